Context: an optimization exercise on an open-source flow, tuned for small area and a short achievable clock period. The choices shown serve that exercise and are no tape-out recipe.
Where RTL was checked, it was by simulation tests only, not by an equivalence proof against the original.
Order is by start time. A run may have started before the one above it ended, and the first run may already hold edits.
Not every run is shown, and edits may drop behaviour that the tests do not exercise.
Only the layout flow was run in runs 2 to 4 and 8; the RTL was not checked for function there.
The clock port is modelled as an ideal driver, which makes a skipped or thinned clock tree look cheaper than it is; a real chip needs a root buffer or a tree.
Power and IR drop assume default switching activity.

<file path="design/flow/config.mk">
export PLATFORM = sky130hd
export DESIGN_NAME = ahb_block_port
export DESIGN_NICKNAME = ahb_block_port
export VERILOG_FILES = /design/flow/design.v
export SDC_FILE = /design/flow/constraint.sdc
export NUM_CORES = 4
export LEC_CHECK = 0
export CAP_MARGIN = 20
export CORE_MARGIN = 2
export CORE_UTILIZATION = 40
export SLEW_MARGIN = 20
</file>
<file path="design/flow/constraint.sdc">
create_clock -name core_clock -period 3.2 [get_ports {tb_HCLK}]
set_input_delay 0.6400 -clock core_clock [delete_from_list [all_inputs] [get_ports {tb_HCLK}]]
set_output_delay 0.6400 -clock core_clock [all_outputs]
set_load 0.01 [all_outputs]
</file>
<file path="design/flow/design.v">
`timescale 1ns/10ps
module ahb_slave_decode
(
	input logic tb_HCLK,
	input logic reset,
	input logic hsel,
	input logic [31:0] haddr,
	input logic [1:0] htrans,
	input logic hwrite,
	input logic [31:0] hwdata,
	input logic tx_fifo_empty,
	output logic hready,
	output logic hresp,
	output logic acc_rd_strobe,
	output logic acc_wr_strobe,
	output logic [2:0] acc_region,
	output logic [1:0] acc_word_index,
	output logic [31:0] acc_wdata
);
	localparam logic [2:0] REGION_STATUS = 3'd0;
	localparam logic [2:0] REGION_ENCRYPT = 3'd1;
	localparam logic [2:0] REGION_DECRYPT = 3'd2;
	localparam logic [2:0] REGION_KEY = 3'd3;
	localparam logic [2:0] REGION_DATA = 3'd4;
	localparam logic [2:0] REGION_TX = 3'd5;
	localparam logic [2:0] REGION_NONE = 3'd6;
	localparam logic [31:0] ADDR_STATUS = 32'h0000_0000;
	localparam logic [31:0] ADDR_ENCRYPT = 32'h0000_0004;
	localparam logic [31:0] ADDR_DECRYPT = 32'h0000_0008;
	localparam logic [31:0] KEY_BASE = 32'h0000_0010;
	localparam logic [31:0] DATA_BASE = 32'h0000_0040;
	localparam logic [31:0] TX_BASE = 32'h0000_0080;
	localparam logic [1:0] HTRANS_NONSEQ = 2'b10;
	localparam logic [1:0] HTRANS_SEQ = 2'b11;
	localparam logic [1:0] RESP_OKAY = 2'd0;
	localparam logic [1:0] RESP_ERR_FIRST = 2'd1;
	localparam logic [1:0] RESP_ERR_SECOND = 2'd2;
	logic [1:0] state;
	logic [1:0] next_state;
	logic [2:0] addr_region;
	logic [2:0] dp_region;
	logic [1:0] dp_index;
	logic selected;
	logic accepted;
	logic legal;
	logic dp_write;
	always_comb
	begin
		addr_region = REGION_NONE;
		if (haddr[31:2] == ADDR_STATUS[31:2])
			addr_region = REGION_STATUS;
		else if (haddr[31:2] == ADDR_ENCRYPT[31:2])
			addr_region = REGION_ENCRYPT;
		else if (haddr[31:2] == ADDR_DECRYPT[31:2])
			addr_region = REGION_DECRYPT;
		else if (haddr[31:4] == KEY_BASE[31:4])
			addr_region = REGION_KEY;
		else if (haddr[31:6] == DATA_BASE[31:6])
			addr_region = REGION_DATA;
		else if (haddr[31:7] == TX_BASE[31:7])
			addr_region = REGION_TX;
	end
	always_comb
	begin
		case (addr_region)
			REGION_STATUS: legal = !hwrite;
			REGION_ENCRYPT, REGION_DECRYPT, REGION_KEY, REGION_DATA: legal = hwrite;
			REGION_TX: legal = !hwrite && !tx_fifo_empty;
			default: legal = 1'b0;
		endcase
	end
	assign selected = hsel && (htrans == HTRANS_NONSEQ || htrans == HTRANS_SEQ);
	assign accepted = selected && (state != RESP_ERR_FIRST);
	always_comb
	begin
		if (accepted && !legal)
			next_state = RESP_ERR_FIRST;
		else if (state == RESP_ERR_FIRST)
			next_state = RESP_ERR_SECOND;
		else
			next_state = RESP_OKAY;
	end
	always_ff @(posedge tb_HCLK)
	begin
		if (reset)
		begin
			state <= RESP_OKAY;
			dp_write <= 1'b0;
		end
		else
		begin
			state <= next_state;
			dp_write <= accepted && legal && hwrite;
		end
	end
	always_ff @(posedge tb_HCLK)
	begin
		dp_region <= addr_region;
		dp_index <= haddr[3:2];
	end
	assign hready = (state != RESP_ERR_FIRST);
	assign hresp = (state != RESP_OKAY);
	assign acc_rd_strobe = accepted && legal && !hwrite;
	assign acc_wr_strobe = dp_write;
	assign acc_region = dp_write ? dp_region : addr_region;
	assign acc_word_index = dp_write ? dp_index : haddr[3:2];
	assign acc_wdata = hwdata;
endmodule
`timescale 1ns/10ps
module block_assembler
(
	input logic tb_HCLK,
	input logic reset,
	input logic acc_wr_strobe,
	input logic [2:0] acc_region,
	input logic [1:0] acc_word_index,
	input logic [31:0] acc_wdata,
	output logic push,
	output logic [127:0] block
);
	localparam logic [2:0] REGION_KEY = 3'd3;
	localparam logic [2:0] REGION_DATA = 3'd4;
	localparam logic [1:0] LAST_INDEX = 2'd3;
	logic [31:0] words_q [3];
	logic is_block_write;
	assign is_block_write = acc_wr_strobe
		&& (acc_region == REGION_KEY || acc_region == REGION_DATA);
	always_ff @(posedge tb_HCLK)
	begin
		if (reset)
		begin
			for (int i = 0; i < 3; i++)
				words_q[i] <= '0;
		end
		else if (is_block_write && acc_word_index != LAST_INDEX)
			words_q[acc_word_index] <= acc_wdata;
	end
	always_comb
	begin
		for (int i = 0; i < 3; i++)
			block[127-i*32 -: 32] = words_q[i];
		block[31:0] = acc_wdata;
	end
	assign push = is_block_write && (acc_word_index == LAST_INDEX);
endmodule
`timescale 1ns/10ps
module block_fifo
#(
	parameter int DEPTH = 4
)
(
	input logic tb_HCLK,
	input logic reset,
	input logic push,
	input logic [127:0] push_data,
	input logic pop,
	output logic [127:0] head,
	output logic full,
	output logic empty
);
	localparam int PTR_W = (DEPTH > 1) ? $clog2(DEPTH) : 1;
	localparam int CNT_W = $clog2(DEPTH + 1);
	localparam logic [PTR_W-1:0] LAST_PTR = PTR_W'(DEPTH - 1);
	localparam logic [CNT_W-1:0] FULL_COUNT = CNT_W'(DEPTH);
	logic [127:0] mem [DEPTH];
	logic [PTR_W-1:0] wr_ptr;
	logic [PTR_W-1:0] rd_ptr;
	logic [CNT_W-1:0] count;
	logic do_push;
	logic do_pop;
	assign do_push = push && !full;
	assign do_pop = pop && !empty;
	always_ff @(posedge tb_HCLK)
	begin
		if (do_push)
			mem[wr_ptr] <= push_data;
	end
	always_ff @(posedge tb_HCLK)
	begin
		if (reset)
		begin
			wr_ptr <= '0;
			rd_ptr <= '0;
			count <= '0;
		end
		else
		begin
			if (do_push)
				wr_ptr <= (wr_ptr == LAST_PTR) ? '0 : wr_ptr + 1'b1;
			if (do_pop)
				rd_ptr <= (rd_ptr == LAST_PTR) ? '0 : rd_ptr + 1'b1;
			case ({do_push, do_pop})
				2'b10: count <= count + 1'b1;
				2'b01: count <= count - 1'b1;
				default: count <= count;
			endcase
		end
	end
	assign head = mem[rd_ptr];
	assign full = (count == FULL_COUNT);
	assign empty = (count == '0);
endmodule
`timescale 1ns/10ps
module slave_regs
(
	input logic tb_HCLK,
	input logic reset,
	input logic [3:0] status,
	input logic [127:0] tx_head,
	input logic rcv_full,
	input logic rcv_empty,
	input logic tx_full,
	input logic tx_empty,
	input logic acc_rd_strobe,
	input logic acc_wr_strobe,
	input logic [2:0] acc_region,
	input logic [1:0] acc_word_index,
	output logic [31:0] hrdata,
	output logic tx_pop,
	output logic is_encrypt_pulse,
	output logic is_decrypt_pulse
);
	localparam logic [2:0] REGION_STATUS = 3'd0;
	localparam logic [2:0] REGION_ENCRYPT = 3'd1;
	localparam logic [2:0] REGION_DECRYPT = 3'd2;
	localparam logic [2:0] REGION_TX = 3'd5;
	localparam logic [1:0] LAST_INDEX = 2'd3;
	logic [31:0] tx_word;
	logic [31:0] status_word;
	assign tx_word = tx_head[127-32*acc_word_index -: 32];
	assign status_word = {24'd0, rcv_empty, rcv_full, tx_empty, tx_full, status};
	always_ff @(posedge tb_HCLK)
	begin
		if (reset)
			hrdata <= '0;
		else if (acc_rd_strobe)
		begin
			case (acc_region)
				REGION_STATUS: hrdata <= status_word;
				REGION_TX: hrdata <= tx_word;
				default: hrdata <= '0;
			endcase
		end
	end
	assign tx_pop = acc_rd_strobe && (acc_region == REGION_TX) && (acc_word_index == LAST_INDEX);
	assign is_encrypt_pulse = acc_wr_strobe && (acc_region == REGION_ENCRYPT);
	assign is_decrypt_pulse = acc_wr_strobe && (acc_region == REGION_DECRYPT);
endmodule
`timescale 1ns/10ps
module ahb_block_port
#(
	parameter int RCV_DEPTH = 4,
	parameter int TX_DEPTH = 4
)
(
	input logic tb_HCLK,
	input logic reset,
	input logic hsel,
	input logic [31:0] haddr,
	input logic [1:0] htrans,
	input logic hwrite,
	input logic [31:0] hwdata,
	input logic [3:0] status,
	input logic [127:0] data_in,
	input logic tx_enq,
	input logic rcv_deq,
	output logic [31:0] hrdata,
	output logic hready,
	output logic hresp,
	output logic is_encrypt_pulse,
	output logic is_decrypt_pulse,
	output logic [127:0] rcv_fifo_out,
	output logic tx_fifo_full,
	output logic tx_fifo_empty,
	output logic rcv_fifo_full,
	output logic rcv_fifo_empty
);
	logic acc_rd_strobe;
	logic acc_wr_strobe;
	logic [2:0] acc_region;
	logic [1:0] acc_word_index;
	logic [31:0] acc_wdata;
	logic rcv_push;
	logic [127:0] rcv_block;
	logic tx_pop;
	logic [127:0] tx_head;
	ahb_slave_decode decode_i
	(
		.tb_HCLK(tb_HCLK),
		.reset(reset),
		.hsel(hsel),
		.haddr(haddr),
		.htrans(htrans),
		.hwrite(hwrite),
		.hwdata(hwdata),
		.tx_fifo_empty(tx_fifo_empty),
		.hready(hready),
		.hresp(hresp),
		.acc_rd_strobe(acc_rd_strobe),
		.acc_wr_strobe(acc_wr_strobe),
		.acc_region(acc_region),
		.acc_word_index(acc_word_index),
		.acc_wdata(acc_wdata)
	);
	block_assembler assembler_i
	(
		.tb_HCLK(tb_HCLK),
		.reset(reset),
		.acc_wr_strobe(acc_wr_strobe),
		.acc_region(acc_region),
		.acc_word_index(acc_word_index),
		.acc_wdata(acc_wdata),
		.push(rcv_push),
		.block(rcv_block)
	);
	slave_regs regs_i
	(
		.tb_HCLK(tb_HCLK),
		.reset(reset),
		.status(status),
		.tx_head(tx_head),
		.rcv_full(rcv_fifo_full),
		.rcv_empty(rcv_fifo_empty),
		.tx_full(tx_fifo_full),
		.tx_empty(tx_fifo_empty),
		.acc_rd_strobe(acc_rd_strobe),
		.acc_wr_strobe(acc_wr_strobe),
		.acc_region(acc_region),
		.acc_word_index(acc_word_index),
		.hrdata(hrdata),
		.tx_pop(tx_pop),
		.is_encrypt_pulse(is_encrypt_pulse),
		.is_decrypt_pulse(is_decrypt_pulse)
	);
	block_fifo #(.DEPTH(RCV_DEPTH)) rcv_fifo_i
	(
		.tb_HCLK(tb_HCLK),
		.reset(reset),
		.push(rcv_push),
		.push_data(rcv_block),
		.pop(rcv_deq),
		.head(rcv_fifo_out),
		.full(rcv_fifo_full),
		.empty(rcv_fifo_empty)
	);
	block_fifo #(.DEPTH(TX_DEPTH)) tx_fifo_i
	(
		.tb_HCLK(tb_HCLK),
		.reset(reset),
		.push(tx_enq),
		.push_data(data_in),
		.pop(tx_pop),
		.head(tx_head),
		.full(tx_fifo_full),
		.empty(tx_fifo_empty)
	);
endmodule
</file>
<file path="design/flow/run.sh">
#!/bin/bash
# synth_recipe.tcl (not shown) runs the flow's synth.tcl, then flattens the netlist and writes it again
# the make line also repeats each setting of config.mk as NAME=value (left out here)
make -C /OpenROAD-flow-scripts/flow DESIGN_CONFIG=/design/flow/config.mk WORK_HOME=/design/flow/orfs CLKGATE_MAP_FILE= SYNTH_SCRIPT=/design/flow/synth_recipe.tcl finish
</file>
==> flow_metrics.env, run 1 <==
export IMPL_vias=20850
export IMPL_cts_hold_buf=0
export IMPL_synthArstFlopShare_pct=0
export IMPL_cts_max_path_buffers=3
export IMPL_yosysSeqAreaShare_pct=79.62
export IMPL_synthCells=1877
export IMPL_globalRouteOverflowTotal=0
export IMPL_startpoint_type="flop"
export IMPL_synth_warnings=4
export IMPL_layout_nets=2625
export IMPL_crit_family="buffers and inverters"
export IMPL_gp_congestion=0.7857
export IMPL_final_hold_viol_count=0
export IMPL_powerDensity_nw_per_um2=588.7
export IMPL_grt_antenna_before_repair=23
export IMPL_worstPathArrival_ps=2480
export IMPL_placed_area_sq_um=50210
export IMPL_grt_pass1_wl_microns=143500
export IMPL_drv_slew=0
export IMPL_start_util_pct=40.26
export IMPL_synth_cell_types=43
export IMPL_final_common_cell="edfxtp_1"
export IMPL_finalSetupViolCount=0
export IMPL_max_slew_margin_pct=39.13
export IMPL_cp_slowest_stage_delay_ps=510
export IMPL_timing_worst_slew_pin_value_ps=913.0
export IMPL_place_ws_ps=-498.2
export IMPL_synth_area_sq_um=43700
export IMPL_final_layout_size_suffix_gt1_share_pct=24.79
export IMPL_die_height_microns=334.5
export IMPL_htreeDepth=3
export IMPL_rsz0062_at_grt="no"
export IMPL_die_area_sq_um=111900
export IMPL_insertion_delay_ps=710
export IMPL_row_count=121
export IMPL_worst_slack_ps=76.52
export IMPL_synth_area_top_cells="edfxtp_1 77%, mux4_2 14%, dfxtp_1 2.7%, and2_1 1.5%, a32o_1 0.55%"
export IMPL_avgSynthCellArea_sq_um=23.28
export IMPL_firstDrtPassIters=5
export IMPL_dp_hpwl_microns=60070
export IMPL_postLayoutCellArea_sq_um=54410
export IMPL_root_buffer="clkbuf_16"
export IMPL_fmax_mhz=320.2
export IMPL_numCtsBuffers=118
export IMPL_yosysTopAreaCellShare_pct=76.96
export IMPL_path_cells="buf_12 -> buf_16 -> mux4_2 -> clkdlybuf4s50_1"
export IMPL_drc_errors=0
export IMPL_cts_sinks=1178
export IMPL_mostFrequentLayoutCells="1120 x edfxtp_1, 280 x mux4_2, 268 x clkdlybuf4s50_1"
export IMPL_hold_path_class="reg2reg"
export IMPL_core_sq_um=108600
export IMPL_fin_crit_ps=3123
export IMPL_die_x_microns=334.5
export IMPL_synth_seq_cells=1178
export IMPL_drt_iter0_markers=1658
export IMPL_first_global_vias=22160
export IMPL_whs_ps=463.4
export IMPL_grt_max_degree=56
export IMPL_critPathSlowestCell="mux4_2"
export IMPL_drt_wl_total_microns=96940
export IMPL_portBuffers=368
export IMPL_critPathBufInv=3
export IMPL_wire_per_inst_microns=24.67
export IMPL_ios=372
export IMPL_period_share_pct=97.61
export IMPL_synth_top_area_cell="edfxtp_1"
export IMPL_viasPerCell=5.305
export IMPL_synth_fp_nets=2095
export IMPL_groute_usage_overall_pct=17.30
export IMPL_status="timing/DRC/antenna clean"
export IMPL_path_clk_slew_ps=60
export IMPL_critPathKind="reg2out"
export IMPL_worstSetupEndpointType="output port"
export IMPL_ir_drop_uv=505.6
export IMPL_final_antenna_net_count=0
export IMPL_ys_flop_type="edfxtp_1"
export IMPL_leakage_nw=17.50
export IMPL_cts_tree="done"
export IMPL_area_growth_pct=24.50
export IMPL_drv_cap=0
export IMPL_fin_setup_tns_ps=0
export IMPL_total_power_w=0.03203
export IMPL_worstPathMaxFanout=13
export IMPL_finClkSkew_ps=15.07
export IMPL_synth_edf_count=1120
export IMPL_cp_required_ps=2560
[final timing paths]
check	start	slack [ps]	cells after the start	to
worst max register to register	decode_i.dp_write$_SDFF_PP0_	610	10	rcv_fifo_i.count[2]$_SDFFE_PP0P_
worst min-delay path	regs_i.hrdata[9]$_SDFFE_PP0N_	460	1	regs_i.hrdata[9]$_SDFFE_PP0N_
worst max-delay path	flop	80	4	rcv_fifo_out[20]
worst min register to register	regs_i.hrdata[9]$_SDFFE_PP0N_	460	1	regs_i.hrdata[9]$_SDFFE_PP0N_
[cell usage after synthesis, drive strengths merged, types with 11 or more instances]
cell type  number
edfxtp       1120
mux4          280
and2          102
dfxtp          58
clkbuf         44
buf            41
nand2          34
a32o           24
inv            21
mux2i          21
nor2           16
nand3          13
ha             12
a21oi          11
[stage by stage]
stage,instances,util (%)
floorplan,1877,-
global placement,3676,46.25
detailed placement,3676,46.25
CTS,3911,50.00
global route,3928,50.12
finish,3929,50.12
[where the power goes]
| group | total (W) | switching, W | internal [W] |
|---|---|---|---|
| clock | 0.0138 | 0.00579 | 0.00796 |
| combinational | 0.00102 | 0.000525 | 0.000492 |
| sequential | 0.0173 | 0.0000959 | 0.0172 |
[state kept, by name (all words and copies together), names as in the netlist, named ones only]
signal               flops
tx_fifo_i.count          3
assembler_i.words_q     96
tx_fifo_i.rd_ptr         2
rcv_fifo_i.count         3
decode_i.dp_region       3
decode_i.state           2
regs_i.hrdata           32
rcv_fifo_i.mem         512
rcv_fifo_i.wr_ptr        2
decode_i.dp_write        1
tx_fifo_i.mem          512
decode_i.dp_index        2
rcv_fifo_i.rd_ptr        2
tx_fifo_i.wr_ptr         2
[cell families (layout without fill, tap and decap cells)]
group / count (synthesis) / after routing / share of synthesized area (%)
xor+xnor: 5 / 5 / 0.1002
other cells: 0 / 6 / 0
fa+ha+maj: 14 / 14 / 0.4352
simple gates: 221 / 221 / 2.963
compound gates: 52 / 52 / 0.9306
mux: 301 / 301 / 14.94
buf+inv: 106 / 738 / 1.008
flops: 1178 / 1178 / 79.62
[repair_timing]
item | in CTS | in global routing
gates cloned | 4 | 0
setup buffers | 9 | 12
endpoints found under the setup margin | 123 | 15
gates resized for setup | 113 | 9
[per-layer routing]
| layer | vias up | share of wire (%) | GRT usage [%] |
|---|---|---|---|
| met5 | - | 0.18 | 0 |
| met4 | 26 | 1.7 | 4.811 |
| met3 | 142 | 7.3 | 4.331 |
| met2 | 651 | 50 | 28.75 |
| met1 | 11060 | 41 | 22.69 |
| li1 | 8966 | - | - |
[area by class of cell]
cell class                 instances  area [sq um]
fill                            8522         54140
sequential                      1178         34810
tap                             1414          1769
clock inverter                    74         763.2
inverter                          21         78.83
multi-input combinational        593          8541
antenna                            6         15.01
clock buffer                     148          3147
timing repair buffer             495          5284
==> inputs of run 2 (changes only) <==
==> design/flow/design.v (replaced) <==
`timescale 1ns/10ps
module ahb_slave_decode
(
	input logic tb_HCLK,
	input logic reset,
	input logic hsel,
	input logic [31:0] haddr,
	input logic [1:0] htrans,
	input logic hwrite,
	input logic tx_fifo_empty,
	output logic hready,
	output logic hresp,
	output logic rd_strobe,
	output logic rd_status,
	output logic rd_tx,
	output logic tx_pop,
	output logic [3:0] hold_we,
	output logic is_encrypt_pulse,
	output logic is_decrypt_pulse
);
	logic hi_zero;
	logic is_status;
	logic is_enc;
	logic is_dec;
	logic is_block;
	logic is_tx;
	logic legal;
	logic accepted;
	logic wr_ok;
	logic dp_write;
	assign hi_zero = (haddr[31:8] == 24'd0);
	assign is_status = hi_zero && (haddr[7:2] == 6'd0);
	assign is_enc = hi_zero && (haddr[7:2] == 6'd1);
	assign is_dec = hi_zero && (haddr[7:2] == 6'd2);
	assign is_block = hi_zero && !haddr[7] && ((haddr[6:4] == 3'b001) || haddr[6]);
	assign is_tx = hi_zero && haddr[7];
	assign legal = hwrite ? (is_enc || is_dec || is_block)
		: (is_status || (is_tx && !tx_fifo_empty));
	assign accepted = hsel && htrans[1] && hready;
	assign wr_ok = accepted && hwrite;
	always_ff @(posedge tb_HCLK)
	begin
		if (reset)
		begin
			hready <= 1'b1;
			hresp <= 1'b0;
			dp_write <= 1'b0;
			hold_we <= '0;
			is_encrypt_pulse <= 1'b0;
			is_decrypt_pulse <= 1'b0;
		end
		else
		begin
			hready <= !(accepted && !legal);
			hresp <= (accepted && !legal) || !hready;
			dp_write <= wr_ok && legal;
			for (int i = 0; i < 4; i++)
				hold_we[i] <= wr_ok && is_block && (haddr[3:2] == 2'(i));
			is_encrypt_pulse <= wr_ok && is_enc;
			is_decrypt_pulse <= wr_ok && is_dec;
		end
	end
	assign rd_strobe = accepted && !hwrite && legal;
	assign rd_status = !dp_write && is_status;
	assign rd_tx = !dp_write && is_tx;
	assign tx_pop = rd_strobe && rd_tx && (haddr[3:2] == 2'd3);
endmodule
`timescale 1ns/10ps
module block_assembler
(
	input logic tb_HCLK,
	input logic reset,
	input logic [3:0] hold_we,
	input logic [31:0] hwdata,
	output logic push,
	output logic [127:0] block
);
	logic [31:0] words_q [3];
	always_ff @(posedge tb_HCLK)
	begin
		for (int i = 0; i < 3; i++)
		begin
			if (reset)
				words_q[i] <= '0;
			else if (hold_we[i])
				words_q[i] <= hwdata;
		end
	end
	assign block = {words_q[0], words_q[1], words_q[2], hwdata};
	assign push = hold_we[3];
endmodule
`timescale 1ns/10ps
module block_fifo
(
	input logic tb_HCLK,
	input logic reset,
	input logic push,
	input logic [127:0] push_data,
	input logic pop,
	input logic [1:0] word_index,
	output logic [31:0] head_word,
	output logic full,
	output logic empty
);
	logic [127:0] mem [4];
	logic [3:0] wr_sel;
	logic [3:0] rd_sel;
	logic [4:0] cnt;
	logic do_push;
	logic do_pop;
	assign do_push = push && !full;
	assign do_pop = pop && !empty;
	always_ff @(posedge tb_HCLK)
	begin
		for (int i = 0; i < 4; i++)
			if (push && !full && wr_sel[i])
				mem[i] <= push_data;
	end
	always_ff @(posedge tb_HCLK)
	begin
		if (reset)
		begin
			wr_sel <= 4'b0001;
			rd_sel <= 4'b0001;
			cnt <= 5'b00001;
		end
		else
		begin
			if (do_push)
				wr_sel <= {wr_sel[2:0], wr_sel[3]};
			if (do_pop)
				rd_sel <= {rd_sel[2:0], rd_sel[3]};
			if (do_push && !do_pop)
				cnt <= {cnt[3:0], 1'b0};
			else if (do_pop && !do_push)
				cnt <= {1'b0, cnt[4:1]};
		end
	end
	assign full = cnt[4];
	assign empty = cnt[0];
	always_comb
	begin
		head_word = '0;
		for (int i = 0; i < 4; i++)
			for (int w = 0; w < 4; w++)
				if (rd_sel[i] && word_index == 2'(w))
					head_word = head_word | mem[i][127-32*w -: 32];
	end
endmodule
module rcv_block_fifo
(
	input logic tb_HCLK,
	input logic reset,
	input logic push,
	input logic [127:0] push_data,
	input logic pop,
	output logic [127:0] head,
	output logic full,
	output logic empty
);
	logic [127:0] ring [3];
	logic [2:0] wr_sel;
	logic [2:0] rd_sel;
	logic [4:0] cnt;
	logic one;
	logic more;
	logic do_push;
	logic do_pop;
	logic head_load;
	logic ring_write;
	logic [127:0] ring_head;
	assign one = cnt[1];
	assign more = cnt[2] || cnt[3] || cnt[4];
	assign do_push = push && !full;
	assign do_pop = pop && !empty;
	assign head_load = pop ? (do_push || more) : (empty && push);
	assign ring_write = do_push && !empty && !(one && pop);
	always_comb
	begin
		ring_head = '0;
		for (int i = 0; i < 3; i++)
			if (rd_sel[i])
				ring_head = ring_head | ring[i];
	end
	always_ff @(posedge tb_HCLK)
	begin
		if (head_load)
			head <= more ? ring_head : push_data;
		for (int i = 0; i < 3; i++)
			if (ring_write && wr_sel[i])
				ring[i] <= push_data;
	end
	always_ff @(posedge tb_HCLK)
	begin
		if (reset)
		begin
			wr_sel <= 3'b001;
			rd_sel <= 3'b001;
			cnt <= 5'b00001;
		end
		else
		begin
			if (ring_write)
				wr_sel <= {wr_sel[1:0], wr_sel[2]};
			if (do_pop && more)
				rd_sel <= {rd_sel[1:0], rd_sel[2]};
			if (do_push && !do_pop)
				cnt <= {cnt[3:0], 1'b0};
			else if (do_pop && !do_push)
				cnt <= {1'b0, cnt[4:1]};
		end
	end
	assign full = cnt[4];
	assign empty = cnt[0];
endmodule
`timescale 1ns/10ps
module slave_regs
(
	input logic tb_HCLK,
	input logic reset,
	input logic [3:0] status,
	input logic [31:0] tx_word,
	input logic rcv_full,
	input logic rcv_empty,
	input logic tx_full,
	input logic tx_empty,
	input logic rd_strobe,
	input logic rd_status,
	input logic rd_tx,
	output logic [31:0] hrdata
);
	logic [31:0] status_word;
	logic [31:0] rd_word;
	assign status_word = {24'd0, rcv_empty, rcv_full, tx_empty, tx_full, status};
	assign rd_word = ({32{rd_status}} & status_word) | ({32{rd_tx}} & tx_word);
	always_ff @(posedge tb_HCLK)
	begin
		if (reset)
			hrdata <= '0;
		else if (rd_strobe)
			hrdata <= rd_word;
	end
endmodule
`timescale 1ns/10ps
module ahb_block_port
#(
	parameter int RCV_DEPTH = 4,
	parameter int TX_DEPTH = 4
)
(
	input logic tb_HCLK,
	input logic reset,
	input logic hsel,
	input logic [31:0] haddr,
	input logic [1:0] htrans,
	input logic hwrite,
	input logic [31:0] hwdata,
	input logic [3:0] status,
	input logic [127:0] data_in,
	input logic tx_enq,
	input logic rcv_deq,
	output logic [31:0] hrdata,
	output logic hready,
	output logic hresp,
	output logic is_encrypt_pulse,
	output logic is_decrypt_pulse,
	output logic [127:0] rcv_fifo_out,
	output logic tx_fifo_full,
	output logic tx_fifo_empty,
	output logic rcv_fifo_full,
	output logic rcv_fifo_empty
);
	logic rd_strobe;
	logic rd_status;
	logic rd_tx;
	logic tx_pop;
	logic [3:0] hold_we;
	logic rcv_push;
	logic [127:0] rcv_block;
	logic [31:0] tx_word;
	ahb_slave_decode decode_i
	(
		.tb_HCLK(tb_HCLK),
		.reset(reset),
		.hsel(hsel),
		.haddr(haddr),
		.htrans(htrans),
		.hwrite(hwrite),
		.tx_fifo_empty(tx_fifo_empty),
		.hready(hready),
		.hresp(hresp),
		.rd_strobe(rd_strobe),
		.rd_status(rd_status),
		.rd_tx(rd_tx),
		.tx_pop(tx_pop),
		.hold_we(hold_we),
		.is_encrypt_pulse(is_encrypt_pulse),
		.is_decrypt_pulse(is_decrypt_pulse)
	);
	block_assembler assembler_i
	(
		.tb_HCLK(tb_HCLK),
		.reset(reset),
		.hold_we(hold_we),
		.hwdata(hwdata),
		.push(rcv_push),
		.block(rcv_block)
	);
	slave_regs regs_i
	(
		.tb_HCLK(tb_HCLK),
		.reset(reset),
		.status(status),
		.tx_word(tx_word),
		.rcv_full(rcv_fifo_full),
		.rcv_empty(rcv_fifo_empty),
		.tx_full(tx_fifo_full),
		.tx_empty(tx_fifo_empty),
		.rd_strobe(rd_strobe),
		.rd_status(rd_status),
		.rd_tx(rd_tx),
		.hrdata(hrdata)
	);
	rcv_block_fifo rcv_fifo_i
	(
		.tb_HCLK(tb_HCLK),
		.reset(reset),
		.push(rcv_push),
		.push_data(rcv_block),
		.pop(rcv_deq),
		.head(rcv_fifo_out),
		.full(rcv_fifo_full),
		.empty(rcv_fifo_empty)
	);
	block_fifo tx_fifo_i
	(
		.tb_HCLK(tb_HCLK),
		.reset(reset),
		.push(tx_enq),
		.push_data(data_in),
		.pop(tx_pop),
		.word_index(haddr[3:2]),
		.head_word(tx_word),
		.full(tx_fifo_full),
		.empty(tx_fifo_empty)
	);
endmodule
==> flow_metrics.env, run 2 <==
export IMPL_status="timing/DRC/antenna clean"
export IMPL_synth_cell_types=57
export IMPL_ios=372
export IMPL_start_util_pct=40.32
export IMPL_dp_hpwl_microns=73900
export IMPL_final_util_pct=49.39
export IMPL_synth_fp_nets=2798
export IMPL_worst_slack_ps=620.2
export IMPL_synth_area_sq_um=43170
export IMPL_top_regs="tx_fifo_i.mem (512), rcv_fifo_i.ring (384), rcv_fifo_i.head (128)"
export IMPL_mostFrequentLayoutCells="1024 x edfxtp_1, 365 x clkdlybuf4s50_1, 271 x nor2_1"
export IMPL_drt_wl_total_microns=118700
export IMPL_firstDrtPassIters=6
export IMPL_first_global_vias=25540
export IMPL_ir_drop_uv=503.1
export IMPL_grt_antenna_before_repair=22
export IMPL_die_x_microns=332.5
export IMPL_reg2reg_from="tx_fifo_i.rd_sel[3]$_SDFFE_PP0P_"
export IMPL_place_ws_ps=-146.2
export IMPL_seq_area_sq_um=34000
export IMPL_synth_top_area_cell="edfxtp_1"
export IMPL_worstSetupEndpointType="flop"
export IMPL_multiInputGateArea_sq_um=8457
export IMPL_cp_required_ps=3780
export IMPL_worstPathArrival_ps=3160
export IMPL_final_cells=4521
export IMPL_top_register="tx_fifo_i.mem"
export IMPL_cts_tree="done"
export IMPL_die_area_sq_um=110600
export IMPL_postLayoutCellArea_sq_um=52870
export IMPL_wire_per_inst_microns=26.25
export IMPL_path_clk_slew_ps=60
export IMPL_final_layout_size_suffix_gt1_share_pct=10.78
export IMPL_row_count=120
export IMPL_post_cts_buffers=0
export IMPL_drt_iter0_markers=3445
export IMPL_min_to="tx_fifo_i.rd_sel[2]$_SDFFE_PP0P_"
export IMPL_synth_seq_cells=1185
export IMPL_leakage_nw=17.39
export IMPL_p_int_w=0.02462
export IMPL_synth_common_cells="1024 x edfxtp_1, 272 x nor2_1, 163 x a21oi_1"
export IMPL_area_growth_pct=22.49
export IMPL_hold_depth=2
export IMPL_gp_congestion=0.8435
export IMPL_yosysTopAreaCellShare_pct=71.23
export IMPL_avgSynthCellArea_sq_um=16.65
export IMPL_p_switching_w=0.006432
export IMPL_viasPerCell=5.683
export IMPL_final_antenna_net_count=0
export IMPL_largest_reg_flops=512
export IMPL_hold_path_startpoint="reset"
export IMPL_finalSetupViolCount=0
export IMPL_rr_worst_depth=5
export IMPL_r2r_end="regs_i.hrdata[7]$_SDFFE_PP0P_"
export IMPL_timing_worst_slew_pin_value_ps=1127
export IMPL_comb_power_share_pct=3.4
export IMPL_root_buffer="clkbuf_16"
export IMPL_rsz0062_at_grt="no"
export IMPL_cts_max_path_buffers=3
export IMPL_groute_usage_overall_pct=20.89
export IMPL_p_clk_share_pct=42.0
export IMPL_n_fill_cell=8875
export IMPL_synthArstFlopShare_pct=0
export IMPL_cts_sinks=1185
export IMPL_max_slew_margin_pct=24.69
export IMPL_synthCells=2592
export IMPL_synth_edf_count=1024
export IMPL_placed_area_sq_um=49180
export IMPL_portBuffers=368
export IMPL_die_height_microns=332.5
export IMPL_synth_simple_area_share_pct=4.501
export IMPL_numCtsBuffers=116
export IMPL_htreeDepth=3
export IMPL_synth_most_common_cell="edfxtp_1"
export IMPL_final_hold_viol_count=0
export IMPL_powerDensity_nw_per_um2=587.3
export IMPL_drv_cap=0
export IMPL_worstPathMaxFanout=5
export IMPL_cts_hold_buf=0
export IMPL_critPathKind="in2reg"
export IMPL_power_frac_seq_pct=54.5
export IMPL_drv_slew=0
export IMPL_grt_pass1_wl_microns=171600
export IMPL_swShare_pct=20.71
export IMPL_place_inst=4289
export IMPL_synth_warnings=8
export IMPL_synth_adder_area_share_pct=0.05797
export IMPL_grt_max_degree=115
export IMPL_yosysSeqAreaShare_pct=78.70
export IMPL_vias=25690
export IMPL_final_common_cell="edfxtp_1"
export IMPL_fin_crit_ps=2580
export IMPL_insertion_delay_ps=730
export IMPL_synth_area_top_cells="edfxtp_1 71%, dfxtp_1 7.5%, mux2i_1 3.8%, a222oi_1 3.4%, nor2_1 2.4%"
export IMPL_ys_flop_type="edfxtp_1"
export IMPL_post_cts_resized=0
export IMPL_core_sq_um=107100
export IMPL_synth_compound_area_share_pct=10.41
export IMPL_drc_errors=0
export IMPL_startpoint_type="input pin"
export IMPL_layout_nets=3210
export IMPL_synth_comb_area_leader="compound AO/OA/AOI/OAI gates"
export IMPL_finClkSkew_ps=69.75
export IMPL_synth_xor_area_share_pct=0
export IMPL_hold_path_class="in2reg"
export IMPL_muxShareOfSynthArea_pct=4.487
export IMPL_rrSetupSlack_ps=670
export IMPL_period_share_pct=80.62
export IMPL_fmax_mhz=387.6
export IMPL_globalRouteOverflowTotal=0
export IMPL_total_power_w=0.03106
run 2: cell families (layout without fill, tap and decap cells):
group | after synthesis | in the layout
compound gates | 587 | 587
fa+ha+maj | 2 | 2
buf+inv | 200 | 715
flops | 1185 | 1185
mux | 186 | 186
other cells | 0 | 11
simple gates | 432 | 432
run 2: through the flow:
stage	hold WS [ps]	setup TNS [ps]
after floorplan	427.4	0
after global placement	448.6	-284.3
after detailed placement	461.4	-610.4
after CTS	327.1	0
after global routing	378.7	0
final	367.2	0
run 2: critical path, cell delays in order:
cell             delay, ps
clkdlybuf4s50_1        420
nor4_1                 340
nand4_1                170
buf_4                  200
or3_4                  370
or2_2                  310
ha_1                   290
mux2i_1                190
nor2_1                  50
a21oi_1                130
nor2_1                  50
run 2: area by class of cell:
cell class	instances	area share [%]
well taps	1403	3.320
clock inverters	63	0.9063
flip-flops and latches	1185	64.30
diodes	11	0.05206
repair buffers	478	9.295
clock buffers	158	6.020
inverters	16	0.1136
multi-input cells	1207	15.99
run 2: power groups by stage:
stage,Combinational [W],Clock (W),Sequential (W)
after floorplan,0.000389,0,0.0173
after global placement,0.00104,0,0.0173
after detailed placement,0.00106,0,0.0173
after CTS,0.00107,0.0133,0.0169
after global routing,0.00113,0.0139,0.0169
final,0.00107,0.0130,0.0169
run 2: worst max-delay path by stage:
stage | start | to | slack [ps]
6_report | haddr[20] | tx_fifo_i.cnt[3]$_SDFFE_PP0P_ | 620
5_1_grt | haddr[20] | tx_fifo_i.cnt[1]$_SDFFE_PP0P_ | 440
4_1_cts | haddr[20] | tx_fifo_i.cnt[3]$_SDFFE_PP0P_ | 610
3_5_place_dp | haddr[20] | tx_fifo_i.cnt[3]$_SDFFE_PP0P_ | -150
2_1_floorplan | rcv_deq | rcv_fifo_i.ring[2][0]$_DFFE_PP_ | 100
3_3_place_gp | haddr[21] | tx_fifo_i.cnt[3]$_SDFFE_PP0P_ | -80
run 2: routing by layer:
layer,vias up,track usage [%],share of wire (%)
met3,218,6.792,11
met2,1245,32.46,46
met1,12890,27.44,40
met5,-,0,0.11
li1,11320,-,-
met4,22,7.592,3.2
==> inputs of run 3 (changes only) <==
--- a/design/flow/config.mk
+++ b/design/flow/config.mk
@@ -8,4 +8,5 @@
 export CAP_MARGIN = 20
 export CORE_MARGIN = 2
 export CORE_UTILIZATION = 40
+export SETUP_SLACK_MARGIN = 1.3
 export SLEW_MARGIN = 20
==> flow_metrics.env, run 3 <==
export IMPL_leakage_nw=17.93
export IMPL_synthArstFlopShare_pct=0
export IMPL_synthCells=2592
export IMPL_timing_worst_slew_pin_value_ps=1049
export IMPL_grt_pass1_wl_microns=174500
export IMPL_die_x_microns=332.5
export IMPL_cts_max_path_buffers=3
export IMPL_drv_slew=0
export IMPL_grt_antenna_before_repair=15
export IMPL_first_global_vias=25950
export IMPL_drv_cap=0
export IMPL_fin_setup_tns_ps=0
export IMPL_portBuffers=368
export IMPL_synth_warnings=8
export IMPL_synth_common_cells="1024 x edfxtp_1, 272 x nor2_1, 163 x a21oi_1"
export IMPL_viasPerCell=5.786
export IMPL_final_common_cell="edfxtp_1"
export IMPL_fmax_mhz=497.3
export IMPL_gr_usage_met2_pct=33.79
export IMPL_critPathSlowestCell="edfxtp_1"
export IMPL_fin_crit_ps=2011
export IMPL_row_count=120
export IMPL_insertion_delay_ps=710
export IMPL_path_cells="buf_2"
export IMPL_final_hold_viol_count=0
export IMPL_globalRouteOverflowTotal=0
export IMPL_cts_sinks=1185
export IMPL_postLayoutCellArea_sq_um=53470
export IMPL_cp_required_ps=2560
export IMPL_drt_wl_total_microns=121300
export IMPL_comb_power_share_pct=3.5
export IMPL_critPathBufInv=1
export IMPL_mostFrequentLayoutCells="1024 x edfxtp_1, 271 x nor2_1, 169 x clkdlybuf4s50_1"
export IMPL_layout_nets=3255
export IMPL_p_int_w=0.02527
export IMPL_top_register="tx_fifo_i.mem"
export IMPL_path_clk_slew_ps=60
export IMPL_drt_iter0_markers=3056
export IMPL_synth_seq_cells=1185
export IMPL_powerDensity_nw_per_um2=595.2
export IMPL_final_cells=4563
export IMPL_synth_area_top_cells="edfxtp_1 71%, dfxtp_1 7.5%, mux2i_1 3.8%, a222oi_1 3.4%, nor2_1 2.4%"
export IMPL_yosysTopAreaCellShare_pct=71.23
export IMPL_finClkSkew_ps=54.29
export IMPL_gp_congestion=0.8454
export IMPL_top_regs="tx_fifo_i.mem (512), rcv_fifo_i.ring (384), rcv_fifo_i.head (128)"
export IMPL_core_sq_um=107100
export IMPL_synth_area_sq_um=43170
export IMPL_placed_area_sq_um=49330
export IMPL_hold_path_class="in2reg"
export IMPL_drc_errors=0
export IMPL_wire_per_inst_microns=26.59
export IMPL_ys_flop_type="edfxtp_1"
export IMPL_max_slew_margin_pct=30.07
export IMPL_worstPathArrival_ps=1370
export IMPL_numCtsBuffers=117
export IMPL_whs_ps=280.2
export IMPL_root_buffer="clkbuf_16"
export IMPL_worstSetupEndpointType="output port"
export IMPL_place_inst=4284
export IMPL_status="timing/DRC/antenna clean"
export IMPL_met1_usage_pct=29.32
export IMPL_synth_fp_nets=2798
export IMPL_ios=372
export IMPL_start_util_pct=40.32
export IMPL_cp_slowest_stage_delay_ps=490
export IMPL_grt_use_met3_pct=4.110
export IMPL_synth_cell_types=57
export IMPL_critPathKind="reg2out"
export IMPL_grt_busiest_layer="met2"
export IMPL_die_height_microns=332.5
export IMPL_firstDrtPassIters=10
export IMPL_groute_usage_overall_pct=21.18
export IMPL_synth_most_common_cell="edfxtp_1"
export IMPL_yosysSeqAreaShare_pct=78.70
export IMPL_rsz0062_at_grt="yes"
export IMPL_grt_max_degree=139
export IMPL_p_switching_w=0.006552
export IMPL_cts_tree="done"
export IMPL_swShare_pct=20.59
export IMPL_power_frac_seq_pct=53.2
export IMPL_synth_top_area_cell="edfxtp_1"
export IMPL_final_layout_size_suffix_gt1_share_pct=20.43
export IMPL_final_antenna_net_count=0
export IMPL_die_area_sq_um=110600
export IMPL_period_share_pct=62.84
export IMPL_vias=26400
export IMPL_worstPathMaxFanout=1
export IMPL_dp_hpwl_microns=72940
export IMPL_startpoint_type="flop"
export IMPL_ir_drop_uv=412.6
export IMPL_p_clk_share_pct=43.3
export IMPL_avgSynthCellArea_sq_um=16.65
export IMPL_synth_edf_count=1024
export IMPL_finalSetupViolCount=0
export IMPL_crit_family="flip-flops"
export IMPL_htreeDepth=3
export IMPL_area_growth_pct=23.87
export IMPL_largest_reg_flops=512
## run 3: changes by cell type in the layout (fill, tap and decap cells not counted), sizes merged, moves of 2 or more
cell,delta
buf,+219
diode,-3
dlygate4sd2,+2
clkinvlp,+5
clkinv,-12
clkbuf,+6
clkdlybuf4s15,+7
dlymetal6s2s,+3
clkdlybuf4s50,-196
inv,+3
bufinv,+6
## run 3: path summary, 6_finish.rpt
path	startpoint	to	slack, ps	cells past startpoint
worst max-delay path	rcv_fifo_i.head[98]$_DFFE_PP_	rcv_fifo_out[98]	1190	1
worst min-delay path	reset	decode_i.hresp$_SDFF_PP0_	280	2
worst max register to register	decode_i.hready$_SDFF_PP1_	tx_fifo_i.cnt[2]$_SDFFE_PP0P_	1290	8
worst min register to register	regs_i.hrdata[31]$_SDFFE_PP0P_	regs_i.hrdata[31]$_SDFFE_PP0P_	460	1
## run 3: kinds of logic after synthesis
logic type / synth area share, %
mux: 4.487
compound gates: 10.41
buf+inv: 1.849
simple gates: 4.501
flops: 78.70
fa+ha+maj: 0.05796
## run 3: cell type report
class,instances,area (sq um)
Fill cell,8833,53580
Sequential cell,1185,34060
Multi-Input combinational cell,1208,8743
Timing Repair Buffer,521,4930
Clock buffer,157,3231
Tap cell,1403,1755
Clock inverter,65,675.6
Inverter,16,60.06
Antenna cell,8,20.02
## run 3: metal layers
layer | up-vias | share of wire [%] | wire (microns)
met3 | 221 | 9.5 | 11510
met1 | 13390 | 41 | 49150
met5 | - | 0.035 | 42
met2 | 1356 | 47 | 57270
li1 | 11430 | - | -
met4 | 8 | 2.7 | 3335
## run 3: power groups by stage
stage | sequential, W | combinational (W) | clock (W)
floorplan | 0.0173 | 0.000395 | 0
global placement | 0.0173 | 0.00106 | 0
detailed placement | 0.0173 | 0.00108 | 0
CTS | 0.0169 | 0.00110 | 0.0140
global route | 0.0169 | 0.00119 | 0.0146
finish | 0.0169 | 0.00113 | 0.0138
## run 3: stage by stage
stage	power [W]	utilization, %	worst slack [ps]
5_1_grt	0.03269	49.94	1146
3_5_place_dp	0.01835	46.08	5.637
6_report	0.03183	49.95	1189
2_1_floorplan	0.01766	-	690.9
3_3_place_gp	0.01832	46.08	49.42
4_1_cts	0.03201	49.53	1146
## run 3: repair_timing
item / CTS / global route
cloned: 2 / 3
pin swaps: 21 / 28
setup buffers: 27 / 17
setup endpoints to repair: 468 / 353
gates resized for setup: 855 / 62
hold buffers: 0 / 0
==> inputs of run 4 (changes only) <==
--- a/design/flow/config.mk
+++ b/design/flow/config.mk
@@ -7,6 +7,7 @@
 export LEC_CHECK = 0
 export CAP_MARGIN = 20
 export CORE_MARGIN = 2
-export CORE_UTILIZATION = 40
+export CORE_UTILIZATION = 65
+export PLACE_DENSITY = 0.75
 export SETUP_SLACK_MARGIN = 1.3
 export SLEW_MARGIN = 20
==> flow_metrics.env, run 4 <==
export IMPL_grt_pass1_wl_microns=165900
export IMPL_globalRouteOverflowTotal=0
export IMPL_cts_hold_buf=0
export IMPL_drv_slew=0
export IMPL_synthCells=2592
export IMPL_hold_depth=2
export IMPL_synth_compound_area_share_pct=10.41
export IMPL_cts_tree="done"
export IMPL_muxShareOfSynthArea_pct=4.487
export IMPL_fmax_mhz=500.1
export IMPL_mostFrequentLayoutCells="1024 x edfxtp_1, 269 x nor2_1, 166 x clkdlybuf4s50_1"
export IMPL_drc_errors=0
export IMPL_synth_warnings=8
export IMPL_groute_usage_overall_pct=32.84
export IMPL_core_sq_um=65750
export IMPL_max_slew_margin_pct=40.68
export IMPL_ios=372
export IMPL_yosysSeqAreaShare_pct=78.70
export IMPL_viasPerCell=6.704
export IMPL_synth_seq_cells=1185
export IMPL_final_hold_viol_count=0
export IMPL_path_clk_slew_ps=70
export IMPL_ir_drop_uv=508.6
export IMPL_synthArstFlopShare_pct=0
export IMPL_drt_iter0_markers=4094
export IMPL_critPathSlowestCell="a2111oi_1"
export IMPL_seq_area_sq_um=34060
export IMPL_worstPathArrival_ps=2540
export IMPL_final_common_cell="edfxtp_1"
export IMPL_die_x_microns=261.7
export IMPL_cts_max_path_buffers=3
export IMPL_synth_most_common_cell="edfxtp_1"
export IMPL_period_share_pct=62.49
export IMPL_final_util_pct=80.37
export IMPL_portBuffers=368
export IMPL_top_register="tx_fifo_i.mem"
export IMPL_fin_setup_tns_ps=0
export IMPL_powerDensity_nw_per_um2=604.8
export IMPL_grt_antenna_before_repair=5
export IMPL_die_area_sq_um=68490
export IMPL_synth_fp_nets=2798
export IMPL_synth_comb_area_leader="compound AO/OA/AOI/OAI gates"
export IMPL_total_power_w=0.03196
export IMPL_path_cells="buf_8 -> buf_16 -> buf_12 -> mux2_2 -> a22oi_1 -> nor2_1 -> a2111oi_1 -> o2bb2ai_2"
export IMPL_cts_sinks=1185
export IMPL_synth_area_top_cells="edfxtp_1 71%, dfxtp_1 7.5%, mux2i_1 3.8%, a222oi_1 3.4%, nor2_1 2.4%"
export IMPL_whs_ps=337.8
export IMPL_leakage_nw=17.94
export IMPL_gp_congestion=0.8954
export IMPL_multiInputGateArea_sq_um=8777
export IMPL_finalSetupViolCount=0
export IMPL_numCtsBuffers=113
export IMPL_avgSynthCellArea_sq_um=16.65
export IMPL_finClkSkew_ps=17.00
export IMPL_yosysTopAreaCellShare_pct=71.23
export IMPL_vias=26980
export IMPL_comb_power_share_pct=3.5
export IMPL_worstPathMaxFanout=30
export IMPL_n_fill_cell=3418
export IMPL_top_regs="tx_fifo_i.mem (512), rcv_fifo_i.ring (384), rcv_fifo_i.head (128)"
export IMPL_dp_hpwl_microns=65350
export IMPL_ys_flop_type="edfxtp_1"
export IMPL_critPathKind="in2reg"
export IMPL_row_count=94
export IMPL_synth_top_area_cell="edfxtp_1"
export IMPL_synth_area_sq_um=43170
export IMPL_worstSetupEndpointType="flop"
export IMPL_synth_xor_area_share_pct=0
export IMPL_largest_reg_flops=512
export IMPL_drv_cap=0
export IMPL_synth_cell_types=57
export IMPL_drt_wl_total_microns=114500
export IMPL_synth_adder_area_share_pct=0.05797
export IMPL_layout_nets=3262
export IMPL_fin_crit_ps=2000
export IMPL_status="timing/DRC/antenna clean"
export IMPL_die_height_microns=261.7
export IMPL_swShare_pct=19.87
export IMPL_synth_common_cells="1024 x edfxtp_1, 272 x nor2_1, 163 x a21oi_1"
export IMPL_rsz0062_at_grt="yes"
export IMPL_first_global_vias=26510
export IMPL_rr_worst_depth=6
export IMPL_p_int_w=0.02561
export IMPL_power_frac_seq_pct=53.0
export IMPL_insertion_delay_ps=670
export IMPL_hold_path_class="in2reg"
export IMPL_final_antenna_net_count=0
export IMPL_area_growth_pct=22.41
export IMPL_synth_simple_area_share_pct=4.501
export IMPL_cp_required_ps=3740
export IMPL_grt_max_degree=112
export IMPL_wire_per_inst_microns=28.46
export IMPL_start_util_pct=65.66
export IMPL_root_buffer="clkbuf_16"
export IMPL_cp_slowest_stage_delay_ps=420
export IMPL_startpoint_type="input pin"
export IMPL_timing_worst_slew_pin_value_ps=889.7
export IMPL_final_layout_size_suffix_gt1_share_pct=21.26
export IMPL_p_clk_share_pct=43.5
export IMPL_firstDrtPassIters=8
export IMPL_htreeDepth=3
export IMPL_p_switching_w=0.006352
export IMPL_synth_edf_count=1024
run 4: cell counts after synthesis:
Identical to the previous run, type by type.
run 4: cells by family after synthesis:
kind of cell | after synthesis
muxes | 186
AOI/OAI and AO/OA | 587
buffers and inverters | 200
DFF | 1185
adders and majority gates | 2
and+or+nand+nor | 432
run 4: per-stage QoR:
| step | setup slack (ps) | cell area (sq um) | std cells |
|---|---|---|---|
| after floorplan | 690.9 | 43330 | 2592 |
| after global placement | 85.76 | 48550 | 3739 |
| after detailed placement | 33.27 | 48550 | 3739 |
| after CTS | 1193 | 52460 | 3997 |
| after global routing | 1098 | 52840 | 4023 |
| final | 1200 | 52840 | 4024 |
run 4: routing by layer:
| metal | global-route usage, % | wire length (microns) |
|---|---|---|
| met3 | 6.076 | 11920 |
| met2 | 53.40 | 56680 |
| met4 | 15.15 | 5041 |
| met5 | 0 | 9 |
| met1 | 43.71 | 40860 |
run 4: what timing repair did:
item,in CTS,in global routing
cloned,7,2
setup buffers,36,21
hold endpoints to repair,0,0
gates resized for setup,835,77
pin swaps,22,25
endpoints found under the setup margin,653,406
run 4: critical path, delay by kind of cell:
family	cells	cell delay (ps)
AO/OA/AOI/OAI	3	710
buffers and inverters	3	690
multiplexers	1	350
AND/OR/NAND/NOR	1	60
run 4: power by group through the flow:
| stage | Sequential [W] | Clock [W] | Combinational [W] |
|---|---|---|---|
| 2_1_floorplan | 0.0173 | 0 | 0.000395 |
| 3_3_place_gp | 0.0173 | 0 | 0.00102 |
| 3_5_place_dp | 0.0173 | 0 | 0.00104 |
| 4_1_cts | 0.0169 | 0.0140 | 0.00109 |
| 5_1_grt | 0.0169 | 0.0146 | 0.00117 |
| 6_report | 0.0169 | 0.0139 | 0.00112 |
run 4: worst paths after layout:
path,start,to,slack (ps)
setup reg to reg,tx_fifo_i.rd_sel[1]$_SDFFE_PP0P_,regs_i.hrdata[30]$_SDFFE_PP0P_,1220
setup / recovery,haddr[2],regs_i.hrdata[16]$_SDFFE_PP0P_,1200
hold reg to reg,regs_i.hrdata[24]$_SDFFE_PP0P_,regs_i.hrdata[24]$_SDFFE_PP0P_,480
hold / removal,reset,tx_fifo_i.wr_sel[2]$_SDFFE_PP0P_,340
run 4: area by class of cell:
| cell class | count | share of cell area [%] |
|---|---|---|
| Multi-Input combinational cell | 1209 | 16.61 |
| Timing Repair Buffer | 531 | 9.313 |
| Sequential cell | 1185 | 64.47 |
| Tap cell | 864 | 2.046 |
| Clock inverter | 60 | 1.463 |
| Antenna cell | 4 | 0.01894 |
| Inverter | 16 | 0.1279 |
| Clock buffer | 155 | 5.955 |
==> inputs of run 5 (changes only) <==
--- a/design/flow/design.v
+++ b/design/flow/design.v
@@ -107,13 +107,15 @@
 	logic [3:0] rd_sel;
 	logic [4:0] cnt;
 	logic do_push;
-	logic do_pop;
+	logic [4:0] cnt_if_pop;
+	logic [4:0] cnt_if_no_pop;
 	assign do_push = push && !full;
-	assign do_pop = pop && !empty;
+	assign cnt_if_pop = do_push ? cnt : {1'b0, cnt[4:1]};
+	assign cnt_if_no_pop = do_push ? {cnt[3:0], 1'b0} : cnt;
 	always_ff @(posedge tb_HCLK)
 	begin
 		for (int i = 0; i < 4; i++)
-			if (push && !full && wr_sel[i])
+			if (do_push && wr_sel[i])
 				mem[i] <= push_data;
 	end
 	always_ff @(posedge tb_HCLK)
@@ -128,12 +130,9 @@
 		begin
 			if (do_push)
 				wr_sel <= {wr_sel[2:0], wr_sel[3]};
-			if (do_pop)
+			if (pop)
 				rd_sel <= {rd_sel[2:0], rd_sel[3]};
-			if (do_push && !do_pop)
-				cnt <= {cnt[3:0], 1'b0};
-			else if (do_pop && !do_push)
-				cnt <= {1'b0, cnt[4:1]};
+			cnt <= pop ? cnt_if_pop : cnt_if_no_pop;
 		end
 	end
 	assign full = cnt[4];
@@ -184,8 +183,13 @@
 	end
 	always_ff @(posedge tb_HCLK)
 	begin
-		if (head_load)
+		if (reset)
+			head <= '0;
+		else if (head_load)
 			head <= more ? ring_head : push_data;
+	end
+	always_ff @(posedge tb_HCLK)
+	begin
 		for (int i = 0; i < 3; i++)
 			if (ring_write && wr_sel[i])
 				ring[i] <= push_data;
==> design/flow/flow/run.sh (new file) <==
#!/bin/bash
export POST_CTS_TCL=$(pwd)/flow/post_cts.tcl
export SKIP_CTS_REPAIR_TIMING=1
export BUFFER_PORTS_ARGS="-buffer_cell sky130_fd_sc_hd__buf_2"
bash standard.sh > standard.log 2>&1
==> design/flow/flow/post_cts.tcl (new file) <==
set block [ord::get_db_block]
set port_net [$block findNet tb_HCLK]
set loads [$port_net getITerms]
if {[llength $loads] == 1} {
  set root [[lindex $loads 0] getInst]
  set out_net [[$root findITerm X] getNet]
  set sinks {}
  foreach it [$out_net getITerms] {
    if {[$it getInst] ne $root} { lappend sinks $it }
  }
  if {[string match "sky130_fd_sc_hd__clkbuf*" [[$root getMaster] getName]] && [llength $sinks] <= 4} {
    puts "post_cts: removing root clock buffer [$root getName] driving [llength $sinks] pins"
    foreach it $sinks {
      $it disconnect
      $it connect $port_net
    }
    odb::dbInst_destroy $root
    odb::dbNet_destroy $out_net
  } else {
    puts "post_cts: root clock buffer kept ([llength $sinks] pins)"
  }
}
estimate_parasitics -placement
report_clock_latency
repair_timing_helper
detailed_placement
check_placement -verbose
==> design/flow/standard.sh (new file) <==
#!/bin/bash
# synth_recipe.tcl (not shown) runs the flow's synth.tcl, then flattens the netlist and writes it again
# the make line also repeats each setting of config.mk as NAME=value (left out here)
make -C /OpenROAD-flow-scripts/flow DESIGN_CONFIG=/design/flow/config.mk WORK_HOME=/design/flow/orfs CLKGATE_MAP_FILE= SYNTH_SCRIPT=/design/flow/synth_recipe.tcl "${@:-finish}"
--- a/design/flow/config.mk
+++ b/design/flow/config.mk
@@ -7,7 +7,8 @@
 export LEC_CHECK = 0
 export CAP_MARGIN = 20
 export CORE_MARGIN = 2
-export CORE_UTILIZATION = 65
-export PLACE_DENSITY = 0.75
-export SETUP_SLACK_MARGIN = 1.3
+export CORE_UTILIZATION = 40
+export CTS_CLUSTER_DIAMETER = 150
+export CTS_CLUSTER_SIZE = 25
+export SETUP_SLACK_MARGIN = 1.5
 export SLEW_MARGIN = 20
removed: design/flow/run.sh
==> flow_metrics.env, run 5 <==
export IMPL_insertion_delay_ps=490
export IMPL_fin_crit_ps=2125
export IMPL_ir_drop_uv=419.2
export IMPL_timing_worst_slew_pin_value_ps=919.0
export IMPL_status="timing/DRC/antenna clean"
export IMPL_vias=30290
export IMPL_synth_seq_cells=1185
export IMPL_start_util_pct=40.25
export IMPL_final_common_cell="edfxtp_1"
export IMPL_drt_iter0_markers=4310
export IMPL_worstPathMaxFanout=15
export IMPL_portBuffers=368
export IMPL_cp_slowest_stage_delay_ps=660
export IMPL_area_growth_pct=27.47
export IMPL_worstSetupEndpointType="flop"
export IMPL_synth_fp_nets=3135
export IMPL_synth_common_cells="896 x edfxtp_1, 308 x nand2_1, 289 x dfxtp_1"
export IMPL_final_layout_size_suffix_gt1_share_pct=30.23
export IMPL_die_x_microns=334.7
export IMPL_die_area_sq_um=112000
export IMPL_powerDensity_nw_per_um2=462.1
export IMPL_n_fill_cell=8958
export IMPL_path_cells="buf_6 -> nor4_4 -> nand4_4 -> or4b_4 -> buf_12 -> a22oi_2 -> a21oi_1"
export IMPL_leakage_nw=19.27
export IMPL_mostFrequentLayoutCells="896 x edfxtp_1, 347 x buf_2, 252 x dfxtp_1"
export IMPL_synthCells=2930
export IMPL_drc_errors=0
export IMPL_path_clk_slew_ps=100
export IMPL_first_global_vias=28310
export IMPL_final_hold_viol_count=0
export IMPL_drv_cap=0
export IMPL_drt_wl_total_microns=146100
export IMPL_fin_setup_tns_ps=0
export IMPL_grt_pass1_wl_microns=201800
export IMPL_cts_sinks=1185
export IMPL_ys_flop_type="edfxtp_1"
export IMPL_largest_reg_flops=512
export IMPL_synthArstFlopShare_pct=0
export IMPL_globalRouteOverflowTotal=0
export IMPL_avgSynthCellArea_sq_um=14.93
export IMPL_grt_max_degree=114
export IMPL_synth_warnings=8
export IMPL_fmax_mhz=470.7
export IMPL_synth_cell_types=64
export IMPL_multiInputGateArea_sq_um=10960
export IMPL_synth_edf_count=896
export IMPL_synth_area_top_cells="edfxtp_1 61%, dfxtp_1 13%, a222oi_1 3.4%, mux2i_1 3.2%, nand2_1 2.6%"
export IMPL_rsz0062_at_grt="yes"
export IMPL_die_height_microns=334.7
export IMPL_ios=372
export IMPL_layout_nets=3709
export IMPL_grt_antenna_before_repair=30
export IMPL_final_antenna_net_count=0
export IMPL_postLayoutCellArea_sq_um=55770
export IMPL_period_share_pct=66.39
export IMPL_cp_required_ps=3540
export IMPL_synth_most_common_cell="edfxtp_1"
export IMPL_gp_congestion=0.8164
export IMPL_groute_usage_overall_pct=24.45
export IMPL_whs_ps=361.6
export IMPL_synth_area_sq_um=43750
export IMPL_synth_top_area_cell="edfxtp_1"
export IMPL_crit_family="simple AND/OR/NAND/NOR gates"
export IMPL_drv_slew=0
export IMPL_firstDrtPassIters=10
export IMPL_wire_per_inst_microns=29.39
export IMPL_dp_hpwl_microns=77540
export IMPL_row_count=121
export IMPL_viasPerCell=6.093
export IMPL_top_regs="tx_fifo_i.mem (512), rcv_fifo_i.ring (384), rcv_fifo_i.head (128)"
export IMPL_top_register="tx_fifo_i.mem"
export IMPL_hold_path_class="in2reg"
export IMPL_cts_tree="done"
export IMPL_critPathSlowestCell="or4b_4"
export IMPL_placed_area_sq_um=47960
export IMPL_finalSetupViolCount=0
export IMPL_critPathBufInv=2
export IMPL_seq_area_sq_um=32770
export IMPL_core_sq_um=108700
export IMPL_max_slew_margin_pct=38.74
export IMPL_finClkSkew_ps=36.13
export IMPL_yosysSeqAreaShare_pct=74.72
export IMPL_startpoint_type="input pin"
export IMPL_yosysTopAreaCellShare_pct=61.50
export IMPL_critPathKind="in2reg"
export IMPL_worstPathArrival_ps=2460
==> run 5: layer usage <==
metal  GRT usage (%)  share of wire (%)  vias to the layer above
li1                -                  -                    12800
met1           33.66                 40                    15420
met2           39.87                 47                     1758
met3           3.851                9.4                      290
met4           7.595                3.6                       26
met5               0               0.11                        -
==> run 5: worst paths after layout <==
kind	from	endpoint	slack, ps	depth (start not counted)
max	haddr[28]	regs_i.hrdata[4]$_SDFFE_PP0P_	1080	7
min	data_in[97]	tx_fifo_i.mem[3][97]$_DFFE_PP_	360	1
max reg2reg	tx_fifo_i.rd_sel[0]$_SDFFE_PP1P_	regs_i.hrdata[5]$_SDFFE_PP0P_	1170	5
min reg2reg	rcv_fifo_i.head[74]$_SDFFE_PP0P_	rcv_fifo_i.head[74]$_SDFFE_PP0P_	450	2
==> run 5: power breakdown <==
| part | total (W) | switching (W) | internal [W] | leakage [nW] |
|---|---|---|---|---|
| sequential | 0.0167 | 0.0000542 | 0.0166 | 11.3 |
| clock | 0.00803 | 0.00476 | 0.00327 | 0.750 |
| combinational | 0.00105 | 0.000697 | 0.000355 | 7.26 |
==> run 5: worst register-to-register path, cell delays in order, from the launching register on <==
cell and delay (ps):
dfxtp_4 410, inv_1 610, o32ai_1 220, a221o_1 280, o21ai_0 270, a21oi_1 110
==> run 5: layout make-up <==
| type | instances | share of cell area [%] |
|---|---|---|
| inverters | 12 | 0.1122 |
| well taps | 1414 | 3.172 |
| clock buffers | 94 | 2.692 |
| flip-flops and latches | 1185 | 58.76 |
| repair buffers | 749 | 15.43 |
| clock inverters | 6 | 0.1346 |
| diodes | 9 | 0.04038 |
| multi-input cells | 1503 | 19.66 |
==> run 5: logic make-up after synthesis <==
family          Yosys count  synth area share [%]
simple gates            552                 5.488
compound gates          753                 12.94
mux                     189                 4.510
xor+xnor                  1               0.02002
flops                  1185                 74.72
fa+ha+maj                 1               0.02859
buf+inv                 249                 2.294
==> run 5: through the flow <==
step,total power (W),instances,util [%],setup slack [ps]
after floorplan,0.01748,2930,-,-46.97
after global placement,0.01800,4593,44.12,383.8
after detailed placement,0.01801,4593,44.12,306.7
after global routing,0.02641,4972,51.30,1059
final,0.02577,4972,51.30,1075
==> inputs of run 6 (changes only) <==
--- a/design/flow/config.mk
+++ b/design/flow/config.mk
@@ -10,5 +10,5 @@
 export CORE_UTILIZATION = 40
 export CTS_CLUSTER_DIAMETER = 150
 export CTS_CLUSTER_SIZE = 25
-export SETUP_SLACK_MARGIN = 1.5
+export SETUP_SLACK_MARGIN = 1.3
 export SLEW_MARGIN = 20
==> flow_metrics.env, run 6 <==
export IMPL_drt_wl_total_microns=127700
export IMPL_worstPathMaxFanout=7
export IMPL_final_hold_viol_count=0
export IMPL_mostFrequentLayoutCells="896 x edfxtp_1, 357 x buf_2, 289 x nand2_1"
export IMPL_place_inst=4593
export IMPL_synth_common_cells="896 x edfxtp_1, 308 x nand2_1, 289 x dfxtp_1"
export IMPL_n_fill_cell=9572
export IMPL_synthCells=2930
export IMPL_powerDensity_nw_per_um2=504.2
export IMPL_die_area_sq_um=112000
export IMPL_core_sq_um=108700
export IMPL_finalSetupViolCount=0
export IMPL_die_x_microns=334.7
export IMPL_viasPerCell=5.888
export IMPL_top_register="tx_fifo_i.mem"
export IMPL_whs_ps=362.5
export IMPL_die_height_microns=334.7
export IMPL_ys_flop_type="edfxtp_1"
export IMPL_first_global_vias=26550
export IMPL_synth_simple_area_share_pct=5.488
export IMPL_fin_setup_tns_ps=0
export IMPL_synth_area_top_cells="edfxtp_1 61%, dfxtp_1 13%, a222oi_1 3.4%, mux2i_1 3.2%, nand2_1 2.6%"
export IMPL_fmax_mhz=471.8
export IMPL_max_slew_margin_pct=40.95
export IMPL_synth_comb_area_leader="compound AO/OA/AOI/OAI gates"
export IMPL_drt_iter0_markers=3488
export IMPL_synth_compound_area_share_pct=12.94
export IMPL_placed_area_sq_um=47960
export IMPL_grt_max_degree=114
export IMPL_wire_per_inst_microns=26.79
export IMPL_final_antenna_net_count=0
export IMPL_worstPathArrival_ps=2460
export IMPL_vias=28060
export IMPL_groute_usage_overall_pct=21.68
export IMPL_cts_sinks=1185
export IMPL_layout_nets=3503
export IMPL_dp_hpwl_microns=77540
export IMPL_r2r_end="regs_i.hrdata[0]$_SDFFE_PP0P_"
export IMPL_top_regs="tx_fifo_i.mem (512), rcv_fifo_i.ring (384), rcv_fifo_i.head (128)"
export IMPL_rrSetupSlack_ps=1140
export IMPL_postLayoutCellArea_sq_um=50920
export IMPL_status="timing/DRC/antenna clean"
export IMPL_row_count=121
export IMPL_yosysSeqAreaShare_pct=74.72
export IMPL_rr_worst_depth=7
export IMPL_grt_antenna_before_repair=30
export IMPL_finClkSkew_ps=22.50
export IMPL_min_to="tx_fifo_i.mem[3][97]$_DFFE_PP_"
export IMPL_drc_errors=0
export IMPL_worstSetupEndpointType="flop"
export IMPL_fin_crit_ps=2120
export IMPL_period_share_pct=66.23
export IMPL_ios=372
export IMPL_synth_xor_area_share_pct=0.02002
export IMPL_rsz0062_at_grt="yes"
export IMPL_drv_slew=0
export IMPL_hold_path_class="in2reg"
export IMPL_critPathKind="in2reg"
export IMPL_firstDrtPassIters=9
export IMPL_setup_worst_path_start="haddr[28]"
export IMPL_path_clk_slew_ps=100
export IMPL_gp_congestion=0.8164
export IMPL_startpoint_type="input pin"
export IMPL_largest_reg_flops=512
export IMPL_synth_adder_area_share_pct=0.02860
export IMPL_synth_top_area_cell="edfxtp_1"
export IMPL_portBuffers=368
export IMPL_muxShareOfSynthArea_pct=4.510
export IMPL_timing_worst_slew_pin_value_ps=885.7
export IMPL_cp_required_ps=3540
export IMPL_drv_cap=0
export IMPL_ir_drop_uv=405.8
export IMPL_grt_pass1_wl_microns=182100
export IMPL_final_common_cell="edfxtp_1"
export IMPL_final_layout_size_suffix_gt1_share_pct=22.94
export IMPL_synth_warnings=8
export IMPL_synth_most_common_cell="edfxtp_1"
export IMPL_final_cells=4766
export IMPL_final_util_pct=46.85
export IMPL_synth_seq_cells=1185
export IMPL_start_util_pct=40.25
export IMPL_cts_tree="done"
export IMPL_synth_cell_types=64
export IMPL_insertion_delay_ps=480
export IMPL_reg2reg_from="decode_i.hready$_SDFF_PP1_"
export IMPL_yosysTopAreaCellShare_pct=61.50
export IMPL_synth_edf_count=896
export IMPL_synth_fp_nets=3135
export IMPL_avgSynthCellArea_sq_um=14.93
export IMPL_hold_depth=1
export IMPL_hold_path_startpoint="data_in[97]"
export IMPL_synthArstFlopShare_pct=0
export IMPL_synth_area_sq_um=43750
export IMPL_leakage_nw=17.20
export IMPL_globalRouteOverflowTotal=0
export IMPL_area_growth_pct=16.40
[run 6: cell counts after synthesis]
Identical to the previous run, type by type.
[run 6: cells by family (layout without fill, tap and decap cells)]
group                    count (synthesis)  in the layout
XOR/XNOR                                 1              1
other                                    0              9
flip-flops                            1185           1185
adder cells (fa/ha/maj)                  1              1
AO/OA/AOI/OAI                          753            755
AND/OR/NAND/NOR                        552            554
multiplexers                           189            189
buffers and inverters                  249            658
[run 6: worst max path at each step]
stage | end | slack (ps) | cells past startpoint
6_report | regs_i.hrdata[1]$_SDFFE_PP0P_ | 1080 | 8
5_1_grt | regs_i.hrdata[1]$_SDFFE_PP0P_ | 1030 | 9
3_5_place_dp | decode_i.hold_we[1]$_SDFF_PP0_ | 310 | 7
3_3_place_gp | decode_i.hold_we[3]$_SDFF_PP0_ | 380 | 7
2_1_floorplan | tx_fifo_i.mem[0][0]$_DFFE_PP_ | -50 | 4
[run 6: critical path, cell delays in order]
cell,delay [ps]
buf_6,100
nor4_4,310
nand4_4,270
or4b_4,670
buf_12,170
buf_16,150
nand2_4,50
a31oi_1,70
[run 6: area by class of cell]
class / count / area [sq um] / area share (%)
clock buffers: 94 / 1501 / 2.948
multi-input cells: 1500 / 10560 / 20.73
inverters: 12 / 60.06 / 0.1179
clock inverters: 6 / 75.07 / 0.1474
well taps: 1414 / 1769 / 3.474
diodes: 9 / 22.52 / 0.04423
flip-flops and latches: 1185 / 32730 / 64.28
repair buffers: 546 / 4205 / 8.258
[run 6: power by group]
part	total, W	internal [W]	leakage (nW)	switching, W
Combinational	0.00102	0.000346	5.20	0.000678
Sequential	0.0167	0.0166	11.2	0.0000545
Clock	0.00796	0.00326	0.750	0.00469
[run 6: metrics by stage]
step                      total power, W  worst slack [ps]
after detailed placement         0.01801             306.7
after global placement           0.01800             383.8
after global routing             0.02638              1027
after floorplan                  0.01748            -46.97
final                            0.02568              1081
[run 6: metal layers]
metal  GRT usage [%]  share of wire (%)  vias to the layer above
met1           29.87                 41                    14290
met4           6.717                2.9                       24
met3           3.128                8.0                      208
met2           35.56                 48                     1228
met5               0               0.11                        -
li1                -                  -                    12310
==> inputs of run 7 (changes only) <==
--- a/design/flow/config.mk
+++ b/design/flow/config.mk
@@ -5,6 +5,7 @@
 export SDC_FILE = /design/flow/constraint.sdc
 export NUM_CORES = 4
 export LEC_CHECK = 0
+export ABC_AREA = 1
 export CAP_MARGIN = 20
 export CORE_MARGIN = 2
 export CORE_UTILIZATION = 40
==> flow_metrics.env, run 7 <==
export IMPL_powerDensity_nw_per_um2=501.2
export IMPL_critPathKind="in2reg"
export IMPL_top_register="tx_fifo_i.mem"
export IMPL_hold_path_startpoint="data_in[67]"
export IMPL_final_util_pct=46.48
export IMPL_largest_reg_flops=512
export IMPL_start_util_pct=40.16
export IMPL_reg2reg_from="tx_fifo_i.cnt[4]$_SDFFE_PP0P_"
export IMPL_final_antenna_net_count=0
export IMPL_drt_wl_total_microns=126000
export IMPL_status="timing/DRC/antenna clean"
export IMPL_dp_hpwl_microns=72720
export IMPL_firstDrtPassIters=5
export IMPL_finClkSkew_ps=38.23
export IMPL_min_to="tx_fifo_i.mem[0][67]$_DFFE_PP_"
export IMPL_yosysSeqAreaShare_pct=74.98
export IMPL_critPathBufInv=2
export IMPL_yosysTopAreaCellShare_pct=61.71
export IMPL_synth_top_area_cell="edfxtp_1"
export IMPL_top_regs="tx_fifo_i.mem (512), rcv_fifo_i.ring (384), rcv_fifo_i.head (128)"
export IMPL_fin_setup_tns_ps=0
export IMPL_die_area_sq_um=111700
export IMPL_gp_congestion=0.7867
export IMPL_worstPathArrival_ps=2260
export IMPL_final_common_cell="nand2_1"
export IMPL_wire_per_inst_microns=23.66
export IMPL_worstPathMaxFanout=7
export IMPL_hold_depth=1
export IMPL_drv_cap=0
export IMPL_max_slew_margin_pct=41.81
export IMPL_ys_flop_type="edfxtp_1"
export IMPL_cp_required_ps=3530
export IMPL_avgSynthCellArea_sq_um=12.46
export IMPL_synthCells=3500
export IMPL_critPathSlowestCell="o21ai_4"
export IMPL_synth_seq_cells=1185
export IMPL_hold_path_class="in2reg"
export IMPL_final_layout_size_suffix_gt1_share_pct=17.24
export IMPL_cts_sinks=1185
export IMPL_drt_iter0_markers=2697
export IMPL_final_hold_viol_count=0
export IMPL_startpoint_type="input pin"
export IMPL_multiInputGateArea_sq_um=10330
export IMPL_core_sq_um=108600
export IMPL_place_ws_ps=569.3
export IMPL_synth_area_sq_um=43600
export IMPL_synthArstFlopShare_pct=0
export IMPL_first_global_vias=26990
export IMPL_die_x_microns=334.1
export IMPL_grt_pass1_wl_microns=180800
export IMPL_path_cells="buf_2 -> nor2_1 -> nand2_1 -> nor2_2 -> nand2_2 -> nor2_4 -> nand3_2 -> nand2_4 -> nand4_4 -> buf_12 -> o21ai_4 -> nand2_2 -> nand2_1 -> a21oi_1"
export IMPL_synth_fp_nets=3705
export IMPL_n_fill_cell=9743
export IMPL_cts_tree="done"
export IMPL_layout_nets=4057
export IMPL_drc_errors=0
export IMPL_crit_family="simple AND/OR/NAND/NOR gates"
export IMPL_r2r_end="tx_fifo_i.mem[0][30]$_DFFE_PP_"
export IMPL_path_clk_slew_ps=100
export IMPL_fin_crit_ps=1929
export IMPL_drv_slew=0
export IMPL_synth_warnings=8
export IMPL_worstSetupEndpointType="flop"
export IMPL_synth_edf_count=896
export IMPL_insertion_delay_ps=480
export IMPL_period_share_pct=60.29
export IMPL_portBuffers=368
export IMPL_viasPerCell=5.402
export IMPL_synth_common_cells="969 x nand2_1, 896 x edfxtp_1, 289 x dfxtp_1"
export IMPL_grt_antenna_before_repair=28
export IMPL_groute_usage_overall_pct=21.60
export IMPL_finalSetupViolCount=0
export IMPL_ios=372
export IMPL_worst_slack_ps=1271
export IMPL_globalRouteOverflowTotal=0
export IMPL_rsz0062_at_grt="yes"
export IMPL_die_height_microns=334.1
export IMPL_vias=28760
export IMPL_row_count=121
export IMPL_mostFrequentLayoutCells="950 x nand2_1, 896 x edfxtp_1, 358 x buf_2"
export IMPL_rr_worst_depth=6
export IMPL_area_growth_pct=15.72
export IMPL_postLayoutCellArea_sq_um=50450
export IMPL_fmax_mhz=518.4
export IMPL_synth_most_common_cell="nand2_1"
export IMPL_rrSetupSlack_ps=1380
export IMPL_ir_drop_uv=413.1
export IMPL_cp_slowest_stage_delay_ps=210
export IMPL_grt_max_degree=129
export IMPL_leakage_nw=17.86
export IMPL_synth_area_top_cells="edfxtp_1 62%, dfxtp_1 13%, nand2_1 8.3%, a41o_1 2.9%, o21ai_0 2.8%"
export IMPL_synth_cell_types=41
export IMPL_placed_area_sq_um=47780
export IMPL_timing_worst_slew_pin_value_ps=872.9
export IMPL_seq_area_sq_um=32710
run 7: cell types whose count changed after synthesis, sizes merged, moves of 49 or more:
cell / change
nor2: +125
nand4: +53
a22oi: -49
o211ai: -129
o21ai: +222
mux2i: -142
a222oi: -150
a41o: +126
nand2: +665
run 7: worst reg2reg max path: stages, from the launching register on:
cell,delay [ps]
dfxtp_1,380
inv_1,160
nand2_8,100
inv_8,100
nand2_4,60
clkinvlp_4,130
buf_12,330
run 7: how the worst max path moves through the flow:
stage / from / to / slack, ps / cells after the start
floorplan: rcv_deq / rcv_fifo_i.ring[0][0]$_DFFE_PP_ / 30 / 5
global placement: haddr[3] / regs_i.hrdata[4]$_SDFFE_PP0P_ / 550 / 11
detailed placement: haddr[2] / regs_i.hrdata[4]$_SDFFE_PP0P_ / 570 / 10
global route: haddr[29] / tx_fifo_i.cnt[3]$_SDFFE_PP0P_ / 1160 / 14
finish: haddr[17] / tx_fifo_i.cnt[3]$_SDFFE_PP0P_ / 1270 / 14
run 7: cells by family after synthesis:
| family | after synthesis | synth area share (%) |
|---|---|---|
| simple gates | 1380 | 12.66 |
| flops | 1185 | 74.98 |
| compound gates | 674 | 9.933 |
| buf+inv | 260 | 2.391 |
| fa+ha+maj | 1 | 0.02869 |
run 7: where the power goes:
group / internal [W] / switching [W]
combinational: 0.000218 / 0.000550
clock: 0.00317 / 0.00465
sequential: 0.0166 / 0.0000497
total: 0.0200 / 0.00525
run 7: cell type report:
| class | count | area share, % |
|---|---|---|
| Clock inverter | 4 | 0.1141 |
| Sequential cell | 1185 | 64.84 |
| Inverter | 58 | 0.5754 |
| Antenna cell | 14 | 0.06944 |
| Clock buffer | 95 | 2.919 |
| Timing Repair inverter | 1 | 0.01736 |
| Timing Repair Buffer | 499 | 7.475 |
| Multi-Input combinational cell | 2055 | 20.48 |
| Tap cell | 1414 | 3.507 |
run 7: per-layer routing:
layer	vias to the layer above	routed length [microns]	GRT usage, %
met5	-	254	0
met4	40	2765	4.878
met3	184	9773	4.157
met2	991	61200	36.74
met1	14300	52000	28.65
li1	13250	-	-
run 7: through the flow:
stage	hold slack [ps]	total power [W]	instances
floorplan	439.5	0.01730	3500
global placement	449.1	0.01777	5166
detailed placement	451.7	0.01778	5167
global route	371.4	0.02601	5315
finish	373.2	0.02529	5325
==> inputs of run 8 (changes only) <==
--- a/design/flow/design.v
+++ b/design/flow/design.v
@@ -11,8 +11,7 @@
 	output logic hready,
 	output logic hresp,
 	output logic rd_strobe,
-	output logic rd_status,
-	output logic rd_tx,
+	output logic rd_zero,
 	output logic tx_pop,
 	output logic [3:0] hold_we,
 	output logic is_encrypt_pulse,
@@ -61,9 +60,8 @@
 		end
 	end
 	assign rd_strobe = accepted && !hwrite && legal;
-	assign rd_status = !dp_write && is_status;
-	assign rd_tx = !dp_write && is_tx;
-	assign tx_pop = rd_strobe && rd_tx && (haddr[3:2] == 2'd3);
+	assign rd_zero = dp_write;
+	assign tx_pop = rd_strobe && !dp_write && is_tx && (haddr[3:2] == 2'd3);
 endmodule
 `timescale 1ns/10ps
 module block_assembler
@@ -115,7 +113,7 @@
 	always_ff @(posedge tb_HCLK)
 	begin
 		for (int i = 0; i < 4; i++)
-			if (do_push && wr_sel[i])
+			if (wr_sel[i] && !full)
 				mem[i] <= push_data;
 	end
 	always_ff @(posedge tb_HCLK)
@@ -161,6 +159,7 @@
 	logic [2:0] wr_sel;
 	logic [2:0] rd_sel;
 	logic [4:0] cnt;
+	logic [4:0] cnt_next;
 	logic one;
 	logic more;
 	logic do_push;
@@ -169,10 +168,9 @@
 	logic ring_write;
 	logic [127:0] ring_head;
 	assign one = cnt[1];
-	assign more = cnt[2] || cnt[3] || cnt[4];
 	assign do_push = push && !full;
 	assign do_pop = pop && !empty;
-	assign head_load = pop ? (do_push || more) : (empty && push);
+	assign head_load = empty || pop;
 	assign ring_write = do_push && !empty && !(one && pop);
 	always_comb
 	begin
@@ -191,9 +189,17 @@
 	always_ff @(posedge tb_HCLK)
 	begin
 		for (int i = 0; i < 3; i++)
-			if (ring_write && wr_sel[i])
+			if (wr_sel[i] && !full)
 				ring[i] <= push_data;
 	end
+	always_comb
+	begin
+		cnt_next = cnt;
+		if (do_push && !do_pop)
+			cnt_next = {cnt[3:0], 1'b0};
+		else if (do_pop && !do_push)
+			cnt_next = {1'b0, cnt[4:1]};
+	end
 	always_ff @(posedge tb_HCLK)
 	begin
 		if (reset)
@@ -201,6 +207,7 @@
 			wr_sel <= 3'b001;
 			rd_sel <= 3'b001;
 			cnt <= 5'b00001;
+			more <= 1'b0;
 		end
 		else
 		begin
@@ -208,10 +215,8 @@
 				wr_sel <= {wr_sel[1:0], wr_sel[2]};
 			if (do_pop && more)
 				rd_sel <= {rd_sel[1:0], rd_sel[2]};
-			if (do_push && !do_pop)
-				cnt <= {cnt[3:0], 1'b0};
-			else if (do_pop && !do_push)
-				cnt <= {1'b0, cnt[4:1]};
+			cnt <= cnt_next;
+			more <= cnt_next[2] || cnt_next[3] || cnt_next[4];
 		end
 	end
 	assign full = cnt[4];
@@ -229,14 +234,14 @@
 	input logic tx_full,
 	input logic tx_empty,
 	input logic rd_strobe,
-	input logic rd_status,
-	input logic rd_tx,
+	input logic rd_zero,
+	input logic rd_tx_region,
 	output logic [31:0] hrdata
 );
 	logic [31:0] status_word;
 	logic [31:0] rd_word;
 	assign status_word = {24'd0, rcv_empty, rcv_full, tx_empty, tx_full, status};
-	assign rd_word = ({32{rd_status}} & status_word) | ({32{rd_tx}} & tx_word);
+	assign rd_word = rd_zero ? 32'd0 : (rd_tx_region ? tx_word : status_word);
 	always_ff @(posedge tb_HCLK)
 	begin
 		if (reset)
@@ -275,8 +280,7 @@
 	output logic rcv_fifo_empty
 );
 	logic rd_strobe;
-	logic rd_status;
-	logic rd_tx;
+	logic rd_zero;
 	logic tx_pop;
 	logic [3:0] hold_we;
 	logic rcv_push;
@@ -294,8 +298,7 @@
 		.hready(hready),
 		.hresp(hresp),
 		.rd_strobe(rd_strobe),
-		.rd_status(rd_status),
-		.rd_tx(rd_tx),
+		.rd_zero(rd_zero),
 		.tx_pop(tx_pop),
 		.hold_we(hold_we),
 		.is_encrypt_pulse(is_encrypt_pulse),
@@ -321,8 +324,8 @@
 		.tx_full(tx_fifo_full),
 		.tx_empty(tx_fifo_empty),
 		.rd_strobe(rd_strobe),
-		.rd_status(rd_status),
-		.rd_tx(rd_tx),
+		.rd_zero(rd_zero),
+		.rd_tx_region(haddr[7]),
 		.hrdata(hrdata)
 	);
 	rcv_block_fifo rcv_fifo_i
--- a/design/flow/config.mk
+++ b/design/flow/config.mk
@@ -11,5 +11,5 @@
 export CORE_UTILIZATION = 40
 export CTS_CLUSTER_DIAMETER = 150
 export CTS_CLUSTER_SIZE = 25
-export SETUP_SLACK_MARGIN = 1.3
+export SETUP_SLACK_MARGIN = 1.45
 export SLEW_MARGIN = 20
==> flow_metrics.env, run 8 <==
export IMPL_status="timing/DRC/antenna clean"
export IMPL_synth_seq_cells=1186
export IMPL_die_x_microns=333.8
export IMPL_start_util_pct=40.47
export IMPL_synth_edf_count=896
export IMPL_worstSetupEndpointType="flop"
export IMPL_core_sq_um=107500
export IMPL_final_util_pct=47.35
export IMPL_drt_wl_total_microns=126200
export IMPL_drv_cap=0
export IMPL_finClkSkew_ps=29.25
export IMPL_timing_worst_slew_pin_value_ps=749.1
export IMPL_dp_hpwl_microns=74030
export IMPL_seq_area_sq_um=32760
export IMPL_synth_most_common_cell="edfxtp_1"
export IMPL_drc_errors=0
export IMPL_period_share_pct=58.52
export IMPL_yosysTopAreaCellShare_pct=61.84
export IMPL_synth_cell_types=43
export IMPL_fin_crit_ps=1873
export IMPL_synth_area_sq_um=43510
export IMPL_cts_tree="done"
export IMPL_wire_per_inst_microns=23.64
export IMPL_drt_iter0_markers=2936
export IMPL_synthArstFlopShare_pct=0
export IMPL_synth_area_top_cells="edfxtp_1 62%, dfxtp_1 13%, nand2_1 6.7%, o21ai_0 4.2%, nand4_1 2.7%"
export IMPL_firstDrtPassIters=5
export IMPL_drv_slew=0
export IMPL_startpoint_type="input pin"
export IMPL_worstPathMaxFanout=6
export IMPL_gp_congestion=0.7909
export IMPL_largest_reg_flops=512
export IMPL_avgSynthCellArea_sq_um=12.42
export IMPL_grt_pass1_wl_microns=181700
export IMPL_area_growth_pct=16.99
export IMPL_globalRouteOverflowTotal=0
export IMPL_layout_nets=4080
export IMPL_synth_fp_nets=3709
export IMPL_grt_max_degree=129
export IMPL_ys_flop_type="edfxtp_1"
export IMPL_first_global_vias=26950
export IMPL_path_clk_slew_ps=100
export IMPL_critPathBufInv=4
export IMPL_ir_drop_uv=440.8
export IMPL_hold_path_class="in2reg"
export IMPL_synth_common_cells="896 x edfxtp_1, 774 x nand2_1, 368 x o21ai_0"
export IMPL_die_area_sq_um=111400
export IMPL_cts_sinks=1186
export IMPL_cp_required_ps=3540
export IMPL_final_antenna_net_count=0
export IMPL_synth_warnings=8
export IMPL_n_fill_cell=9544
export IMPL_final_hold_viol_count=0
export IMPL_final_common_cell="edfxtp_1"
export IMPL_fmax_mhz=534.0
export IMPL_critPathKind="in2reg"
export IMPL_path_cells="buf_2 -> nor2_1 -> nand4_1 -> buf_6 -> nor2_4 -> nand2_2 -> nand2_4 -> nand3_4 -> buf_12 -> buf_12 -> nand2_2 -> o21a_1 -> nor2_1"
export IMPL_top_register="tx_fifo_i.mem"
export IMPL_viasPerCell=5.408
export IMPL_cp_slowest_stage_delay_ps=210
export IMPL_worstPathArrival_ps=2210
export IMPL_row_count=120
export IMPL_insertion_delay_ps=480
export IMPL_max_slew_margin_pct=50.06
export IMPL_mostFrequentLayoutCells="896 x edfxtp_1, 748 x nand2_1, 364 x o21ai_0"
export IMPL_portBuffers=368
export IMPL_final_layout_size_suffix_gt1_share_pct=18.93
export IMPL_synthCells=3503
export IMPL_grt_antenna_before_repair=35
export IMPL_vias=28860
export IMPL_multiInputGateArea_sq_um=10250
export IMPL_leakage_nw=17.80
export IMPL_yosysSeqAreaShare_pct=75.18
export IMPL_finalSetupViolCount=0
export IMPL_critPathSlowestCell="buf_12"
export IMPL_fin_setup_tns_ps=0
export IMPL_top_regs="tx_fifo_i.mem (512), rcv_fifo_i.ring (384), rcv_fifo_i.head (128)"
export IMPL_rsz0062_at_grt="yes"
export IMPL_synth_top_area_cell="edfxtp_1"
export IMPL_die_height_microns=333.8
export IMPL_powerDensity_nw_per_um2=510.5
export IMPL_groute_usage_overall_pct=21.86
export IMPL_crit_family="simple AND/OR/NAND/NOR gates"
export IMPL_ios=372
## run 8: changes by cell type after synthesis, moves of 15 or more
| cell | previous run | this run |
|---|---|---|
| a22o_1 | 23 | 45 |
| a22oi_1 | 35 | 19 |
| a41o_1 | 126 | 0 |
| nand2_1 | 969 | 774 |
| nand4_1 | 56 | 189 |
| nor2_1 | 257 | 272 |
| o21ai_0 | 245 | 368 |
## run 8: routing by layer
metal / track usage [%] / vias up / wire (microns)
met5: 0 / - / 239
met4: 6.393 / 40 / 3723
met3: 4.575 / 202 / 11210
met2: 35.60 / 1082 / 59770
met1: 29.57 / 14180 / 51230
li1: - / 13360 / -
## run 8: worst register-to-register path, cell delays in order, from the launching register on
cell and delay (ps):
dfxtp_2 370, inv_4 100, nor2_4 50, buf_12 140, bufbuf_16 280, a221oi_1 280
nand3_1 190, nand4_1 140, a21oi_1 70
## run 8: area by class of cell
type                       instances  area share [%]
sequential                      1186           64.35
multi-input combinational       2039           20.14
timing repair buffer             523           8.249
tap                             1403           3.449
clock buffer                      95           2.915
inverter                          69          0.6120
clock inverter                     4          0.1082
timing repair inverter             3          0.1057
antenna                           15         0.07374
## run 8: path summary, 6_finish.rpt
| kind | to | depth (start not counted) | startpoint | slack, ps |
|---|---|---|---|---|
| max | regs_i.hrdata[5]$_SDFFE_PP0P_ | 13 | haddr[13] | 1330 |
| min | tx_fifo_i.mem[2][118]$_DFFE_PP_ | 1 | data_in[118] | 370 |
| max reg2reg | regs_i.hrdata[19]$_SDFFE_PP0P_ | 8 | tx_fifo_i.rd_sel[2]$_SDFFE_PP0P_ | 1410 |
| min reg2reg | regs_i.hrdata[26]$_SDFFE_PP0P_ | 2 | regs_i.hrdata[26]$_SDFFE_PP0P_ | 470 |
## run 8: stage by stage
step	worst slack [ps]	hold slack [ps]	total power [W]	instance area (sq um)	cells
floorplan	498.3	454.2	0.01784	43740	3503
global placement	372.2	448.3	0.01842	47560	5150
detailed placement	352.8	455.0	0.01843	47560	5150
global route	1257	361.5	0.02673	50880	5326
finish	1327	372.0	0.02599	50900	5337
## run 8: cells by family after synthesis
kind of cell    after synthesis  share of synthesized area [%]
fa+ha+maj                     2                        0.05750
compound gates              688                          8.860
buf+inv                     278                          2.628
simple gates               1349                          13.28
flops                      1186                          75.18
## run 8: power breakdown
part           total (W)  internal (W)  switching, W
Combinational    0.00107      0.000312      0.000761
Sequential        0.0171        0.0169      0.000123
Clock            0.00784       0.00320       0.00464
==> inputs of run 9 (changes only) <==
--- a/design/flow/design.v
+++ b/design/flow/design.v
@@ -10,14 +10,14 @@
 	input logic tx_fifo_empty,
 	output logic hready,
 	output logic hresp,
-	output logic rd_strobe,
+	output logic hi_zero,
+	output logic rd_strobe_lo,
 	output logic rd_zero,
-	output logic tx_pop,
+	output logic tx_pop_lo,
 	output logic [3:0] hold_we,
 	output logic is_encrypt_pulse,
 	output logic is_decrypt_pulse
 );
-	logic hi_zero;
 	logic is_status;
 	logic is_enc;
 	logic is_dec;
@@ -59,9 +59,11 @@
 			is_decrypt_pulse <= wr_ok && is_dec;
 		end
 	end
-	assign rd_strobe = accepted && !hwrite && legal;
+	assign rd_strobe_lo = accepted && !hwrite
+		&& ((haddr[7:2] == 6'd0) || (haddr[7] && !tx_fifo_empty));
 	assign rd_zero = dp_write;
-	assign tx_pop = rd_strobe && !dp_write && is_tx && (haddr[3:2] == 2'd3);
+	assign tx_pop_lo = accepted && !hwrite && !dp_write && haddr[7] && !tx_fifo_empty
+		&& (haddr[3:2] == 2'd3);
 endmodule
 `timescale 1ns/10ps
 module block_assembler
@@ -94,7 +96,8 @@
 	input logic reset,
 	input logic push,
 	input logic [127:0] push_data,
-	input logic pop,
+	input logic pop_hi,
+	input logic pop_lo,
 	input logic [1:0] word_index,
 	output logic [31:0] head_word,
 	output logic full,
@@ -107,9 +110,13 @@
 	logic do_push;
 	logic [4:0] cnt_if_pop;
 	logic [4:0] cnt_if_no_pop;
+	logic [4:0] cnt_if_hi;
+	logic [3:0] rd_sel_if_hi;
 	assign do_push = push && !full;
 	assign cnt_if_pop = do_push ? cnt : {1'b0, cnt[4:1]};
 	assign cnt_if_no_pop = do_push ? {cnt[3:0], 1'b0} : cnt;
+	assign cnt_if_hi = pop_lo ? cnt_if_pop : cnt_if_no_pop;
+	assign rd_sel_if_hi = pop_lo ? {rd_sel[2:0], rd_sel[3]} : rd_sel;
 	always_ff @(posedge tb_HCLK)
 	begin
 		for (int i = 0; i < 4; i++)
@@ -128,9 +135,8 @@
 		begin
 			if (do_push)
 				wr_sel <= {wr_sel[2:0], wr_sel[3]};
-			if (pop)
-				rd_sel <= {rd_sel[2:0], rd_sel[3]};
-			cnt <= pop ? cnt_if_pop : cnt_if_no_pop;
+			rd_sel <= pop_hi ? rd_sel_if_hi : rd_sel;
+			cnt <= pop_hi ? cnt_if_hi : cnt_if_no_pop;
 		end
 	end
 	assign full = cnt[4];
@@ -233,21 +239,24 @@
 	input logic rcv_empty,
 	input logic tx_full,
 	input logic tx_empty,
-	input logic rd_strobe,
+	input logic hi_zero,
+	input logic rd_strobe_lo,
 	input logic rd_zero,
 	input logic rd_tx_region,
 	output logic [31:0] hrdata
 );
 	logic [31:0] status_word;
 	logic [31:0] rd_word;
+	logic [31:0] rd_next;
 	assign status_word = {24'd0, rcv_empty, rcv_full, tx_empty, tx_full, status};
 	assign rd_word = rd_zero ? 32'd0 : (rd_tx_region ? tx_word : status_word);
+	assign rd_next = rd_strobe_lo ? rd_word : hrdata;
 	always_ff @(posedge tb_HCLK)
 	begin
 		if (reset)
 			hrdata <= '0;
-		else if (rd_strobe)
-			hrdata <= rd_word;
+		else if (hi_zero)
+			hrdata <= rd_next;
 	end
 endmodule
 `timescale 1ns/10ps
@@ -279,9 +288,10 @@
 	output logic rcv_fifo_full,
 	output logic rcv_fifo_empty
 );
-	logic rd_strobe;
+	logic hi_zero;
+	logic rd_strobe_lo;
 	logic rd_zero;
-	logic tx_pop;
+	logic tx_pop_lo;
 	logic [3:0] hold_we;
 	logic rcv_push;
 	logic [127:0] rcv_block;
@@ -297,9 +307,10 @@
 		.tx_fifo_empty(tx_fifo_empty),
 		.hready(hready),
 		.hresp(hresp),
-		.rd_strobe(rd_strobe),
+		.hi_zero(hi_zero),
+		.rd_strobe_lo(rd_strobe_lo),
 		.rd_zero(rd_zero),
-		.tx_pop(tx_pop),
+		.tx_pop_lo(tx_pop_lo),
 		.hold_we(hold_we),
 		.is_encrypt_pulse(is_encrypt_pulse),
 		.is_decrypt_pulse(is_decrypt_pulse)
@@ -323,7 +334,8 @@
 		.rcv_empty(rcv_fifo_empty),
 		.tx_full(tx_fifo_full),
 		.tx_empty(tx_fifo_empty),
-		.rd_strobe(rd_strobe),
+		.hi_zero(hi_zero),
+		.rd_strobe_lo(rd_strobe_lo),
 		.rd_zero(rd_zero),
 		.rd_tx_region(haddr[7]),
 		.hrdata(hrdata)
@@ -345,7 +357,8 @@
 		.reset(reset),
 		.push(tx_enq),
 		.push_data(data_in),
-		.pop(tx_pop),
+		.pop_hi(hi_zero),
+		.pop_lo(tx_pop_lo),
 		.word_index(haddr[3:2]),
 		.head_word(tx_word),
 		.full(tx_fifo_full),
==> flow_metrics.env, run 9 <==
export IMPL_status="timing/DRC/antenna clean"
export IMPL_met1_usage_pct=29.25
export IMPL_yosysSeqAreaShare_pct=73.69
export IMPL_leakage_nw=19.48
export IMPL_fin_crit_ps=1848
export IMPL_period_share_pct=57.75
export IMPL_synth_warnings=8
export IMPL_cp_required_ps=2560
export IMPL_path_clk_slew_ps=100
export IMPL_synth_comb_area_leader="simple AND/OR/NAND/NOR gates"
export IMPL_gp_congestion=0.7886
export IMPL_worstPathMaxFanout=4
export IMPL_finalSetupViolCount=0
export IMPL_grt_use_met3_pct=3.637
export IMPL_critPathBufInv=1
export IMPL_groute_usage_overall_pct=21.95
export IMPL_drv_cap=0
export IMPL_hold_path_class="in2reg"
export IMPL_synth_most_common_cell="nand2_1"
export IMPL_final_antenna_net_count=0
export IMPL_max_slew_margin_pct=48.29
export IMPL_avgSynthCellArea_sq_um=11.37
export IMPL_postLayoutCellArea_sq_um=52080
export IMPL_crit_family="flip-flops"
export IMPL_row_count=122
export IMPL_worstSetupEndpointType="output port"
export IMPL_grt_busiest_layer="met2"
export IMPL_dp_hpwl_microns=74710
export IMPL_wire_per_inst_microns=21.96
export IMPL_path_cells="buf_2"
export IMPL_die_area_sq_um=113700
export IMPL_final_common_cell="nand2_1"
export IMPL_top_register="tx_fifo_i.mem"
export IMPL_grt_pass1_wl_microns=185200
export IMPL_fin_setup_tns_ps=0
export IMPL_layout_nets=4533
export IMPL_finClkSkew_ps=31.42
export IMPL_synthCells=3904
export IMPL_critPathKind="reg2out"
export IMPL_drc_errors=0
export IMPL_synth_seq_cells=1186
export IMPL_insertion_delay_ps=480
export IMPL_mostFrequentLayoutCells="1142 x nand2_1, 896 x edfxtp_1, 398 x nor2_1"
export IMPL_synth_compound_area_share_pct=6.468
export IMPL_portBuffers=368
export IMPL_drt_iter0_markers=2835
export IMPL_final_hold_viol_count=0
export IMPL_synthArstFlopShare_pct=0
export IMPL_synth_area_sq_um=44390
export IMPL_start_util_pct=40.22
export IMPL_powerDensity_nw_per_um2=503.1
export IMPL_synth_area_top_cells="edfxtp_1 61%, dfxtp_1 13%, nand2_1 10%, o21ai_0 4.2%, nor2_1 3.7%"
export IMPL_firstDrtPassIters=5
export IMPL_grt_max_degree=113
export IMPL_muxShareOfSynthArea_pct=0
export IMPL_largest_reg_flops=512
export IMPL_synth_cell_types=32
export IMPL_area_growth_pct=17.31
export IMPL_cp_slowest_stage_delay_ps=470
export IMPL_synth_top_area_cell="edfxtp_1"
export IMPL_n_fill_cell=10030
export IMPL_drv_slew=0
export IMPL_rsz0062_at_grt="yes"
export IMPL_synth_edf_count=896
export IMPL_die_x_microns=337.1
export IMPL_placed_area_sq_um=48620
export IMPL_ys_flop_type="edfxtp_1"
export IMPL_worstPathArrival_ps=1210
export IMPL_cts_tree="done"
export IMPL_cts_sinks=1186
export IMPL_synth_xor_area_share_pct=0
export IMPL_synth_simple_area_share_pct=17.30
export IMPL_drt_wl_total_microns=128800
export IMPL_yosysTopAreaCellShare_pct=60.61
export IMPL_vias=30230
export IMPL_ios=372
export IMPL_fmax_mhz=541.2
export IMPL_top_regs="tx_fifo_i.mem (512), rcv_fifo_i.ring (384), rcv_fifo_i.head (128)"
export IMPL_gr_usage_met2_pct=37.01
export IMPL_final_layout_size_suffix_gt1_share_pct=17.89
export IMPL_ir_drop_uv=420.7
export IMPL_core_sq_um=110400
export IMPL_globalRouteOverflowTotal=0
export IMPL_die_height_microns=337.1
export IMPL_synth_fp_nets=4110
export IMPL_timing_worst_slew_pin_value_ps=775.6
export IMPL_critPathSlowestCell="dfxtp_1"
export IMPL_startpoint_type="flop"
export IMPL_synth_adder_area_share_pct=0.05637
export IMPL_synth_common_cells="1197 x nand2_1, 896 x edfxtp_1, 433 x nor2_1"
export IMPL_grt_antenna_before_repair=16
export IMPL_viasPerCell=5.154
export IMPL_first_global_vias=28000
==> run 9: cell count changes after synthesis, sizes merged, moves of 22 or more <==
| cell | change |
|---|---|
| nand2 | +422 |
| a21oi | -38 |
| o21a | +22 |
| nor2 | +161 |
| a221oi | -30 |
| a22o | -45 |
==> run 9: path summary, 6_finish.rpt <==
| path | start | end | slack (ps) | cells after the start |
|---|---|---|---|---|
| min reg2reg | regs_i.hrdata[2]$_SDFFE_PP0P_ | regs_i.hrdata[2]$_SDFFE_PP0P_ | 470 | 2 |
| max reg2reg | tx_fifo_i.rd_sel[0]$_SDFFE_PP1P_ | regs_i.hrdata[15]$_SDFFE_PP0P_ | 1390 | 12 |
| min | data_in[46] | tx_fifo_i.mem[2][46]$_DFFE_PP_ | 390 | 1 |
| max | rcv_fifo_i.cnt[0]$_SDFFE_PP1P_ | rcv_fifo_empty | 1350 | 1 |
==> run 9: final cells by class <==
| cell class | instances | area, sq um | area share, % |
|---|---|---|---|
| timing repair inverter | 1 | 7.507 | 0.01442 |
| antenna | 5 | 12.51 | 0.02403 |
| inverter | 65 | 299.0 | 0.5742 |
| clock buffer | 96 | 1509 | 2.898 |
| multi-input combinational | 2452 | 11210 | 21.52 |
| clock inverter | 3 | 26.28 | 0.05045 |
| tap | 1488 | 1862 | 3.575 |
| sequential | 1186 | 32740 | 62.87 |
| timing repair buffer | 569 | 4413 | 8.474 |
==> run 9: cell families after synthesis <==
group / count (synthesis)
fa+ha+maj: 2
buf+inv: 273
flops: 1186
simple gates: 1886
compound gates: 557
==> run 9: metrics by stage <==
step	power, W	cells	worst slack [ps]	hold slack [ps]	utilization, %
2_1_floorplan	0.01788	3904	502.4	454.2	-
3_3_place_gp	0.01851	5653	333.6	451.2	44.04
3_5_place_dp	0.01853	5654	341.4	454.8	44.05
5_1_grt	0.02694	5862	1298	376.9	47.18
6_report	0.02620	5865	1352	391.8	47.19
==> run 9: routing by layer <==
| layer | routed length [microns] | share of wire [%] |
|---|---|---|
| met5 | 141 | 0.11 |
| met4 | 3311 | 2.6 |
| met3 | 8814 | 6.8 |
| met2 | 62860 | 49 |
| met1 | 53660 | 42 |
==> run 9: report_power, final <==
| part | switching (W) | internal, W | leakage [nW] |
|---|---|---|---|
| combinational | 0.000884 | 0.000404 | 7.84 |
| sequential | 0.000123 | 0.0169 | 10.9 |
| clock | 0.00461 | 0.00323 | 0.728 |
| total | 0.00562 | 0.0206 | 19.5 |
==> inputs of run 10 (changes only) <==
--- a/design/flow/design.v
+++ b/design/flow/design.v
@@ -27,6 +27,7 @@
 	logic accepted;
 	logic wr_ok;
 	logic dp_write;
+	logic err_first;
 	assign hi_zero = (haddr[31:8] == 24'd0);
 	assign is_status = hi_zero && (haddr[7:2] == 6'd0);
 	assign is_enc = hi_zero && (haddr[7:2] == 6'd1);
@@ -35,13 +36,14 @@
 	assign is_tx = hi_zero && haddr[7];
 	assign legal = hwrite ? (is_enc || is_dec || is_block)
 		: (is_status || (is_tx && !tx_fifo_empty));
-	assign accepted = hsel && htrans[1] && hready;
+	assign accepted = hsel && htrans[1] && !err_first;
 	assign wr_ok = accepted && hwrite;
 	always_ff @(posedge tb_HCLK)
 	begin
 		if (reset)
 		begin
 			hready <= 1'b1;
+			err_first <= 1'b0;
 			hresp <= 1'b0;
 			dp_write <= 1'b0;
 			hold_we <= '0;
@@ -51,7 +53,8 @@
 		else
 		begin
 			hready <= !(accepted && !legal);
-			hresp <= (accepted && !legal) || !hready;
+			err_first <= accepted && !legal;
+			hresp <= (accepted && !legal) || err_first;
 			dp_write <= wr_ok && legal;
 			for (int i = 0; i < 4; i++)
 				hold_we[i] <= wr_ok && is_block && (haddr[3:2] == 2'(i));
@@ -101,7 +104,9 @@
 	input logic [1:0] word_index,
 	output logic [31:0] head_word,
 	output logic full,
-	output logic empty
+	output logic empty,
+	output logic full_out,
+	output logic empty_out
 );
 	logic [127:0] mem [4];
 	logic [3:0] wr_sel;
@@ -130,6 +135,8 @@
 			wr_sel <= 4'b0001;
 			rd_sel <= 4'b0001;
 			cnt <= 5'b00001;
+			full_out <= 1'b0;
+			empty_out <= 1'b1;
 		end
 		else
 		begin
@@ -137,6 +144,8 @@
 				wr_sel <= {wr_sel[2:0], wr_sel[3]};
 			rd_sel <= pop_hi ? rd_sel_if_hi : rd_sel;
 			cnt <= pop_hi ? cnt_if_hi : cnt_if_no_pop;
+			full_out <= (pop_hi && pop_lo) ? 1'b0 : (full_out || (cnt[3] && do_push));
+			empty_out <= do_push ? 1'b0 : (empty_out || (cnt[1] && pop_hi && pop_lo));
 		end
 	end
 	assign full = cnt[4];
@@ -159,7 +168,9 @@
 	input logic pop,
 	output logic [127:0] head,
 	output logic full,
-	output logic empty
+	output logic empty,
+	output logic full_out,
+	output logic empty_out
 );
 	logic [127:0] ring [3];
 	logic [2:0] wr_sel;
@@ -214,6 +225,8 @@
 			rd_sel <= 3'b001;
 			cnt <= 5'b00001;
 			more <= 1'b0;
+			full_out <= 1'b0;
+			empty_out <= 1'b1;
 		end
 		else
 		begin
@@ -223,6 +236,8 @@
 				rd_sel <= {rd_sel[1:0], rd_sel[2]};
 			cnt <= cnt_next;
 			more <= cnt_next[2] || cnt_next[3] || cnt_next[4];
+			full_out <= do_pop ? 1'b0 : (full_out || (cnt[3] && do_push));
+			empty_out <= do_push ? 1'b0 : (empty_out || (cnt[1] && do_pop));
 		end
 	end
 	assign full = cnt[4];
@@ -246,18 +261,17 @@
 	output logic [31:0] hrdata
 );
 	logic [31:0] status_word;
-	logic [31:0] rd_word;
-	logic [31:0] rd_next;
+	logic load;
+	logic take_tx;
+	logic take_status;
+	logic keep;
 	assign status_word = {24'd0, rcv_empty, rcv_full, tx_empty, tx_full, status};
-	assign rd_word = rd_zero ? 32'd0 : (rd_tx_region ? tx_word : status_word);
-	assign rd_next = rd_strobe_lo ? rd_word : hrdata;
+	assign load = hi_zero && rd_strobe_lo;
+	assign take_tx = !reset && load && !rd_zero && rd_tx_region;
+	assign take_status = !reset && load && !rd_zero && !rd_tx_region;
+	assign keep = !reset && !load;
 	always_ff @(posedge tb_HCLK)
-	begin
-		if (reset)
-			hrdata <= '0;
-		else if (hi_zero)
-			hrdata <= rd_next;
-	end
+		hrdata <= ({32{take_tx}} & tx_word) | ({32{take_status}} & status_word) | ({32{keep}} & hrdata);
 endmodule
 `timescale 1ns/10ps
 module ahb_block_port
@@ -296,6 +310,10 @@
 	logic rcv_push;
 	logic [127:0] rcv_block;
 	logic [31:0] tx_word;
+	logic rcv_full;
+	logic rcv_empty;
+	logic tx_full;
+	logic tx_empty;
 	ahb_slave_decode decode_i
 	(
 		.tb_HCLK(tb_HCLK),
@@ -304,7 +322,7 @@
 		.haddr(haddr),
 		.htrans(htrans),
 		.hwrite(hwrite),
-		.tx_fifo_empty(tx_fifo_empty),
+		.tx_fifo_empty(tx_empty),
 		.hready(hready),
 		.hresp(hresp),
 		.hi_zero(hi_zero),
@@ -330,10 +348,10 @@
 		.reset(reset),
 		.status(status),
 		.tx_word(tx_word),
-		.rcv_full(rcv_fifo_full),
-		.rcv_empty(rcv_fifo_empty),
-		.tx_full(tx_fifo_full),
-		.tx_empty(tx_fifo_empty),
+		.rcv_full(rcv_full),
+		.rcv_empty(rcv_empty),
+		.tx_full(tx_full),
+		.tx_empty(tx_empty),
 		.hi_zero(hi_zero),
 		.rd_strobe_lo(rd_strobe_lo),
 		.rd_zero(rd_zero),
@@ -348,8 +366,10 @@
 		.push_data(rcv_block),
 		.pop(rcv_deq),
 		.head(rcv_fifo_out),
-		.full(rcv_fifo_full),
-		.empty(rcv_fifo_empty)
+		.full(rcv_full),
+		.empty(rcv_empty),
+		.full_out(rcv_fifo_full),
+		.empty_out(rcv_fifo_empty)
 	);
 	block_fifo tx_fifo_i
 	(
@@ -361,7 +381,9 @@
 		.pop_lo(tx_pop_lo),
 		.word_index(haddr[3:2]),
 		.head_word(tx_word),
-		.full(tx_fifo_full),
-		.empty(tx_fifo_empty)
+		.full(tx_full),
+		.empty(tx_empty),
+		.full_out(tx_fifo_full),
+		.empty_out(tx_fifo_empty)
 	);
 endmodule
--- a/design/flow/config.mk
+++ b/design/flow/config.mk
@@ -11,5 +11,5 @@
 export CORE_UTILIZATION = 40
 export CTS_CLUSTER_DIAMETER = 150
 export CTS_CLUSTER_SIZE = 25
-export SETUP_SLACK_MARGIN = 1.45
+export SETUP_SLACK_MARGIN = 1.55
 export SLEW_MARGIN = 20
==> flow_metrics.env, run 10 <==
export IMPL_yosysTopAreaCellShare_pct=60.44
export IMPL_yosysSeqAreaShare_pct=73.70
export IMPL_place_ws_ps=729.2
export IMPL_synthArstFlopShare_pct=0
export IMPL_placed_area_sq_um=48720
export IMPL_final_antenna_net_count=0
export IMPL_synth_fp_nets=4087
export IMPL_synth_area_sq_um=44520
export IMPL_drt_iter0_markers=2657
export IMPL_ys_flop_type="edfxtp_1"
export IMPL_wire_per_inst_microns=22.27
export IMPL_ir_drop_uv=455.9
export IMPL_synth_common_cells="1224 x nand2_1, 896 x edfxtp_1, 378 x nor2_1"
export IMPL_max_slew_margin_pct=45.99
export IMPL_path_clk_slew_ps=110
export IMPL_critPathKind="reg2reg"
export IMPL_synth_warnings=8
export IMPL_rrSetupSlack_ps=1490
export IMPL_area_growth_pct=17.02
export IMPL_worstPathMaxFanout=16
export IMPL_synth_top_area_cell="edfxtp_1"
export IMPL_viasPerCell=5.158
export IMPL_fin_setup_tns_ps=0
export IMPL_drv_slew=0
export IMPL_period_share_pct=53.34
export IMPL_leakage_nw=19.47
export IMPL_firstDrtPassIters=7
export IMPL_synth_cell_types=35
export IMPL_n_fill_cell=10070
export IMPL_status="timing/DRC/antenna clean"
export IMPL_avgSynthCellArea_sq_um=11.47
export IMPL_drc_errors=0
export IMPL_top_register="tx_fifo_i.mem"
export IMPL_postLayoutCellArea_sq_um=52100
export IMPL_rsz0062_at_grt="yes"
export IMPL_timing_worst_slew_pin_value_ps=810.2
export IMPL_grt_max_degree=160
export IMPL_vias=29990
export IMPL_portBuffers=368
export IMPL_final_layout_size_suffix_gt1_share_pct=18.81
export IMPL_top_regs="tx_fifo_i.mem (512), rcv_fifo_i.ring (384), rcv_fifo_i.head (128)"
export IMPL_row_count=122
export IMPL_hold_path_class="in2reg"
export IMPL_synth_most_common_cell="nand2_1"
export IMPL_globalRouteOverflowTotal=0
export IMPL_grt_pass1_wl_microns=179700
export IMPL_cp_required_ps=3530
export IMPL_synth_edf_count=896
export IMPL_dp_hpwl_microns=72260
export IMPL_cts_tree="done"
export IMPL_grt_antenna_before_repair=25
export IMPL_worstPathArrival_ps=2030
export IMPL_first_global_vias=27440
export IMPL_core_sq_um=110500
export IMPL_cts_sinks=1191
export IMPL_synth_area_top_cells="edfxtp_1 60%, dfxtp_1 13%, nand2_1 10%, o21ai_0 4.1%, nor2_1 3.2%"
export IMPL_powerDensity_nw_per_um2=504.1
export IMPL_start_util_pct=40.28
export IMPL_whs_ps=379.4
export IMPL_final_common_cell="nand2_1"
export IMPL_largest_reg_flops=512
export IMPL_worstSetupEndpointType="flop"
export IMPL_gp_congestion=0.7842
export IMPL_worst_slack_ps=1493
export IMPL_insertion_delay_ps=470
export IMPL_die_height_microns=337.6
export IMPL_fmax_mhz=585.8
export IMPL_ios=372
export IMPL_die_x_microns=337.6
export IMPL_total_power_w=0.02626
export IMPL_mostFrequentLayoutCells="1217 x nand2_1, 896 x edfxtp_1, 367 x o21ai_0"
export IMPL_die_area_sq_um=114000
export IMPL_startpoint_type="flop"
export IMPL_layout_nets=4483
export IMPL_synthCells=3881
export IMPL_groute_usage_overall_pct=21.15
export IMPL_drv_cap=0
export IMPL_fin_crit_ps=1707
export IMPL_synth_seq_cells=1191
export IMPL_final_hold_viol_count=0
export IMPL_finalSetupViolCount=0
export IMPL_drt_wl_total_microns=129500
export IMPL_finClkSkew_ps=40.37
run 10: cell types whose count changed after synthesis, sizes merged, moves of 5 or more:
cell	previous run	this run
buf	54	86
nand2	1201	1231
or2	5	0
o21a	24	0
dfxtp	290	295
clkbuf	154	117
nand3	50	55
nor2	448	397
o21ai	372	394
inv	63	85
nand4	169	148
run 10: where the power goes:
group | switching, W | internal (W)
combinational | 0.000891 | 0.000377
sequential | 0.000122 | 0.0171
clock | 0.00462 | 0.00317
run 10: per-stage QoR:
step                      instances  utilization (%)
final                          5815            47.14
after global routing           5810            47.13
after detailed placement       5611            44.09
after global placement         5611            44.09
after floorplan                3881                -
run 10: per-layer routing:
| metal | GRT usage, % | vias to the layer above | wire [microns] |
|---|---|---|---|
| met5 | 0 | - | 261 |
| met4 | 4.473 | 40 | 2463 |
| met3 | 4.606 | 166 | 10490 |
| met2 | 35.69 | 997 | 63170 |
| met1 | 28.05 | 14650 | 53110 |
| li1 | - | 14150 | - |
run 10: final cells by class:
type | instances | area (sq um) | area share, %
Tap cell | 1488 | 1862 | 3.574
Clock inverter | 2 | 27.53 | 0.05284
Timing Repair Buffer | 541 | 4432 | 8.507
Timing Repair inverter | 2 | 15.01 | 0.02882
Multi-Input combinational cell | 2403 | 10950 | 21.02
Clock buffer | 93 | 1476 | 2.834
Antenna cell | 9 | 22.52 | 0.04323
Inverter | 86 | 382.9 | 0.7349
Sequential cell | 1191 | 32930 | 63.21
run 10: cell families after synthesis:
kind of cell	after synthesis	synth area share, %
AND/OR/NAND/NOR	1838	16.96
flip-flops	1191	73.70
AO/OA/AOI/OAI	561	6.472
buffers and inverters	289	2.808
adder cells (fa/ha/maj)	2	0.05620
run 10: final timing paths:
| check | from | to | depth (start not counted) |
|---|---|---|---|
| worst max-delay path | decode_i.hold_we[0]$_SDFF_PP0_ | assembler_i.words_q[0][20]$_SDFFE_PP0P_ | 3 |
| worst min-delay path | data_in[124] | tx_fifo_i.mem[3][124]$_DFFE_PP_ | 1 |
| worst max register to register | decode_i.hold_we[0]$_SDFF_PP0_ | assembler_i.words_q[0][20]$_SDFFE_PP0P_ | 3 |
| worst min register to register | tx_fifo_i.full_out$_SDFF_PP0_ | tx_fifo_i.full_out$_SDFF_PP0_ | 2 |
run 10: worst max-delay path, stage by stage (launching register included):
cell,delay (ps)
dfxtp_1,560
clkinvlp_4,470
nor2_1,440
nor2_1,90
==> inputs of run 11 (changes only) <==
--- a/design/flow/design.v
+++ b/design/flow/design.v
@@ -15,6 +15,7 @@
 	output logic rd_zero,
 	output logic tx_pop_lo,
 	output logic [3:0] hold_we,
+	output logic [2:0] hold_keep,
 	output logic is_encrypt_pulse,
 	output logic is_decrypt_pulse
 );
@@ -47,6 +48,7 @@
 			hresp <= 1'b0;
 			dp_write <= 1'b0;
 			hold_we <= '0;
+			hold_keep <= '1;
 			is_encrypt_pulse <= 1'b0;
 			is_decrypt_pulse <= 1'b0;
 		end
@@ -58,6 +60,8 @@
 			dp_write <= wr_ok && legal;
 			for (int i = 0; i < 4; i++)
 				hold_we[i] <= wr_ok && is_block && (haddr[3:2] == 2'(i));
+			for (int i = 0; i < 3; i++)
+				hold_keep[i] <= !(wr_ok && is_block && (haddr[3:2] == 2'(i)));
 			is_encrypt_pulse <= wr_ok && is_enc;
 			is_decrypt_pulse <= wr_ok && is_dec;
 		end
@@ -74,6 +78,7 @@
 	input logic tb_HCLK,
 	input logic reset,
 	input logic [3:0] hold_we,
+	input logic [2:0] hold_keep,
 	input logic [31:0] hwdata,
 	output logic push,
 	output logic [127:0] block
@@ -82,12 +87,7 @@
 	always_ff @(posedge tb_HCLK)
 	begin
 		for (int i = 0; i < 3; i++)
-		begin
-			if (reset)
-				words_q[i] <= '0;
-			else if (hold_we[i])
-				words_q[i] <= hwdata;
-		end
+			words_q[i] <= reset ? '0 : (({32{hold_we[i]}} & hwdata) | ({32{hold_keep[i]}} & words_q[i]));
 	end
 	assign block = {words_q[0], words_q[1], words_q[2], hwdata};
 	assign push = hold_we[3];
@@ -177,6 +177,8 @@
 	logic [2:0] rd_sel;
 	logic [4:0] cnt;
 	logic [4:0] cnt_next;
+	logic [4:0] cnt_if_no_pop;
+	logic [4:0] cnt_if_pop;
 	logic one;
 	logic more;
 	logic do_push;
@@ -209,14 +211,9 @@
 			if (wr_sel[i] && !full)
 				ring[i] <= push_data;
 	end
-	always_comb
-	begin
-		cnt_next = cnt;
-		if (do_push && !do_pop)
-			cnt_next = {cnt[3:0], 1'b0};
-		else if (do_pop && !do_push)
-			cnt_next = {1'b0, cnt[4:1]};
-	end
+	assign cnt_if_no_pop = do_push ? {cnt[3:0], 1'b0} : cnt;
+	assign cnt_if_pop = empty ? cnt_if_no_pop : (do_push ? cnt : {1'b0, cnt[4:1]});
+	assign cnt_next = pop ? cnt_if_pop : cnt_if_no_pop;
 	always_ff @(posedge tb_HCLK)
 	begin
 		if (reset)
@@ -307,6 +304,7 @@
 	logic rd_zero;
 	logic tx_pop_lo;
 	logic [3:0] hold_we;
+	logic [2:0] hold_keep;
 	logic rcv_push;
 	logic [127:0] rcv_block;
 	logic [31:0] tx_word;
@@ -330,6 +328,7 @@
 		.rd_zero(rd_zero),
 		.tx_pop_lo(tx_pop_lo),
 		.hold_we(hold_we),
+		.hold_keep(hold_keep),
 		.is_encrypt_pulse(is_encrypt_pulse),
 		.is_decrypt_pulse(is_decrypt_pulse)
 	);
@@ -338,6 +337,7 @@
 		.tb_HCLK(tb_HCLK),
 		.reset(reset),
 		.hold_we(hold_we),
+		.hold_keep(hold_keep),
 		.hwdata(hwdata),
 		.push(rcv_push),
 		.block(rcv_block)
==> flow_metrics.env, run 11 <==
export IMPL_rsz0062_at_grt="yes"
export IMPL_cp_slowest_stage_delay_ps=370
export IMPL_avgSynthCellArea_sq_um=11.46
export IMPL_synth_warnings=8
export IMPL_drc_errors=0
export IMPL_period_share_pct=50.86
export IMPL_mostFrequentLayoutCells="1401 x nand2_1, 896 x edfxtp_1, 349 x buf_2"
export IMPL_grt_max_degree=180
export IMPL_synth_fp_nets=4088
export IMPL_gp_congestion=0.8054
export IMPL_synth_common_cells="1420 x nand2_1, 896 x edfxtp_1, 298 x dfxtp_1"
export IMPL_synth_top_area_cell="edfxtp_1"
export IMPL_grt_antenna_before_repair=17
export IMPL_status="timing/DRC/antenna clean"
export IMPL_cp_depth=1
export IMPL_finalSetupViolCount=0
export IMPL_startpoint_type="flop"
export IMPL_synth_cell_types=31
export IMPL_ir_drop_uv=415.3
export IMPL_die_height_microns=337.7
export IMPL_critPathBufInv=1
export IMPL_synth_area_sq_um=44530
export IMPL_groute_usage_overall_pct=21.55
export IMPL_reg2reg_from="tx_fifo_i.rd_sel[2]$_SDFFE_PP0P_"
export IMPL_worstPathArrival_ps=990
export IMPL_critPathKind="reg2out"
export IMPL_first_global_vias=27550
export IMPL_synthCells=3884
export IMPL_final_layout_size_suffix_gt1_share_pct=19.47
export IMPL_ys_flop_type="edfxtp_1"
export IMPL_top_regs="tx_fifo_i.mem (512), rcv_fifo_i.ring (384), rcv_fifo_i.head (128)"
export IMPL_drt_iter0_markers=2745
export IMPL_drt_wl_total_microns=131400
export IMPL_hold_path_class="in2reg"
export IMPL_synthArstFlopShare_pct=0
export IMPL_synth_most_common_cell="nand2_1"
export IMPL_endpoint="rcv_fifo_out[5]"
export IMPL_globalRouteOverflowTotal=0
export IMPL_max_slew_margin_pct=41.86
export IMPL_cts_tree="done"
export IMPL_row_count=122
export IMPL_total_power_w=0.02622
export IMPL_die_area_sq_um=114000
export IMPL_worstPathMaxFanout=2
export IMPL_crit_family="flip-flops"
export IMPL_top_register="tx_fifo_i.mem"
export IMPL_leakage_nw=19.24
export IMPL_grt_pass1_wl_microns=182700
export IMPL_wire_per_inst_microns=22.50
export IMPL_postLayoutCellArea_sq_um=52450
export IMPL_path_clk_slew_ps=100
export IMPL_drv_cap=0
export IMPL_fmax_mhz=614.4
export IMPL_final_common_cell="nand2_1"
export IMPL_layout_nets=4506
export IMPL_drv_slew=0
export IMPL_hold_path_startpoint="data_in[83]"
export IMPL_path_cells="buf_2"
export IMPL_finClkSkew_ps=26.66
export IMPL_rr_worst_depth=11
export IMPL_ios=372
export IMPL_largest_reg_flops=512
export IMPL_fin_crit_ps=1628
export IMPL_insertion_delay_ps=470
export IMPL_die_x_microns=337.7
export IMPL_timing_worst_slew_pin_value_ps=872.0
export IMPL_powerDensity_nw_per_um2=499.9
export IMPL_firstDrtPassIters=6
export IMPL_placed_area_sq_um=48870
export IMPL_cts_sinks=1194
export IMPL_synth_edf_count=896
export IMPL_cp_required_ps=2560
export IMPL_portBuffers=368
export IMPL_dp_hpwl_microns=73070
export IMPL_yosysSeqAreaShare_pct=73.82
export IMPL_setup_worst_path_start="rcv_fifo_i.head[5]$_SDFFE_PP0P_"
export IMPL_start_util_pct=40.29
export IMPL_area_growth_pct=17.80
export IMPL_synth_seq_cells=1194
export IMPL_core_sq_um=110500
export IMPL_worstSetupEndpointType="output port"
export IMPL_r2r_end="regs_i.hrdata[15]$_DFF_P_"
export IMPL_rrSetupSlack_ps=1580
export IMPL_yosysTopAreaCellShare_pct=60.42
export IMPL_fin_setup_tns_ps=0
export IMPL_vias=30010
export IMPL_viasPerCell=5.139
export IMPL_synth_area_top_cells="edfxtp_1 60%, dfxtp_1 13%, nand2_1 12%, o21ai_0 3.1%, a21oi_1 2.8%"
export IMPL_critPathSlowestCell="dfxtp_2"
export IMPL_final_hold_viol_count=0
export IMPL_final_antenna_net_count=0
==> run 11: changes by cell type after synthesis, moves of 6 or more <==
cell,before,now
nand2_1,1224,1420
nor2_1,378,196
a21oi_1,155,251
o21ai_0,368,272
buf_2,53,69
buf_4,15,2
buf_1,13,3
o21ai_1,15,5
o21ai_2,11,20
clkbuf_1,117,123
==> run 11: cells by family after synthesis <==
| logic type | after synthesis | synth area share, % |
|---|---|---|
| and+or+nand+nor | 1847 | 17.01 |
| AOI/OAI and AO/OA | 554 | 6.423 |
| buffers and inverters | 289 | 2.742 |
| DFF | 1194 | 73.82 |
==> run 11: routing by layer <==
metal / wire length [microns] / GRT usage, %
met1: 53150 / 28.52
met2: 64810 / 36.82
met3: 9709 / 3.459
met4: 3589 / 5.759
met5: 142 / 0
==> run 11: worst min-delay path by stage <==
stage / to / slack [ps] / depth (start not counted)
6_report: tx_fifo_i.mem[0][83]$_DFFE_PP_ / 380 / 1
2_1_floorplan: decode_i.hresp$_SDFF_PP0_ / 430 / 2
3_3_place_gp: decode_i.hresp$_SDFF_PP0_ / 430 / 2
3_5_place_dp: tx_fifo_i.full_out$_SDFF_PP0_ / 440 / 2
5_1_grt: tx_fifo_i.mem[1][28]$_DFFE_PP_ / 370 / 1
==> run 11: where the power goes <==
group          internal (W)  switching [W]  total (W)
Sequential           0.0171       0.000118     0.0172
Combinational      0.000371       0.000875    0.00125
Clock               0.00318        0.00462    0.00780
==> run 11: per-stage QoR <==
step / worst slack, ps / hold WS [ps] / util, % / std cells
floorplan: 513.1 / 426.9 / - / 3884
global placement: 433.5 / 432.6 / 44.22 / 5624
detailed placement: 423.9 / 442.7 / 44.22 / 5624
global route: 1475 / 365.2 / 47.46 / 5837
finish: 1572 / 382.0 / 47.46 / 5840
==> run 11: area by class of cell <==
class                   count  area [sq um]
diodes                      6         15.01
clock buffers              95          1484
clock inverters             3         26.28
fillers                 10070         58060
inverters                  87         377.9
multi-input cells        2406         11050
flip-flops and latches   1194         32970
well taps                1488          1862
repair buffers            561          4668
==> inputs of run 12 (changes only) <==
==> design/flow/flow/run.sh (replaced) <==
#!/bin/bash
# Standard layout with these changes:
#  - ports are buffered with buf_2 instead of the delay-cell buffers buffer_ports picks by
#    default, and input ports then drop to buf_1 before repair_design (pre_resize.tcl);
#  - CTS runs without dummy loads;
#  - CTS's own timing repair is skipped and done in the post-CTS hook, on the final tree.
# Each tool's log stays in orfs/logs; standard.log holds make's output.
export POST_CTS_TCL=$(pwd)/flow/post_cts.tcl
export PRE_RESIZE_TCL=$(pwd)/flow/pre_resize.tcl
export SKIP_CTS_REPAIR_TIMING=1
export BUFFER_PORTS_ARGS="-buffer_cell sky130_fd_sc_hd__buf_2"
export CTS_ARGS="-sink_clustering_enable -repair_clock_nets -sink_clustering_size 25 -sink_clustering_max_diameter 150 -dont_use_dummy_load"
bash standard.sh > standard.log 2>&1
==> design/flow/flow/pre_resize.tcl (new file) <==
# Input ports are buffered with the smallest buffer; repair_design, which follows, resizes
# any that must be stronger. Output ports keep buf_2.
set block [ord::get_db_block]
set buf1 [[ord::get_db] findMaster sky130_fd_sc_hd__buf_1]
set n 0
foreach inst [$block getInsts] {
  if {[string match "input*" [$inst getName]] && [[$inst getMaster] getName] eq "sky130_fd_sc_hd__buf_2"} {
    $inst swapMaster $buf1
    incr n
  }
}
puts "pre_resize: $n input buffers set to buf_1"
==> flow_metrics.env, run 12 <==
export IMPL_cp_slowest_stage_delay_ps=180
export IMPL_synth_common_cells="1420 x nand2_1, 896 x edfxtp_1, 298 x dfxtp_1"
export IMPL_gp_congestion=0.8054
export IMPL_synthArstFlopShare_pct=0
export IMPL_first_global_vias=27290
export IMPL_finClkSkew_ps=59.45
export IMPL_synth_seq_cells=1194
export IMPL_critPathKind="in2reg"
export IMPL_hold_path_class="in2reg"
export IMPL_leakage_nw=18.71
export IMPL_ir_drop_uv=420.3
export IMPL_avgSynthCellArea_sq_um=11.46
export IMPL_fin_crit_ps=1696
export IMPL_synth_warnings=8
export IMPL_vias=29840
export IMPL_drt_wl_total_microns=129000
export IMPL_drt_iter0_markers=2600
export IMPL_core_sq_um=110500
export IMPL_startpoint_type="input pin"
export IMPL_final_layout_size_suffix_gt1_share_pct=15.38
export IMPL_die_height_microns=337.7
export IMPL_insertion_delay_ps=480
export IMPL_drv_slew=0
export IMPL_viasPerCell=5.152
export IMPL_area_growth_pct=17.20
export IMPL_yosysSeqAreaShare_pct=73.82
export IMPL_ios=372
export IMPL_synth_edf_count=896
export IMPL_crit_top_cell="buf_12"
export IMPL_fin_setup_tns_ps=0
export IMPL_worstSetupEndpointType="flop"
export IMPL_mostFrequentLayoutCells="1387 x nand2_1, 896 x edfxtp_1, 270 x o21ai_0"
export IMPL_n_fill_cell=10070
export IMPL_final_hold_viol_count=0
export IMPL_final_common_cell="nand2_1"
export IMPL_status="timing/DRC/antenna clean"
export IMPL_row_count=122
export IMPL_synth_cell_types=31
export IMPL_period_share_pct=52.99
export IMPL_path_clk_slew_ps=100
export IMPL_multiInputGateArea_sq_um=11160
export IMPL_critPathSlowestCell="nor2_4"
export IMPL_wire_per_inst_microns=22.26
export IMPL_firstDrtPassIters=6
export IMPL_postLayoutCellArea_sq_um=52190
export IMPL_top_register="tx_fifo_i.mem"
export IMPL_path_cells="buf_12 -> buf_8 -> nand3_4 -> clkinvlp_4 -> buf_12 -> buf_12 -> buf_16 -> nand2_2 -> nand2_1 -> nor2_1 -> nand2_1 -> nor2_4 -> o21ai_2"
export IMPL_synth_area_top_cells="edfxtp_1 60%, dfxtp_1 13%, nand2_1 12%, o21ai_0 3.1%, a21oi_1 2.8%"
export IMPL_drv_cap=0
export IMPL_max_slew_margin_pct=36.46
export IMPL_die_area_sq_um=114000
export IMPL_rsz0062_at_grt="yes"
export IMPL_synth_top_area_cell="edfxtp_1"
export IMPL_final_antenna_net_count=0
export IMPL_grt_max_degree=180
export IMPL_synth_most_common_cell="nand2_1"
export IMPL_layout_nets=4504
export IMPL_ys_flop_type="edfxtp_1"
export IMPL_yosysTopAreaCellShare_pct=60.42
export IMPL_globalRouteOverflowTotal=0
export IMPL_placed_area_sq_um=48620
export IMPL_dp_hpwl_microns=72930
export IMPL_synth_fp_nets=4088
export IMPL_largest_reg_flops=512
export IMPL_portBuffers=368
export IMPL_top_regs="tx_fifo_i.mem (512), rcv_fifo_i.ring (384), rcv_fifo_i.head (128)"
export IMPL_finalSetupViolCount=0
export IMPL_grt_pass1_wl_microns=181400
export IMPL_synthCells=3884
export IMPL_drc_errors=0
export IMPL_cp_required_ps=3560
export IMPL_powerDensity_nw_per_um2=494.1
export IMPL_fmax_mhz=589.8
export IMPL_seq_area_sq_um=32950
export IMPL_start_util_pct=40.29
export IMPL_worstPathMaxFanout=7
export IMPL_synth_area_sq_um=44530
export IMPL_worstPathArrival_ps=2060
export IMPL_final_util_pct=47.22
export IMPL_grt_antenna_before_repair=17
export IMPL_groute_usage_overall_pct=21.52
export IMPL_timing_worst_slew_pin_value_ps=953.1
export IMPL_die_x_microns=337.7
export IMPL_cts_sinks=1194
-- run 12: cell counts after synthesis --
No cell type changed its count.
-- run 12: through the flow --
step | setup slack [ps] | hold WS (ps) | cells | power, W
finish | 1504 | 431.5 | 5792 | 0.02579
global placement | 433.5 | 432.6 | 5624 | 0.01866
global route | 1448 | 423.4 | 5789 | 0.02659
floorplan | 513.1 | 426.9 | 3884 | 0.01802
detailed placement | 44.78 | 435.6 | 5624 | 0.01864
-- run 12: worst max-delay path: cells and delay by family --
kind	cells	cell delay (ps)
buf+inv	6	780
simple gates	6	570
compound gates	1	60
-- run 12: area by class of cell --
| type | instances | share of cell area [%] |
|---|---|---|
| Clock buffer | 52 | 2.493 |
| Sequential cell | 1194 | 63.14 |
| Antenna cell | 6 | 0.02877 |
| Timing Repair Buffer | 559 | 8.664 |
| Tap cell | 1488 | 3.567 |
| Multi-Input combinational cell | 2406 | 21.39 |
| Inverter | 87 | 0.7144 |
-- run 12: cell families after synthesis --
family	count (synthesis)	share of synthesized area (%)
buffers and inverters	289	2.742
AO/OA/AOI/OAI	554	6.423
AND/OR/NAND/NOR	1847	17.01
flip-flops	1194	73.82
-- run 12: per-layer routing --
layer / vias to the layer above / wire length [microns] / track usage [%]
met4: 24 / 3862 / 6.137
met3: 184 / 9319 / 3.906
li1: 14120 / - / -
met5: - / 164 / 0
met2: 978 / 63060 / 36.68
met1: 14540 / 52550 / 28.08
-- run 12: path summary, 6_finish.rpt --
path / depth (start not counted) / slack (ps) / startpoint / end
hold reg to reg: 2 / 450 / tx_fifo_i.full_out$_SDFF_PP0_ / tx_fifo_i.full_out$_SDFF_PP0_
hold / removal: 1 / 430 / data_in[83] / tx_fifo_i.mem[1][83]$_DFFE_PP_
setup / recovery: 13 / 1500 / haddr[2] / regs_i.hrdata[24]$_DFF_P_
setup reg to reg: 13 / 1540 / tx_fifo_i.rd_sel[2]$_SDFFE_PP0P_ / regs_i.hrdata[3]$_DFF_P_
-- run 12: report_power, final --
group          total, W  switching (W)  internal [W]
Combinational   0.00124       0.000879      0.000360
Sequential       0.0172       0.000120        0.0171
Clock           0.00736        0.00445       0.00291
Total            0.0258        0.00545        0.0203
==> inputs of run 13 (changes only) <==
==> design/flow/flow/run.sh (replaced) <==
#!/bin/bash
export POST_CTS_TCL=$(pwd)/flow/post_cts.tcl
export SKIP_CTS_REPAIR_TIMING=1
export BUFFER_PORTS_ARGS="-buffer_cell sky130_fd_sc_hd__buf_2"
bash standard.sh > standard.log 2>&1
--- a/design/flow/config.mk
+++ b/design/flow/config.mk
@@ -8,8 +8,9 @@
 export ABC_AREA = 1
 export CAP_MARGIN = 20
 export CORE_MARGIN = 2
-export CORE_UTILIZATION = 40
+export CORE_UTILIZATION = 55
 export CTS_CLUSTER_DIAMETER = 150
 export CTS_CLUSTER_SIZE = 25
+export PLACE_DENSITY = 0.65
 export SETUP_SLACK_MARGIN = 1.55
 export SLEW_MARGIN = 20
removed: design/flow/flow/pre_resize.tcl
==> flow_metrics.env, run 13 <==
export IMPL_core_sq_um=80290
export IMPL_period_share_pct=51.25
export IMPL_dp_hpwl_microns=67510
export IMPL_synth_most_common_cell="nand2_1"
export IMPL_die_area_sq_um=83250
export IMPL_wire_per_inst_microns=22.79
export IMPL_largest_reg_flops=512
export IMPL_startpoint_type="flop"
export IMPL_synthArstFlopShare_pct=0
export IMPL_seq_area_sq_um=32960
export IMPL_drv_cap=0
export IMPL_first_global_vias=27320
export IMPL_viasPerCell=5.619
export IMPL_leakage_nw=18.91
export IMPL_final_cells=5371
export IMPL_groute_usage_overall_pct=27.58
export IMPL_drv_slew=0
export IMPL_ios=372
export IMPL_worstPathMaxFanout=6
export IMPL_synth_seq_cells=1194
export IMPL_ir_drop_uv=497.0
export IMPL_top_register="tx_fifo_i.mem"
export IMPL_fin_crit_ps=1640
export IMPL_drt_iter0_markers=3002
export IMPL_row_count=104
export IMPL_die_x_microns=288.5
export IMPL_grt_max_degree=180
export IMPL_mostFrequentLayoutCells="1415 x nand2_1, 896 x edfxtp_1, 359 x buf_2"
export IMPL_synthCells=3884
export IMPL_rsz0062_at_grt="yes"
export IMPL_area_growth_pct=14.77
export IMPL_finalSetupViolCount=0
export IMPL_top_regs="tx_fifo_i.mem (512), rcv_fifo_i.ring (384), rcv_fifo_i.head (128)"
export IMPL_path_clk_slew_ps=110
export IMPL_yosysSeqAreaShare_pct=73.82
export IMPL_worstSetupEndpointType="flop"
export IMPL_synth_area_top_cells="edfxtp_1 60%, dfxtp_1 13%, nand2_1 12%, o21ai_0 3.1%, a21oi_1 2.8%"
export IMPL_cp_slowest_stage_delay_ps=370
export IMPL_final_util_pct=63.65
export IMPL_cp_required_ps=3560
export IMPL_synth_edf_count=896
export IMPL_hold_path_class="in2reg"
export IMPL_firstDrtPassIters=6
export IMPL_cts_tree="done"
export IMPL_place_inst=5191
export IMPL_synth_fp_nets=4088
export IMPL_die_height_microns=288.5
export IMPL_layout_nets=4464
export IMPL_final_layout_size_suffix_gt1_share_pct=17.89
export IMPL_critPathSlowestCell="dfxtp_1"
export IMPL_grt_pass1_wl_microns=170800
export IMPL_synth_top_area_cell="edfxtp_1"
export IMPL_max_slew_margin_pct=38.09
export IMPL_vias=30180
export IMPL_insertion_delay_ps=470
export IMPL_avgSynthCellArea_sq_um=11.46
export IMPL_finClkSkew_ps=25.80
export IMPL_fin_setup_tns_ps=0
export IMPL_final_antenna_net_count=0
export IMPL_final_common_cell="nand2_1"
export IMPL_synth_area_sq_um=44530
export IMPL_start_util_pct=55.46
export IMPL_timing_worst_slew_pin_value_ps=927.3
export IMPL_globalRouteOverflowTotal=0
export IMPL_ys_flop_type="edfxtp_1"
export IMPL_status="timing/DRC/antenna clean"
export IMPL_drt_wl_total_microns=122400
export IMPL_n_fill_cell=6243
export IMPL_gp_congestion=0.7990
export IMPL_rr_worst_depth=10
export IMPL_grt_antenna_before_repair=15
export IMPL_synth_common_cells="1420 x nand2_1, 896 x edfxtp_1, 298 x dfxtp_1"
export IMPL_critPathKind="reg2reg"
export IMPL_hold_depth=1
export IMPL_drc_errors=0
export IMPL_yosysTopAreaCellShare_pct=60.42
export IMPL_cts_sinks=1194
export IMPL_fmax_mhz=609.7
export IMPL_portBuffers=368
export IMPL_powerDensity_nw_per_um2=511.0
export IMPL_crit_top_cell="nand2_1"
export IMPL_path_cells="inv_2 -> nor2_4 -> buf_12 -> buf_4 -> nand2_1 -> nand2_1 -> nor2_1 -> nand2_1 -> nor2_2 -> o21ai_2"
export IMPL_synth_warnings=8
export IMPL_worstPathArrival_ps=2010
export IMPL_multiInputGateArea_sq_um=10890
export IMPL_final_hold_viol_count=0
export IMPL_synth_cell_types=31
-- run 13: cell counts after synthesis --
No cell type changed its count.
-- run 13: worst paths after layout --
kind	from	to	slack [ps]
worst min register to register	tx_fifo_i.full_out$_SDFF_PP0_	tx_fifo_i.full_out$_SDFF_PP0_	460
worst max-delay path	tx_fifo_i.rd_sel[0]$_SDFFE_PP1P_	regs_i.hrdata[18]$_DFF_P_	1560
worst min-delay path	data_in[29]	tx_fifo_i.mem[3][29]$_DFFE_PP_	380
worst max register to register	tx_fifo_i.rd_sel[0]$_SDFFE_PP1P_	regs_i.hrdata[18]$_DFF_P_	1560
-- run 13: per-layer routing --
layer  GRT usage [%]  wire length (microns)  up-vias
li1                -                      -    14090
met1           37.45                  48380    14650
met2           46.06                  60060     1216
met3           4.258                   9858      197
met4           8.692                   3978       16
met5               0                    108        -
-- run 13: report_power, final --
group | switching, W | total (W) | internal [W]
logic | 0.000855 | 0.00120 | 0.000341
registers | 0.000119 | 0.0172 | 0.0171
clock network | 0.00459 | 0.00773 | 0.00314
-- run 13: cell type report --
| type | count | share of cell area [%] |
|---|---|---|
| Inverter | 87 | 0.7125 |
| Antenna cell | 6 | 0.02938 |
| Multi-Input combinational cell | 2404 | 21.31 |
| Timing Repair Buffer | 521 | 7.893 |
| Tap cell | 1060 | 2.595 |
| Clock buffer | 95 | 2.862 |
| Clock inverter | 4 | 0.09793 |
| Sequential cell | 1194 | 64.50 |
-- run 13: cells by family after synthesis --
logic type	synth area share, %
simple gates	17.01
flops	73.82
compound gates	6.423
buf+inv	2.742
-- run 13: worst max-delay path, delay by kind of cell (launching register included) --
family	cells	cell delay, ps
buffers and inverters	3	480
AOI/OAI and AO/OA	1	80
DFF	1	370
and+or+nand+nor	6	610
-- run 13: through the flow --
| step | setup slack [ps] | hold WS (ps) | area (sq um) | total power, W |
|---|---|---|---|---|
| after floorplan | 513.1 | 426.9 | 44990 | 0.01802 |
| after global placement | 580.6 | 435.3 | 48200 | 0.01861 |
| after detailed placement | 535.9 | 443.0 | 48200 | 0.01863 |
| after global routing | 1495 | 362.9 | 51100 | 0.02687 |
| final | 1560 | 376.2 | 51100 | 0.02611 |
==> inputs of run 14 (changes only) <==
--- a/design/flow/config.mk
+++ b/design/flow/config.mk
@@ -12,5 +12,5 @@
 export CTS_CLUSTER_DIAMETER = 150
 export CTS_CLUSTER_SIZE = 25
 export PLACE_DENSITY = 0.65
-export SETUP_SLACK_MARGIN = 1.55
+export SETUP_SLACK_MARGIN = 1.6
 export SLEW_MARGIN = 20
==> flow_metrics.env, run 14 <==
export IMPL_synth_common_cells="1420 x nand2_1, 896 x edfxtp_1, 298 x dfxtp_1"
export IMPL_cp_required_ps=2560
export IMPL_grt_pass1_wl_microns=172900
export IMPL_final_hold_viol_count=0
export IMPL_portBuffers=368
export IMPL_worstSetupEndpointType="output port"
export IMPL_synthCells=3884
export IMPL_drv_cap=0
export IMPL_layout_nets=4511
export IMPL_synth_most_common_cell="nand2_1"
export IMPL_finClkSkew_ps=26.92
export IMPL_status="timing/DRC/antenna clean"
export IMPL_critPathSlowestCell="dfxtp_4"
export IMPL_firstDrtPassIters=6
export IMPL_mostFrequentLayoutCells="1403 x nand2_1, 896 x edfxtp_1, 318 x buf_2"
export IMPL_row_count=104
export IMPL_die_x_microns=288.5
export IMPL_n_fill_cell=6142
export IMPL_synth_warnings=8
export IMPL_fmax_mhz=617.5
export IMPL_synth_fp_nets=4088
export IMPL_path_cells="buf_6"
export IMPL_drv_slew=0
export IMPL_core_sq_um=80290
export IMPL_synthArstFlopShare_pct=0
export IMPL_synth_top_area_cell="edfxtp_1"
export IMPL_wire_per_inst_microns=22.79
export IMPL_p_switching_w=0.005486
export IMPL_drt_wl_total_microns=123500
export IMPL_top_regs="tx_fifo_i.mem (512), rcv_fifo_i.ring (384), rcv_fifo_i.head (128)"
export IMPL_die_area_sq_um=83250
export IMPL_p_clk_share_pct=29.6
export IMPL_critPathKind="reg2out"
export IMPL_swShare_pct=20.98
export IMPL_start_util_pct=55.46
export IMPL_crit_family="flip-flops"
export IMPL_fin_crit_ps=1619
export IMPL_area_growth_pct=17.51
export IMPL_grt_max_degree=180
export IMPL_synth_cell_types=31
export IMPL_leakage_nw=19.38
export IMPL_top_register="tx_fifo_i.mem"
export IMPL_comb_power_share_pct=4.7
export IMPL_final_layout_size_suffix_gt1_share_pct=21.46
export IMPL_ys_flop_type="edfxtp_1"
export IMPL_whs_ps=386.1
export IMPL_worst_slack_ps=1581
export IMPL_first_global_vias=27690
export IMPL_cts_sinks=1194
export IMPL_startpoint_type="flop"
export IMPL_max_slew_margin_pct=50.91
export IMPL_synth_area_top_cells="edfxtp_1 60%, dfxtp_1 13%, nand2_1 12%, o21ai_0 3.1%, a21oi_1 2.8%"
export IMPL_globalRouteOverflowTotal=0
export IMPL_gp_congestion=0.8066
export IMPL_p_int_w=0.02066
export IMPL_avgSynthCellArea_sq_um=11.46
export IMPL_critPathBufInv=1
export IMPL_drt_iter0_markers=3105
export IMPL_grt_antenna_before_repair=17
export IMPL_die_height_microns=288.5
export IMPL_final_antenna_net_count=0
export IMPL_placed_area_sq_um=48230
export IMPL_rsz0062_at_grt="yes"
export IMPL_drc_errors=0
export IMPL_insertion_delay_ps=470
export IMPL_synth_edf_count=896
export IMPL_largest_reg_flops=512
export IMPL_fin_setup_tns_ps=0
export IMPL_final_common_cell="nand2_1"
export IMPL_finalSetupViolCount=0
export IMPL_ir_drop_uv=563.2
export IMPL_power_frac_seq_pct=65.7
export IMPL_worstPathMaxFanout=2
export IMPL_place_ws_ps=570.0
export IMPL_synth_area_sq_um=44530
export IMPL_ios=372
export IMPL_vias=30320
export IMPL_cp_slowest_stage_delay_ps=400
export IMPL_hold_path_class="in2reg"
export IMPL_synth_seq_cells=1194
export IMPL_postLayoutCellArea_sq_um=52320
export IMPL_timing_worst_slew_pin_value_ps=728.6
export IMPL_period_share_pct=50.61
export IMPL_viasPerCell=5.595
export IMPL_groute_usage_overall_pct=27.86
export IMPL_cts_tree="done"
export IMPL_powerDensity_nw_per_um2=499.7
export IMPL_yosysSeqAreaShare_pct=73.82
export IMPL_path_clk_slew_ps=100
export IMPL_yosysTopAreaCellShare_pct=60.42
export IMPL_worstPathArrival_ps=980
export IMPL_dp_hpwl_microns=67390
run 14: changes by cell type in the layout (fill, tap and decap cells not counted), sizes merged:
cell	previous run	this run
buf	510	552
bufbuf	2	3
clkbuf	104	110
clkinv	4	3
diode	6	7
inv	83	82
run 14: per-layer routing:
layer	part of all wire [%]	global-route usage, %	vias up
met3	7.4	3.799	195
met1	40	37.75	14790
li1	-	-	14180
met2	49	47.07	1138
met4	3.2	8.601	22
met5	0.11	0	-
run 14: stage by stage:
| step | instances | total power [W] | util (%) |
|---|---|---|---|
| 2_1_floorplan | 3884 | 0.01803 | - |
| 6_report | 5419 | 0.02615 | 65.17 |
| 5_1_grt | 5415 | 0.02689 | 65.16 |
| 3_3_place_gp | 5187 | 0.01860 | 60.07 |
| 3_5_place_dp | 5187 | 0.01862 | 60.07 |
run 14: final timing paths:
kind | start | end | slack, ps | cells after the start
hold / removal | data_in[80] | tx_fifo_i.mem[2][80]$_DFFE_PP_ | 390 | 1
setup reg to reg | rcv_fifo_i.more$_SDFF_PP0_ | rcv_fifo_i.head[86]$_SDFFE_PP0P_ | 1580 | 3
hold reg to reg | rcv_fifo_i.full_out$_SDFF_PP0_ | rcv_fifo_i.full_out$_SDFF_PP0_ | 450 | 2
setup / recovery | regs_i.hrdata[15]$_DFF_P_ | hrdata[15] | 1580 | 1
run 14: kinds of logic (layout without fill, tap and decap cells):
kind of cell           Yosys count  in the layout  synth area share [%]
and+or+nand+nor               1847           1850                 17.01
AOI/OAI and AO/OA              554            554                 6.423
buffers and inverters          289            754                 2.742
other                            0              7                     0
DFF                           1194           1194                 73.82
run 14: cell type report:
cell class	instances	area, sq um	area share, %
flip-flops and latches	1194	33080	63.22
clock inverters	2	17.52	0.03348
repair buffers	568	4951	9.462
diodes	7	17.52	0.03348
inverters	87	391.6	0.7485
multi-input cells	2404	11030	21.08
well taps	1060	1326	2.535
clock buffers	97	1513	2.891
run 14: power by group through the flow:
| stage | sequential, W | clock (W) | combinational (W) |
|---|---|---|---|
| finish | 0.0172 | 0.00774 | 0.00122 |
| detailed placement | 0.0175 | 0 | 0.00108 |
| floorplan | 0.0176 | 0 | 0.000474 |
| global route | 0.0172 | 0.00836 | 0.00131 |
| global placement | 0.0175 | 0 | 0.00107 |
==> inputs of run 15 (changes only) <==
--- a/design/flow/config.mk
+++ b/design/flow/config.mk
@@ -8,9 +8,8 @@
 export ABC_AREA = 1
 export CAP_MARGIN = 20
 export CORE_MARGIN = 2
-export CORE_UTILIZATION = 55
+export CORE_UTILIZATION = 48
 export CTS_CLUSTER_DIAMETER = 150
 export CTS_CLUSTER_SIZE = 25
-export PLACE_DENSITY = 0.65
 export SETUP_SLACK_MARGIN = 1.6
 export SLEW_MARGIN = 20
==> flow_metrics.env, run 15 <==
export IMPL_status="timing/DRC/antenna clean"
export IMPL_critPathBufInv=6
export IMPL_mostFrequentLayoutCells="1405 x nand2_1, 896 x edfxtp_1, 277 x buf_2"
export IMPL_insertion_delay_ps=460
export IMPL_drc_errors=0
export IMPL_cp_required_ps=3560
export IMPL_fmax_mhz=608.6
export IMPL_synth_xor_area_share_pct=0
export IMPL_rsz0062_at_grt="yes"
export IMPL_yosysSeqAreaShare_pct=73.82
export IMPL_synth_adder_area_share_pct=0
export IMPL_final_layout_size_suffix_gt1_share_pct=21.69
export IMPL_synth_fp_nets=4088
export IMPL_p_int_w=0.02065
export IMPL_synth_comb_area_leader="simple AND/OR/NAND/NOR gates"
export IMPL_synth_top_area_cell="edfxtp_1"
export IMPL_timing_worst_slew_pin_value_ps=769.3
export IMPL_groute_usage_overall_pct=25.05
export IMPL_start_util_pct=48.51
export IMPL_drv_cap=0
export IMPL_ios=372
export IMPL_drv_slew=0
export IMPL_portBuffers=368
export IMPL_synth_most_common_cell="nand2_1"
export IMPL_wire_per_inst_microns=22.68
export IMPL_crit_family="buffers and inverters"
export IMPL_max_slew_margin_pct=48.17
export IMPL_viasPerCell=5.397
export IMPL_die_x_microns=308.6
export IMPL_grt_use_met3_pct=3.590
export IMPL_top_regs="tx_fifo_i.mem (512), rcv_fifo_i.ring (384), rcv_fifo_i.head (128)"
export IMPL_cts_sinks=1194
export IMPL_layout_nets=4507
export IMPL_largest_reg_flops=512
export IMPL_top_register="tx_fifo_i.mem"
export IMPL_grt_max_degree=180
export IMPL_critPathSlowestCell="clkbuf_16"
export IMPL_worstPathArrival_ps=2000
export IMPL_worstPathMaxFanout=7
export IMPL_period_share_pct=51.35
export IMPL_p_switching_w=0.005535
export IMPL_powerDensity_nw_per_um2=496.3
export IMPL_yosysTopAreaCellShare_pct=60.42
export IMPL_fin_crit_ps=1643
export IMPL_avgSynthCellArea_sq_um=11.46
export IMPL_synthArstFlopShare_pct=0
export IMPL_synth_seq_cells=1194
export IMPL_first_global_vias=27570
export IMPL_dp_hpwl_microns=69810
export IMPL_hold_path_class="in2reg"
export IMPL_die_area_sq_um=95220
export IMPL_finalSetupViolCount=0
export IMPL_core_sq_um=91800
export IMPL_startpoint_type="input pin"
export IMPL_gp_congestion=0.7950
export IMPL_cp_slowest_stage_delay_ps=160
export IMPL_ys_flop_type="edfxtp_1"
export IMPL_power_frac_seq_pct=65.6
export IMPL_synth_edf_count=896
export IMPL_area_growth_pct=18.49
export IMPL_leakage_nw=19.42
export IMPL_p_clk_share_pct=29.8
export IMPL_synth_area_sq_um=44530
export IMPL_path_clk_slew_ps=100
export IMPL_synth_simple_area_share_pct=17.01
export IMPL_finClkSkew_ps=19.58
export IMPL_synth_compound_area_share_pct=6.423
export IMPL_critPathKind="in2reg"
export IMPL_cts_tree="done"
export IMPL_final_common_cell="nand2_1"
export IMPL_synthCells=3884
export IMPL_drt_wl_total_microns=127000
export IMPL_firstDrtPassIters=6
export IMPL_final_antenna_net_count=0
export IMPL_fin_setup_tns_ps=0
export IMPL_synth_area_top_cells="edfxtp_1 60%, dfxtp_1 13%, nand2_1 12%, o21ai_0 3.1%, a21oi_1 2.8%"
export IMPL_drt_iter0_markers=2887
export IMPL_grt_pass1_wl_microns=177800
export IMPL_vias=30210
export IMPL_total_power_w=0.02619
export IMPL_muxShareOfSynthArea_pct=0
export IMPL_die_height_microns=308.6
export IMPL_row_count=111
export IMPL_globalRouteOverflowTotal=0
export IMPL_synth_common_cells="1420 x nand2_1, 896 x edfxtp_1, 298 x dfxtp_1"
export IMPL_grt_busiest_layer="met2"
export IMPL_swShare_pct=21.14
export IMPL_rrSetupSlack_ps=1610
export IMPL_n_fill_cell=7569
export IMPL_gr_usage_met2_pct=42.85
export IMPL_grt_antenna_before_repair=23
export IMPL_synth_cell_types=31
export IMPL_final_hold_viol_count=0
export IMPL_path_cells="buf_16 -> inv_6 -> nand2_8 -> buf_4 -> nor2_4 -> buf_4 -> clkbuf_16 -> buf_4 -> nand2_1 -> nand2_1 -> nor2_1 -> nand2_1 -> nor2_2 -> o21ai_1"
export IMPL_synth_warnings=8
export IMPL_met1_usage_pct=33.80
export IMPL_ir_drop_uv=509.0
export IMPL_worstSetupEndpointType="flop"
export IMPL_comb_power_share_pct=4.6
[run 15: worst paths after layout]
kind,endpoint,from,cells after the start
max reg2reg,rcv_fifo_i.head[94]$_SDFFE_PP0P_,rcv_fifo_i.rd_sel[1]$_SDFFE_PP0P_,5
min reg2reg,tx_fifo_i.full_out$_SDFF_PP0_,tx_fifo_i.full_out$_SDFF_PP0_,2
max,regs_i.hrdata[8]$_DFF_P_,haddr[3],14
min,tx_fifo_i.mem[0][125]$_DFFE_PP_,data_in[125],1
[run 15: cell families after synthesis]
group	Yosys count
simple gates	1847
buf+inv	289
compound gates	554
flops	1194
[run 15: layout make-up]
type                            count  area (sq um)  share of cell area [%]
Sequential cell                  1194         33120                   62.77
Antenna cell                        8         20.02                 0.03794
Multi-Input combinational cell   2404         11000                   20.84
Clock inverter                      2         17.52                 0.03320
Tap cell                         1243          1555                   2.948
Timing Repair Buffer              564          5172                   9.804
Inverter                           87         372.9                  0.7067
Clock buffer                       96          1509                   2.860
[run 15: layer usage]
metal	vias up	part of all wire, %	wire length [microns]
met5	-	0.17	218
met4	34	2.3	2885
met3	178	6.7	8506
met2	1035	50	63170
met1	14770	41	52190
li1	14190	-	-
[run 15: power groups by stage]
| stage | Combinational (W) | Clock, W | Sequential [W] |
|---|---|---|---|
| final | 0.00121 | 0.00779 | 0.0172 |
| after global routing | 0.00131 | 0.00845 | 0.0172 |
| after detailed placement | 0.00109 | 0 | 0.0175 |
| after global placement | 0.00109 | 0 | 0.0175 |
| after floorplan | 0.000474 | 0 | 0.0176 |
[run 15: through the flow]
stage	hold WS [ps]	utilization [%]	instances	worst slack [ps]	cell area (sq um)
after detailed placement	442.2	52.78	5378	553.9	48460
final	392.1	57.47	5598	1557	52760
after global placement	430.9	52.78	5378	532.7	48460
after floorplan	426.9	-	3884	513.1	45080
after global routing	378.9	57.46	5595	1505	52750
==> inputs of run 16 (changes only) <==
==> design/flow/flow/run.sh (replaced) <==
#!/bin/bash
# Standard layout with these changes:
#  - ports are buffered with buf_2 instead of the delay-cell buffers buffer_ports picks by
#    default, and the data inputs that only feed register data pins drop to buf_1 before
#    repair_design (pre_resize.tcl);
#  - CTS runs without dummy loads;
#  - CTS's own timing repair is skipped and done in the post-CTS hook, on the final tree.
# Each tool's log stays in orfs/logs; standard.log holds make's output.
export POST_CTS_TCL=$(pwd)/flow/post_cts.tcl
export PRE_RESIZE_TCL=$(pwd)/flow/pre_resize.tcl
export SKIP_CTS_REPAIR_TIMING=1
export BUFFER_PORTS_ARGS="-buffer_cell sky130_fd_sc_hd__buf_2"
export CTS_ARGS="-sink_clustering_enable -repair_clock_nets -sink_clustering_size 25 -sink_clustering_max_diameter 150 -dont_use_dummy_load"
bash standard.sh > standard.log 2>&1
==> design/flow/flow/pre_resize.tcl (new file) <==
# The data inputs that only feed register data pins (data_in, hwdata, status) are buffered
# with buf_1; repair_design, which follows, resizes any that must be stronger. The other
# ports keep buf_2.
set block [ord::get_db_block]
set buf1 [[ord::get_db] findMaster sky130_fd_sc_hd__buf_1]
set n 0
foreach bterm [$block getBTerms] {
  set name [$bterm getName]
  if {[$bterm getIoType] ne "INPUT"} { continue }
  if {![regexp {^(data_in|hwdata|status)\[} $name]} { continue }
  foreach it [[$bterm getNet] getITerms] {
    set inst [$it getInst]
    if {[string match "input*" [$inst getName]] && [[$inst getMaster] getName] eq "sky130_fd_sc_hd__buf_2"} {
      $inst swapMaster $buf1
      incr n
    }
  }
}
puts "pre_resize: $n input buffers set to buf_1"
--- a/design/flow/config.mk
+++ b/design/flow/config.mk
@@ -8,8 +8,9 @@
 export ABC_AREA = 1
 export CAP_MARGIN = 20
 export CORE_MARGIN = 2
-export CORE_UTILIZATION = 48
+export CORE_UTILIZATION = 55
 export CTS_CLUSTER_DIAMETER = 150
 export CTS_CLUSTER_SIZE = 25
-export SETUP_SLACK_MARGIN = 1.6
+export PLACE_DENSITY = 0.65
+export SETUP_SLACK_MARGIN = 1.55
 export SLEW_MARGIN = 20
==> flow_metrics.env, run 16 <==
export IMPL_status="timing/DRC/antenna clean"
export IMPL_powerDensity_nw_per_um2=505.7
export IMPL_drc_errors=0
export IMPL_fmax_mhz=603.7
export IMPL_synth_warnings=8
export IMPL_groute_usage_overall_pct=27.74
export IMPL_synth_fp_nets=4088
export IMPL_synth_area_sq_um=44530
export IMPL_portBuffers=368
export IMPL_finClkSkew_ps=26.59
export IMPL_mostFrequentLayoutCells="1409 x nand2_1, 896 x edfxtp_1, 270 x o21ai_0, 270 x dfxtp_1, 249 x a21oi_1"
export IMPL_ir_drop_uv=501.2
export IMPL_core_sq_um=80290
export IMPL_synth_seq_cells=1194
export IMPL_rrSetupSlack_ps=1570
export IMPL_path_cells="buf_16 -> buf_12 -> nand2_8 -> nor2_4 -> buf_12 -> clkbuf_16 -> a21oi_2 -> nand2_1 -> nor2_1 -> nand2_1 -> nand2_1 -> nand3_1"
export IMPL_gp_congestion=0.7990
export IMPL_grt_max_degree=180
export IMPL_synth_common_cells="1420 x nand2_1, 896 x edfxtp_1, 298 x dfxtp_1"
export IMPL_timing_worst_slew_pin_value_ps=1004
export IMPL_layout_nets=4472
export IMPL_final_common_cell="nand2_1"
export IMPL_leakage_nw=18.43
export IMPL_first_global_vias=27450
export IMPL_synth_most_common_cell="nand2_1"
export IMPL_start_util_pct=55.46
export IMPL_firstDrtPassIters=6
export IMPL_drt_wl_total_microns=121300
export IMPL_top_regs="tx_fifo_i.mem (512), rcv_fifo_i.ring (384), rcv_fifo_i.head (128)"
export IMPL_wire_per_inst_microns=22.76
export IMPL_reg2reg_from="rcv_fifo_i.cnt[4]$_SDFF_PP0_"
export IMPL_endpoint="regs_i.hrdata[5]$_DFF_P_"
export IMPL_globalRouteOverflowTotal=0
export IMPL_ios=372
export IMPL_path_clk_slew_ps=100
export IMPL_final_hold_viol_count=0
export IMPL_drt_iter0_markers=3014
export IMPL_grt_pass1_wl_microns=172400
export IMPL_critPathKind="in2reg"
export IMPL_drv_slew=0
export IMPL_worstPathMaxFanout=16
export IMPL_vias=30060
export IMPL_cp_required_ps=3530
export IMPL_viasPerCell=5.639
export IMPL_period_share_pct=51.76
export IMPL_critPathSlowestCell="clkbuf_16"
export IMPL_final_cells=5330
export IMPL_synthCells=3884
export IMPL_die_height_microns=288.5
export IMPL_area_growth_pct=14.07
export IMPL_yosysSeqAreaShare_pct=73.82
export IMPL_hold_path_class="in2reg"
export IMPL_avgSynthCellArea_sq_um=11.46
export IMPL_top_register="tx_fifo_i.mem"
export IMPL_startpoint_type="input pin"
export IMPL_final_layout_size_suffix_gt1_share_pct=14.02
export IMPL_rr_worst_depth=2
export IMPL_cts_sinks=1194
export IMPL_finalSetupViolCount=0
export IMPL_drv_cap=0
export IMPL_synthArstFlopShare_pct=0
export IMPL_dr_wl_met2_microns=59110
export IMPL_rsz0062_at_grt="yes"
export IMPL_dp_hpwl_microns=67440
export IMPL_ys_flop_type="edfxtp_1"
export IMPL_die_area_sq_um=83250
export IMPL_topRoutingLayerUsed="met5"
export IMPL_worstSetupEndpointType="flop"
export IMPL_synth_cell_types=31
export IMPL_grt_antenna_before_repair=11
export IMPL_r2r_end="rcv_fifo_i.ring[2][55]$_DFFE_PP_"
export IMPL_place_inst=5191
export IMPL_synth_edf_count=896
export IMPL_cp_slowest_stage_delay_ps=210
export IMPL_fin_crit_ps=1656
export IMPL_yosysTopAreaCellShare_pct=60.42
export IMPL_largest_reg_flops=512
export IMPL_n_fill_cell=6242
export IMPL_synth_top_area_cell="edfxtp_1"
export IMPL_crit_top_cell="nand2_1"
export IMPL_fin_setup_tns_ps=0
export IMPL_die_x_microns=288.5
export IMPL_final_antenna_net_count=0
export IMPL_wl_met3_microns=9202
export IMPL_seq_area_sq_um=32930
export IMPL_wl_met1_microns=48570
export IMPL_setup_worst_path_start="haddr[2]"
export IMPL_row_count=104
export IMPL_max_slew_margin_pct=33.07
export IMPL_synth_area_top_cells="edfxtp_1 60%, dfxtp_1 13%, nand2_1 12%, o21ai_0 3.1%, a21oi_1 2.8%"
export IMPL_worstPathArrival_ps=1990
export IMPL_insertion_delay_ps=460
export IMPL_multiInputGateArea_sq_um=10940
==> run 16: final cells by class <==
type,instances,area share [%]
Antenna cell,4,0.01971
Clock buffer,52,2.562
Inverter,87,0.7291
Multi-Input combinational cell,2404,21.55
Sequential cell,1194,64.83
Tap cell,1060,2.611
Timing Repair Buffer,529,7.700
==> run 16: cell families after synthesis <==
logic type	count (synthesis)	share of synthesized area, %
DFF	1194	73.82
buffers and inverters	289	2.742
and+or+nand+nor	1847	17.01
AOI/OAI and AO/OA	554	6.423
==> run 16: worst min path at each step <==
stage	start	end	slack (ps)	cells past startpoint
after floorplan	decode_i.err_first$_SDFF_PP0_	decode_i.hresp$_SDFF_PP0_	430	2
after global placement	decode_i.err_first$_SDFF_PP0_	decode_i.hresp$_SDFF_PP0_	440	2
after detailed placement	tx_fifo_i.full_out$_SDFF_PP0_	tx_fifo_i.full_out$_SDFF_PP0_	440	2
after global routing	data_in[107]	tx_fifo_i.mem[2][107]$_DFFE_PP_	430	1
final	data_in[58]	tx_fifo_i.mem[0][58]$_DFFE_PP_	440	1
==> run 16: power breakdown <==
part	total (W)	internal, W	switching [W]	leakage [nW]
Combinational	0.00120	0.000338	0.000862	6.63
Sequential	0.0172	0.0171	0.000119	11.2
Clock	0.00730	0.00291	0.00439	0.641
==> run 16: through the flow <==
step           instance area (sq um)  power (W)  setup WS [ps]  hold slack (ps)  util [%]
3_3_place_gp                   48200    0.01861          580.6            435.3     60.03
2_1_floorplan                  44990    0.01802          513.1            426.9         -
6_report                       50800    0.02569           1544            441.9     63.27
5_1_grt                        50800    0.02643           1441            434.1     63.27
3_5_place_dp                   47990    0.01860          534.5            443.5     59.78
==> run 16: worst max-delay path: cells and delay by family <==
kind | cells | cell delay (ps)
buffers and inverters | 4 | 600
AND/OR/NAND/NOR | 7 | 590
AO/OA/AOI/OAI | 1 | 140
==> run 16: layer usage <==
metal  track usage [%]  vias to the layer above
met1             38.18                    14660
met5                 0                        -
met3             3.712                      206
met2             46.66                     1128
met4             7.720                       14
li1                  -                    14050
==> inputs of run 17 (changes only) <==
--- a/design/flow/config.mk
+++ b/design/flow/config.mk
@@ -8,9 +8,8 @@
 export ABC_AREA = 1
 export CAP_MARGIN = 20
 export CORE_MARGIN = 2
-export CORE_UTILIZATION = 55
+export CORE_UTILIZATION = 40
 export CTS_CLUSTER_DIAMETER = 150
 export CTS_CLUSTER_SIZE = 25
-export PLACE_DENSITY = 0.65
 export SETUP_SLACK_MARGIN = 1.55
 export SLEW_MARGIN = 20
==> flow_metrics.env, run 17 <==
export IMPL_portBuffers=368
export IMPL_vias=29880
export IMPL_yosysSeqAreaShare_pct=73.82
export IMPL_worst_slack_ps=1497
export IMPL_worstSetupEndpointType="flop"
export IMPL_min_to="tx_fifo_i.mem[3][27]$_DFFE_PP_"
export IMPL_fmax_mhz=587.2
export IMPL_groute_usage_overall_pct=21.60
export IMPL_rsz0062_at_grt="yes"
export IMPL_synth_adder_area_share_pct=0
export IMPL_worstPathMaxFanout=4
export IMPL_place_ws_ps=414.0
export IMPL_reg2reg_from="tx_fifo_i.rd_sel[1]$_SDFFE_PP0P_"
export IMPL_ir_drop_uv=424.9
export IMPL_startpoint_type="input pin"
export IMPL_cp_required_ps=3530
export IMPL_synth_common_cells="1420 x nand2_1, 896 x edfxtp_1, 298 x dfxtp_1"
export IMPL_powerDensity_nw_per_um2=492.1
export IMPL_wire_per_inst_microns=22.47
export IMPL_insertion_delay_ps=480
export IMPL_final_layout_size_suffix_gt1_share_pct=16.38
export IMPL_grt_pass1_wl_microns=182600
export IMPL_die_x_microns=337.7
export IMPL_synth_area_sq_um=44530
export IMPL_drv_cap=0
export IMPL_synth_simple_area_share_pct=17.01
export IMPL_fin_crit_ps=1703
export IMPL_avgSynthCellArea_sq_um=11.46
export IMPL_fin_setup_tns_ps=0
export IMPL_synth_comb_area_leader="simple AND/OR/NAND/NOR gates"
export IMPL_leakage_nw=18.86
export IMPL_die_height_microns=337.7
export IMPL_globalRouteOverflowTotal=0
export IMPL_timing_worst_slew_pin_value_ps=943.2
export IMPL_critPathBufInv=7
export IMPL_drt_wl_total_microns=130300
export IMPL_synth_xor_area_share_pct=0
export IMPL_synth_compound_area_share_pct=6.423
export IMPL_rr_worst_depth=13
export IMPL_max_slew_margin_pct=37.12
export IMPL_grt_max_degree=180
export IMPL_rrSetupSlack_ps=1550
export IMPL_layout_nets=4509
export IMPL_start_util_pct=40.29
export IMPL_firstDrtPassIters=5
export IMPL_hold_path_startpoint="data_in[27]"
export IMPL_muxShareOfSynthArea_pct=0
export IMPL_crit_top_cell="buf_12"
export IMPL_cp_depth=15
export IMPL_grt_antenna_before_repair=15
export IMPL_yosysTopAreaCellShare_pct=60.42
export IMPL_hold_path_class="in2reg"
export IMPL_critPathSlowestCell="buf_12"
export IMPL_dp_hpwl_microns=72920
export IMPL_ios=372
export IMPL_finalSetupViolCount=0
export IMPL_drt_iter0_markers=2608
export IMPL_worstPathArrival_ps=2030
export IMPL_mostFrequentLayoutCells="1383 x nand2_1, 896 x edfxtp_1, 271 x o21ai_0"
export IMPL_synth_cell_types=31
export IMPL_final_hold_viol_count=0
export IMPL_crit_family="buffers and inverters"
export IMPL_die_area_sq_um=114000
export IMPL_r2r_end="regs_i.hrdata[1]$_DFF_P_"
export IMPL_status="timing/DRC/antenna clean"
export IMPL_synth_warnings=8
export IMPL_final_common_cell="nand2_1"
export IMPL_ys_flop_type="edfxtp_1"
export IMPL_synthCells=3884
export IMPL_period_share_pct=53.22
export IMPL_hold_depth=1
export IMPL_finClkSkew_ps=56.56
export IMPL_viasPerCell=5.155
export IMPL_gp_congestion=0.8054
export IMPL_n_fill_cell=10020
export IMPL_synth_top_area_cell="edfxtp_1"
export IMPL_cp_slowest_stage_delay_ps=140
export IMPL_largest_reg_flops=512
export IMPL_synth_edf_count=896
export IMPL_core_sq_um=110500
export IMPL_drv_slew=0
export IMPL_synth_seq_cells=1194
export IMPL_path_cells="buf_12 -> buf_12 -> nand3_4 -> clkinvlp_4 -> buf_12 -> buf_16 -> buf_12 -> nand2_4 -> nand2_2 -> inv_1 -> nand2_1 -> nor2_1 -> nand2_2 -> nand2_2 -> nand3_2"
export IMPL_synth_fp_nets=4088
export IMPL_first_global_vias=27390
export IMPL_path_clk_slew_ps=100
export IMPL_row_count=122
export IMPL_critPathKind="in2reg"
export IMPL_synth_area_top_cells="edfxtp_1 60%, dfxtp_1 13%, nand2_1 12%, o21ai_0 3.1%, a21oi_1 2.8%"
export IMPL_drc_errors=0
export IMPL_synth_most_common_cell="nand2_1"
export IMPL_area_growth_pct=17.72
export IMPL_synthArstFlopShare_pct=0
export IMPL_top_register="tx_fifo_i.mem"
export IMPL_top_regs="tx_fifo_i.mem (512), rcv_fifo_i.ring (384), rcv_fifo_i.head (128)"
export IMPL_final_antenna_net_count=0
export IMPL_cts_sinks=1194
run 17: cell counts after synthesis:
No cell type changed its count.
run 17: how the worst max path moves through the flow:
stage,to,start
after floorplan,tx_fifo_i.mem[0][0]$_DFFE_PP_,tx_fifo_i.cnt[4]$_SDFFE_PP0P_
after global placement,regs_i.hrdata[10]$_DFF_P_,haddr[3]
after detailed placement,regs_i.hrdata[16]$_DFF_P_,haddr[3]
after global routing,regs_i.hrdata[1]$_DFF_P_,haddr[2]
final,regs_i.hrdata[1]$_DFF_P_,haddr[2]
run 17: per-stage QoR:
step,power [W],utilization [%],cells,area (sq um),hold slack (ps)
2_1_floorplan,0.01802,-,3884,44990,426.9
3_3_place_gp,0.01866,44.22,5624,48870,432.6
3_5_place_dp,0.01865,44.04,5624,48670,435.0
5_1_grt,0.02658,47.43,5794,52420,419.5
6_report,0.02580,47.43,5796,52420,417.5
run 17: area by class of cell:
| type | instances | area (sq um) | share of cell area (%) |
|---|---|---|---|
| diodes | 5 | 12.51 | 0.02387 |
| multi-input cells | 2405 | 11180 | 21.34 |
| well taps | 1488 | 1862 | 3.552 |
| flip-flops and latches | 1194 | 32960 | 62.87 |
| repair buffers | 565 | 4726 | 9.015 |
| clock buffers | 52 | 1301 | 2.482 |
| inverters | 87 | 377.9 | 0.7208 |
run 17: worst register-to-register path, cell delays in order (launching register included):
cell	delay, ps
dfxtp_2	380
nand3_4	90
clkinvlp_4	100
buf_12	140
buf_16	140
buf_12	130
nand2_4	50
nand2_2	40
inv_1	50
nand2_1	50
nor2_1	120
nand2_2	110
nand2_2	90
nand3_2	50
run 17: routing by layer:
metal	global-route usage, %	vias to the layer above	share of wire, %
li1	-	14130	-
met1	28.33	14560	40
met2	36.93	1011	50
met3	3.573	162	7.3
met4	6.099	22	2.6
met5	0	-	0.11
run 17: cell families (layout without fill, tap and decap cells):
family                 count (synthesis)  in the layout
AOI/OAI and AO/OA                    554            554
and+or+nand+nor                     1847           1851
DFF                                 1194           1194
buffers and inverters                289            704
other                                  0              5
run 17: power by group:
group	switching, W	internal (W)
sequential	0.000121	0.0171
combinational	0.000883	0.000361
clock	0.00446	0.00291
==> inputs of run 18 (changes only) <==
--- a/design/flow/config.mk
+++ b/design/flow/config.mk
@@ -8,8 +8,9 @@
 export ABC_AREA = 1
 export CAP_MARGIN = 20
 export CORE_MARGIN = 2
-export CORE_UTILIZATION = 40
+export CORE_UTILIZATION = 65
 export CTS_CLUSTER_DIAMETER = 150
 export CTS_CLUSTER_SIZE = 25
+export PLACE_DENSITY = 0.74
 export SETUP_SLACK_MARGIN = 1.55
 export SLEW_MARGIN = 20
==> flow_metrics.env, run 18 <==
export IMPL_finClkSkew_ps=30.64
export IMPL_leakage_nw=18.28
export IMPL_final_hold_viol_count=0
export IMPL_hold_path_class="in2reg"
export IMPL_powerDensity_nw_per_um2=507.4
export IMPL_drt_iter0_markers=3522
export IMPL_drv_slew=0
export IMPL_synthCells=3884
export IMPL_rrSetupSlack_ps=1590
export IMPL_r2r_end="regs_i.hrdata[1]$_DFF_P_"
export IMPL_drt_wl_total_microns=117000
export IMPL_synth_warnings=8
export IMPL_gr_usage_met2_pct=52.11
export IMPL_viasPerCell=5.908
export IMPL_layout_nets=4445
export IMPL_path_clk_slew_ps=100
export IMPL_gp_congestion=0.8049
export IMPL_rsz0062_at_grt="yes"
export IMPL_final_layout_size_suffix_gt1_share_pct=13.23
export IMPL_first_global_vias=27490
export IMPL_worstSetupEndpointType="flop"
export IMPL_dp_hpwl_microns=64490
export IMPL_ios=372
export IMPL_top_regs="tx_fifo_i.mem (512), rcv_fifo_i.ring (384), rcv_fifo_i.head (128)"
export IMPL_reg2reg_from="tx_fifo_i.rd_sel[1]$_SDFFE_PP0P_"
export IMPL_placed_area_sq_um=47600
export IMPL_final_common_cell="nand2_1"
export IMPL_seq_area_sq_um=32920
export IMPL_met1_usage_pct=42.47
export IMPL_synth_edf_count=896
export IMPL_row_count=95
export IMPL_largest_reg_flops=512
export IMPL_startpoint_type="input pin"
export IMPL_synth_common_cells="1420 x nand2_1, 896 x edfxtp_1, 298 x dfxtp_1"
export IMPL_core_sq_um=67510
export IMPL_grt_antenna_before_repair=21
export IMPL_insertion_delay_ps=450
export IMPL_ys_flop_type="edfxtp_1"
export IMPL_die_area_sq_um=70620
export IMPL_multiInputGateArea_sq_um=10890
export IMPL_setup_worst_path_start="rcv_deq"
export IMPL_top_register="tx_fifo_i.mem"
export IMPL_groute_usage_overall_pct=31.31
export IMPL_critPathKind="in2reg"
export IMPL_avgSynthCellArea_sq_um=11.46
export IMPL_postLayoutCellArea_sq_um=50170
export IMPL_grt_max_degree=180
export IMPL_finalSetupViolCount=0
export IMPL_synth_top_area_cell="edfxtp_1"
export IMPL_globalRouteOverflowTotal=0
export IMPL_final_antenna_net_count=0
export IMPL_rr_worst_depth=11
export IMPL_endpoint="rcv_fifo_i.more$_SDFF_PP0_"
export IMPL_vias=30250
export IMPL_synth_most_common_cell="nand2_1"
export IMPL_drc_errors=0
export IMPL_ir_drop_uv=515.7
export IMPL_timing_worst_slew_pin_value_ps=988.7
export IMPL_yosysTopAreaCellShare_pct=60.42
export IMPL_grt_use_met3_pct=5.185
export IMPL_worstPathMaxFanout=6
export IMPL_n_fill_cell=4502
export IMPL_synth_area_top_cells="edfxtp_1 60%, dfxtp_1 13%, nand2_1 12%, o21ai_0 3.1%, a21oi_1 2.8%"
export IMPL_yosysSeqAreaShare_pct=73.82
export IMPL_drv_cap=0
export IMPL_worstPathArrival_ps=2010
export IMPL_start_util_pct=65.95
export IMPL_die_height_microns=265.7
export IMPL_fin_setup_tns_ps=0
export IMPL_max_slew_margin_pct=34.08
export IMPL_wire_per_inst_microns=22.86
export IMPL_area_growth_pct=12.68
export IMPL_synth_area_sq_um=44530
export IMPL_status="timing/DRC/antenna clean"
export IMPL_fmax_mhz=607.6
export IMPL_grt_pass1_wl_microns=165500
export IMPL_period_share_pct=51.44
export IMPL_cp_required_ps=3570
export IMPL_fin_crit_ps=1646
export IMPL_firstDrtPassIters=8
export IMPL_grt_busiest_layer="met2"
export IMPL_die_x_microns=265.7
export IMPL_synth_cell_types=31
export IMPL_synthArstFlopShare_pct=0
export IMPL_synth_seq_cells=1194
export IMPL_portBuffers=368
export IMPL_synth_fp_nets=4088
export IMPL_mostFrequentLayoutCells="1414 x nand2_1, 896 x edfxtp_1, 272 x o21ai_0"
export IMPL_cts_sinks=1194
==> run 18: cell count changes in the layout (fill, tap and decap cells not counted), moves of 10 or more <==
cell	change
buf_12	-41
buf_4	-15
buf_6	-10
dfxtp_1	+19
dfxtp_2	-14
nand2_1	+31
nand2_2	-26
nor2_1	+23
nor2_2	-14
nor2_4	-10
==> run 18: area by class of cell <==
| class | count | share of cell area [%] |
|---|---|---|
| flip-flops and latches | 1194 | 65.62 |
| inverters | 87 | 0.7182 |
| clock buffers | 52 | 2.594 |
| diodes | 8 | 0.03990 |
| multi-input cells | 2404 | 21.70 |
| repair buffers | 502 | 7.160 |
| well taps | 873 | 2.177 |
==> run 18: logic make-up after synthesis <==
kind of cell / Yosys count / share of synthesized area [%]
flops: 1194 / 73.82
buf+inv: 289 / 2.742
compound gates: 554 / 6.423
simple gates: 1847 / 17.01
==> run 18: routing by layer <==
| metal | part of all wire (%) | vias up |
|---|---|---|
| met4 | 3.9 | 26 |
| met3 | 9.0 | 251 |
| li1 | - | 13990 |
| met2 | 49 | 1460 |
| met5 | 0.14 | - |
| met1 | 38 | 14520 |
==> run 18: critical path, cell delays in order <==
cell        delay (ps)
buf_2              120
clkinvlp_4         260
nor2_1             410
inv_1              170
o21ai_0            120
o22ai_1            120
a31oi_1            160
==> run 18: how the worst min path moves through the flow <==
| stage | from | to | slack [ps] | depth (start not counted) |
|---|---|---|---|---|
| finish | data_in[121] | tx_fifo_i.mem[2][121]$_DFFE_PP_ | 440 | 1 |
| floorplan | decode_i.err_first$_SDFF_PP0_ | decode_i.hresp$_SDFF_PP0_ | 430 | 2 |
| global placement | tx_fifo_i.full_out$_SDFF_PP0_ | tx_fifo_i.full_out$_SDFF_PP0_ | 430 | 2 |
| detailed placement | tx_fifo_i.full_out$_SDFF_PP0_ | tx_fifo_i.full_out$_SDFF_PP0_ | 440 | 2 |
| global route | data_in[124] | tx_fifo_i.mem[2][124]$_DFFE_PP_ | 450 | 1 |
==> run 18: through the flow <==
stage	std cells	util (%)	setup WS [ps]	total power, W	hold WS [ps]
after floorplan	3884	-	513.1	0.01802	426.9
after global placement	4990	70.80	653.4	0.01855	434.0
after detailed placement	4990	70.50	599.0	0.01854	435.9
after global routing	5119	74.31	1494	0.02611	448.2
final	5120	74.31	1554	0.02546	439.9
==> run 18: power by group <==
part,switching (W),internal [W],total (W)
clock,0.00428,0.00291,0.00718
sequential,0.000120,0.0171,0.0172
combinational,0.000807,0.000274,0.00108
total,0.00521,0.0203,0.0255
==> inputs of run 19 (changes only) <==
--- a/design/flow/config.mk
+++ b/design/flow/config.mk
@@ -8,9 +8,9 @@
 export ABC_AREA = 1
 export CAP_MARGIN = 20
 export CORE_MARGIN = 2
-export CORE_UTILIZATION = 65
+export CORE_UTILIZATION = 60
 export CTS_CLUSTER_DIAMETER = 150
 export CTS_CLUSTER_SIZE = 25
-export PLACE_DENSITY = 0.74
+export PLACE_DENSITY = 0.69
 export SETUP_SLACK_MARGIN = 1.55
 export SLEW_MARGIN = 20
==> flow_metrics.env, run 19 <==
export IMPL_status="timing/DRC/antenna clean"
export IMPL_comb_power_share_pct=4.4
export IMPL_cts_sinks=1194
export IMPL_drv_cap=0
export IMPL_first_global_vias=27860
export IMPL_synth_compound_area_share_pct=6.423
export IMPL_fin_setup_tns_ps=0
export IMPL_gp_congestion=0.8066
export IMPL_yosysSeqAreaShare_pct=73.82
export IMPL_layout_nets=4449
export IMPL_seq_area_sq_um=32940
export IMPL_top_regs="tx_fifo_i.mem (512), rcv_fifo_i.ring (384), rcv_fifo_i.head (128)"
export IMPL_muxShareOfSynthArea_pct=0
export IMPL_synth_area_top_cells="edfxtp_1 60%, dfxtp_1 13%, nand2_1 12%, o21ai_0 3.1%, a21oi_1 2.8%"
export IMPL_synth_seq_cells=1194
export IMPL_grt_max_degree=180
export IMPL_placed_area_sq_um=47750
export IMPL_reg2reg_from="tx_fifo_i.wr_sel[2]$_SDFFE_PP0P_"
export IMPL_hold_path_class="in2reg"
export IMPL_synth_xor_area_share_pct=0
export IMPL_synth_cell_types=31
export IMPL_critPathKind="reg2out"
export IMPL_final_common_cell="nand2_1"
export IMPL_yosysTopAreaCellShare_pct=60.42
export IMPL_finClkSkew_ps=21.94
export IMPL_finalSetupViolCount=0
export IMPL_timing_worst_slew_pin_value_ps=1064
export IMPL_critPathSlowestCell="dfxtp_1"
export IMPL_path_cells="buf_2"
export IMPL_synth_fp_nets=4088
export IMPL_die_x_microns=276.4
export IMPL_top_register="tx_fifo_i.mem"
export IMPL_fin_crit_ps=1667
export IMPL_rsz0062_at_grt="yes"
export IMPL_n_fill_cell=5357
export IMPL_dp_hpwl_microns=65610
export IMPL_crit_family="flip-flops"
export IMPL_startpoint_type="flop"
export IMPL_ir_drop_uv=505.3
export IMPL_cp_slowest_stage_delay_ps=410
export IMPL_groute_usage_overall_pct=29.46
export IMPL_drt_iter0_markers=3012
export IMPL_die_area_sq_um=76410
export IMPL_avgSynthCellArea_sq_um=11.46
export IMPL_synthCells=3884
export IMPL_drc_errors=0
export IMPL_power_frac_seq_pct=67.3
export IMPL_path_clk_slew_ps=100
export IMPL_powerDensity_nw_per_um2=505.7
export IMPL_hold_path_startpoint="data_in[73]"
export IMPL_multiInputGateArea_sq_um=10930
export IMPL_ios=372
export IMPL_drv_slew=0
export IMPL_firstDrtPassIters=5
export IMPL_largest_reg_flops=512
export IMPL_worstPathMaxFanout=2
export IMPL_core_sq_um=73210
export IMPL_leakage_nw=18.33
export IMPL_final_antenna_net_count=0
export IMPL_ys_flop_type="edfxtp_1"
export IMPL_worstPathArrival_ps=1030
export IMPL_mostFrequentLayoutCells="1413 x nand2_1, 896 x edfxtp_1, 272 x o21ai_0"
export IMPL_period_share_pct=52.09
export IMPL_final_util_pct=68.96
export IMPL_grt_antenna_before_repair=19
export IMPL_critPathBufInv=1
export IMPL_wire_per_inst_microns=22.61
export IMPL_p_switching_w=0.005250
export IMPL_fmax_mhz=600.0
export IMPL_synth_simple_area_share_pct=17.01
export IMPL_synth_warnings=8
export IMPL_grt_pass1_wl_microns=170500
export IMPL_synth_top_area_cell="edfxtp_1"
export IMPL_final_hold_viol_count=0
export IMPL_synth_most_common_cell="nand2_1"
export IMPL_p_clk_share_pct=28.3
export IMPL_insertion_delay_ps=450
export IMPL_setup_worst_path_start="rcv_fifo_i.head[88]$_SDFFE_PP0P_"
export IMPL_synth_comb_area_leader="simple AND/OR/NAND/NOR gates"
export IMPL_max_slew_margin_pct=29.09
export IMPL_p_int_w=0.02028
export IMPL_synthArstFlopShare_pct=0
export IMPL_portBuffers=368
export IMPL_cp_required_ps=2560
export IMPL_worstSetupEndpointType="output port"
export IMPL_synth_edf_count=896
export IMPL_start_util_pct=60.83
export IMPL_postLayoutCellArea_sq_um=50480
export IMPL_area_growth_pct=13.36
export IMPL_synth_adder_area_share_pct=0
export IMPL_die_height_microns=276.4
export IMPL_viasPerCell=5.792
export IMPL_row_count=99
export IMPL_drt_wl_total_microns=117700
export IMPL_vias=30150
export IMPL_globalRouteOverflowTotal=0
export IMPL_synth_area_sq_um=44530
export IMPL_swShare_pct=20.57
export IMPL_synth_common_cells="1420 x nand2_1, 896 x edfxtp_1, 298 x dfxtp_1"
export IMPL_final_layout_size_suffix_gt1_share_pct=13.60
## run 19: cells by family (layout without fill, tap and decap cells)
group	count (synthesis)	in the layout
other	0	4
flip-flops	1194	1194
AO/OA/AOI/OAI	554	554
AND/OR/NAND/NOR	1847	1850
buffers and inverters	289	645
## run 19: through the flow
stage	setup WS [ps]	total power (W)	hold WS, ps	std cells
floorplan	513.1	0.01802	426.9	3884
global placement	697.2	0.01857	436.1	5080
detailed placement	661.4	0.01856	442.6	5080
global route	1473	0.02628	452.2	5205
finish	1533	0.02553	445.0	5206
## run 19: area by class of cell
type	instances	share of cell area, %
inverters	87	0.7312
diodes	4	0.01983
well taps	959	2.377
multi-input cells	2404	21.66
repair buffers	506	7.381
flip-flops and latches	1194	65.25
clock buffers	52	2.578
## run 19: per-layer routing
| layer | vias to the layer above | wire [microns] | track usage, % |
|---|---|---|---|
| met5 | - | 205 | 0 |
| met4 | 30 | 4011 | 9.192 |
| met3 | 213 | 9509 | 4.631 |
| met2 | 1245 | 57870 | 49.60 |
| met1 | 14670 | 46120 | 39.74 |
| li1 | 14000 | - | - |
## run 19: worst paths after layout
kind / endpoint / slack [ps] / cells after the start
worst max-delay path: rcv_fifo_out[88] / 1530 / 1
worst min-delay path: tx_fifo_i.mem[1][73]$_DFFE_PP_ / 440 / 1
worst max register to register: tx_fifo_i.mem[2][126]$_DFFE_PP_ / 1570 / 3
worst min register to register: tx_fifo_i.full_out$_SDFF_PP0_ / 440 / 2
## run 19: power groups by stage
stage | Sequential (W) | Clock [W] | Combinational (W)
floorplan | 0.0176 | 0 | 0.000470
finish | 0.0172 | 0.00722 | 0.00112
global placement | 0.0175 | 0 | 0.00104
detailed placement | 0.0175 | 0 | 0.00101
global route | 0.0172 | 0.00784 | 0.00121

==> port drivers added, routing unchanged <==
In the flow no input, the clock included, has a driving cell. The finished layouts below were timed again as built, in two steps. Step 1 (the two cells are an assumption about what drives the block):
set clk [get_ports {tb_HCLK}]
set_driving_cell -lib_cell sky130_fd_sc_hd__clkbuf_16 $clk
set_driving_cell -lib_cell sky130_fd_sc_hd__buf_2 [delete_from_list [all_inputs] $clk]
Step 2 also shifts input and output timing later by t, the mid clock arrival at the registers, as if the neighbouring blocks saw the same clock. Three values: no drivers, after step 1, after step 2; two values: the first two.
run | t (ns) | setup WS [ns] | hold WS [ns] | worst setup path after step 2 | worst slew at a driven data input, ns
run 1 | 0.759 | 0.077 / 0.014 / -0.495 | 0.463 / 0.463 / 0.463 | input to register | 0.12
run 2 | 0.771 | 0.620 / 0.577 / -0.100 | 0.367 / 0.316 / 0.472 | input to register | 0.19
run 3 | 0.747 | 1.189 / 1.124 / 0.487 | 0.280 / 0.239 / 0.463 | input to register | 0.17
run 4 | 0.731 | 1.200 / 1.173 / 0.472 | 0.338 / 0.300 / 0.476 | input to register | 0.12
run 5 | 0.629 | 1.075 / 1.043 / 0.415 | 0.362 / 0.238 / 0.452 | input to register | 0.31
run 6 | 0.621 | 1.080 / 1.052 / 0.430 | 0.363 / 0.241 / 0.451 | input to register | 0.32
run 7 | 0.611 | 1.271 / 1.203 / 0.772 | 0.373 / 0.250 / 0.466 | input to register | 0.18
run 8 | 0.610 | 1.327 / 1.310 / 0.813 | 0.372 / 0.256 / 0.466 | input to register | 0.17
run 9 | 0.610 | 1.352 / 1.203 / 0.895 | 0.392 / 0.265 / 0.466 | input to register | 0.13
run 10 | 0.599 | 1.493 / 1.420 / 1.060 | 0.379 / 0.257 / 0.461 | input to register | 0.13
run 11 | 0.606 | 1.572 / 1.423 / 1.078 | 0.382 / 0.252 / 0.457 | input to register | 0.11
run 12 | 0.592 | 1.504 / 1.393 / 0.998 | 0.431 / 0.301 / 0.448 | input to register | 0.12
run 13 | 0.603 | 1.560 / 1.426 / 1.019 | 0.376 / 0.263 / 0.458 | input to register | 0.12
run 14 | 0.581 | 1.581 / 1.452 / 1.022 | 0.386 / 0.284 / 0.455 | input to register | 0.12
run 15 | 0.589 | 1.557 / 1.435 / 0.988 | 0.392 / 0.277 / 0.461 | input to register | 0.12
run 16 | 0.574 | 1.544 / 1.443 / 1.029 | 0.442 / 0.331 / 0.457 | input to register | 0.11
run 17 | 0.595 | 1.497 / 1.407 / 0.988 | 0.417 / 0.291 / 0.448 | input to register | 0.12
run 18 | 0.570 | 1.554 / 1.432 / 1.068 | 0.440 / 0.338 / 0.445 | input to register | 0.11
run 19 | 0.577 | 1.533 / 1.398 / 1.072 | 0.445 / 0.333 / 0.451 | input to register | 0.12
Met with ideal ports but missed after step 2: setup timing in run 1 and run 2. The setup slack of run 4, which loses most, moves by -0.027 ns with the drivers and by -0.728 ns with both steps.
